From an optimization exercise on the open Yosys and OpenROAD flow, aimed at small area; shortcuts taken in it are not production practice.
Function was checked by simulation only, so behaviour that the tests miss may differ from the original.
Runs are listed by start time; runs that overlapped did not see each other's results, and the first one shown may already differ from the original design.
The series may have gaps, and a smaller design here may also do less where the tests do not look.
Power and IR drop assume default switching activity.

==> flow/design.v <==
`default_nettype none
package mips_pkg;
  localparam int XLEN   = 32;
  localparam int NREGS  = 32;
  localparam int REG_AW = 5;
  localparam logic [5:0] OPC_RTYPE = 6'b000000;
  localparam logic [5:0] OPC_ADDI  = 6'b001000;
  localparam logic [5:0] OPC_ADDIU = 6'b001001;
  localparam logic [5:0] OPC_SLTI  = 6'b001010;
  localparam logic [5:0] OPC_SLTIU = 6'b001011;
  localparam logic [5:0] OPC_ANDI  = 6'b001100;
  localparam logic [5:0] OPC_ORI   = 6'b001101;
  localparam logic [5:0] OPC_XORI  = 6'b001110;
  localparam logic [5:0] FN_SLL  = 6'b000000;
  localparam logic [5:0] FN_SRL  = 6'b000010;
  localparam logic [5:0] FN_SRA  = 6'b000011;
  localparam logic [5:0] FN_ADD  = 6'b100000;
  localparam logic [5:0] FN_ADDU = 6'b100001;
  localparam logic [5:0] FN_SUB  = 6'b100010;
  localparam logic [5:0] FN_SUBU = 6'b100011;
  localparam logic [5:0] FN_AND  = 6'b100100;
  localparam logic [5:0] FN_OR   = 6'b100101;
  localparam logic [5:0] FN_XOR  = 6'b100110;
  localparam logic [5:0] FN_NOR  = 6'b100111;
  localparam logic [5:0] FN_SLT  = 6'b101010;
  localparam logic [5:0] FN_SLTU = 6'b101011;
  typedef enum logic [3:0] {
    ALU_NONE = 4'd0,
    ALU_ADD  = 4'd1,
    ALU_SUB  = 4'd2,
    ALU_AND  = 4'd3,
    ALU_OR   = 4'd4,
    ALU_XOR  = 4'd5,
    ALU_NOR  = 4'd6,
    ALU_SLT  = 4'd7,
    ALU_SLTU = 4'd8,
    ALU_SLL  = 4'd9,
    ALU_SRL  = 4'd10,
    ALU_SRA  = 4'd11
  } alu_op_t;
  function automatic alu_op_t decode_op(input logic [5:0] opc, input logic [5:0] func);
    alu_op_t op;
    op = ALU_NONE;
    if (opc == OPC_RTYPE) begin
      case (func)
        FN_ADD, FN_ADDU: op = ALU_ADD;
        FN_SUB, FN_SUBU: op = ALU_SUB;
        FN_AND:          op = ALU_AND;
        FN_OR:           op = ALU_OR;
        FN_XOR:          op = ALU_XOR;
        FN_NOR:          op = ALU_NOR;
        FN_SLT:          op = ALU_SLT;
        FN_SLTU:         op = ALU_SLTU;
        FN_SLL:          op = ALU_SLL;
        FN_SRL:          op = ALU_SRL;
        FN_SRA:          op = ALU_SRA;
        default:         op = ALU_NONE;
      endcase
    end else begin
      case (opc)
        OPC_ADDI, OPC_ADDIU: op = ALU_ADD;
        OPC_SLTI:            op = ALU_SLT;
        OPC_SLTIU:           op = ALU_SLTU;
        OPC_ANDI:            op = ALU_AND;
        OPC_ORI:             op = ALU_OR;
        OPC_XORI:            op = ALU_XOR;
        default:             op = ALU_NONE;
      endcase
    end
    decode_op = op;
  endfunction
endpackage
`default_nettype wire
`default_nettype none
import mips_pkg::*;
module mips_alu
#(
  parameter int XLEN = mips_pkg::XLEN
) (
  input  logic [XLEN-1:0] a_i,
  input  logic [XLEN-1:0] b_i,
  input  mips_pkg::alu_op_t op_i,
  output logic [XLEN-1:0] result_o,
  output logic            valid_o
);
  logic [4:0] shamt;
  assign shamt = b_i[4:0];
  always_comb begin
    result_o = '0;
    valid_o  = 1'b1;
    case (op_i)
      ALU_ADD:  result_o = a_i + b_i;
      ALU_SUB:  result_o = a_i - b_i;
      ALU_AND:  result_o = a_i & b_i;
      ALU_OR:   result_o = a_i | b_i;
      ALU_XOR:  result_o = a_i ^ b_i;
      ALU_NOR:  result_o = ~(a_i | b_i);
      ALU_SLT:  result_o = {{(XLEN-1){1'b0}}, ($signed(a_i) < $signed(b_i))};
      ALU_SLTU: result_o = {{(XLEN-1){1'b0}}, (a_i < b_i)};
      ALU_SLL:  result_o = a_i << shamt;
      ALU_SRL:  result_o = a_i >> shamt;
      ALU_SRA:  result_o = $unsigned($signed(a_i) >>> shamt);
      default: begin
        result_o = '0;
        valid_o  = 1'b0;
      end
    endcase
  end
endmodule
`default_nettype wire
`default_nettype none
import mips_pkg::*;
module mips_exec_top
#(
  parameter int XLEN  = mips_pkg::XLEN,
  parameter int NREGS = mips_pkg::NREGS
) (
  input  logic            clock,
  input  logic            reset_n,
  input  logic [5:0]      opc,
  input  logic [5:0]      func,
  input  logic [4:0]      Number1,
  input  logic [4:0]      Number2,
  output logic [XLEN-1:0] exit
);
  logic [XLEN-1:0] regs_q [NREGS];
  logic [XLEN-1:0] exit_q;
  logic [XLEN-1:0] exit_d;
  mips_pkg::alu_op_t alu_op;
  logic            use_imm;
  logic [XLEN-1:0] op_a;
  logic [XLEN-1:0] op_b;
  logic [XLEN-1:0] alu_res;
  logic            alu_valid;
  assign alu_op = mips_pkg::decode_op(opc, func);
  assign use_imm = (opc != OPC_RTYPE);
  assign op_a = (Number1 == 5'd0) ? '0 : regs_q[Number1];
  assign op_b = use_imm            ? {{(XLEN-5){1'b0}}, Number2}
              : (Number2 == 5'd0)  ? '0 : regs_q[Number2];
  mips_alu #(
    .XLEN (XLEN)
  ) u_alu (
    .a_i      (op_a),
    .b_i      (op_b),
    .op_i     (alu_op),
    .result_o (alu_res),
    .valid_o  (alu_valid)
  );
  assign exit_d = alu_valid ? alu_res : exit_q;
  always_ff @(posedge clock or negedge reset_n) begin
    if (!reset_n) begin
      exit_q <= '0;
      for (int i = 0; i < NREGS; i++) begin
        regs_q[i] <= XLEN'(i);
      end
    end else begin
      exit_q <= exit_d;
      if (alu_valid && (Number1 != 5'd0)) begin
        regs_q[Number1] <= alu_res;
      end
    end
  end
  assign exit = exit_q;
endmodule
`default_nettype wire
==> flow/run.sh <==
#!/bin/bash
# synth_recipe.tcl (not shown) runs the flow's synth.tcl, then flattens the netlist and writes it again
# the make line also repeats each setting of config.mk as NAME=value (left out here)
make -C /OpenROAD-flow-scripts/flow DESIGN_CONFIG=/design/flow/config.mk WORK_HOME=/design/flow/orfs CLKGATE_MAP_FILE= SYNTH_SCRIPT=/design/flow/synth_recipe.tcl finish
==> flow/config.mk <==
export PLATFORM = sky130hd
export DESIGN_NAME = mips_exec_top
export DESIGN_NICKNAME = mips_exec_top
export VERILOG_FILES = /design/flow/design.v
export SDC_FILE = /design/flow/constraint.sdc
export NUM_CORES = 4
export LEC_CHECK = 0
export CAP_MARGIN = 20
export CORE_MARGIN = 2
export CORE_UTILIZATION = 40
export SETUP_SLACK_MARGIN = 0.2
export SLEW_MARGIN = 20
==> flow/constraint.sdc <==
create_clock -name core_clock -period 7.0 [get_ports {clock}]
set_input_delay 1.4000 -clock core_clock [delete_from_list [all_inputs] [get_ports {clock}]]
set_output_delay 1.4000 -clock core_clock [all_outputs]
set_load 0.01 [all_outputs]
==> run summary, run 1 <==
Class of the worst hold path - flip-flop to flip-flop
Placement Rows - 141
Die area - 152000 um2
Final period util - 0.967
Vias in the first global route - 64400
Detailed placement HPWL - 278000 um
Combinational power share - 0.246
Initial DRC count - 12200
Area of the multi-input gates - 32000 um2
Syn Std Cell Area - 59600 um2
Cell count of the worst reg-to-reg path - 19
WHS - 0.479 ns
Clock transition at path regs - 0.06 ns
Die H - 390 um
Vias per cell - 6.89
Avg Cell Area, Syn - 8.44 um2
TritonCTS Buffers - 115
RSZ-0062 raised after global routing - false
RePlAce Congestion - 1.12
Worst setup path endpoint - regs_q[11][18]$_DFFE_PN0P_
Seq cells post-synth - 1024
Die X - 390 um
Tmin final - 6.77 ns
Top cells by count, synth - 944 x dfrtp_1, 793 x nand2_1, 683 x nor2_1, 636 x a21oi_1, 596 x o21ai_0
Fmax - 148 MHz
Routed WL - 385000 um
Synth Instances - 7059
DP Area - 72100 um2
Worst Setup Start Kind - input pin
Clk_skew - 0.0875 ns
Peak VDD IR - 0.233 mV
Final setup fails - 0
Slew Viols, Final - 0
Status - complete, no violations
Reg2Reg Setup Slack - 1.23 ns
TritonCTS clock tree - built
Synth area leader - dfrtp_1
Post-Place Cells - 9655
Slowest cell delay on critical path - 0.79 ns
R2r startpoint - regs_q[4][0]$_DFFE_PN0P_
Critical Path RT - 7.61 ns
Critical path class - input pin to flip-flop
I/O pin cnt - 56
Least-Margin Pin Slew - 1.13 ns
Grt ovf - 0
Final std cells w/o fill - 9920
Clock Path Buffers - 3
Number of filler cells placed in the layout - 13900
Post-synth ARST share - 1.00
H-tree depth - 3
Number of synthesized flops with an enable pin - 0
Leakage - 0.0345 uW
R2R Path End - regs_q[11][18]$_DFFE_PN0P_
Synth warnings - 3
Slew headroom - 0.243
Clock sink count - 1024
First-pass GRT wire length - 525000 um
GR Util All Layers - 0.493
DRC violations left - 0
Antenna violations before repair - 20
Core Footprint - 148000 um2
Crit-path cells - clkdlybuf4s50_1, buf_12, buf_4, nand2b_2, nor3_4, buf_6, a22o_1, nor3_1, a32oi_4, buf_4, buf_4, inv_8, buf_4, mux2i_1, buf_4, mux2i_1, buf_4, a222oi_1, nand2_1, a211oi_1, buf_4, and3_1, buf_12, o21ai_0
Nets - 8006
Area occupied by registers - 25700 um2
CP Max Fanout - 36
Top FF cell, synth - dfrtp_1
Sw Share - 0.346
Critical path origin - Number2[0]
Most used cell, CP - buf_4
Post-Route Setup TNS - 0 ns
NetSw - 6610 uW
PD cells - 246 nW/um2
Area Overhead vs Synth - 30.0%
Starting density of the core - 0.403
PortBufs - 55
Cts hold-fix bufs - 0
Via Count - 68400
Clock Latency Late Sink - 0.81 ns
Drt pass-1 iters - 12
Distinct cells, synth - 104
Register share of total power - 0.403
Detail Route Antenna Nets - 0
Number of max-cap violations - 0
Clk pwr share - 0.351
Largest net degree at the start of global routing - 169
Design area - 77500 um2
Crit path DAT - 7.38 ns
Synth top area cells - dfrtp_1 40%, a21oi_1 5.3%, a22oi_1 5.1%
Crit path capture type - flip-flop
Final Hold Fails - 0
Share of layout cells above drive strength 1 - 0.242
Slowest CP cell - a211oi_1
Root Buffer - clkbuf_16
Top-count cell post-synth - dfrtp_1
Wire per inst - 38.8 um
Yosys top cell area share - 0.396
Int Pwr - 12500 uW
Seq/Total Area, Yosys - 0.432
registers in the layout (all words and copies together), names as in the netlist:
signal	flops
regs_q	992
exit_q	32
logic make-up after synthesis:
family                     after synthesis  share of synthesized area
AOI/OAI and AO/OA                     2331                      0.254
adders and majority gates              105                     0.0223
xor gates and xnor gates                29                    0.00426
DFF                                   1024                      0.432
and+or+nand+nor                       2618                      0.204
muxes                                  160                     0.0280
buffers and inverters                  792                     0.0563
how the worst min path moves through the flow:
stage                         startpoint                        end  slack [ns]  cells after the start
2_1_floorplan  regs_q[10][2]$_DFFE_PN0P_  regs_q[10][2]$_DFFE_PN0P_        0.46                      2
3_3_place_gp      exit_q[18]$_DFFE_PN0N_     exit_q[18]$_DFFE_PN0N_        0.46                      2
3_5_place_dp      exit_q[18]$_DFFE_PN0N_     exit_q[18]$_DFFE_PN0N_        0.47                      2
4_1_cts           exit_q[18]$_DFFE_PN0N_     exit_q[18]$_DFFE_PN0N_        0.48                      2
5_1_grt           exit_q[18]$_DFFE_PN0N_     exit_q[18]$_DFFE_PN0N_        0.50                      2
6_report           exit_q[9]$_DFFE_PN0N_      exit_q[9]$_DFFE_PN0N_        0.48                      2
through the flow:
step | setup slack [ns] | utilization | power, uW
4_1_cts | 0.201 | 0.518 | 18800
3_3_place_gp | -1.35 | 0.488 | 12000
6_report | 0.228 | 0.524 | 19100
2_1_floorplan | 0.154 | - | 9340
5_1_grt | 0.0966 | 0.524 | 19600
3_5_place_dp | -1.42 | 0.488 | 12000
critical path: cells and delay by family:
| family | cells | cell delay (ns) |
|---|---|---|
| multiplexers | 2 | 0.21 |
| AND/OR/NAND/NOR | 5 | 0.83 |
| buffers and inverters | 12 | 2.99 |
| AO/OA/AOI/OAI | 5 | 1.78 |
cell usage in the layout, fill, tap and decap left out, types with 80 or more instances in the layout:
cell       synthesis  routed
nand2_1          793     780
dfrtp_1          944     944
clkbuf_16          0     119
ha_1             103      96
nand3_1          526     520
inv_1             92      92
nand4_1          152     152
o21ai_0          596     591
and3_1           140     134
buf_12             2     161
a21oi_1          636     626
a22oi_1          407     407
nor2_1           683     658
mux2i_1          138     137
dfstp_2           80      80
buf_4             15    1154
power by group through the flow:
stage / sequential [uW] / clock, uW / combinational, uW
after floorplan: 7320 / 0 / 2010
after global placement: 7700 / 0 / 4290
after detailed placement: 7700 / 0 / 4340
after CTS: 7610 / 6720 / 4440
after global routing: 7700 / 6940 / 4930
final: 7690 / 6690 / 4700
layer usage:
metal  track usage  share of wire  vias to the layer above
met5        0.0137         0.0013                        -
met4         0.414           0.11                       20
met3         0.194           0.14                     2045
met2         0.699           0.40                     5983
met1         0.584           0.35                    32700
li1              -              -                    27600
repair_timing:
action                                  in CTS  in global routing
pin swaps                                    8                 30
setup buffers                                3                 26
hold endpoints to repair                     0                  0
endpoints found under the setup margin     611                606
cloned                                       2                  4
gates resized for setup                     42                127
layout make-up:
type	instances	area share
clock inverters	65	0.0123
multi-input cells	5243	0.412
clock buffers	151	0.0413
flip-flops and latches	1024	0.332
diodes	14	0.000452
inverters	97	0.00481
repair buffers	1396	0.166
well taps	1930	0.0312
==> run 2: changes to the inputs <==
==> flow/design.v (replaced) <==
`default_nettype none
package mips_pkg;
  localparam int XLEN   = 32;
  localparam int NREGS  = 32;
  localparam int REG_AW = 5;
  localparam logic [5:0] OPC_RTYPE = 6'b000000;
  localparam logic [5:0] OPC_ADDI  = 6'b001000;
  localparam logic [5:0] OPC_ADDIU = 6'b001001;
  localparam logic [5:0] OPC_SLTI  = 6'b001010;
  localparam logic [5:0] OPC_SLTIU = 6'b001011;
  localparam logic [5:0] OPC_ANDI  = 6'b001100;
  localparam logic [5:0] OPC_ORI   = 6'b001101;
  localparam logic [5:0] OPC_XORI  = 6'b001110;
  localparam logic [5:0] FN_SLL  = 6'b000000;
  localparam logic [5:0] FN_SRL  = 6'b000010;
  localparam logic [5:0] FN_SRA  = 6'b000011;
  localparam logic [5:0] FN_ADD  = 6'b100000;
  localparam logic [5:0] FN_ADDU = 6'b100001;
  localparam logic [5:0] FN_SUB  = 6'b100010;
  localparam logic [5:0] FN_SUBU = 6'b100011;
  localparam logic [5:0] FN_AND  = 6'b100100;
  localparam logic [5:0] FN_OR   = 6'b100101;
  localparam logic [5:0] FN_XOR  = 6'b100110;
  localparam logic [5:0] FN_NOR  = 6'b100111;
  localparam logic [5:0] FN_SLT  = 6'b101010;
  localparam logic [5:0] FN_SLTU = 6'b101011;
  typedef enum logic [3:0] {
    ALU_NONE = 4'd0,
    ALU_ADD  = 4'd1,
    ALU_SUB  = 4'd2,
    ALU_AND  = 4'd3,
    ALU_OR   = 4'd4,
    ALU_XOR  = 4'd5,
    ALU_NOR  = 4'd6,
    ALU_SLT  = 4'd7,
    ALU_SLTU = 4'd8,
    ALU_SLL  = 4'd9,
    ALU_SRL  = 4'd10,
    ALU_SRA  = 4'd11
  } alu_op_t;
  function automatic alu_op_t decode_op(input logic [5:0] opc, input logic [5:0] func);
    alu_op_t op;
    op = ALU_NONE;
    if (opc == OPC_RTYPE) begin
      case (func)
        FN_ADD, FN_ADDU: op = ALU_ADD;
        FN_SUB, FN_SUBU: op = ALU_SUB;
        FN_AND:          op = ALU_AND;
        FN_OR:           op = ALU_OR;
        FN_XOR:          op = ALU_XOR;
        FN_NOR:          op = ALU_NOR;
        FN_SLT:          op = ALU_SLT;
        FN_SLTU:         op = ALU_SLTU;
        FN_SLL:          op = ALU_SLL;
        FN_SRL:          op = ALU_SRL;
        FN_SRA:          op = ALU_SRA;
        default:         op = ALU_NONE;
      endcase
    end else begin
      case (opc)
        OPC_ADDI, OPC_ADDIU: op = ALU_ADD;
        OPC_SLTI:            op = ALU_SLT;
        OPC_SLTIU:           op = ALU_SLTU;
        OPC_ANDI:            op = ALU_AND;
        OPC_ORI:             op = ALU_OR;
        OPC_XORI:            op = ALU_XOR;
        default:             op = ALU_NONE;
      endcase
    end
    decode_op = op;
  endfunction
endpackage
`default_nettype wire
`default_nettype none
module mips_alu (
  input  logic [31:0] a_i,
  input  logic [31:0] b_i,
  input  logic        sub_i,    
  input  logic        add_i,    
  input  logic        and_i,
  input  logic        or_i,
  input  logic        xor_i,
  input  logic        nor_i,
  input  logic        slt_i,
  input  logic        sltu_i,
  input  logic        sll_i,
  input  logic        srl_i,
  input  logic        sra_i,
  output logic [31:0] result_o
);
  logic [31:0] bx;
  logic [31:0] sum;
  logic        cout;
  logic        lt_s, lt_u;
  assign bx = b_i ^ {32{sub_i}};
  assign {cout, sum} = {1'b0, a_i} + {1'b0, bx} + {32'd0, sub_i};
  assign lt_u = ~cout;
  assign lt_s = (a_i[31] ^ b_i[31]) ? a_i[31] : sum[31];
  logic [31:0] a_rev, sh_in, sh_out, sh_rev;
  logic [32:0] sh_ext;
  always_comb begin
    for (int i = 0; i < 32; i++) a_rev[i] = a_i[31-i];
  end
  assign sh_in  = sll_i ? a_rev : a_i;
  assign sh_ext = $signed({sra_i & a_i[31], sh_in}) >>> b_i[4:0];
  assign sh_out = sh_ext[31:0];
  always_comb begin
    for (int i = 0; i < 32; i++) sh_rev[i] = sh_out[31-i];
  end
  assign result_o = ({32{add_i}}         & sum)
                  | ({32{and_i}}         & (a_i & b_i))
                  | ({32{or_i}}          & (a_i | b_i))
                  | ({32{xor_i}}         & (a_i ^ b_i))
                  | ({32{nor_i}}         & ~(a_i | b_i))
                  | ({32{sll_i}}         & sh_rev)
                  | ({32{srl_i | sra_i}} & sh_out)
                  | {31'd0, (slt_i & lt_s) | (sltu_i & lt_u)};
endmodule
`default_nettype wire
`default_nettype none
module mips_exec_top (
  input  logic        clock,
  input  logic        reset_n,
  input  logic [5:0]  opc,
  input  logic [5:0]  func,
  input  logic [4:0]  Number1,
  input  logic [4:0]  Number2,
  output logic [31:0] exit
);
  logic [31:0] mem_q [1:31];
  logic [31:1] wr_q;
  logic [31:0] exit_q;
  logic rtype;
  logic c_sub, c_add, c_and, c_or, c_xor, c_nor, c_slt, c_sltu, c_sll, c_srl, c_sra;
  logic valid;
  assign rtype = (opc == 6'b000000);
  always_comb begin
    c_sub = 1'b0; c_add = 1'b0; c_and = 1'b0; c_or = 1'b0; c_xor = 1'b0;
    c_nor = 1'b0; c_slt = 1'b0; c_sltu = 1'b0; c_sll = 1'b0; c_srl = 1'b0;
    c_sra = 1'b0;
    if (rtype) begin
      case (func)
        6'b100000, 6'b100001: c_add = 1'b1;
        6'b100010, 6'b100011: begin c_add = 1'b1; c_sub = 1'b1; end
        6'b100100: c_and = 1'b1;
        6'b100101: c_or  = 1'b1;
        6'b100110: c_xor = 1'b1;
        6'b100111: c_nor = 1'b1;
        6'b101010: begin c_slt  = 1'b1; c_sub = 1'b1; end
        6'b101011: begin c_sltu = 1'b1; c_sub = 1'b1; end
        6'b000000: c_sll = 1'b1;
        6'b000010: c_srl = 1'b1;
        6'b000011: c_sra = 1'b1;
        default: ;
      endcase
    end else begin
      case (opc)
        6'b001000, 6'b001001: c_add = 1'b1;
        6'b001010: begin c_slt  = 1'b1; c_sub = 1'b1; end
        6'b001011: begin c_sltu = 1'b1; c_sub = 1'b1; end
        6'b001100: c_and = 1'b1;
        6'b001101: c_or  = 1'b1;
        6'b001110: c_xor = 1'b1;
        default: ;
      endcase
    end
  end
  assign valid = c_add | c_and | c_or | c_xor | c_nor | c_slt | c_sltu
               | c_sll | c_srl | c_sra;
  logic [31:1] sel_a, sel_b;
  logic [31:0] rd_a, rd_b, op_a, op_b;
  logic        hit_a, hit_b;
  always_comb begin
    rd_a = '0;
    rd_b = '0;
    for (int k = 1; k < 32; k++) begin
      sel_a[k] = (Number1 == 5'(k)) & wr_q[k];
      sel_b[k] = (Number2 == 5'(k)) & wr_q[k];
      rd_a = rd_a | ({32{sel_a[k]}} & mem_q[k]);
      rd_b = rd_b | ({32{sel_b[k]}} & mem_q[k]);
    end
  end
  assign hit_a = |sel_a;
  assign hit_b = |sel_b;
  assign op_a = {rd_a[31:5], rd_a[4:0] | (hit_a ? 5'd0 : Number1)};
  assign op_b = rtype ? {rd_b[31:5], rd_b[4:0] | (hit_b ? 5'd0 : Number2)}
                      : {27'd0, Number2};
  logic [31:0] res;
  mips_alu u_alu (
    .a_i(op_a), .b_i(op_b),
    .sub_i(c_sub), .add_i(c_add), .and_i(c_and), .or_i(c_or), .xor_i(c_xor),
    .nor_i(c_nor), .slt_i(c_slt), .sltu_i(c_sltu), .sll_i(c_sll),
    .srl_i(c_srl), .sra_i(c_sra),
    .result_o(res)
  );
  logic [31:1] we;
  always_comb begin
    for (int k = 1; k < 32; k++) we[k] = valid & (Number1 == 5'(k));
  end
  always_ff @(posedge clock or negedge reset_n) begin
    if (!reset_n) begin
      exit_q <= '0;
      wr_q   <= '0;
    end else begin
      if (valid) exit_q <= res;
      wr_q <= wr_q | we;
    end
  end
  always_ff @(posedge clock) begin
    for (int k = 1; k < 32; k++) begin
      if (we[k]) mem_q[k] <= res;
    end
  end
  assign exit = exit_q;
endmodule
`default_nettype wire
==> run 2 against run 1 <==
Effect of this change:
- still clean on timing, DRC and antenna
- cell area decreased by 10%
- core utilization down 1.7 points
- register-to-register slack got worse by 0.56 ns
- sequential share of layout area is 12 points higher
- cell count shrank 24%
- non-clock buffer count fell by 317
- critical endpoint is now mem_q[21][17]$_DFFE_PP_
- largest power group unchanged
==> run summary, run 2 <==
Synth Instances - 4815
WHS - 0.497 ns
Peak VDD IR - 0.220 mV
Most frequent cells in the layout - 992 x edfxtp_1, 913 x buf_4, 763 x nand3_1, 395 x a22oi_1, 255 x nand2_1
Post-synth ARST share - 0.0597
Synth warnings - 3
Clk pwr share - 0.381
Clock Latency Late Sink - 0.81 ns
Top cells by count, synth - 992 x edfxtp_1, 769 x nand3_1, 396 x a22oi_1, 258 x nand2_1, 217 x nand4_1
Die H - 375 um
Worst Setup Start Kind - input pin
Leakage - 0.0261 uW
Int Pwr - 11200 uW
TritonCTS clock tree - built
DP Area - 65200 um2
Status - complete, no violations
Top-count cell post-synth - edfxtp_1
Placement Rows - 136
Via Count - 55900
Grt ovf - 0
H-tree depth - 3
Tmin final - 6.77 ns
Final setup fails - 0
Fmax - 148 MHz
NetSw - 4400 uW
Number of max-cap violations - 0
Post-place setup slack - -1.26 ns
RSZ-0062 raised after global routing - true
Yosys top cell area share - 0.541
Clock sink count - 1055
Vias per cell - 7.46
Core Footprint - 137000 um2
Cts hold-fix bufs - 0
Critical path class - input pin to flip-flop
Crit path DAT - 7.22 ns
Register share of total power - 0.467
Most common cell after layout, fill and taps aside - edfxtp_1
Combinational power share - 0.151
Detailed placement HPWL - 214000 um
Class of the worst hold path - input pin to asynchronous set/reset pin
Distinct cells, synth - 115
PortBufs - 55
I/O pin cnt - 56
Post-Route Setup TNS - 0 ns
Seq/Total Area, Yosys - 0.569
Antenna violations before repair - 21
Sw Share - 0.282
Share of layout cells above drive strength 1 - 0.261
Clock transition at path regs - 0.06 ns
Avg Cell Area, Syn - 11.4 um2
Least-Margin Pin Slew - 1.30 ns
Slowest CP cell - buf_4
Synth area leader - edfxtp_1
Detail Route Antenna Nets - 0
Synth top area cells - edfxtp_1 54%, nand3_1 7.0%, a22oi_1 5.4%
PD cells - 225 nW/um2
GR Util All Layers - 0.453
Area Overhead vs Synth - 26.2%
Routed WL - 329000 um
Die area - 141000 um2
PnR worst setup slack - 0.228 ns
Critical Path RT - 7.45 ns
Root Buffer - clkbuf_16
Biggest regs - mem_q x992, exit_q x32, wr_q x31
Slew headroom - 0.131
Slowest cell delay on critical path - 0.48 ns
Nets - 5717
Drt pass-1 iters - 14
Crit path capture type - flip-flop
Seq cells post-synth - 1055
Clock Path Buffers - 3
Clk_skew - 0.0780 ns
Wire per inst - 43.8 um
Starting density of the core - 0.402
Syn Std Cell Area - 55100 um2
Vias in the first global route - 51800
Top FF cell, synth - edfxtp_1
Number of filler cells placed in the layout - 12200
Finished Core Util - 0.507
TritonCTS Buffers - 110
DRC violations left - 0
Initial DRC count - 11500
Final Hold Fails - 0
Slew Viols, Final - 0
Design area - 69500 um2
Largest net degree at the start of global routing - 59
Largest Register - mem_q
Final period util - 0.967
Most used cell, CP - buf_4
First-pass GRT wire length - 438000 um
Number of synthesized flops with an enable pin - 992
Max reg flops - 992
Die X - 375 um
CP Max Fanout - 31
RePlAce Congestion - 1.08
-- run 2: cell count changes after synthesis, moves of 36 or more --
cell / previous run / this run
dfstp_2: 80 / 0
edfxtp_1: 0 / 992
nor2_1: 683 / 153
a21oi_1: 636 / 115
o21ai_0: 596 / 73
nand3_1: 526 / 769
mux2i_1: 138 / 83
nand2_1: 793 / 258
nand4_1: 152 / 217
clkbuf_1: 515 / 210
buf_2: 64 / 105
nor4_1: 45 / 84
nor3_1: 92 / 56
dfrtp_1: 944 / 63
-- run 2: worst paths after layout --
check	cells past startpoint	start	end	slack (ns)
worst max register to register	21	wr_q[16]$_DFF_PN0_	mem_q[21][17]$_DFFE_PP_	0.67
worst max-delay path	26	Number2[1]	mem_q[21][17]$_DFFE_PP_	0.23
worst min-delay path	1	reset_n	wr_q[16]$_DFF_PN0_	0.50
min in group core_clock	1	exit_q[24]$_DFFE_PN0N_	exit_q[24]$_DFFE_PN0N_	0.51
worst min register to register	1	exit_q[24]$_DFFE_PN0N_	exit_q[24]$_DFFE_PN0N_	0.51
max in group asynchronous	2	reset_n	exit_q[0]$_DFFE_PN0N_	5.38
-- run 2: power groups by stage --
stage | Clock, uW | Combinational (uW) | Sequential, uW
2_1_floorplan | 0 | 879 | 7320
3_5_place_dp | 0 | 2190 | 7410
6_report | 5950 | 2360 | 7290
3_3_place_gp | 0 | 2180 | 7410
5_1_grt | 6150 | 2390 | 7280
4_1_cts | 5920 | 2230 | 7270
-- run 2: kinds of logic (layout without fill, tap and decap cells) --
logic type                 after synthesis  count (layout)  share of synthesized area
muxes                                  111             111                     0.0229
AOI/OAI and AO/OA                     1078            1078                      0.149
adders and majority gates               96              96                     0.0219
and+or+nand+nor                       1951            1954                      0.192
other                                    0              16                          0
buffers and inverters                  498            1368                     0.0403
xor gates and xnor gates                26              26                    0.00427
DFF                                   1055            1055                      0.569
-- run 2: critical path, delay by kind of cell --
family,cells,cell delay [ns]
AND/OR/NAND/NOR,8,1.79
multiplexers,2,0.32
AO/OA/AOI/OAI,6,1.57
buffers and inverters,9,1.73
adder cells (fa/ha/maj),1,0.27
-- run 2: repair_timing --
item | 4_1_cts | 5_1_grt
pin swaps | 39 | 25
setup buffers | 12 | 2
endpoints found under the hold margin | 0 | 0
setup endpoints to repair | 701 | 446
gates resized for setup | 95 | 38
gates cloned | 4 | 2
-- run 2: layout make-up --
type	instances	area (um2)	share of cell area
Timing Repair Buffer	1079	9430	0.136
Antenna cell	16	40.0	0.000576
Multi-Input combinational cell	3265	22500	0.324
Sequential cell	1055	31400	0.451
Clock buffer	133	2860	0.0412
Tap cell	1794	2240	0.0323
Inverter	86	325	0.00468
Clock inverter	70	697	0.0100
-- run 2: stage by stage --
stage | cells | total power, uW
after floorplan | 4815 | 8200
after global placement | 7259 | 9590
after detailed placement | 7259 | 9590
after CTS | 7478 | 15400
after global routing | 7482 | 15800
final | 7498 | 15600
-- run 2: per-layer routing --
metal  global-route usage  vias to the layer above  wire, um
li1                     -                    21000         -
met1                0.553                    26800    113000
met2                0.619                     6098    128000
met3                0.211                     1962     54700
met4                0.340                       10     32800
met5                    0                        -       327
==> run 3: changes to the inputs <==
==> flow/design.v (replaced) <==
`default_nettype none
package mips_pkg;
  localparam int XLEN  = 32;
  localparam int NREGS = 32;
endpackage
module mips_inv    (input logic a, output logic y); assign y = ~a; endmodule
module mips_nand2  (input logic a, b, output logic y); assign y = ~(a & b); endmodule
module mips_nand3  (input logic a, b, c, output logic y); assign y = ~(a & b & c); endmodule
module mips_nand4  (input logic a, b, c, d, output logic y); assign y = ~(a & b & c & d); endmodule
module mips_nor2   (input logic a, b, output logic y); assign y = ~(a | b); endmodule
module mips_nor3   (input logic a, b, c, output logic y); assign y = ~(a | b | c); endmodule
module mips_nor4   (input logic a, b, c, d, output logic y); assign y = ~(a | b | c | d); endmodule
module mips_xor2   (input logic a, b, output logic y); assign y = a ^ b; endmodule
module mips_xnor2  (input logic a, b, output logic y); assign y = ~(a ^ b); endmodule
module mips_a21oi  (input logic a1, a2, b, output logic y); assign y = ~((a1 & a2) | b); endmodule
module mips_o21ai  (input logic a1, a2, b, output logic y); assign y = ~((a1 | a2) & b); endmodule
module mips_mux2i  (input logic a, b, s, output logic y); assign y = ~(s ? b : a); endmodule
module mips_aoi22  (input logic a0, b0, a1, b1, output logic y);
  assign y = ~((a0 & b0) | (a1 & b1));
endmodule
module mips_aoi221 (input logic a0, b0, a1, b1, c, output logic y);
  assign y = ~((a0 & b0) | (a1 & b1) | c);
endmodule
module mips_aoi222 (input logic a0, b0, a1, b1, a2, b2, output logic y);
  assign y = ~((a0 & b0) | (a1 & b1) | (a2 & b2));
endmodule
`default_nettype wire
`default_nettype none
module mips_alu (
  input  logic [31:0] an_i,
  input  logic [31:0] bxn_i,
  input  logic        sub_i,
  input  logic        cadd_i,
  input  logic        cg_i,
  input  logic        e1_i,
  input  logic        e2_i,
  input  logic [31:0] shen_i,
  input  logic [31:0] fill_i,
  input  logic [4:0]  r_i,
  output logic        p31_o,
  output logic        c31_o,
  output logic        c32_o,
  output logic [31:0] result_o
);
  logic [31:0] g, p;
  logic gg0;
  logic gg0_inv;
  logic gx1;
  logic gx2;
  logic px2;
  logic gx3;
  logic px3;
  logic gx4;
  logic px4;
  logic gx5;
  logic px5;
  logic gx6;
  logic px6;
  logic gx7;
  logic px7;
  logic gx8;
  logic px8;
  logic gx9;
  logic px9;
  logic gx10;
  logic px10;
  logic gx11;
  logic px11;
  logic gx12;
  logic px12;
  logic gx13;
  logic px13;
  logic gx14;
  logic px14;
  logic gx15;
  logic px15;
  logic gx16;
  logic px16;
  logic gx17;
  logic gx18;
  logic px18;
  logic gx19;
  logic px19;
  logic gx20;
  logic px20;
  logic gx21;
  logic px21;
  logic gx22;
  logic px22;
  logic gx23;
  logic px23;
  logic gx24;
  logic px24;
  logic gx25;
  logic gx26;
  logic px26;
  logic gx27;
  logic px27;
  logic gx28;
  logic px28;
  logic gx29;
  logic gx30;
  logic px30;
  logic gx31;
  logic gx29_inv;
  logic gx32;
  logic gx25_inv;
  logic gx33;
  logic gx34;
  logic gx35;
  logic gx17_inv;
  logic gx36;
  logic gx37;
  logic gx38;
  logic gx39;
  logic gx40;
  logic gx32_inv;
  logic gx41;
  logic gx42;
  logic gx1_inv;
  logic gx43;
  logic gx44;
  logic gx45;
  logic gx46;
  logic gx47;
  logic gx33_inv;
  logic gx48;
  logic gx49;
  logic gx50;
  logic gx51;
  logic gx34_inv;
  logic gx52;
  logic gx53;
  logic gx54;
  logic gx55;
  logic gx35_inv;
  logic gx56;
  logic gx57;
  logic rt0_0;
  logic rt0_1;
  logic rt0_2;
  logic rt0_3;
  logic rt0_4;
  logic rt0_5;
  logic rt0_6;
  logic rt0_7;
  logic rt0_8;
  logic rt0_9;
  logic rt0_10;
  logic rt0_11;
  logic rt0_12;
  logic rt0_13;
  logic rt0_14;
  logic rt0_15;
  logic rt0_16;
  logic rt0_17;
  logic rt0_18;
  logic rt0_19;
  logic rt0_20;
  logic rt0_21;
  logic rt0_22;
  logic rt0_23;
  logic rt0_24;
  logic rt0_25;
  logic rt0_26;
  logic rt0_27;
  logic rt0_28;
  logic rt0_29;
  logic rt0_30;
  logic rt0_31;
  logic rt1_0;
  logic rt1_1;
  logic rt1_2;
  logic rt1_3;
  logic rt1_4;
  logic rt1_5;
  logic rt1_6;
  logic rt1_7;
  logic rt1_8;
  logic rt1_9;
  logic rt1_10;
  logic rt1_11;
  logic rt1_12;
  logic rt1_13;
  logic rt1_14;
  logic rt1_15;
  logic rt1_16;
  logic rt1_17;
  logic rt1_18;
  logic rt1_19;
  logic rt1_20;
  logic rt1_21;
  logic rt1_22;
  logic rt1_23;
  logic rt1_24;
  logic rt1_25;
  logic rt1_26;
  logic rt1_27;
  logic rt1_28;
  logic rt1_29;
  logic rt1_30;
  logic rt1_31;
  logic rt2_0;
  logic rt2_1;
  logic rt2_2;
  logic rt2_3;
  logic rt2_4;
  logic rt2_5;
  logic rt2_6;
  logic rt2_7;
  logic rt2_8;
  logic rt2_9;
  logic rt2_10;
  logic rt2_11;
  logic rt2_12;
  logic rt2_13;
  logic rt2_14;
  logic rt2_15;
  logic rt2_16;
  logic rt2_17;
  logic rt2_18;
  logic rt2_19;
  logic rt2_20;
  logic rt2_21;
  logic rt2_22;
  logic rt2_23;
  logic rt2_24;
  logic rt2_25;
  logic rt2_26;
  logic rt2_27;
  logic rt2_28;
  logic rt2_29;
  logic rt2_30;
  logic rt2_31;
  logic rt3_0;
  logic rt3_1;
  logic rt3_2;
  logic rt3_3;
  logic rt3_4;
  logic rt3_5;
  logic rt3_6;
  logic rt3_7;
  logic rt3_8;
  logic rt3_9;
  logic rt3_10;
  logic rt3_11;
  logic rt3_12;
  logic rt3_13;
  logic rt3_14;
  logic rt3_15;
  logic rt3_16;
  logic rt3_17;
  logic rt3_18;
  logic rt3_19;
  logic rt3_20;
  logic rt3_21;
  logic rt3_22;
  logic rt3_23;
  logic rt3_24;
  logic rt3_25;
  logic rt3_26;
  logic rt3_27;
  logic rt3_28;
  logic rt3_29;
  logic rt3_30;
  logic rt3_31;
  logic rt4_0;
  logic rt4_1;
  logic rt4_2;
  logic rt4_3;
  logic rt4_4;
  logic rt4_5;
  logic rt4_6;
  logic rt4_7;
  logic rt4_8;
  logic rt4_9;
  logic rt4_10;
  logic rt4_11;
  logic rt4_12;
  logic rt4_13;
  logic rt4_14;
  logic rt4_15;
  logic rt4_16;
  logic rt4_17;
  logic rt4_18;
  logic rt4_19;
  logic rt4_20;
  logic rt4_21;
  logic rt4_22;
  logic rt4_23;
  logic rt4_24;
  logic rt4_25;
  logic rt4_26;
  logic rt4_27;
  logic rt4_28;
  logic rt4_29;
  logic rt4_30;
  logic rt4_31;
  logic yn0;
  logic p_0_inv;
  logic qn0;
  logic yn1;
  logic p_1_inv;
  logic qn1;
  logic yn2;
  logic p_2_inv;
  logic qn2;
  logic gx43_inv;
  logic yn3;
  logic p_3_inv;
  logic qn3;
  logic yn4;
  logic p_4_inv;
  logic qn4;
  logic gx44_inv;
  logic yn5;
  logic p_5_inv;
  logic qn5;
  logic yn6;
  logic p_6_inv;
  logic qn6;
  logic gx45_inv;
  logic yn7;
  logic p_7_inv;
  logic qn7;
  logic yn8;
  logic p_8_inv;
  logic qn8;
  logic gx46_inv;
  logic yn9;
  logic p_9_inv;
  logic qn9;
  logic yn10;
  logic p_10_inv;
  logic qn10;
  logic gx47_inv;
  logic yn11;
  logic p_11_inv;
  logic qn11;
  logic yn12;
  logic p_12_inv;
  logic qn12;
  logic gx48_inv;
  logic yn13;
  logic p_13_inv;
  logic qn13;
  logic yn14;
  logic p_14_inv;
  logic qn14;
  logic gx49_inv;
  logic yn15;
  logic p_15_inv;
  logic qn15;
  logic yn16;
  logic p_16_inv;
  logic qn16;
  logic gx50_inv;
  logic yn17;
  logic p_17_inv;
  logic qn17;
  logic yn18;
  logic p_18_inv;
  logic qn18;
  logic gx51_inv;
  logic yn19;
  logic p_19_inv;
  logic qn19;
  logic yn20;
  logic p_20_inv;
  logic qn20;
  logic gx52_inv;
  logic yn21;
  logic p_21_inv;
  logic qn21;
  logic yn22;
  logic p_22_inv;
  logic qn22;
  logic gx53_inv;
  logic yn23;
  logic p_23_inv;
  logic qn23;
  logic yn24;
  logic p_24_inv;
  logic qn24;
  logic gx54_inv;
  logic yn25;
  logic p_25_inv;
  logic qn25;
  logic yn26;
  logic p_26_inv;
  logic qn26;
  logic gx55_inv;
  logic yn27;
  logic p_27_inv;
  logic qn27;
  logic yn28;
  logic p_28_inv;
  logic qn28;
  logic gx56_inv;
  logic yn29;
  logic p_29_inv;
  logic qn29;
  logic yn30;
  logic p_30_inv;
  logic qn30;
  logic gx57_inv;
  logic yn31;
  logic p_31_inv;
  logic qn31;
  mips_nor2 u_nor2_1 (.a(an_i[0]), .b(bxn_i[0]), .y(g[0]));
  mips_xor2 u_xor2_1 (.a(an_i[0]), .b(bxn_i[0]), .y(p[0]));
  mips_nor2 u_nor2_2 (.a(an_i[1]), .b(bxn_i[1]), .y(g[1]));
  mips_xor2 u_xor2_2 (.a(an_i[1]), .b(bxn_i[1]), .y(p[1]));
  mips_nor2 u_nor2_3 (.a(an_i[2]), .b(bxn_i[2]), .y(g[2]));
  mips_xor2 u_xor2_3 (.a(an_i[2]), .b(bxn_i[2]), .y(p[2]));
  mips_nor2 u_nor2_4 (.a(an_i[3]), .b(bxn_i[3]), .y(g[3]));
  mips_xor2 u_xor2_4 (.a(an_i[3]), .b(bxn_i[3]), .y(p[3]));
  mips_nor2 u_nor2_5 (.a(an_i[4]), .b(bxn_i[4]), .y(g[4]));
  mips_xor2 u_xor2_5 (.a(an_i[4]), .b(bxn_i[4]), .y(p[4]));
  mips_nor2 u_nor2_6 (.a(an_i[5]), .b(bxn_i[5]), .y(g[5]));
  mips_xor2 u_xor2_6 (.a(an_i[5]), .b(bxn_i[5]), .y(p[5]));
  mips_nor2 u_nor2_7 (.a(an_i[6]), .b(bxn_i[6]), .y(g[6]));
  mips_xor2 u_xor2_7 (.a(an_i[6]), .b(bxn_i[6]), .y(p[6]));
  mips_nor2 u_nor2_8 (.a(an_i[7]), .b(bxn_i[7]), .y(g[7]));
  mips_xor2 u_xor2_8 (.a(an_i[7]), .b(bxn_i[7]), .y(p[7]));
  mips_nor2 u_nor2_9 (.a(an_i[8]), .b(bxn_i[8]), .y(g[8]));
  mips_xor2 u_xor2_9 (.a(an_i[8]), .b(bxn_i[8]), .y(p[8]));
  mips_nor2 u_nor2_10 (.a(an_i[9]), .b(bxn_i[9]), .y(g[9]));
  mips_xor2 u_xor2_10 (.a(an_i[9]), .b(bxn_i[9]), .y(p[9]));
  mips_nor2 u_nor2_11 (.a(an_i[10]), .b(bxn_i[10]), .y(g[10]));
  mips_xor2 u_xor2_11 (.a(an_i[10]), .b(bxn_i[10]), .y(p[10]));
  mips_nor2 u_nor2_12 (.a(an_i[11]), .b(bxn_i[11]), .y(g[11]));
  mips_xor2 u_xor2_12 (.a(an_i[11]), .b(bxn_i[11]), .y(p[11]));
  mips_nor2 u_nor2_13 (.a(an_i[12]), .b(bxn_i[12]), .y(g[12]));
  mips_xor2 u_xor2_13 (.a(an_i[12]), .b(bxn_i[12]), .y(p[12]));
  mips_nor2 u_nor2_14 (.a(an_i[13]), .b(bxn_i[13]), .y(g[13]));
  mips_xor2 u_xor2_14 (.a(an_i[13]), .b(bxn_i[13]), .y(p[13]));
  mips_nor2 u_nor2_15 (.a(an_i[14]), .b(bxn_i[14]), .y(g[14]));
  mips_xor2 u_xor2_15 (.a(an_i[14]), .b(bxn_i[14]), .y(p[14]));
  mips_nor2 u_nor2_16 (.a(an_i[15]), .b(bxn_i[15]), .y(g[15]));
  mips_xor2 u_xor2_16 (.a(an_i[15]), .b(bxn_i[15]), .y(p[15]));
  mips_nor2 u_nor2_17 (.a(an_i[16]), .b(bxn_i[16]), .y(g[16]));
  mips_xor2 u_xor2_17 (.a(an_i[16]), .b(bxn_i[16]), .y(p[16]));
  mips_nor2 u_nor2_18 (.a(an_i[17]), .b(bxn_i[17]), .y(g[17]));
  mips_xor2 u_xor2_18 (.a(an_i[17]), .b(bxn_i[17]), .y(p[17]));
  mips_nor2 u_nor2_19 (.a(an_i[18]), .b(bxn_i[18]), .y(g[18]));
  mips_xor2 u_xor2_19 (.a(an_i[18]), .b(bxn_i[18]), .y(p[18]));
  mips_nor2 u_nor2_20 (.a(an_i[19]), .b(bxn_i[19]), .y(g[19]));
  mips_xor2 u_xor2_20 (.a(an_i[19]), .b(bxn_i[19]), .y(p[19]));
  mips_nor2 u_nor2_21 (.a(an_i[20]), .b(bxn_i[20]), .y(g[20]));
  mips_xor2 u_xor2_21 (.a(an_i[20]), .b(bxn_i[20]), .y(p[20]));
  mips_nor2 u_nor2_22 (.a(an_i[21]), .b(bxn_i[21]), .y(g[21]));
  mips_xor2 u_xor2_22 (.a(an_i[21]), .b(bxn_i[21]), .y(p[21]));
  mips_nor2 u_nor2_23 (.a(an_i[22]), .b(bxn_i[22]), .y(g[22]));
  mips_xor2 u_xor2_23 (.a(an_i[22]), .b(bxn_i[22]), .y(p[22]));
  mips_nor2 u_nor2_24 (.a(an_i[23]), .b(bxn_i[23]), .y(g[23]));
  mips_xor2 u_xor2_24 (.a(an_i[23]), .b(bxn_i[23]), .y(p[23]));
  mips_nor2 u_nor2_25 (.a(an_i[24]), .b(bxn_i[24]), .y(g[24]));
  mips_xor2 u_xor2_25 (.a(an_i[24]), .b(bxn_i[24]), .y(p[24]));
  mips_nor2 u_nor2_26 (.a(an_i[25]), .b(bxn_i[25]), .y(g[25]));
  mips_xor2 u_xor2_26 (.a(an_i[25]), .b(bxn_i[25]), .y(p[25]));
  mips_nor2 u_nor2_27 (.a(an_i[26]), .b(bxn_i[26]), .y(g[26]));
  mips_xor2 u_xor2_27 (.a(an_i[26]), .b(bxn_i[26]), .y(p[26]));
  mips_nor2 u_nor2_28 (.a(an_i[27]), .b(bxn_i[27]), .y(g[27]));
  mips_xor2 u_xor2_28 (.a(an_i[27]), .b(bxn_i[27]), .y(p[27]));
  mips_nor2 u_nor2_29 (.a(an_i[28]), .b(bxn_i[28]), .y(g[28]));
  mips_xor2 u_xor2_29 (.a(an_i[28]), .b(bxn_i[28]), .y(p[28]));
  mips_nor2 u_nor2_30 (.a(an_i[29]), .b(bxn_i[29]), .y(g[29]));
  mips_xor2 u_xor2_30 (.a(an_i[29]), .b(bxn_i[29]), .y(p[29]));
  mips_nor2 u_nor2_31 (.a(an_i[30]), .b(bxn_i[30]), .y(g[30]));
  mips_xor2 u_xor2_31 (.a(an_i[30]), .b(bxn_i[30]), .y(p[30]));
  mips_nor2 u_nor2_32 (.a(an_i[31]), .b(bxn_i[31]), .y(g[31]));
  mips_xor2 u_xor2_32 (.a(an_i[31]), .b(bxn_i[31]), .y(p[31]));
  mips_a21oi u_a21oi_1 (.a1(p[0]), .a2(sub_i), .b(g[0]), .y(gg0));
  mips_inv u_inv_1 (.a(gg0), .y(gg0_inv));
  mips_a21oi u_a21oi_2 (.a1(p[1]), .a2(gg0_inv), .b(g[1]), .y(gx1));
  mips_a21oi u_a21oi_3 (.a1(p[3]), .a2(g[2]), .b(g[3]), .y(gx2));
  mips_nand2 u_nand2_1 (.a(p[3]), .b(p[2]), .y(px2));
  mips_a21oi u_a21oi_4 (.a1(p[5]), .a2(g[4]), .b(g[5]), .y(gx3));
  mips_nand2 u_nand2_2 (.a(p[5]), .b(p[4]), .y(px3));
  mips_a21oi u_a21oi_5 (.a1(p[7]), .a2(g[6]), .b(g[7]), .y(gx4));
  mips_nand2 u_nand2_3 (.a(p[7]), .b(p[6]), .y(px4));
  mips_a21oi u_a21oi_6 (.a1(p[9]), .a2(g[8]), .b(g[9]), .y(gx5));
  mips_nand2 u_nand2_4 (.a(p[9]), .b(p[8]), .y(px5));
  mips_a21oi u_a21oi_7 (.a1(p[11]), .a2(g[10]), .b(g[11]), .y(gx6));
  mips_nand2 u_nand2_5 (.a(p[11]), .b(p[10]), .y(px6));
  mips_a21oi u_a21oi_8 (.a1(p[13]), .a2(g[12]), .b(g[13]), .y(gx7));
  mips_nand2 u_nand2_6 (.a(p[13]), .b(p[12]), .y(px7));
  mips_a21oi u_a21oi_9 (.a1(p[15]), .a2(g[14]), .b(g[15]), .y(gx8));
  mips_nand2 u_nand2_7 (.a(p[15]), .b(p[14]), .y(px8));
  mips_a21oi u_a21oi_10 (.a1(p[17]), .a2(g[16]), .b(g[17]), .y(gx9));
  mips_nand2 u_nand2_8 (.a(p[17]), .b(p[16]), .y(px9));
  mips_a21oi u_a21oi_11 (.a1(p[19]), .a2(g[18]), .b(g[19]), .y(gx10));
  mips_nand2 u_nand2_9 (.a(p[19]), .b(p[18]), .y(px10));
  mips_a21oi u_a21oi_12 (.a1(p[21]), .a2(g[20]), .b(g[21]), .y(gx11));
  mips_nand2 u_nand2_10 (.a(p[21]), .b(p[20]), .y(px11));
  mips_a21oi u_a21oi_13 (.a1(p[23]), .a2(g[22]), .b(g[23]), .y(gx12));
  mips_nand2 u_nand2_11 (.a(p[23]), .b(p[22]), .y(px12));
  mips_a21oi u_a21oi_14 (.a1(p[25]), .a2(g[24]), .b(g[25]), .y(gx13));
  mips_nand2 u_nand2_12 (.a(p[25]), .b(p[24]), .y(px13));
  mips_a21oi u_a21oi_15 (.a1(p[27]), .a2(g[26]), .b(g[27]), .y(gx14));
  mips_nand2 u_nand2_13 (.a(p[27]), .b(p[26]), .y(px14));
  mips_a21oi u_a21oi_16 (.a1(p[29]), .a2(g[28]), .b(g[29]), .y(gx15));
  mips_nand2 u_nand2_14 (.a(p[29]), .b(p[28]), .y(px15));
  mips_a21oi u_a21oi_17 (.a1(p[31]), .a2(g[30]), .b(g[31]), .y(gx16));
  mips_nand2 u_nand2_15 (.a(p[31]), .b(p[30]), .y(px16));
  mips_o21ai u_o21ai_1 (.a1(px2), .a2(gx1), .b(gx2), .y(gx17));
  mips_o21ai u_o21ai_2 (.a1(px4), .a2(gx3), .b(gx4), .y(gx18));
  mips_nor2 u_nor2_33 (.a(px4), .b(px3), .y(px18));
  mips_o21ai u_o21ai_3 (.a1(px6), .a2(gx5), .b(gx6), .y(gx19));
  mips_nor2 u_nor2_34 (.a(px6), .b(px5), .y(px19));
  mips_o21ai u_o21ai_4 (.a1(px8), .a2(gx7), .b(gx8), .y(gx20));
  mips_nor2 u_nor2_35 (.a(px8), .b(px7), .y(px20));
  mips_o21ai u_o21ai_5 (.a1(px10), .a2(gx9), .b(gx10), .y(gx21));
  mips_nor2 u_nor2_36 (.a(px10), .b(px9), .y(px21));
  mips_o21ai u_o21ai_6 (.a1(px12), .a2(gx11), .b(gx12), .y(gx22));
  mips_nor2 u_nor2_37 (.a(px12), .b(px11), .y(px22));
  mips_o21ai u_o21ai_7 (.a1(px14), .a2(gx13), .b(gx14), .y(gx23));
  mips_nor2 u_nor2_38 (.a(px14), .b(px13), .y(px23));
  mips_o21ai u_o21ai_8 (.a1(px16), .a2(gx15), .b(gx16), .y(gx24));
  mips_nor2 u_nor2_39 (.a(px16), .b(px15), .y(px24));
  mips_a21oi u_a21oi_18 (.a1(px18), .a2(gx17), .b(gx18), .y(gx25));
  mips_a21oi u_a21oi_19 (.a1(px20), .a2(gx19), .b(gx20), .y(gx26));
  mips_nand2 u_nand2_16 (.a(px20), .b(px19), .y(px26));
  mips_a21oi u_a21oi_20 (.a1(px22), .a2(gx21), .b(gx22), .y(gx27));
  mips_nand2 u_nand2_17 (.a(px22), .b(px21), .y(px27));
  mips_a21oi u_a21oi_21 (.a1(px24), .a2(gx23), .b(gx24), .y(gx28));
  mips_nand2 u_nand2_18 (.a(px24), .b(px23), .y(px28));
  mips_o21ai u_o21ai_9 (.a1(px26), .a2(gx25), .b(gx26), .y(gx29));
  mips_o21ai u_o21ai_10 (.a1(px28), .a2(gx27), .b(gx28), .y(gx30));
  mips_nor2 u_nor2_40 (.a(px28), .b(px27), .y(px30));
  mips_a21oi u_a21oi_22 (.a1(px30), .a2(gx29), .b(gx30), .y(gx31));
  mips_inv u_inv_2 (.a(gx29), .y(gx29_inv));
  mips_o21ai u_o21ai_11 (.a1(px27), .a2(gx29_inv), .b(gx27), .y(gx32));
  mips_inv u_inv_3 (.a(gx25), .y(gx25_inv));
  mips_a21oi u_a21oi_23 (.a1(px19), .a2(gx25_inv), .b(gx19), .y(gx33));
  mips_a21oi u_a21oi_24 (.a1(px21), .a2(gx29), .b(gx21), .y(gx34));
  mips_a21oi u_a21oi_25 (.a1(px23), .a2(gx32), .b(gx23), .y(gx35));
  mips_inv u_inv_4 (.a(gx17), .y(gx17_inv));
  mips_o21ai u_o21ai_12 (.a1(px3), .a2(gx17_inv), .b(gx3), .y(gx36));
  mips_o21ai u_o21ai_13 (.a1(px5), .a2(gx25), .b(gx5), .y(gx37));
  mips_o21ai u_o21ai_14 (.a1(px7), .a2(gx33), .b(gx7), .y(gx38));
  mips_o21ai u_o21ai_15 (.a1(px9), .a2(gx29_inv), .b(gx9), .y(gx39));
  mips_o21ai u_o21ai_16 (.a1(px11), .a2(gx34), .b(gx11), .y(gx40));
  mips_inv u_inv_5 (.a(gx32), .y(gx32_inv));
  mips_o21ai u_o21ai_17 (.a1(px13), .a2(gx32_inv), .b(gx13), .y(gx41));
  mips_o21ai u_o21ai_18 (.a1(px15), .a2(gx35), .b(gx15), .y(gx42));
  mips_inv u_inv_6 (.a(gx1), .y(gx1_inv));
  mips_a21oi u_a21oi_26 (.a1(p[2]), .a2(gx1_inv), .b(g[2]), .y(gx43));
  mips_a21oi u_a21oi_27 (.a1(p[4]), .a2(gx17), .b(g[4]), .y(gx44));
  mips_a21oi u_a21oi_28 (.a1(p[6]), .a2(gx36), .b(g[6]), .y(gx45));
  mips_a21oi u_a21oi_29 (.a1(p[8]), .a2(gx25_inv), .b(g[8]), .y(gx46));
  mips_a21oi u_a21oi_30 (.a1(p[10]), .a2(gx37), .b(g[10]), .y(gx47));
  mips_inv u_inv_7 (.a(gx33), .y(gx33_inv));
  mips_a21oi u_a21oi_31 (.a1(p[12]), .a2(gx33_inv), .b(g[12]), .y(gx48));
  mips_a21oi u_a21oi_32 (.a1(p[14]), .a2(gx38), .b(g[14]), .y(gx49));
  mips_a21oi u_a21oi_33 (.a1(p[16]), .a2(gx29), .b(g[16]), .y(gx50));
  mips_a21oi u_a21oi_34 (.a1(p[18]), .a2(gx39), .b(g[18]), .y(gx51));
  mips_inv u_inv_8 (.a(gx34), .y(gx34_inv));
  mips_a21oi u_a21oi_35 (.a1(p[20]), .a2(gx34_inv), .b(g[20]), .y(gx52));
  mips_a21oi u_a21oi_36 (.a1(p[22]), .a2(gx40), .b(g[22]), .y(gx53));
  mips_a21oi u_a21oi_37 (.a1(p[24]), .a2(gx32), .b(g[24]), .y(gx54));
  mips_a21oi u_a21oi_38 (.a1(p[26]), .a2(gx41), .b(g[26]), .y(gx55));
  mips_inv u_inv_9 (.a(gx35), .y(gx35_inv));
  mips_a21oi u_a21oi_39 (.a1(p[28]), .a2(gx35_inv), .b(g[28]), .y(gx56));
  mips_a21oi u_a21oi_40 (.a1(p[30]), .a2(gx42), .b(g[30]), .y(gx57));
  mips_mux2i u_mux2i_1 (.a(an_i[0]), .b(an_i[1]), .s(r_i[0]), .y(rt0_0));
  mips_mux2i u_mux2i_2 (.a(an_i[1]), .b(an_i[2]), .s(r_i[0]), .y(rt0_1));
  mips_mux2i u_mux2i_3 (.a(an_i[2]), .b(an_i[3]), .s(r_i[0]), .y(rt0_2));
  mips_mux2i u_mux2i_4 (.a(an_i[3]), .b(an_i[4]), .s(r_i[0]), .y(rt0_3));
  mips_mux2i u_mux2i_5 (.a(an_i[4]), .b(an_i[5]), .s(r_i[0]), .y(rt0_4));
  mips_mux2i u_mux2i_6 (.a(an_i[5]), .b(an_i[6]), .s(r_i[0]), .y(rt0_5));
  mips_mux2i u_mux2i_7 (.a(an_i[6]), .b(an_i[7]), .s(r_i[0]), .y(rt0_6));
  mips_mux2i u_mux2i_8 (.a(an_i[7]), .b(an_i[8]), .s(r_i[0]), .y(rt0_7));
  mips_mux2i u_mux2i_9 (.a(an_i[8]), .b(an_i[9]), .s(r_i[0]), .y(rt0_8));
  mips_mux2i u_mux2i_10 (.a(an_i[9]), .b(an_i[10]), .s(r_i[0]), .y(rt0_9));
  mips_mux2i u_mux2i_11 (.a(an_i[10]), .b(an_i[11]), .s(r_i[0]), .y(rt0_10));
  mips_mux2i u_mux2i_12 (.a(an_i[11]), .b(an_i[12]), .s(r_i[0]), .y(rt0_11));
  mips_mux2i u_mux2i_13 (.a(an_i[12]), .b(an_i[13]), .s(r_i[0]), .y(rt0_12));
  mips_mux2i u_mux2i_14 (.a(an_i[13]), .b(an_i[14]), .s(r_i[0]), .y(rt0_13));
  mips_mux2i u_mux2i_15 (.a(an_i[14]), .b(an_i[15]), .s(r_i[0]), .y(rt0_14));
  mips_mux2i u_mux2i_16 (.a(an_i[15]), .b(an_i[16]), .s(r_i[0]), .y(rt0_15));
  mips_mux2i u_mux2i_17 (.a(an_i[16]), .b(an_i[17]), .s(r_i[0]), .y(rt0_16));
  mips_mux2i u_mux2i_18 (.a(an_i[17]), .b(an_i[18]), .s(r_i[0]), .y(rt0_17));
  mips_mux2i u_mux2i_19 (.a(an_i[18]), .b(an_i[19]), .s(r_i[0]), .y(rt0_18));
  mips_mux2i u_mux2i_20 (.a(an_i[19]), .b(an_i[20]), .s(r_i[0]), .y(rt0_19));
  mips_mux2i u_mux2i_21 (.a(an_i[20]), .b(an_i[21]), .s(r_i[0]), .y(rt0_20));
  mips_mux2i u_mux2i_22 (.a(an_i[21]), .b(an_i[22]), .s(r_i[0]), .y(rt0_21));
  mips_mux2i u_mux2i_23 (.a(an_i[22]), .b(an_i[23]), .s(r_i[0]), .y(rt0_22));
  mips_mux2i u_mux2i_24 (.a(an_i[23]), .b(an_i[24]), .s(r_i[0]), .y(rt0_23));
  mips_mux2i u_mux2i_25 (.a(an_i[24]), .b(an_i[25]), .s(r_i[0]), .y(rt0_24));
  mips_mux2i u_mux2i_26 (.a(an_i[25]), .b(an_i[26]), .s(r_i[0]), .y(rt0_25));
  mips_mux2i u_mux2i_27 (.a(an_i[26]), .b(an_i[27]), .s(r_i[0]), .y(rt0_26));
  mips_mux2i u_mux2i_28 (.a(an_i[27]), .b(an_i[28]), .s(r_i[0]), .y(rt0_27));
  mips_mux2i u_mux2i_29 (.a(an_i[28]), .b(an_i[29]), .s(r_i[0]), .y(rt0_28));
  mips_mux2i u_mux2i_30 (.a(an_i[29]), .b(an_i[30]), .s(r_i[0]), .y(rt0_29));
  mips_mux2i u_mux2i_31 (.a(an_i[30]), .b(an_i[31]), .s(r_i[0]), .y(rt0_30));
  mips_mux2i u_mux2i_32 (.a(an_i[31]), .b(an_i[0]), .s(r_i[0]), .y(rt0_31));
  mips_mux2i u_mux2i_33 (.a(rt0_0), .b(rt0_2), .s(r_i[1]), .y(rt1_0));
  mips_mux2i u_mux2i_34 (.a(rt0_1), .b(rt0_3), .s(r_i[1]), .y(rt1_1));
  mips_mux2i u_mux2i_35 (.a(rt0_2), .b(rt0_4), .s(r_i[1]), .y(rt1_2));
  mips_mux2i u_mux2i_36 (.a(rt0_3), .b(rt0_5), .s(r_i[1]), .y(rt1_3));
  mips_mux2i u_mux2i_37 (.a(rt0_4), .b(rt0_6), .s(r_i[1]), .y(rt1_4));
  mips_mux2i u_mux2i_38 (.a(rt0_5), .b(rt0_7), .s(r_i[1]), .y(rt1_5));
  mips_mux2i u_mux2i_39 (.a(rt0_6), .b(rt0_8), .s(r_i[1]), .y(rt1_6));
  mips_mux2i u_mux2i_40 (.a(rt0_7), .b(rt0_9), .s(r_i[1]), .y(rt1_7));
  mips_mux2i u_mux2i_41 (.a(rt0_8), .b(rt0_10), .s(r_i[1]), .y(rt1_8));
  mips_mux2i u_mux2i_42 (.a(rt0_9), .b(rt0_11), .s(r_i[1]), .y(rt1_9));
  mips_mux2i u_mux2i_43 (.a(rt0_10), .b(rt0_12), .s(r_i[1]), .y(rt1_10));
  mips_mux2i u_mux2i_44 (.a(rt0_11), .b(rt0_13), .s(r_i[1]), .y(rt1_11));
  mips_mux2i u_mux2i_45 (.a(rt0_12), .b(rt0_14), .s(r_i[1]), .y(rt1_12));
  mips_mux2i u_mux2i_46 (.a(rt0_13), .b(rt0_15), .s(r_i[1]), .y(rt1_13));
  mips_mux2i u_mux2i_47 (.a(rt0_14), .b(rt0_16), .s(r_i[1]), .y(rt1_14));
  mips_mux2i u_mux2i_48 (.a(rt0_15), .b(rt0_17), .s(r_i[1]), .y(rt1_15));
  mips_mux2i u_mux2i_49 (.a(rt0_16), .b(rt0_18), .s(r_i[1]), .y(rt1_16));
  mips_mux2i u_mux2i_50 (.a(rt0_17), .b(rt0_19), .s(r_i[1]), .y(rt1_17));
  mips_mux2i u_mux2i_51 (.a(rt0_18), .b(rt0_20), .s(r_i[1]), .y(rt1_18));
  mips_mux2i u_mux2i_52 (.a(rt0_19), .b(rt0_21), .s(r_i[1]), .y(rt1_19));
  mips_mux2i u_mux2i_53 (.a(rt0_20), .b(rt0_22), .s(r_i[1]), .y(rt1_20));
  mips_mux2i u_mux2i_54 (.a(rt0_21), .b(rt0_23), .s(r_i[1]), .y(rt1_21));
  mips_mux2i u_mux2i_55 (.a(rt0_22), .b(rt0_24), .s(r_i[1]), .y(rt1_22));
  mips_mux2i u_mux2i_56 (.a(rt0_23), .b(rt0_25), .s(r_i[1]), .y(rt1_23));
  mips_mux2i u_mux2i_57 (.a(rt0_24), .b(rt0_26), .s(r_i[1]), .y(rt1_24));
  mips_mux2i u_mux2i_58 (.a(rt0_25), .b(rt0_27), .s(r_i[1]), .y(rt1_25));
  mips_mux2i u_mux2i_59 (.a(rt0_26), .b(rt0_28), .s(r_i[1]), .y(rt1_26));
  mips_mux2i u_mux2i_60 (.a(rt0_27), .b(rt0_29), .s(r_i[1]), .y(rt1_27));
  mips_mux2i u_mux2i_61 (.a(rt0_28), .b(rt0_30), .s(r_i[1]), .y(rt1_28));
  mips_mux2i u_mux2i_62 (.a(rt0_29), .b(rt0_31), .s(r_i[1]), .y(rt1_29));
  mips_mux2i u_mux2i_63 (.a(rt0_30), .b(rt0_0), .s(r_i[1]), .y(rt1_30));
  mips_mux2i u_mux2i_64 (.a(rt0_31), .b(rt0_1), .s(r_i[1]), .y(rt1_31));
  mips_mux2i u_mux2i_65 (.a(rt1_0), .b(rt1_4), .s(r_i[2]), .y(rt2_0));
  mips_mux2i u_mux2i_66 (.a(rt1_1), .b(rt1_5), .s(r_i[2]), .y(rt2_1));
  mips_mux2i u_mux2i_67 (.a(rt1_2), .b(rt1_6), .s(r_i[2]), .y(rt2_2));
  mips_mux2i u_mux2i_68 (.a(rt1_3), .b(rt1_7), .s(r_i[2]), .y(rt2_3));
  mips_mux2i u_mux2i_69 (.a(rt1_4), .b(rt1_8), .s(r_i[2]), .y(rt2_4));
  mips_mux2i u_mux2i_70 (.a(rt1_5), .b(rt1_9), .s(r_i[2]), .y(rt2_5));
  mips_mux2i u_mux2i_71 (.a(rt1_6), .b(rt1_10), .s(r_i[2]), .y(rt2_6));
  mips_mux2i u_mux2i_72 (.a(rt1_7), .b(rt1_11), .s(r_i[2]), .y(rt2_7));
  mips_mux2i u_mux2i_73 (.a(rt1_8), .b(rt1_12), .s(r_i[2]), .y(rt2_8));
  mips_mux2i u_mux2i_74 (.a(rt1_9), .b(rt1_13), .s(r_i[2]), .y(rt2_9));
  mips_mux2i u_mux2i_75 (.a(rt1_10), .b(rt1_14), .s(r_i[2]), .y(rt2_10));
  mips_mux2i u_mux2i_76 (.a(rt1_11), .b(rt1_15), .s(r_i[2]), .y(rt2_11));
  mips_mux2i u_mux2i_77 (.a(rt1_12), .b(rt1_16), .s(r_i[2]), .y(rt2_12));
  mips_mux2i u_mux2i_78 (.a(rt1_13), .b(rt1_17), .s(r_i[2]), .y(rt2_13));
  mips_mux2i u_mux2i_79 (.a(rt1_14), .b(rt1_18), .s(r_i[2]), .y(rt2_14));
  mips_mux2i u_mux2i_80 (.a(rt1_15), .b(rt1_19), .s(r_i[2]), .y(rt2_15));
  mips_mux2i u_mux2i_81 (.a(rt1_16), .b(rt1_20), .s(r_i[2]), .y(rt2_16));
  mips_mux2i u_mux2i_82 (.a(rt1_17), .b(rt1_21), .s(r_i[2]), .y(rt2_17));
  mips_mux2i u_mux2i_83 (.a(rt1_18), .b(rt1_22), .s(r_i[2]), .y(rt2_18));
  mips_mux2i u_mux2i_84 (.a(rt1_19), .b(rt1_23), .s(r_i[2]), .y(rt2_19));
  mips_mux2i u_mux2i_85 (.a(rt1_20), .b(rt1_24), .s(r_i[2]), .y(rt2_20));
  mips_mux2i u_mux2i_86 (.a(rt1_21), .b(rt1_25), .s(r_i[2]), .y(rt2_21));
  mips_mux2i u_mux2i_87 (.a(rt1_22), .b(rt1_26), .s(r_i[2]), .y(rt2_22));
  mips_mux2i u_mux2i_88 (.a(rt1_23), .b(rt1_27), .s(r_i[2]), .y(rt2_23));
  mips_mux2i u_mux2i_89 (.a(rt1_24), .b(rt1_28), .s(r_i[2]), .y(rt2_24));
  mips_mux2i u_mux2i_90 (.a(rt1_25), .b(rt1_29), .s(r_i[2]), .y(rt2_25));
  mips_mux2i u_mux2i_91 (.a(rt1_26), .b(rt1_30), .s(r_i[2]), .y(rt2_26));
  mips_mux2i u_mux2i_92 (.a(rt1_27), .b(rt1_31), .s(r_i[2]), .y(rt2_27));
  mips_mux2i u_mux2i_93 (.a(rt1_28), .b(rt1_0), .s(r_i[2]), .y(rt2_28));
  mips_mux2i u_mux2i_94 (.a(rt1_29), .b(rt1_1), .s(r_i[2]), .y(rt2_29));
  mips_mux2i u_mux2i_95 (.a(rt1_30), .b(rt1_2), .s(r_i[2]), .y(rt2_30));
  mips_mux2i u_mux2i_96 (.a(rt1_31), .b(rt1_3), .s(r_i[2]), .y(rt2_31));
  mips_mux2i u_mux2i_97 (.a(rt2_0), .b(rt2_8), .s(r_i[3]), .y(rt3_0));
  mips_mux2i u_mux2i_98 (.a(rt2_1), .b(rt2_9), .s(r_i[3]), .y(rt3_1));
  mips_mux2i u_mux2i_99 (.a(rt2_2), .b(rt2_10), .s(r_i[3]), .y(rt3_2));
  mips_mux2i u_mux2i_100 (.a(rt2_3), .b(rt2_11), .s(r_i[3]), .y(rt3_3));
  mips_mux2i u_mux2i_101 (.a(rt2_4), .b(rt2_12), .s(r_i[3]), .y(rt3_4));
  mips_mux2i u_mux2i_102 (.a(rt2_5), .b(rt2_13), .s(r_i[3]), .y(rt3_5));
  mips_mux2i u_mux2i_103 (.a(rt2_6), .b(rt2_14), .s(r_i[3]), .y(rt3_6));
  mips_mux2i u_mux2i_104 (.a(rt2_7), .b(rt2_15), .s(r_i[3]), .y(rt3_7));
  mips_mux2i u_mux2i_105 (.a(rt2_8), .b(rt2_16), .s(r_i[3]), .y(rt3_8));
  mips_mux2i u_mux2i_106 (.a(rt2_9), .b(rt2_17), .s(r_i[3]), .y(rt3_9));
  mips_mux2i u_mux2i_107 (.a(rt2_10), .b(rt2_18), .s(r_i[3]), .y(rt3_10));
  mips_mux2i u_mux2i_108 (.a(rt2_11), .b(rt2_19), .s(r_i[3]), .y(rt3_11));
  mips_mux2i u_mux2i_109 (.a(rt2_12), .b(rt2_20), .s(r_i[3]), .y(rt3_12));
  mips_mux2i u_mux2i_110 (.a(rt2_13), .b(rt2_21), .s(r_i[3]), .y(rt3_13));
  mips_mux2i u_mux2i_111 (.a(rt2_14), .b(rt2_22), .s(r_i[3]), .y(rt3_14));
  mips_mux2i u_mux2i_112 (.a(rt2_15), .b(rt2_23), .s(r_i[3]), .y(rt3_15));
  mips_mux2i u_mux2i_113 (.a(rt2_16), .b(rt2_24), .s(r_i[3]), .y(rt3_16));
  mips_mux2i u_mux2i_114 (.a(rt2_17), .b(rt2_25), .s(r_i[3]), .y(rt3_17));
  mips_mux2i u_mux2i_115 (.a(rt2_18), .b(rt2_26), .s(r_i[3]), .y(rt3_18));
  mips_mux2i u_mux2i_116 (.a(rt2_19), .b(rt2_27), .s(r_i[3]), .y(rt3_19));
  mips_mux2i u_mux2i_117 (.a(rt2_20), .b(rt2_28), .s(r_i[3]), .y(rt3_20));
  mips_mux2i u_mux2i_118 (.a(rt2_21), .b(rt2_29), .s(r_i[3]), .y(rt3_21));
  mips_mux2i u_mux2i_119 (.a(rt2_22), .b(rt2_30), .s(r_i[3]), .y(rt3_22));
  mips_mux2i u_mux2i_120 (.a(rt2_23), .b(rt2_31), .s(r_i[3]), .y(rt3_23));
  mips_mux2i u_mux2i_121 (.a(rt2_24), .b(rt2_0), .s(r_i[3]), .y(rt3_24));
  mips_mux2i u_mux2i_122 (.a(rt2_25), .b(rt2_1), .s(r_i[3]), .y(rt3_25));
  mips_mux2i u_mux2i_123 (.a(rt2_26), .b(rt2_2), .s(r_i[3]), .y(rt3_26));
  mips_mux2i u_mux2i_124 (.a(rt2_27), .b(rt2_3), .s(r_i[3]), .y(rt3_27));
  mips_mux2i u_mux2i_125 (.a(rt2_28), .b(rt2_4), .s(r_i[3]), .y(rt3_28));
  mips_mux2i u_mux2i_126 (.a(rt2_29), .b(rt2_5), .s(r_i[3]), .y(rt3_29));
  mips_mux2i u_mux2i_127 (.a(rt2_30), .b(rt2_6), .s(r_i[3]), .y(rt3_30));
  mips_mux2i u_mux2i_128 (.a(rt2_31), .b(rt2_7), .s(r_i[3]), .y(rt3_31));
  mips_mux2i u_mux2i_129 (.a(rt3_0), .b(rt3_16), .s(r_i[4]), .y(rt4_0));
  mips_mux2i u_mux2i_130 (.a(rt3_1), .b(rt3_17), .s(r_i[4]), .y(rt4_1));
  mips_mux2i u_mux2i_131 (.a(rt3_2), .b(rt3_18), .s(r_i[4]), .y(rt4_2));
  mips_mux2i u_mux2i_132 (.a(rt3_3), .b(rt3_19), .s(r_i[4]), .y(rt4_3));
  mips_mux2i u_mux2i_133 (.a(rt3_4), .b(rt3_20), .s(r_i[4]), .y(rt4_4));
  mips_mux2i u_mux2i_134 (.a(rt3_5), .b(rt3_21), .s(r_i[4]), .y(rt4_5));
  mips_mux2i u_mux2i_135 (.a(rt3_6), .b(rt3_22), .s(r_i[4]), .y(rt4_6));
  mips_mux2i u_mux2i_136 (.a(rt3_7), .b(rt3_23), .s(r_i[4]), .y(rt4_7));
  mips_mux2i u_mux2i_137 (.a(rt3_8), .b(rt3_24), .s(r_i[4]), .y(rt4_8));
  mips_mux2i u_mux2i_138 (.a(rt3_9), .b(rt3_25), .s(r_i[4]), .y(rt4_9));
  mips_mux2i u_mux2i_139 (.a(rt3_10), .b(rt3_26), .s(r_i[4]), .y(rt4_10));
  mips_mux2i u_mux2i_140 (.a(rt3_11), .b(rt3_27), .s(r_i[4]), .y(rt4_11));
  mips_mux2i u_mux2i_141 (.a(rt3_12), .b(rt3_28), .s(r_i[4]), .y(rt4_12));
  mips_mux2i u_mux2i_142 (.a(rt3_13), .b(rt3_29), .s(r_i[4]), .y(rt4_13));
  mips_mux2i u_mux2i_143 (.a(rt3_14), .b(rt3_30), .s(r_i[4]), .y(rt4_14));
  mips_mux2i u_mux2i_144 (.a(rt3_15), .b(rt3_31), .s(r_i[4]), .y(rt4_15));
  mips_mux2i u_mux2i_145 (.a(rt3_16), .b(rt3_0), .s(r_i[4]), .y(rt4_16));
  mips_mux2i u_mux2i_146 (.a(rt3_17), .b(rt3_1), .s(r_i[4]), .y(rt4_17));
  mips_mux2i u_mux2i_147 (.a(rt3_18), .b(rt3_2), .s(r_i[4]), .y(rt4_18));
  mips_mux2i u_mux2i_148 (.a(rt3_19), .b(rt3_3), .s(r_i[4]), .y(rt4_19));
  mips_mux2i u_mux2i_149 (.a(rt3_20), .b(rt3_4), .s(r_i[4]), .y(rt4_20));
  mips_mux2i u_mux2i_150 (.a(rt3_21), .b(rt3_5), .s(r_i[4]), .y(rt4_21));
  mips_mux2i u_mux2i_151 (.a(rt3_22), .b(rt3_6), .s(r_i[4]), .y(rt4_22));
  mips_mux2i u_mux2i_152 (.a(rt3_23), .b(rt3_7), .s(r_i[4]), .y(rt4_23));
  mips_mux2i u_mux2i_153 (.a(rt3_24), .b(rt3_8), .s(r_i[4]), .y(rt4_24));
  mips_mux2i u_mux2i_154 (.a(rt3_25), .b(rt3_9), .s(r_i[4]), .y(rt4_25));
  mips_mux2i u_mux2i_155 (.a(rt3_26), .b(rt3_10), .s(r_i[4]), .y(rt4_26));
  mips_mux2i u_mux2i_156 (.a(rt3_27), .b(rt3_11), .s(r_i[4]), .y(rt4_27));
  mips_mux2i u_mux2i_157 (.a(rt3_28), .b(rt3_12), .s(r_i[4]), .y(rt4_28));
  mips_mux2i u_mux2i_158 (.a(rt3_29), .b(rt3_13), .s(r_i[4]), .y(rt4_29));
  mips_mux2i u_mux2i_159 (.a(rt3_30), .b(rt3_14), .s(r_i[4]), .y(rt4_30));
  mips_mux2i u_mux2i_160 (.a(rt3_31), .b(rt3_15), .s(r_i[4]), .y(rt4_31));
  mips_aoi222 u_aoi222_1 (.a0(cadd_i), .b0(sub_i), .a1(cg_i), .b1(g[0]), .a2(shen_i[0]), .b2(rt4_0), .y(yn0));
  mips_inv u_inv_10 (.a(p[0]), .y(p_0_inv));
  mips_aoi221 u_aoi221_1 (.a0(p[0]), .b0(e1_i), .a1(p_0_inv), .b1(e2_i), .c(fill_i[0]), .y(qn0));
  mips_xor2 u_xor2_33 (.a(qn0), .b(yn0), .y(result_o[0]));
  mips_aoi222 u_aoi222_2 (.a0(cadd_i), .b0(gg0_inv), .a1(cg_i), .b1(g[1]), .a2(shen_i[1]), .b2(rt4_1), .y(yn1));
  mips_inv u_inv_11 (.a(p[1]), .y(p_1_inv));
  mips_aoi221 u_aoi221_2 (.a0(p[1]), .b0(e1_i), .a1(p_1_inv), .b1(e2_i), .c(fill_i[1]), .y(qn1));
  mips_xor2 u_xor2_34 (.a(qn1), .b(yn1), .y(result_o[1]));
  mips_aoi222 u_aoi222_3 (.a0(cadd_i), .b0(gx1_inv), .a1(cg_i), .b1(g[2]), .a2(shen_i[2]), .b2(rt4_2), .y(yn2));
  mips_inv u_inv_12 (.a(p[2]), .y(p_2_inv));
  mips_aoi221 u_aoi221_3 (.a0(p[2]), .b0(e1_i), .a1(p_2_inv), .b1(e2_i), .c(fill_i[2]), .y(qn2));
  mips_xor2 u_xor2_35 (.a(qn2), .b(yn2), .y(result_o[2]));
  mips_inv u_inv_13 (.a(gx43), .y(gx43_inv));
  mips_aoi222 u_aoi222_4 (.a0(cadd_i), .b0(gx43_inv), .a1(cg_i), .b1(g[3]), .a2(shen_i[3]), .b2(rt4_3), .y(yn3));
  mips_inv u_inv_14 (.a(p[3]), .y(p_3_inv));
  mips_aoi221 u_aoi221_4 (.a0(p[3]), .b0(e1_i), .a1(p_3_inv), .b1(e2_i), .c(fill_i[3]), .y(qn3));
  mips_xor2 u_xor2_36 (.a(qn3), .b(yn3), .y(result_o[3]));
  mips_aoi222 u_aoi222_5 (.a0(cadd_i), .b0(gx17), .a1(cg_i), .b1(g[4]), .a2(shen_i[4]), .b2(rt4_4), .y(yn4));
  mips_inv u_inv_15 (.a(p[4]), .y(p_4_inv));
  mips_aoi221 u_aoi221_5 (.a0(p[4]), .b0(e1_i), .a1(p_4_inv), .b1(e2_i), .c(fill_i[4]), .y(qn4));
  mips_xor2 u_xor2_37 (.a(qn4), .b(yn4), .y(result_o[4]));
  mips_inv u_inv_16 (.a(gx44), .y(gx44_inv));
  mips_aoi222 u_aoi222_6 (.a0(cadd_i), .b0(gx44_inv), .a1(cg_i), .b1(g[5]), .a2(shen_i[5]), .b2(rt4_5), .y(yn5));
  mips_inv u_inv_17 (.a(p[5]), .y(p_5_inv));
  mips_aoi221 u_aoi221_6 (.a0(p[5]), .b0(e1_i), .a1(p_5_inv), .b1(e2_i), .c(fill_i[5]), .y(qn5));
  mips_xor2 u_xor2_38 (.a(qn5), .b(yn5), .y(result_o[5]));
  mips_aoi222 u_aoi222_7 (.a0(cadd_i), .b0(gx36), .a1(cg_i), .b1(g[6]), .a2(shen_i[6]), .b2(rt4_6), .y(yn6));
  mips_inv u_inv_18 (.a(p[6]), .y(p_6_inv));
  mips_aoi221 u_aoi221_7 (.a0(p[6]), .b0(e1_i), .a1(p_6_inv), .b1(e2_i), .c(fill_i[6]), .y(qn6));
  mips_xor2 u_xor2_39 (.a(qn6), .b(yn6), .y(result_o[6]));
  mips_inv u_inv_19 (.a(gx45), .y(gx45_inv));
  mips_aoi222 u_aoi222_8 (.a0(cadd_i), .b0(gx45_inv), .a1(cg_i), .b1(g[7]), .a2(shen_i[7]), .b2(rt4_7), .y(yn7));
  mips_inv u_inv_20 (.a(p[7]), .y(p_7_inv));
  mips_aoi221 u_aoi221_8 (.a0(p[7]), .b0(e1_i), .a1(p_7_inv), .b1(e2_i), .c(fill_i[7]), .y(qn7));
  mips_xor2 u_xor2_40 (.a(qn7), .b(yn7), .y(result_o[7]));
  mips_aoi222 u_aoi222_9 (.a0(cadd_i), .b0(gx25_inv), .a1(cg_i), .b1(g[8]), .a2(shen_i[8]), .b2(rt4_8), .y(yn8));
  mips_inv u_inv_21 (.a(p[8]), .y(p_8_inv));
  mips_aoi221 u_aoi221_9 (.a0(p[8]), .b0(e1_i), .a1(p_8_inv), .b1(e2_i), .c(fill_i[8]), .y(qn8));
  mips_xor2 u_xor2_41 (.a(qn8), .b(yn8), .y(result_o[8]));
  mips_inv u_inv_22 (.a(gx46), .y(gx46_inv));
  mips_aoi222 u_aoi222_10 (.a0(cadd_i), .b0(gx46_inv), .a1(cg_i), .b1(g[9]), .a2(shen_i[9]), .b2(rt4_9), .y(yn9));
  mips_inv u_inv_23 (.a(p[9]), .y(p_9_inv));
  mips_aoi221 u_aoi221_10 (.a0(p[9]), .b0(e1_i), .a1(p_9_inv), .b1(e2_i), .c(fill_i[9]), .y(qn9));
  mips_xor2 u_xor2_42 (.a(qn9), .b(yn9), .y(result_o[9]));
  mips_aoi222 u_aoi222_11 (.a0(cadd_i), .b0(gx37), .a1(cg_i), .b1(g[10]), .a2(shen_i[10]), .b2(rt4_10), .y(yn10));
  mips_inv u_inv_24 (.a(p[10]), .y(p_10_inv));
  mips_aoi221 u_aoi221_11 (.a0(p[10]), .b0(e1_i), .a1(p_10_inv), .b1(e2_i), .c(fill_i[10]), .y(qn10));
  mips_xor2 u_xor2_43 (.a(qn10), .b(yn10), .y(result_o[10]));
  mips_inv u_inv_25 (.a(gx47), .y(gx47_inv));
  mips_aoi222 u_aoi222_12 (.a0(cadd_i), .b0(gx47_inv), .a1(cg_i), .b1(g[11]), .a2(shen_i[11]), .b2(rt4_11), .y(yn11));
  mips_inv u_inv_26 (.a(p[11]), .y(p_11_inv));
  mips_aoi221 u_aoi221_12 (.a0(p[11]), .b0(e1_i), .a1(p_11_inv), .b1(e2_i), .c(fill_i[11]), .y(qn11));
  mips_xor2 u_xor2_44 (.a(qn11), .b(yn11), .y(result_o[11]));
  mips_aoi222 u_aoi222_13 (.a0(cadd_i), .b0(gx33_inv), .a1(cg_i), .b1(g[12]), .a2(shen_i[12]), .b2(rt4_12), .y(yn12));
  mips_inv u_inv_27 (.a(p[12]), .y(p_12_inv));
  mips_aoi221 u_aoi221_13 (.a0(p[12]), .b0(e1_i), .a1(p_12_inv), .b1(e2_i), .c(fill_i[12]), .y(qn12));
  mips_xor2 u_xor2_45 (.a(qn12), .b(yn12), .y(result_o[12]));
  mips_inv u_inv_28 (.a(gx48), .y(gx48_inv));
  mips_aoi222 u_aoi222_14 (.a0(cadd_i), .b0(gx48_inv), .a1(cg_i), .b1(g[13]), .a2(shen_i[13]), .b2(rt4_13), .y(yn13));
  mips_inv u_inv_29 (.a(p[13]), .y(p_13_inv));
  mips_aoi221 u_aoi221_14 (.a0(p[13]), .b0(e1_i), .a1(p_13_inv), .b1(e2_i), .c(fill_i[13]), .y(qn13));
  mips_xor2 u_xor2_46 (.a(qn13), .b(yn13), .y(result_o[13]));
  mips_aoi222 u_aoi222_15 (.a0(cadd_i), .b0(gx38), .a1(cg_i), .b1(g[14]), .a2(shen_i[14]), .b2(rt4_14), .y(yn14));
  mips_inv u_inv_30 (.a(p[14]), .y(p_14_inv));
  mips_aoi221 u_aoi221_15 (.a0(p[14]), .b0(e1_i), .a1(p_14_inv), .b1(e2_i), .c(fill_i[14]), .y(qn14));
  mips_xor2 u_xor2_47 (.a(qn14), .b(yn14), .y(result_o[14]));
  mips_inv u_inv_31 (.a(gx49), .y(gx49_inv));
  mips_aoi222 u_aoi222_16 (.a0(cadd_i), .b0(gx49_inv), .a1(cg_i), .b1(g[15]), .a2(shen_i[15]), .b2(rt4_15), .y(yn15));
  mips_inv u_inv_32 (.a(p[15]), .y(p_15_inv));
  mips_aoi221 u_aoi221_16 (.a0(p[15]), .b0(e1_i), .a1(p_15_inv), .b1(e2_i), .c(fill_i[15]), .y(qn15));
  mips_xor2 u_xor2_48 (.a(qn15), .b(yn15), .y(result_o[15]));
  mips_aoi222 u_aoi222_17 (.a0(cadd_i), .b0(gx29), .a1(cg_i), .b1(g[16]), .a2(shen_i[16]), .b2(rt4_16), .y(yn16));
  mips_inv u_inv_33 (.a(p[16]), .y(p_16_inv));
  mips_aoi221 u_aoi221_17 (.a0(p[16]), .b0(e1_i), .a1(p_16_inv), .b1(e2_i), .c(fill_i[16]), .y(qn16));
  mips_xor2 u_xor2_49 (.a(qn16), .b(yn16), .y(result_o[16]));
  mips_inv u_inv_34 (.a(gx50), .y(gx50_inv));
  mips_aoi222 u_aoi222_18 (.a0(cadd_i), .b0(gx50_inv), .a1(cg_i), .b1(g[17]), .a2(shen_i[17]), .b2(rt4_17), .y(yn17));
  mips_inv u_inv_35 (.a(p[17]), .y(p_17_inv));
  mips_aoi221 u_aoi221_18 (.a0(p[17]), .b0(e1_i), .a1(p_17_inv), .b1(e2_i), .c(fill_i[17]), .y(qn17));
  mips_xor2 u_xor2_50 (.a(qn17), .b(yn17), .y(result_o[17]));
  mips_aoi222 u_aoi222_19 (.a0(cadd_i), .b0(gx39), .a1(cg_i), .b1(g[18]), .a2(shen_i[18]), .b2(rt4_18), .y(yn18));
  mips_inv u_inv_36 (.a(p[18]), .y(p_18_inv));
  mips_aoi221 u_aoi221_19 (.a0(p[18]), .b0(e1_i), .a1(p_18_inv), .b1(e2_i), .c(fill_i[18]), .y(qn18));
  mips_xor2 u_xor2_51 (.a(qn18), .b(yn18), .y(result_o[18]));
  mips_inv u_inv_37 (.a(gx51), .y(gx51_inv));
  mips_aoi222 u_aoi222_20 (.a0(cadd_i), .b0(gx51_inv), .a1(cg_i), .b1(g[19]), .a2(shen_i[19]), .b2(rt4_19), .y(yn19));
  mips_inv u_inv_38 (.a(p[19]), .y(p_19_inv));
  mips_aoi221 u_aoi221_20 (.a0(p[19]), .b0(e1_i), .a1(p_19_inv), .b1(e2_i), .c(fill_i[19]), .y(qn19));
  mips_xor2 u_xor2_52 (.a(qn19), .b(yn19), .y(result_o[19]));
  mips_aoi222 u_aoi222_21 (.a0(cadd_i), .b0(gx34_inv), .a1(cg_i), .b1(g[20]), .a2(shen_i[20]), .b2(rt4_20), .y(yn20));
  mips_inv u_inv_39 (.a(p[20]), .y(p_20_inv));
  mips_aoi221 u_aoi221_21 (.a0(p[20]), .b0(e1_i), .a1(p_20_inv), .b1(e2_i), .c(fill_i[20]), .y(qn20));
  mips_xor2 u_xor2_53 (.a(qn20), .b(yn20), .y(result_o[20]));
  mips_inv u_inv_40 (.a(gx52), .y(gx52_inv));
  mips_aoi222 u_aoi222_22 (.a0(cadd_i), .b0(gx52_inv), .a1(cg_i), .b1(g[21]), .a2(shen_i[21]), .b2(rt4_21), .y(yn21));
  mips_inv u_inv_41 (.a(p[21]), .y(p_21_inv));
  mips_aoi221 u_aoi221_22 (.a0(p[21]), .b0(e1_i), .a1(p_21_inv), .b1(e2_i), .c(fill_i[21]), .y(qn21));
  mips_xor2 u_xor2_54 (.a(qn21), .b(yn21), .y(result_o[21]));
  mips_aoi222 u_aoi222_23 (.a0(cadd_i), .b0(gx40), .a1(cg_i), .b1(g[22]), .a2(shen_i[22]), .b2(rt4_22), .y(yn22));
  mips_inv u_inv_42 (.a(p[22]), .y(p_22_inv));
  mips_aoi221 u_aoi221_23 (.a0(p[22]), .b0(e1_i), .a1(p_22_inv), .b1(e2_i), .c(fill_i[22]), .y(qn22));
  mips_xor2 u_xor2_55 (.a(qn22), .b(yn22), .y(result_o[22]));
  mips_inv u_inv_43 (.a(gx53), .y(gx53_inv));
  mips_aoi222 u_aoi222_24 (.a0(cadd_i), .b0(gx53_inv), .a1(cg_i), .b1(g[23]), .a2(shen_i[23]), .b2(rt4_23), .y(yn23));
  mips_inv u_inv_44 (.a(p[23]), .y(p_23_inv));
  mips_aoi221 u_aoi221_24 (.a0(p[23]), .b0(e1_i), .a1(p_23_inv), .b1(e2_i), .c(fill_i[23]), .y(qn23));
  mips_xor2 u_xor2_56 (.a(qn23), .b(yn23), .y(result_o[23]));
  mips_aoi222 u_aoi222_25 (.a0(cadd_i), .b0(gx32), .a1(cg_i), .b1(g[24]), .a2(shen_i[24]), .b2(rt4_24), .y(yn24));
  mips_inv u_inv_45 (.a(p[24]), .y(p_24_inv));
  mips_aoi221 u_aoi221_25 (.a0(p[24]), .b0(e1_i), .a1(p_24_inv), .b1(e2_i), .c(fill_i[24]), .y(qn24));
  mips_xor2 u_xor2_57 (.a(qn24), .b(yn24), .y(result_o[24]));
  mips_inv u_inv_46 (.a(gx54), .y(gx54_inv));
  mips_aoi222 u_aoi222_26 (.a0(cadd_i), .b0(gx54_inv), .a1(cg_i), .b1(g[25]), .a2(shen_i[25]), .b2(rt4_25), .y(yn25));
  mips_inv u_inv_47 (.a(p[25]), .y(p_25_inv));
  mips_aoi221 u_aoi221_26 (.a0(p[25]), .b0(e1_i), .a1(p_25_inv), .b1(e2_i), .c(fill_i[25]), .y(qn25));
  mips_xor2 u_xor2_58 (.a(qn25), .b(yn25), .y(result_o[25]));
  mips_aoi222 u_aoi222_27 (.a0(cadd_i), .b0(gx41), .a1(cg_i), .b1(g[26]), .a2(shen_i[26]), .b2(rt4_26), .y(yn26));
  mips_inv u_inv_48 (.a(p[26]), .y(p_26_inv));
  mips_aoi221 u_aoi221_27 (.a0(p[26]), .b0(e1_i), .a1(p_26_inv), .b1(e2_i), .c(fill_i[26]), .y(qn26));
  mips_xor2 u_xor2_59 (.a(qn26), .b(yn26), .y(result_o[26]));
  mips_inv u_inv_49 (.a(gx55), .y(gx55_inv));
  mips_aoi222 u_aoi222_28 (.a0(cadd_i), .b0(gx55_inv), .a1(cg_i), .b1(g[27]), .a2(shen_i[27]), .b2(rt4_27), .y(yn27));
  mips_inv u_inv_50 (.a(p[27]), .y(p_27_inv));
  mips_aoi221 u_aoi221_28 (.a0(p[27]), .b0(e1_i), .a1(p_27_inv), .b1(e2_i), .c(fill_i[27]), .y(qn27));
  mips_xor2 u_xor2_60 (.a(qn27), .b(yn27), .y(result_o[27]));
  mips_aoi222 u_aoi222_29 (.a0(cadd_i), .b0(gx35_inv), .a1(cg_i), .b1(g[28]), .a2(shen_i[28]), .b2(rt4_28), .y(yn28));
  mips_inv u_inv_51 (.a(p[28]), .y(p_28_inv));
  mips_aoi221 u_aoi221_29 (.a0(p[28]), .b0(e1_i), .a1(p_28_inv), .b1(e2_i), .c(fill_i[28]), .y(qn28));
  mips_xor2 u_xor2_61 (.a(qn28), .b(yn28), .y(result_o[28]));
  mips_inv u_inv_52 (.a(gx56), .y(gx56_inv));
  mips_aoi222 u_aoi222_30 (.a0(cadd_i), .b0(gx56_inv), .a1(cg_i), .b1(g[29]), .a2(shen_i[29]), .b2(rt4_29), .y(yn29));
  mips_inv u_inv_53 (.a(p[29]), .y(p_29_inv));
  mips_aoi221 u_aoi221_30 (.a0(p[29]), .b0(e1_i), .a1(p_29_inv), .b1(e2_i), .c(fill_i[29]), .y(qn29));
  mips_xor2 u_xor2_62 (.a(qn29), .b(yn29), .y(result_o[29]));
  mips_aoi222 u_aoi222_31 (.a0(cadd_i), .b0(gx42), .a1(cg_i), .b1(g[30]), .a2(shen_i[30]), .b2(rt4_30), .y(yn30));
  mips_inv u_inv_54 (.a(p[30]), .y(p_30_inv));
  mips_aoi221 u_aoi221_31 (.a0(p[30]), .b0(e1_i), .a1(p_30_inv), .b1(e2_i), .c(fill_i[30]), .y(qn30));
  mips_xor2 u_xor2_63 (.a(qn30), .b(yn30), .y(result_o[30]));
  mips_inv u_inv_55 (.a(gx57), .y(gx57_inv));
  mips_aoi222 u_aoi222_32 (.a0(cadd_i), .b0(gx57_inv), .a1(cg_i), .b1(g[31]), .a2(shen_i[31]), .b2(rt4_31), .y(yn31));
  mips_inv u_inv_56 (.a(p[31]), .y(p_31_inv));
  mips_aoi221 u_aoi221_32 (.a0(p[31]), .b0(e1_i), .a1(p_31_inv), .b1(e2_i), .c(fill_i[31]), .y(qn31));
  mips_xor2 u_xor2_64 (.a(qn31), .b(yn31), .y(result_o[31]));
  assign p31_o = p[31];
  assign c31_o = gx57_inv;
  assign c32_o = ~gx31;   
endmodule
`default_nettype wire
`default_nettype none
module mips_rdbit (
  input  logic [30:0] s,
  input  logic [30:0] d,
  output logic [2:0]  u
);
  logic [10:0] t;
  for (genvar i = 0; i < 10; i++) begin : g_aoi
    mips_aoi222 u_aoi (
      .a0(s[3*i]),   .b0(d[3*i]),
      .a1(s[3*i+1]), .b1(d[3*i+1]),
      .a2(s[3*i+2]), .b2(d[3*i+2]),
      .y (t[i])
    );
  end
  mips_nand2 u_last (.a(s[30]), .b(d[30]), .y(t[10]));
  mips_nand4 u_n0 (.a(t[0]), .b(t[1]), .c(t[2]), .d(t[3]), .y(u[0]));
  mips_nand4 u_n1 (.a(t[4]), .b(t[5]), .c(t[6]), .d(t[7]), .y(u[1]));
  mips_nand3 u_n2 (.a(t[8]), .b(t[9]), .c(t[10]), .y(u[2]));
endmodule
module mips_dec (
  input  logic [4:0]  n,
  input  logic        en,
  input  logic [31:1] wr,
  output logic [31:1] sel,
  output logic        hit
);
  always_comb begin
    for (int k = 1; k < 32; k++) sel[k] = (n == 5'(k)) & wr[k] & en;
  end
  assign hit = |sel;
endmodule
module mips_alu_ctl (
  input  logic        c_sub, c_add, c_and, c_or, c_xor, c_nor,
  input  logic        c_slt, c_sltu, c_sll, c_srl, c_sra,
  input  logic [4:0]  bxn,       
  input  logic        an31,      
  input  logic        bxn31,     
  input  logic        p31, c31, c32,
  output logic        cadd, cg, e1, e2,
  output logic [4:0]  r,
  output logic [31:0] shen,
  output logic [31:0] fill
);
  logic [4:0]  s;
  logic [31:0] t;
  logic        a31, sum31, lt_s, lt_u, lt;
  assign s    = ~bxn;
  assign r    = c_sll ? (5'd0 - s) : s;
  assign cadd = c_add;
  assign cg   = c_and | c_or | c_nor;
  assign e1   = c_add | c_or | c_xor;
  assign e2   = c_nor;
  always_comb begin
    for (int i = 0; i < 32; i++) t[i] = (5'(i) >= s);
  end
  assign a31   = ~an31;
  assign sum31 = p31 ^ c31;
  assign lt_s  = (a31 ^ bxn31) ? a31 : sum31;
  assign lt_u  = ~c32;
  assign lt    = (c_slt & lt_s) | (c_sltu & lt_u);
  always_comb begin
    for (int i = 0; i < 32; i++) begin
      shen[i] = (c_sll & t[i]) | ((c_srl | c_sra) & t[31-i]);
      fill[i] = c_sra & a31 & ~t[31-i];
    end
    fill[0] = fill[0] | lt;
  end
endmodule
module mips_exec_top (
  input  logic        clock,
  input  logic        reset_n,
  input  logic [5:0]  opc,
  input  logic [5:0]  func,
  input  logic [4:0]  Number1,
  input  logic [4:0]  Number2,
  output logic [31:0] exit
);
  logic [31:0] mem_q [1:31];
  logic [31:1] wr_q;
  logic [31:0] exit_q;
  logic rtype;
  logic c_sub, c_add, c_and, c_or, c_xor, c_nor, c_slt, c_sltu, c_sll, c_srl, c_sra;
  logic valid;
  assign rtype = (opc == 6'b000000);
  always_comb begin
    c_sub = 1'b0; c_add = 1'b0; c_and = 1'b0; c_or = 1'b0; c_xor = 1'b0;
    c_nor = 1'b0; c_slt = 1'b0; c_sltu = 1'b0; c_sll = 1'b0; c_srl = 1'b0;
    c_sra = 1'b0;
    if (rtype) begin
      case (func)
        6'b100000, 6'b100001: c_add = 1'b1;
        6'b100010, 6'b100011: begin c_add = 1'b1; c_sub = 1'b1; end
        6'b100100: c_and = 1'b1;
        6'b100101: c_or  = 1'b1;
        6'b100110: c_xor = 1'b1;
        6'b100111: c_nor = 1'b1;
        6'b101010: begin c_slt  = 1'b1; c_sub = 1'b1; end
        6'b101011: begin c_sltu = 1'b1; c_sub = 1'b1; end
        6'b000000: c_sll = 1'b1;
        6'b000010: c_srl = 1'b1;
        6'b000011: c_sra = 1'b1;
        default: ;
      endcase
    end else begin
      case (opc)
        6'b001000, 6'b001001: c_add = 1'b1;
        6'b001010: begin c_slt  = 1'b1; c_sub = 1'b1; end
        6'b001011: begin c_sltu = 1'b1; c_sub = 1'b1; end
        6'b001100: c_and = 1'b1;
        6'b001101: c_or  = 1'b1;
        6'b001110: c_xor = 1'b1;
        default: ;
      endcase
    end
  end
  assign valid = c_add | c_and | c_or | c_xor | c_nor | c_slt | c_sltu
               | c_sll | c_srl | c_sra;
  logic [31:1] sel_a, sel_b;
  logic        hit_a, hit_b;
  logic [31:0] an, bn, bxn;
  logic [4:0]  fa, fb;
  mips_dec u_dec_a (.n(Number1), .en(1'b1),  .wr(wr_q), .sel(sel_a), .hit(hit_a));
  mips_dec u_dec_b (.n(Number2), .en(rtype), .wr(wr_q), .sel(sel_b), .hit(hit_b));
  assign fa = hit_a ? 5'd0 : Number1;
  assign fb = hit_b ? 5'd0 : Number2;
  for (genvar i = 0; i < 32; i++) begin : g_rd
    logic [30:0] col;
    logic [2:0]  ua, ub;
    for (genvar k = 1; k < 32; k++) begin : g_col
      assign col[k-1] = mem_q[k][i];
    end
    mips_rdbit u_rd_a (.s(sel_a), .d(col), .u(ua));
    mips_rdbit u_rd_b (.s(sel_b), .d(col), .u(ub));
    if (i < 5) begin : g_lo
      mips_nor4 u_fa (.a(ua[0]), .b(ua[1]), .c(ua[2]), .d(fa[i]), .y(an[i]));
      mips_nor4 u_fb (.a(ub[0]), .b(ub[1]), .c(ub[2]), .d(fb[i]), .y(bn[i]));
    end else begin : g_hi
      mips_nor3 u_fa (.a(ua[0]), .b(ua[1]), .c(ua[2]), .y(an[i]));
      mips_nor3 u_fb (.a(ub[0]), .b(ub[1]), .c(ub[2]), .y(bn[i]));
    end
    mips_xor2 u_bx (.a(bn[i]), .b(c_sub), .y(bxn[i]));
  end
  logic        cadd, cg, e1, e2;
  logic [4:0]  r;
  logic [31:0] shen, fill, res;
  logic        p31, c31, c32;
  mips_alu_ctl u_ctl (
    .c_sub(c_sub), .c_add(c_add), .c_and(c_and), .c_or(c_or), .c_xor(c_xor),
    .c_nor(c_nor), .c_slt(c_slt), .c_sltu(c_sltu), .c_sll(c_sll),
    .c_srl(c_srl), .c_sra(c_sra),
    .bxn(bxn[4:0]), .an31(an[31]), .bxn31(bxn[31]),
    .p31(p31), .c31(c31), .c32(c32),
    .cadd(cadd), .cg(cg), .e1(e1), .e2(e2), .r(r), .shen(shen), .fill(fill)
  );
  mips_alu u_alu (
    .an_i(an), .bxn_i(bxn), .sub_i(c_sub), .cadd_i(cadd), .cg_i(cg),
    .e1_i(e1), .e2_i(e2), .shen_i(shen), .fill_i(fill), .r_i(r),
    .p31_o(p31), .c31_o(c31), .c32_o(c32), .result_o(res)
  );
  logic [31:1] we;
  always_comb begin
    for (int k = 1; k < 32; k++) we[k] = valid & (Number1 == 5'(k));
  end
  always_ff @(posedge clock or negedge reset_n) begin
    if (!reset_n) begin
      exit_q <= '0;
      wr_q   <= '0;
    end else begin
      if (valid) exit_q <= res;
      wr_q <= wr_q | we;
    end
  end
  always_ff @(posedge clock) begin
    for (int k = 1; k < 32; k++) begin
      if (we[k]) mem_q[k] <= res;
    end
  end
  assign exit = exit_q;
endmodule
`default_nettype wire
--- a/flow/config.mk
+++ b/flow/config.mk
@@ -7,6 +7,7 @@
 export LEC_CHECK = 0
 export CAP_MARGIN = 20
 export CORE_MARGIN = 2
-export CORE_UTILIZATION = 40
-export SETUP_SLACK_MARGIN = 0.2
+export CORE_UTILIZATION = 55
+export SETUP_SLACK_MARGIN = 0.1
 export SLEW_MARGIN = 20
+export SYNTH_HIERARCHICAL = 1
==> run 3 against run 2 <==
Effect of this change:
- die area down 35%
- sequential share of layout area grew 3.3 points
- critical path depth is 6 higher
- hold slack gained 0.042 ns
- total power fell by 11%
- now fails the layout checks on negative setup slack
- first-iteration DRC count shrank 2.7%
- clock-buffer cell count down 2
- critical endpoint is now mem_q[31][0]$_DFFE_PP_
- cell count down 26%
- via count is 22% lower
- combinational power fell by 61%
==> run summary, run 3 <==
Seq/Total Area, Yosys - 0.644
TritonCTS clock tree - built
Clock sink count - 1055
Most frequent cells in the layout - 992 x edfxtp_1, 771 x buf_4, 672 x a222oi_1, 163 x nand4_1, 149 x buf_12
Clk_skew - 0.0746 ns
Die X - 302 um
Slowest cell delay on critical path - 0.67 ns
Synth warnings - 10
Detailed placement HPWL - 148000 um
RePlAce Congestion - 1.03
Fmax - 142 MHz
Most common cell after layout, fill and taps aside - edfxtp_1
Avg Cell Area, Syn - 14.8 um2
WHS - 0.539 ns
Detail Route Antenna Nets - 0
Clock Path Buffers - 3
Crit path capture type - flip-flop
Number of max-cap violations - 0
Via Count - 43700
Post-Route Setup TNS - -0.366 ns
PnR worst setup slack - -0.0331 ns
TritonCTS Buffers - 105
Least-Margin Pin Slew - 1.26 ns
Largest Register - mem_q
Crit path DAT - 7.47 ns
Die area - 90900 um2
PortBufs - 55
Share of layout cells above drive strength 1 - 0.337
I/O pin cnt - 56
Clock transition at path regs - 0.07 ns
Slowest CP cell - nor4_4
Synth top area cells - edfxtp_1 61%, a222oi_1 14%, mux2i_1 3.4%
Antenna violations before repair - 16
Root Buffer - clkbuf_16
Vias per cell - 7.86
GR Util All Layers - 0.475
Reg2Reg Setup Slack - 0.97 ns
Final period util - 1.00
Initial DRC count - 11200
Routed WL - 219000 um
Tmin final - 7.03 ns
Layout Check Failures - negative setup slack
Starting density of the core - 0.553
Area Overhead vs Synth - 32.9%
RSZ-0062 raised after global routing - true
Synth area leader - edfxtp_1
Status - failed layout checks
Critical path class - input pin to flip-flop
Nets - 4324
Routed wire length on met2 - 93300 um
First-pass GRT wire length - 306000 um
Synth Instances - 3282
Number of synthesized flops with an enable pin - 992
Placement Rows - 109
PD cells - 215 nW/um2
H-tree depth - 3
Biggest regs - mem_q x992, exit_q x32, wr_q x31
Final Hold Fails - 0
Number of filler cells placed in the layout - 5619
Peak VDD IR - 0.288 mV
Leakage - 0.0238 uW
Vias in the first global route - 42200
Wire per inst - 39.3 um
Post-place setup slack - -1.25 ns
Syn Std Cell Area - 48700 um2
Final std cells w/o fill - 5566
CP Max Fanout - 17
Worst Setup Start Kind - input pin
Grt ovf - 0
Seq cells post-synth - 1055
Top cells by count, synth - 992 x edfxtp_1, 672 x a222oi_1, 163 x mux2i_1, 163 x nand4_1, 106 x nand2_1
Slew Viols, Final - 0
Core Footprint - 88100 um2
Finished Core Util - 0.735
Post-Place Cells - 5307
Yosys top cell area share - 0.612
Slew headroom - 0.158
Met1 WL - 69900 um
Final setup fails - 18
Cts hold-fix bufs - 0
Drt pass-1 iters - 15
Post-synth ARST share - 0.0597
Top-count cell post-synth - edfxtp_1
Metal3 WL - 35500 um
Class of the worst hold path - flip-flop to flip-flop
Clock Latency Late Sink - 0.74 ns
Max reg flops - 992
Distinct cells, synth - 77
Largest net degree at the start of global routing - 66
Top sig layer - met5
Die H - 302 um
Critical Path RT - 7.44 ns
Top FF cell, synth - edfxtp_1
DRC violations left - 0
-- run 3: modules after synthesis (local to each module, per instance), excerpt --
module        flip-flops and latches  times used  cells  area, um2
mips_alu_ctl                       0           1    177       1010
mips_aoi221                        0          32      1       15.0
mips_mux2i                         0         160      1       10.0
mips_xor2                          0          96      1       8.76
mips_a21oi                         0          40      1       8.76
mips_o21ai                         0          18      1       5.00
mips_inv                           0          56      1       3.75
-- run 3: path summary, 6_finish.rpt --
path	from	to	cells past startpoint
min reg2reg	wr_q[4]$_DFF_PN0_	wr_q[4]$_DFF_PN0_	1
max	opc[5]	mem_q[31][0]$_DFFE_PP_	32
min in group asynchronous	reset_n	exit_q[2]$_DFFE_PN0P_	2
max in group asynchronous	reset_n	exit_q[8]$_DFFE_PN0P_	2
max reg2reg	wr_q[7]$_DFF_PN0_	mem_q[31][0]$_DFFE_PP_	28
min	wr_q[4]$_DFF_PN0_	wr_q[4]$_DFF_PN0_	1
-- run 3: kinds of logic (layout without fill, tap and decap cells) --
| kind of cell | count (synthesis) | after routing | share of synthesized area |
|---|---|---|---|
| and+or+nand+nor | 772 | 772 | 0.0932 |
| DFF | 1055 | 1055 | 0.644 |
| other | 1 | 22 | 0.0000770 |
| buffers and inverters | 178 | 1276 | 0.0157 |
| AOI/OAI and AO/OA | 1004 | 1004 | 0.193 |
| muxes | 167 | 167 | 0.0350 |
| adders and majority gates | 6 | 6 | 0.00149 |
| xor gates and xnor gates | 99 | 99 | 0.0178 |
-- run 3: worst max-delay path, delay by kind of cell --
family / cells / cell delay, ns
AO/OA/AOI/OAI: 11 / 1.65
adder cells (fa/ha/maj): 1 / 0.35
buffers and inverters: 11 / 1.83
XOR/XNOR: 3 / 0.55
AND/OR/NAND/NOR: 6 / 1.66
-- run 3: timing repair --
| action | 4_1_cts | 5_1_grt |
|---|---|---|
| pin swaps | 34 | 60 |
| setup endpoints to repair | 996 | 873 |
| resized for setup | 57 | 111 |
| gates cloned | 1 | 0 |
| setup buffers | 19 | 25 |
-- run 3: through the flow --
| stage | power, uW | cell area (um2) |
|---|---|---|
| floorplan | 7420 | 49200 |
| global placement | 7880 | 59800 |
| detailed placement | 7890 | 59900 |
| CTS | 13800 | 64000 |
| global route | 14100 | 64700 |
| finish | 13900 | 64700 |
-- run 3: layer usage --
layer	up-vias	track usage
met5	-	0
met2	4585	0.700
met4	10	0.328
li1	17000	-
met3	972	0.157
met1	21100	0.594
-- run 3: cell type report --
cell class,instances,area [um2],share of cell area
diodes,14,35.0,0.000541
clock buffers,131,2820,0.0435
clock inverters,68,881,0.0136
inverters,72,277,0.00427
multi-input cells,2056,18200,0.281
flip-flops and latches,1055,31400,0.485
well taps,1165,1460,0.0225
repair buffers,1005,9700,0.150
-- run 3: where the power goes --
part           internal, uW  switching [uW]  total (uW)
Combinational           383             529         912
Clock                  3480            2560        6030
Sequential             6870            76.8        6950
==> run 4: changes to the inputs <==
--- a/flow/design.v
+++ b/flow/design.v
@@ -26,6 +26,12 @@
 endmodule
 `default_nettype wire
 `default_nettype none
+module mips_o31ai  (input logic a1, a2, a3, b, output logic y); assign y = ~((a1 | a2 | a3) & b); endmodule
+`default_nettype wire
+`default_nettype none
+module mips_mux2   (input logic a, b, s, output logic y); assign y = s ? b : a; endmodule
+`default_nettype wire
+`default_nettype none
 module mips_alu (
   input  logic [31:0] an_i,
   input  logic [31:0] bxn_i,
@@ -35,11 +41,12 @@
   input  logic        e1_i,
   input  logic        e2_i,
   input  logic [31:0] shen_i,
-  input  logic [31:0] fill_i,
+  input  logic [31:0] fill_i,       
+  input  logic        f0_c0_i,      
+  input  logic        f0_c1_i,      
   input  logic [4:0]  r_i,
   output logic        p31_o,
-  output logic        c31_o,
-  output logic        c32_o,
+  output logic        g31_o,
   output logic [31:0] result_o
 );
   logic [31:0] g, p;
@@ -76,66 +83,130 @@
   logic px15;
   logic gx16;
   logic px16;
+  logic gx1_inv;
   logic gx17;
   logic gx18;
-  logic px18;
+  logic gx3_inv;
   logic gx19;
+  logic px3_inv;
   logic px19;
   logic gx20;
   logic px20;
+  logic gx5_inv;
   logic gx21;
+  logic px5_inv;
   logic px21;
   logic gx22;
   logic px22;
+  logic gx7_inv;
   logic gx23;
+  logic px7_inv;
   logic px23;
   logic gx24;
   logic px24;
+  logic gx9_inv;
   logic gx25;
+  logic px9_inv;
+  logic px25;
   logic gx26;
   logic px26;
+  logic gx11_inv;
   logic gx27;
+  logic px11_inv;
   logic px27;
   logic gx28;
   logic px28;
+  logic gx13_inv;
   logic gx29;
+  logic px13_inv;
+  logic px29;
   logic gx30;
   logic px30;
+  logic gx15_inv;
   logic gx31;
-  logic gx29_inv;
+  logic px15_inv;
+  logic px31;
   logic gx32;
-  logic gx25_inv;
+  logic px32;
   logic gx33;
+  logic gx18_inv;
   logic gx34;
   logic gx35;
-  logic gx17_inv;
   logic gx36;
   logic gx37;
+  logic px37;
+  logic gx22_inv;
   logic gx38;
+  logic px22_inv;
+  logic px38;
   logic gx39;
+  logic px39;
   logic gx40;
-  logic gx32_inv;
+  logic px40;
   logic gx41;
+  logic px41;
+  logic gx26_inv;
   logic gx42;
-  logic gx1_inv;
+  logic px26_inv;
+  logic px42;
   logic gx43;
+  logic px43;
   logic gx44;
+  logic px44;
   logic gx45;
+  logic px45;
+  logic gx30_inv;
   logic gx46;
+  logic px30_inv;
+  logic px46;
   logic gx47;
-  logic gx33_inv;
+  logic px47;
   logic gx48;
+  logic px48;
+  logic gx36_inv;
   logic gx49;
   logic gx50;
   logic gx51;
-  logic gx34_inv;
   logic gx52;
   logic gx53;
   logic gx54;
   logic gx55;
-  logic gx35_inv;
   logic gx56;
+  logic gx44_inv;
   logic gx57;
+  logic px44_inv;
+  logic px57;
+  logic gx58;
+  logic px58;
+  logic gx59;
+  logic px59;
+  logic gx60;
+  logic px60;
+  logic gx61;
+  logic px61;
+  logic gx62;
+  logic px62;
+  logic gx63;
+  logic px63;
+  logic gx64;
+  logic px64;
+  logic gx65;
+  logic gx56_inv;
+  logic gx66;
+  logic gx67;
+  logic gx68;
+  logic gx69;
+  logic gx70;
+  logic gx71;
+  logic gx72;
+  logic gx73;
+  logic gx74;
+  logic gx75;
+  logic gx76;
+  logic gx77;
+  logic gx78;
+  logic gx79;
+  logic gx80;
   logic rt0_0;
   logic rt0_1;
   logic rt0_2;
@@ -299,111 +370,110 @@
   logic yn0;
   logic p_0_inv;
   logic qn0;
+  logic fill0;
   logic yn1;
   logic p_1_inv;
   logic qn1;
   logic yn2;
   logic p_2_inv;
   logic qn2;
-  logic gx43_inv;
+  logic gx17_inv;
   logic yn3;
   logic p_3_inv;
   logic qn3;
   logic yn4;
   logic p_4_inv;
   logic qn4;
-  logic gx44_inv;
+  logic gx33_inv;
   logic yn5;
   logic p_5_inv;
   logic qn5;
   logic yn6;
   logic p_6_inv;
   logic qn6;
-  logic gx45_inv;
   logic yn7;
   logic p_7_inv;
   logic qn7;
   logic yn8;
   logic p_8_inv;
   logic qn8;
-  logic gx46_inv;
+  logic gx49_inv;
   logic yn9;
   logic p_9_inv;
   logic qn9;
   logic yn10;
   logic p_10_inv;
   logic qn10;
-  logic gx47_inv;
   logic yn11;
   logic p_11_inv;
   logic qn11;
+  logic gx52_inv;
   logic yn12;
   logic p_12_inv;
   logic qn12;
-  logic gx48_inv;
   logic yn13;
   logic p_13_inv;
   logic qn13;
+  logic gx54_inv;
   logic yn14;
   logic p_14_inv;
   logic qn14;
-  logic gx49_inv;
+  logic gx55_inv;
   logic yn15;
   logic p_15_inv;
   logic qn15;
   logic yn16;
   logic p_16_inv;
   logic qn16;
-  logic gx50_inv;
+  logic gx65_inv;
   logic yn17;
   logic p_17_inv;
   logic qn17;
   logic yn18;
   logic p_18_inv;
   logic qn18;
-  logic gx51_inv;
   logic yn19;
   logic p_19_inv;
   logic qn19;
+  logic gx68_inv;
   logic yn20;
   logic p_20_inv;
   logic qn20;
-  logic gx52_inv;
   logic yn21;
   logic p_21_inv;
   logic qn21;
+  logic gx70_inv;
   logic yn22;
   logic p_22_inv;
   logic qn22;
-  logic gx53_inv;
+  logic gx71_inv;
   logic yn23;
   logic p_23_inv;
   logic qn23;
   logic yn24;
   logic p_24_inv;
   logic qn24;
-  logic gx54_inv;
   logic yn25;
   logic p_25_inv;
   logic qn25;
+  logic gx74_inv;
   logic yn26;
   logic p_26_inv;
   logic qn26;
-  logic gx55_inv;
+  logic gx75_inv;
   logic yn27;
   logic p_27_inv;
   logic qn27;
   logic yn28;
   logic p_28_inv;
   logic qn28;
-  logic gx56_inv;
+  logic gx77_inv;
   logic yn29;
   logic p_29_inv;
   logic qn29;
   logic yn30;
   logic p_30_inv;
   logic qn30;
-  logic gx57_inv;
   logic yn31;
   logic p_31_inv;
   logic qn31;
@@ -504,66 +574,130 @@
   mips_nand2 u_nand2_14 (.a(p[29]), .b(p[28]), .y(px15));
   mips_a21oi u_a21oi_17 (.a1(p[31]), .a2(g[30]), .b(g[31]), .y(gx16));
   mips_nand2 u_nand2_15 (.a(p[31]), .b(p[30]), .y(px16));
-  mips_o21ai u_o21ai_1 (.a1(px2), .a2(gx1), .b(gx2), .y(gx17));
-  mips_o21ai u_o21ai_2 (.a1(px4), .a2(gx3), .b(gx4), .y(gx18));
-  mips_nor2 u_nor2_33 (.a(px4), .b(px3), .y(px18));
-  mips_o21ai u_o21ai_3 (.a1(px6), .a2(gx5), .b(gx6), .y(gx19));
-  mips_nor2 u_nor2_34 (.a(px6), .b(px5), .y(px19));
-  mips_o21ai u_o21ai_4 (.a1(px8), .a2(gx7), .b(gx8), .y(gx20));
-  mips_nor2 u_nor2_35 (.a(px8), .b(px7), .y(px20));
-  mips_o21ai u_o21ai_5 (.a1(px10), .a2(gx9), .b(gx10), .y(gx21));
-  mips_nor2 u_nor2_36 (.a(px10), .b(px9), .y(px21));
-  mips_o21ai u_o21ai_6 (.a1(px12), .a2(gx11), .b(gx12), .y(gx22));
-  mips_nor2 u_nor2_37 (.a(px12), .b(px11), .y(px22));
-  mips_o21ai u_o21ai_7 (.a1(px14), .a2(gx13), .b(gx14), .y(gx23));
-  mips_nor2 u_nor2_38 (.a(px14), .b(px13), .y(px23));
-  mips_o21ai u_o21ai_8 (.a1(px16), .a2(gx15), .b(gx16), .y(gx24));
-  mips_nor2 u_nor2_39 (.a(px16), .b(px15), .y(px24));
-  mips_a21oi u_a21oi_18 (.a1(px18), .a2(gx17), .b(gx18), .y(gx25));
-  mips_a21oi u_a21oi_19 (.a1(px20), .a2(gx19), .b(gx20), .y(gx26));
-  mips_nand2 u_nand2_16 (.a(px20), .b(px19), .y(px26));
-  mips_a21oi u_a21oi_20 (.a1(px22), .a2(gx21), .b(gx22), .y(gx27));
-  mips_nand2 u_nand2_17 (.a(px22), .b(px21), .y(px27));
-  mips_a21oi u_a21oi_21 (.a1(px24), .a2(gx23), .b(gx24), .y(gx28));
-  mips_nand2 u_nand2_18 (.a(px24), .b(px23), .y(px28));
-  mips_o21ai u_o21ai_9 (.a1(px26), .a2(gx25), .b(gx26), .y(gx29));
-  mips_o21ai u_o21ai_10 (.a1(px28), .a2(gx27), .b(gx28), .y(gx30));
-  mips_nor2 u_nor2_40 (.a(px28), .b(px27), .y(px30));
-  mips_a21oi u_a21oi_22 (.a1(px30), .a2(gx29), .b(gx30), .y(gx31));
-  mips_inv u_inv_2 (.a(gx29), .y(gx29_inv));
-  mips_o21ai u_o21ai_11 (.a1(px27), .a2(gx29_inv), .b(gx27), .y(gx32));
-  mips_inv u_inv_3 (.a(gx25), .y(gx25_inv));
-  mips_a21oi u_a21oi_23 (.a1(px19), .a2(gx25_inv), .b(gx19), .y(gx33));
-  mips_a21oi u_a21oi_24 (.a1(px21), .a2(gx29), .b(gx21), .y(gx34));
-  mips_a21oi u_a21oi_25 (.a1(px23), .a2(gx32), .b(gx23), .y(gx35));
-  mips_inv u_inv_4 (.a(gx17), .y(gx17_inv));
-  mips_o21ai u_o21ai_12 (.a1(px3), .a2(gx17_inv), .b(gx3), .y(gx36));
-  mips_o21ai u_o21ai_13 (.a1(px5), .a2(gx25), .b(gx5), .y(gx37));
-  mips_o21ai u_o21ai_14 (.a1(px7), .a2(gx33), .b(gx7), .y(gx38));
-  mips_o21ai u_o21ai_15 (.a1(px9), .a2(gx29_inv), .b(gx9), .y(gx39));
-  mips_o21ai u_o21ai_16 (.a1(px11), .a2(gx34), .b(gx11), .y(gx40));
-  mips_inv u_inv_5 (.a(gx32), .y(gx32_inv));
-  mips_o21ai u_o21ai_17 (.a1(px13), .a2(gx32_inv), .b(gx13), .y(gx41));
-  mips_o21ai u_o21ai_18 (.a1(px15), .a2(gx35), .b(gx15), .y(gx42));
-  mips_inv u_inv_6 (.a(gx1), .y(gx1_inv));
-  mips_a21oi u_a21oi_26 (.a1(p[2]), .a2(gx1_inv), .b(g[2]), .y(gx43));
-  mips_a21oi u_a21oi_27 (.a1(p[4]), .a2(gx17), .b(g[4]), .y(gx44));
-  mips_a21oi u_a21oi_28 (.a1(p[6]), .a2(gx36), .b(g[6]), .y(gx45));
-  mips_a21oi u_a21oi_29 (.a1(p[8]), .a2(gx25_inv), .b(g[8]), .y(gx46));
-  mips_a21oi u_a21oi_30 (.a1(p[10]), .a2(gx37), .b(g[10]), .y(gx47));
-  mips_inv u_inv_7 (.a(gx33), .y(gx33_inv));
-  mips_a21oi u_a21oi_31 (.a1(p[12]), .a2(gx33_inv), .b(g[12]), .y(gx48));
-  mips_a21oi u_a21oi_32 (.a1(p[14]), .a2(gx38), .b(g[14]), .y(gx49));
-  mips_a21oi u_a21oi_33 (.a1(p[16]), .a2(gx29), .b(g[16]), .y(gx50));
-  mips_a21oi u_a21oi_34 (.a1(p[18]), .a2(gx39), .b(g[18]), .y(gx51));
-  mips_inv u_inv_8 (.a(gx34), .y(gx34_inv));
-  mips_a21oi u_a21oi_35 (.a1(p[20]), .a2(gx34_inv), .b(g[20]), .y(gx52));
-  mips_a21oi u_a21oi_36 (.a1(p[22]), .a2(gx40), .b(g[22]), .y(gx53));
-  mips_a21oi u_a21oi_37 (.a1(p[24]), .a2(gx32), .b(g[24]), .y(gx54));
-  mips_a21oi u_a21oi_38 (.a1(p[26]), .a2(gx41), .b(g[26]), .y(gx55));
-  mips_inv u_inv_9 (.a(gx35), .y(gx35_inv));
-  mips_a21oi u_a21oi_39 (.a1(p[28]), .a2(gx35_inv), .b(g[28]), .y(gx56));
-  mips_a21oi u_a21oi_40 (.a1(p[30]), .a2(gx42), .b(g[30]), .y(gx57));
+  mips_inv u_inv_2 (.a(gx1), .y(gx1_inv));
+  mips_a21oi u_a21oi_18 (.a1(p[2]), .a2(gx1_inv), .b(g[2]), .y(gx17));
+  mips_o21ai u_o21ai_1 (.a1(px2), .a2(gx1), .b(gx2), .y(gx18));
+  mips_inv u_inv_3 (.a(gx3), .y(gx3_inv));
+  mips_a21oi u_a21oi_19 (.a1(p[6]), .a2(gx3_inv), .b(g[6]), .y(gx19));
+  mips_inv u_inv_4 (.a(px3), .y(px3_inv));
+  mips_nand2 u_nand2_16 (.a(p[6]), .b(px3_inv), .y(px19));
+  mips_o21ai u_o21ai_2 (.a1(px4), .a2(gx3), .b(gx4), .y(gx20));
+  mips_nor2 u_nor2_33 (.a(px4), .b(px3), .y(px20));
+  mips_inv u_inv_5 (.a(gx5), .y(gx5_inv));
+  mips_a21oi u_a21oi_20 (.a1(p[10]), .a2(gx5_inv), .b(g[10]), .y(gx21));
+  mips_inv u_inv_6 (.a(px5), .y(px5_inv));
+  mips_nand2 u_nand2_17 (.a(p[10]), .b(px5_inv), .y(px21));
+  mips_o21ai u_o21ai_3 (.a1(px6), .a2(gx5), .b(gx6), .y(gx22));
+  mips_nor2 u_nor2_34 (.a(px6), .b(px5), .y(px22));
+  mips_inv u_inv_7 (.a(gx7), .y(gx7_inv));
+  mips_a21oi u_a21oi_21 (.a1(p[14]), .a2(gx7_inv), .b(g[14]), .y(gx23));
+  mips_inv u_inv_8 (.a(px7), .y(px7_inv));
+  mips_nand2 u_nand2_18 (.a(p[14]), .b(px7_inv), .y(px23));
+  mips_o21ai u_o21ai_4 (.a1(px8), .a2(gx7), .b(gx8), .y(gx24));
+  mips_nor2 u_nor2_35 (.a(px8), .b(px7), .y(px24));
+  mips_inv u_inv_9 (.a(gx9), .y(gx9_inv));
+  mips_a21oi u_a21oi_22 (.a1(p[18]), .a2(gx9_inv), .b(g[18]), .y(gx25));
+  mips_inv u_inv_10 (.a(px9), .y(px9_inv));
+  mips_nand2 u_nand2_19 (.a(p[18]), .b(px9_inv), .y(px25));
+  mips_o21ai u_o21ai_5 (.a1(px10), .a2(gx9), .b(gx10), .y(gx26));
+  mips_nor2 u_nor2_36 (.a(px10), .b(px9), .y(px26));
+  mips_inv u_inv_11 (.a(gx11), .y(gx11_inv));
+  mips_a21oi u_a21oi_23 (.a1(p[22]), .a2(gx11_inv), .b(g[22]), .y(gx27));
+  mips_inv u_inv_12 (.a(px11), .y(px11_inv));
+  mips_nand2 u_nand2_20 (.a(p[22]), .b(px11_inv), .y(px27));
+  mips_o21ai u_o21ai_6 (.a1(px12), .a2(gx11), .b(gx12), .y(gx28));
+  mips_nor2 u_nor2_37 (.a(px12), .b(px11), .y(px28));
+  mips_inv u_inv_13 (.a(gx13), .y(gx13_inv));
+  mips_a21oi u_a21oi_24 (.a1(p[26]), .a2(gx13_inv), .b(g[26]), .y(gx29));
+  mips_inv u_inv_14 (.a(px13), .y(px13_inv));
+  mips_nand2 u_nand2_21 (.a(p[26]), .b(px13_inv), .y(px29));
+  mips_o21ai u_o21ai_7 (.a1(px14), .a2(gx13), .b(gx14), .y(gx30));
+  mips_nor2 u_nor2_38 (.a(px14), .b(px13), .y(px30));
+  mips_inv u_inv_15 (.a(gx15), .y(gx15_inv));
+  mips_a21oi u_a21oi_25 (.a1(p[30]), .a2(gx15_inv), .b(g[30]), .y(gx31));
+  mips_inv u_inv_16 (.a(px15), .y(px15_inv));
+  mips_nand2 u_nand2_22 (.a(p[30]), .b(px15_inv), .y(px31));
+  mips_o21ai u_o21ai_8 (.a1(px16), .a2(gx15), .b(gx16), .y(gx32));
+  mips_nor2 u_nor2_39 (.a(px16), .b(px15), .y(px32));
+  mips_a21oi u_a21oi_26 (.a1(p[4]), .a2(gx18), .b(g[4]), .y(gx33));
+  mips_inv u_inv_17 (.a(gx18), .y(gx18_inv));
+  mips_o21ai u_o21ai_9 (.a1(px3), .a2(gx18_inv), .b(gx3), .y(gx34));
+  mips_o21ai u_o21ai_10 (.a1(px19), .a2(gx18_inv), .b(gx19), .y(gx35));
+  mips_a21oi u_a21oi_27 (.a1(px20), .a2(gx18), .b(gx20), .y(gx36));
+  mips_a21oi u_a21oi_28 (.a1(p[12]), .a2(gx22), .b(g[12]), .y(gx37));
+  mips_nand2 u_nand2_23 (.a(p[12]), .b(px22), .y(px37));
+  mips_inv u_inv_18 (.a(gx22), .y(gx22_inv));
+  mips_o21ai u_o21ai_11 (.a1(px7), .a2(gx22_inv), .b(gx7), .y(gx38));
+  mips_inv u_inv_19 (.a(px22), .y(px22_inv));
+  mips_nor2 u_nor2_40 (.a(px7), .b(px22_inv), .y(px38));
+  mips_o21ai u_o21ai_12 (.a1(px23), .a2(gx22_inv), .b(gx23), .y(gx39));
+  mips_nor2 u_nor2_41 (.a(px23), .b(px22_inv), .y(px39));
+  mips_a21oi u_a21oi_29 (.a1(px24), .a2(gx22), .b(gx24), .y(gx40));
+  mips_nand2 u_nand2_24 (.a(px24), .b(px22), .y(px40));
+  mips_a21oi u_a21oi_30 (.a1(p[20]), .a2(gx26), .b(g[20]), .y(gx41));
+  mips_nand2 u_nand2_25 (.a(p[20]), .b(px26), .y(px41));
+  mips_inv u_inv_20 (.a(gx26), .y(gx26_inv));
+  mips_o21ai u_o21ai_13 (.a1(px11), .a2(gx26_inv), .b(gx11), .y(gx42));
+  mips_inv u_inv_21 (.a(px26), .y(px26_inv));
+  mips_nor2 u_nor2_42 (.a(px11), .b(px26_inv), .y(px42));
+  mips_o21ai u_o21ai_14 (.a1(px27), .a2(gx26_inv), .b(gx27), .y(gx43));
+  mips_nor2 u_nor2_43 (.a(px27), .b(px26_inv), .y(px43));
+  mips_a21oi u_a21oi_31 (.a1(px28), .a2(gx26), .b(gx28), .y(gx44));
+  mips_nand2 u_nand2_26 (.a(px28), .b(px26), .y(px44));
+  mips_a21oi u_a21oi_32 (.a1(p[28]), .a2(gx30), .b(g[28]), .y(gx45));
+  mips_nand2 u_nand2_27 (.a(p[28]), .b(px30), .y(px45));
+  mips_inv u_inv_22 (.a(gx30), .y(gx30_inv));
+  mips_o21ai u_o21ai_15 (.a1(px15), .a2(gx30_inv), .b(gx15), .y(gx46));
+  mips_inv u_inv_23 (.a(px30), .y(px30_inv));
+  mips_nor2 u_nor2_44 (.a(px15), .b(px30_inv), .y(px46));
+  mips_o21ai u_o21ai_16 (.a1(px31), .a2(gx30_inv), .b(gx31), .y(gx47));
+  mips_nor2 u_nor2_45 (.a(px31), .b(px30_inv), .y(px47));
+  mips_a21oi u_a21oi_33 (.a1(px32), .a2(gx30), .b(gx32), .y(gx48));
+  mips_nand2 u_nand2_28 (.a(px32), .b(px30), .y(px48));
+  mips_inv u_inv_24 (.a(gx36), .y(gx36_inv));
+  mips_a21oi u_a21oi_34 (.a1(p[8]), .a2(gx36_inv), .b(g[8]), .y(gx49));
+  mips_o21ai u_o21ai_17 (.a1(px5), .a2(gx36), .b(gx5), .y(gx50));
+  mips_o21ai u_o21ai_18 (.a1(px21), .a2(gx36), .b(gx21), .y(gx51));
+  mips_a21oi u_a21oi_35 (.a1(px22), .a2(gx36_inv), .b(gx22), .y(gx52));
+  mips_o21ai u_o21ai_19 (.a1(px37), .a2(gx36), .b(gx37), .y(gx53));
+  mips_a21oi u_a21oi_36 (.a1(px38), .a2(gx36_inv), .b(gx38), .y(gx54));
+  mips_a21oi u_a21oi_37 (.a1(px39), .a2(gx36_inv), .b(gx39), .y(gx55));
+  mips_o21ai u_o21ai_20 (.a1(px40), .a2(gx36), .b(gx40), .y(gx56));
+  mips_inv u_inv_25 (.a(gx44), .y(gx44_inv));
+  mips_a21oi u_a21oi_38 (.a1(p[24]), .a2(gx44_inv), .b(g[24]), .y(gx57));
+  mips_inv u_inv_26 (.a(px44), .y(px44_inv));
+  mips_nand2 u_nand2_29 (.a(p[24]), .b(px44_inv), .y(px57));
+  mips_o21ai u_o21ai_21 (.a1(px13), .a2(gx44), .b(gx13), .y(gx58));
+  mips_nor2 u_nor2_46 (.a(px13), .b(px44), .y(px58));
+  mips_o21ai u_o21ai_22 (.a1(px29), .a2(gx44), .b(gx29), .y(gx59));
+  mips_nor2 u_nor2_47 (.a(px29), .b(px44), .y(px59));
+  mips_a21oi u_a21oi_39 (.a1(px30), .a2(gx44_inv), .b(gx30), .y(gx60));
+  mips_nand2 u_nand2_30 (.a(px30), .b(px44_inv), .y(px60));
+  mips_o21ai u_o21ai_23 (.a1(px45), .a2(gx44), .b(gx45), .y(gx61));
+  mips_nor2 u_nor2_48 (.a(px45), .b(px44), .y(px61));
+  mips_a21oi u_a21oi_40 (.a1(px46), .a2(gx44_inv), .b(gx46), .y(gx62));
+  mips_nand2 u_nand2_31 (.a(px46), .b(px44_inv), .y(px62));
+  mips_a21oi u_a21oi_41 (.a1(px47), .a2(gx44_inv), .b(gx47), .y(gx63));
+  mips_nand2 u_nand2_32 (.a(px47), .b(px44_inv), .y(px63));
+  mips_o21ai u_o21ai_24 (.a1(px48), .a2(gx44), .b(gx48), .y(gx64));
+  mips_nor2 u_nor2_49 (.a(px48), .b(px44), .y(px64));
+  mips_a21oi u_a21oi_42 (.a1(p[16]), .a2(gx56), .b(g[16]), .y(gx65));
+  mips_inv u_inv_27 (.a(gx56), .y(gx56_inv));
+  mips_o21ai u_o21ai_25 (.a1(px9), .a2(gx56_inv), .b(gx9), .y(gx66));
+  mips_o21ai u_o21ai_26 (.a1(px25), .a2(gx56_inv), .b(gx25), .y(gx67));
+  mips_a21oi u_a21oi_43 (.a1(px26), .a2(gx56), .b(gx26), .y(gx68));
+  mips_o21ai u_o21ai_27 (.a1(px41), .a2(gx56_inv), .b(gx41), .y(gx69));
+  mips_a21oi u_a21oi_44 (.a1(px42), .a2(gx56), .b(gx42), .y(gx70));
+  mips_a21oi u_a21oi_45 (.a1(px43), .a2(gx56), .b(gx43), .y(gx71));
+  mips_o21ai u_o21ai_28 (.a1(px44), .a2(gx56_inv), .b(gx44), .y(gx72));
+  mips_o21ai u_o21ai_29 (.a1(px57), .a2(gx56_inv), .b(gx57), .y(gx73));
+  mips_a21oi u_a21oi_46 (.a1(px58), .a2(gx56), .b(gx58), .y(gx74));
+  mips_a21oi u_a21oi_47 (.a1(px59), .a2(gx56), .b(gx59), .y(gx75));
+  mips_o21ai u_o21ai_30 (.a1(px60), .a2(gx56_inv), .b(gx60), .y(gx76));
+  mips_a21oi u_a21oi_48 (.a1(px61), .a2(gx56), .b(gx61), .y(gx77));
+  mips_o21ai u_o21ai_31 (.a1(px62), .a2(gx56_inv), .b(gx62), .y(gx78));
+  mips_o21ai u_o21ai_32 (.a1(px63), .a2(gx56_inv), .b(gx63), .y(gx79));
+  mips_a21oi u_a21oi_49 (.a1(px64), .a2(gx56), .b(gx64), .y(gx80));
   mips_mux2i u_mux2i_1 (.a(an_i[0]), .b(an_i[1]), .s(r_i[0]), .y(rt0_0));
   mips_mux2i u_mux2i_2 (.a(an_i[1]), .b(an_i[2]), .s(r_i[0]), .y(rt0_1));
   mips_mux2i u_mux2i_3 (.a(an_i[2]), .b(an_i[3]), .s(r_i[0]), .y(rt0_2));
@@ -725,151 +859,149 @@
   mips_mux2i u_mux2i_159 (.a(rt3_30), .b(rt3_14), .s(r_i[4]), .y(rt4_30));
   mips_mux2i u_mux2i_160 (.a(rt3_31), .b(rt3_15), .s(r_i[4]), .y(rt4_31));
   mips_aoi222 u_aoi222_1 (.a0(cadd_i), .b0(sub_i), .a1(cg_i), .b1(g[0]), .a2(shen_i[0]), .b2(rt4_0), .y(yn0));
-  mips_inv u_inv_10 (.a(p[0]), .y(p_0_inv));
-  mips_aoi221 u_aoi221_1 (.a0(p[0]), .b0(e1_i), .a1(p_0_inv), .b1(e2_i), .c(fill_i[0]), .y(qn0));
+  mips_inv u_inv_28 (.a(p[0]), .y(p_0_inv));
+  mips_mux2 u_mux2_1 (.a(f0_c0_i), .b(f0_c1_i), .s(gx79), .y(fill0));
+  mips_aoi221 u_aoi221_1 (.a0(p[0]), .b0(e1_i), .a1(p_0_inv), .b1(e2_i), .c(fill0), .y(qn0));
   mips_xor2 u_xor2_33 (.a(qn0), .b(yn0), .y(result_o[0]));
   mips_aoi222 u_aoi222_2 (.a0(cadd_i), .b0(gg0_inv), .a1(cg_i), .b1(g[1]), .a2(shen_i[1]), .b2(rt4_1), .y(yn1));
-  mips_inv u_inv_11 (.a(p[1]), .y(p_1_inv));
+  mips_inv u_inv_29 (.a(p[1]), .y(p_1_inv));
   mips_aoi221 u_aoi221_2 (.a0(p[1]), .b0(e1_i), .a1(p_1_inv), .b1(e2_i), .c(fill_i[1]), .y(qn1));
   mips_xor2 u_xor2_34 (.a(qn1), .b(yn1), .y(result_o[1]));
   mips_aoi222 u_aoi222_3 (.a0(cadd_i), .b0(gx1_inv), .a1(cg_i), .b1(g[2]), .a2(shen_i[2]), .b2(rt4_2), .y(yn2));
-  mips_inv u_inv_12 (.a(p[2]), .y(p_2_inv));
+  mips_inv u_inv_30 (.a(p[2]), .y(p_2_inv));
   mips_aoi221 u_aoi221_3 (.a0(p[2]), .b0(e1_i), .a1(p_2_inv), .b1(e2_i), .c(fill_i[2]), .y(qn2));
   mips_xor2 u_xor2_35 (.a(qn2), .b(yn2), .y(result_o[2]));
-  mips_inv u_inv_13 (.a(gx43), .y(gx43_inv));
-  mips_aoi222 u_aoi222_4 (.a0(cadd_i), .b0(gx43_inv), .a1(cg_i), .b1(g[3]), .a2(shen_i[3]), .b2(rt4_3), .y(yn3));
-  mips_inv u_inv_14 (.a(p[3]), .y(p_3_inv));
+  mips_inv u_inv_31 (.a(gx17), .y(gx17_inv));
+  mips_aoi222 u_aoi222_4 (.a0(cadd_i), .b0(gx17_inv), .a1(cg_i), .b1(g[3]), .a2(shen_i[3]), .b2(rt4_3), .y(yn3));
+  mips_inv u_inv_32 (.a(p[3]), .y(p_3_inv));
   mips_aoi221 u_aoi221_4 (.a0(p[3]), .b0(e1_i), .a1(p_3_inv), .b1(e2_i), .c(fill_i[3]), .y(qn3));
   mips_xor2 u_xor2_36 (.a(qn3), .b(yn3), .y(result_o[3]));
-  mips_aoi222 u_aoi222_5 (.a0(cadd_i), .b0(gx17), .a1(cg_i), .b1(g[4]), .a2(shen_i[4]), .b2(rt4_4), .y(yn4));
-  mips_inv u_inv_15 (.a(p[4]), .y(p_4_inv));
+  mips_aoi222 u_aoi222_5 (.a0(cadd_i), .b0(gx18), .a1(cg_i), .b1(g[4]), .a2(shen_i[4]), .b2(rt4_4), .y(yn4));
+  mips_inv u_inv_33 (.a(p[4]), .y(p_4_inv));
   mips_aoi221 u_aoi221_5 (.a0(p[4]), .b0(e1_i), .a1(p_4_inv), .b1(e2_i), .c(fill_i[4]), .y(qn4));
   mips_xor2 u_xor2_37 (.a(qn4), .b(yn4), .y(result_o[4]));
-  mips_inv u_inv_16 (.a(gx44), .y(gx44_inv));
-  mips_aoi222 u_aoi222_6 (.a0(cadd_i), .b0(gx44_inv), .a1(cg_i), .b1(g[5]), .a2(shen_i[5]), .b2(rt4_5), .y(yn5));
-  mips_inv u_inv_17 (.a(p[5]), .y(p_5_inv));
+  mips_inv u_inv_34 (.a(gx33), .y(gx33_inv));
+  mips_aoi222 u_aoi222_6 (.a0(cadd_i), .b0(gx33_inv), .a1(cg_i), .b1(g[5]), .a2(shen_i[5]), .b2(rt4_5), .y(yn5));
+  mips_inv u_inv_35 (.a(p[5]), .y(p_5_inv));
   mips_aoi221 u_aoi221_6 (.a0(p[5]), .b0(e1_i), .a1(p_5_inv), .b1(e2_i), .c(fill_i[5]), .y(qn5));
   mips_xor2 u_xor2_38 (.a(qn5), .b(yn5), .y(result_o[5]));
-  mips_aoi222 u_aoi222_7 (.a0(cadd_i), .b0(gx36), .a1(cg_i), .b1(g[6]), .a2(shen_i[6]), .b2(rt4_6), .y(yn6));
-  mips_inv u_inv_18 (.a(p[6]), .y(p_6_inv));
+  mips_aoi222 u_aoi222_7 (.a0(cadd_i), .b0(gx34), .a1(cg_i), .b1(g[6]), .a2(shen_i[6]), .b2(rt4_6), .y(yn6));
+  mips_inv u_inv_36 (.a(p[6]), .y(p_6_inv));
   mips_aoi221 u_aoi221_7 (.a0(p[6]), .b0(e1_i), .a1(p_6_inv), .b1(e2_i), .c(fill_i[6]), .y(qn6));
   mips_xor2 u_xor2_39 (.a(qn6), .b(yn6), .y(result_o[6]));
-  mips_inv u_inv_19 (.a(gx45), .y(gx45_inv));
-  mips_aoi222 u_aoi222_8 (.a0(cadd_i), .b0(gx45_inv), .a1(cg_i), .b1(g[7]), .a2(shen_i[7]), .b2(rt4_7), .y(yn7));
-  mips_inv u_inv_20 (.a(p[7]), .y(p_7_inv));
+  mips_aoi222 u_aoi222_8 (.a0(cadd_i), .b0(gx35), .a1(cg_i), .b1(g[7]), .a2(shen_i[7]), .b2(rt4_7), .y(yn7));
+  mips_inv u_inv_37 (.a(p[7]), .y(p_7_inv));
   mips_aoi221 u_aoi221_8 (.a0(p[7]), .b0(e1_i), .a1(p_7_inv), .b1(e2_i), .c(fill_i[7]), .y(qn7));
   mips_xor2 u_xor2_40 (.a(qn7), .b(yn7), .y(result_o[7]));
-  mips_aoi222 u_aoi222_9 (.a0(cadd_i), .b0(gx25_inv), .a1(cg_i), .b1(g[8]), .a2(shen_i[8]), .b2(rt4_8), .y(yn8));
-  mips_inv u_inv_21 (.a(p[8]), .y(p_8_inv));
+  mips_aoi222 u_aoi222_9 (.a0(cadd_i), .b0(gx36_inv), .a1(cg_i), .b1(g[8]), .a2(shen_i[8]), .b2(rt4_8), .y(yn8));
+  mips_inv u_inv_38 (.a(p[8]), .y(p_8_inv));
   mips_aoi221 u_aoi221_9 (.a0(p[8]), .b0(e1_i), .a1(p_8_inv), .b1(e2_i), .c(fill_i[8]), .y(qn8));
   mips_xor2 u_xor2_41 (.a(qn8), .b(yn8), .y(result_o[8]));
-  mips_inv u_inv_22 (.a(gx46), .y(gx46_inv));
-  mips_aoi222 u_aoi222_10 (.a0(cadd_i), .b0(gx46_inv), .a1(cg_i), .b1(g[9]), .a2(shen_i[9]), .b2(rt4_9), .y(yn9));
-  mips_inv u_inv_23 (.a(p[9]), .y(p_9_inv));
+  mips_inv u_inv_39 (.a(gx49), .y(gx49_inv));
+  mips_aoi222 u_aoi222_10 (.a0(cadd_i), .b0(gx49_inv), .a1(cg_i), .b1(g[9]), .a2(shen_i[9]), .b2(rt4_9), .y(yn9));
+  mips_inv u_inv_40 (.a(p[9]), .y(p_9_inv));
   mips_aoi221 u_aoi221_10 (.a0(p[9]), .b0(e1_i), .a1(p_9_inv), .b1(e2_i), .c(fill_i[9]), .y(qn9));
   mips_xor2 u_xor2_42 (.a(qn9), .b(yn9), .y(result_o[9]));
-  mips_aoi222 u_aoi222_11 (.a0(cadd_i), .b0(gx37), .a1(cg_i), .b1(g[10]), .a2(shen_i[10]), .b2(rt4_10), .y(yn10));
-  mips_inv u_inv_24 (.a(p[10]), .y(p_10_inv));
+  mips_aoi222 u_aoi222_11 (.a0(cadd_i), .b0(gx50), .a1(cg_i), .b1(g[10]), .a2(shen_i[10]), .b2(rt4_10), .y(yn10));
+  mips_inv u_inv_41 (.a(p[10]), .y(p_10_inv));
   mips_aoi221 u_aoi221_11 (.a0(p[10]), .b0(e1_i), .a1(p_10_inv), .b1(e2_i), .c(fill_i[10]), .y(qn10));
   mips_xor2 u_xor2_43 (.a(qn10), .b(yn10), .y(result_o[10]));
-  mips_inv u_inv_25 (.a(gx47), .y(gx47_inv));
-  mips_aoi222 u_aoi222_12 (.a0(cadd_i), .b0(gx47_inv), .a1(cg_i), .b1(g[11]), .a2(shen_i[11]), .b2(rt4_11), .y(yn11));
-  mips_inv u_inv_26 (.a(p[11]), .y(p_11_inv));
+  mips_aoi222 u_aoi222_12 (.a0(cadd_i), .b0(gx51), .a1(cg_i), .b1(g[11]), .a2(shen_i[11]), .b2(rt4_11), .y(yn11));
+  mips_inv u_inv_42 (.a(p[11]), .y(p_11_inv));
   mips_aoi221 u_aoi221_12 (.a0(p[11]), .b0(e1_i), .a1(p_11_inv), .b1(e2_i), .c(fill_i[11]), .y(qn11));
   mips_xor2 u_xor2_44 (.a(qn11), .b(yn11), .y(result_o[11]));
-  mips_aoi222 u_aoi222_13 (.a0(cadd_i), .b0(gx33_inv), .a1(cg_i), .b1(g[12]), .a2(shen_i[12]), .b2(rt4_12), .y(yn12));
-  mips_inv u_inv_27 (.a(p[12]), .y(p_12_inv));
+  mips_inv u_inv_43 (.a(gx52), .y(gx52_inv));
+  mips_aoi222 u_aoi222_13 (.a0(cadd_i), .b0(gx52_inv), .a1(cg_i), .b1(g[12]), .a2(shen_i[12]), .b2(rt4_12), .y(yn12));
+  mips_inv u_inv_44 (.a(p[12]), .y(p_12_inv));
   mips_aoi221 u_aoi221_13 (.a0(p[12]), .b0(e1_i), .a1(p_12_inv), .b1(e2_i), .c(fill_i[12]), .y(qn12));
   mips_xor2 u_xor2_45 (.a(qn12), .b(yn12), .y(result_o[12]));
-  mips_inv u_inv_28 (.a(gx48), .y(gx48_inv));
-  mips_aoi222 u_aoi222_14 (.a0(cadd_i), .b0(gx48_inv), .a1(cg_i), .b1(g[13]), .a2(shen_i[13]), .b2(rt4_13), .y(yn13));
-  mips_inv u_inv_29 (.a(p[13]), .y(p_13_inv));
+  mips_aoi222 u_aoi222_14 (.a0(cadd_i), .b0(gx53), .a1(cg_i), .b1(g[13]), .a2(shen_i[13]), .b2(rt4_13), .y(yn13));
+  mips_inv u_inv_45 (.a(p[13]), .y(p_13_inv));
   mips_aoi221 u_aoi221_14 (.a0(p[13]), .b0(e1_i), .a1(p_13_inv), .b1(e2_i), .c(fill_i[13]), .y(qn13));
   mips_xor2 u_xor2_46 (.a(qn13), .b(yn13), .y(result_o[13]));
-  mips_aoi222 u_aoi222_15 (.a0(cadd_i), .b0(gx38), .a1(cg_i), .b1(g[14]), .a2(shen_i[14]), .b2(rt4_14), .y(yn14));
-  mips_inv u_inv_30 (.a(p[14]), .y(p_14_inv));
+  mips_inv u_inv_46 (.a(gx54), .y(gx54_inv));
+  mips_aoi222 u_aoi222_15 (.a0(cadd_i), .b0(gx54_inv), .a1(cg_i), .b1(g[14]), .a2(shen_i[14]), .b2(rt4_14), .y(yn14));
+  mips_inv u_inv_47 (.a(p[14]), .y(p_14_inv));
   mips_aoi221 u_aoi221_15 (.a0(p[14]), .b0(e1_i), .a1(p_14_inv), .b1(e2_i), .c(fill_i[14]), .y(qn14));
   mips_xor2 u_xor2_47 (.a(qn14), .b(yn14), .y(result_o[14]));
-  mips_inv u_inv_31 (.a(gx49), .y(gx49_inv));
-  mips_aoi222 u_aoi222_16 (.a0(cadd_i), .b0(gx49_inv), .a1(cg_i), .b1(g[15]), .a2(shen_i[15]), .b2(rt4_15), .y(yn15));
-  mips_inv u_inv_32 (.a(p[15]), .y(p_15_inv));
+  mips_inv u_inv_48 (.a(gx55), .y(gx55_inv));
+  mips_aoi222 u_aoi222_16 (.a0(cadd_i), .b0(gx55_inv), .a1(cg_i), .b1(g[15]), .a2(shen_i[15]), .b2(rt4_15), .y(yn15));
+  mips_inv u_inv_49 (.a(p[15]), .y(p_15_inv));
   mips_aoi221 u_aoi221_16 (.a0(p[15]), .b0(e1_i), .a1(p_15_inv), .b1(e2_i), .c(fill_i[15]), .y(qn15));
   mips_xor2 u_xor2_48 (.a(qn15), .b(yn15), .y(result_o[15]));
-  mips_aoi222 u_aoi222_17 (.a0(cadd_i), .b0(gx29), .a1(cg_i), .b1(g[16]), .a2(shen_i[16]), .b2(rt4_16), .y(yn16));
-  mips_inv u_inv_33 (.a(p[16]), .y(p_16_inv));
+  mips_aoi222 u_aoi222_17 (.a0(cadd_i), .b0(gx56), .a1(cg_i), .b1(g[16]), .a2(shen_i[16]), .b2(rt4_16), .y(yn16));
+  mips_inv u_inv_50 (.a(p[16]), .y(p_16_inv));
   mips_aoi221 u_aoi221_17 (.a0(p[16]), .b0(e1_i), .a1(p_16_inv), .b1(e2_i), .c(fill_i[16]), .y(qn16));
   mips_xor2 u_xor2_49 (.a(qn16), .b(yn16), .y(result_o[16]));
-  mips_inv u_inv_34 (.a(gx50), .y(gx50_inv));
-  mips_aoi222 u_aoi222_18 (.a0(cadd_i), .b0(gx50_inv), .a1(cg_i), .b1(g[17]), .a2(shen_i[17]), .b2(rt4_17), .y(yn17));
-  mips_inv u_inv_35 (.a(p[17]), .y(p_17_inv));
+  mips_inv u_inv_51 (.a(gx65), .y(gx65_inv));
+  mips_aoi222 u_aoi222_18 (.a0(cadd_i), .b0(gx65_inv), .a1(cg_i), .b1(g[17]), .a2(shen_i[17]), .b2(rt4_17), .y(yn17));
+  mips_inv u_inv_52 (.a(p[17]), .y(p_17_inv));
   mips_aoi221 u_aoi221_18 (.a0(p[17]), .b0(e1_i), .a1(p_17_inv), .b1(e2_i), .c(fill_i[17]), .y(qn17));
   mips_xor2 u_xor2_50 (.a(qn17), .b(yn17), .y(result_o[17]));
-  mips_aoi222 u_aoi222_19 (.a0(cadd_i), .b0(gx39), .a1(cg_i), .b1(g[18]), .a2(shen_i[18]), .b2(rt4_18), .y(yn18));
-  mips_inv u_inv_36 (.a(p[18]), .y(p_18_inv));
+  mips_aoi222 u_aoi222_19 (.a0(cadd_i), .b0(gx66), .a1(cg_i), .b1(g[18]), .a2(shen_i[18]), .b2(rt4_18), .y(yn18));
+  mips_inv u_inv_53 (.a(p[18]), .y(p_18_inv));
   mips_aoi221 u_aoi221_19 (.a0(p[18]), .b0(e1_i), .a1(p_18_inv), .b1(e2_i), .c(fill_i[18]), .y(qn18));
   mips_xor2 u_xor2_51 (.a(qn18), .b(yn18), .y(result_o[18]));
-  mips_inv u_inv_37 (.a(gx51), .y(gx51_inv));
-  mips_aoi222 u_aoi222_20 (.a0(cadd_i), .b0(gx51_inv), .a1(cg_i), .b1(g[19]), .a2(shen_i[19]), .b2(rt4_19), .y(yn19));
-  mips_inv u_inv_38 (.a(p[19]), .y(p_19_inv));
+  mips_aoi222 u_aoi222_20 (.a0(cadd_i), .b0(gx67), .a1(cg_i), .b1(g[19]), .a2(shen_i[19]), .b2(rt4_19), .y(yn19));
+  mips_inv u_inv_54 (.a(p[19]), .y(p_19_inv));
   mips_aoi221 u_aoi221_20 (.a0(p[19]), .b0(e1_i), .a1(p_19_inv), .b1(e2_i), .c(fill_i[19]), .y(qn19));
   mips_xor2 u_xor2_52 (.a(qn19), .b(yn19), .y(result_o[19]));
-  mips_aoi222 u_aoi222_21 (.a0(cadd_i), .b0(gx34_inv), .a1(cg_i), .b1(g[20]), .a2(shen_i[20]), .b2(rt4_20), .y(yn20));
-  mips_inv u_inv_39 (.a(p[20]), .y(p_20_inv));
+  mips_inv u_inv_55 (.a(gx68), .y(gx68_inv));
+  mips_aoi222 u_aoi222_21 (.a0(cadd_i), .b0(gx68_inv), .a1(cg_i), .b1(g[20]), .a2(shen_i[20]), .b2(rt4_20), .y(yn20));
+  mips_inv u_inv_56 (.a(p[20]), .y(p_20_inv));
   mips_aoi221 u_aoi221_21 (.a0(p[20]), .b0(e1_i), .a1(p_20_inv), .b1(e2_i), .c(fill_i[20]), .y(qn20));
   mips_xor2 u_xor2_53 (.a(qn20), .b(yn20), .y(result_o[20]));
-  mips_inv u_inv_40 (.a(gx52), .y(gx52_inv));
-  mips_aoi222 u_aoi222_22 (.a0(cadd_i), .b0(gx52_inv), .a1(cg_i), .b1(g[21]), .a2(shen_i[21]), .b2(rt4_21), .y(yn21));
-  mips_inv u_inv_41 (.a(p[21]), .y(p_21_inv));
+  mips_aoi222 u_aoi222_22 (.a0(cadd_i), .b0(gx69), .a1(cg_i), .b1(g[21]), .a2(shen_i[21]), .b2(rt4_21), .y(yn21));
+  mips_inv u_inv_57 (.a(p[21]), .y(p_21_inv));
   mips_aoi221 u_aoi221_22 (.a0(p[21]), .b0(e1_i), .a1(p_21_inv), .b1(e2_i), .c(fill_i[21]), .y(qn21));
   mips_xor2 u_xor2_54 (.a(qn21), .b(yn21), .y(result_o[21]));
-  mips_aoi222 u_aoi222_23 (.a0(cadd_i), .b0(gx40), .a1(cg_i), .b1(g[22]), .a2(shen_i[22]), .b2(rt4_22), .y(yn22));
-  mips_inv u_inv_42 (.a(p[22]), .y(p_22_inv));
+  mips_inv u_inv_58 (.a(gx70), .y(gx70_inv));
+  mips_aoi222 u_aoi222_23 (.a0(cadd_i), .b0(gx70_inv), .a1(cg_i), .b1(g[22]), .a2(shen_i[22]), .b2(rt4_22), .y(yn22));
+  mips_inv u_inv_59 (.a(p[22]), .y(p_22_inv));
   mips_aoi221 u_aoi221_23 (.a0(p[22]), .b0(e1_i), .a1(p_22_inv), .b1(e2_i), .c(fill_i[22]), .y(qn22));
   mips_xor2 u_xor2_55 (.a(qn22), .b(yn22), .y(result_o[22]));
-  mips_inv u_inv_43 (.a(gx53), .y(gx53_inv));
-  mips_aoi222 u_aoi222_24 (.a0(cadd_i), .b0(gx53_inv), .a1(cg_i), .b1(g[23]), .a2(shen_i[23]), .b2(rt4_23), .y(yn23));
-  mips_inv u_inv_44 (.a(p[23]), .y(p_23_inv));
+  mips_inv u_inv_60 (.a(gx71), .y(gx71_inv));
+  mips_aoi222 u_aoi222_24 (.a0(cadd_i), .b0(gx71_inv), .a1(cg_i), .b1(g[23]), .a2(shen_i[23]), .b2(rt4_23), .y(yn23));
+  mips_inv u_inv_61 (.a(p[23]), .y(p_23_inv));
   mips_aoi221 u_aoi221_24 (.a0(p[23]), .b0(e1_i), .a1(p_23_inv), .b1(e2_i), .c(fill_i[23]), .y(qn23));
   mips_xor2 u_xor2_56 (.a(qn23), .b(yn23), .y(result_o[23]));
-  mips_aoi222 u_aoi222_25 (.a0(cadd_i), .b0(gx32), .a1(cg_i), .b1(g[24]), .a2(shen_i[24]), .b2(rt4_24), .y(yn24));
-  mips_inv u_inv_45 (.a(p[24]), .y(p_24_inv));
+  mips_aoi222 u_aoi222_25 (.a0(cadd_i), .b0(gx72), .a1(cg_i), .b1(g[24]), .a2(shen_i[24]), .b2(rt4_24), .y(yn24));
+  mips_inv u_inv_62 (.a(p[24]), .y(p_24_inv));
   mips_aoi221 u_aoi221_25 (.a0(p[24]), .b0(e1_i), .a1(p_24_inv), .b1(e2_i), .c(fill_i[24]), .y(qn24));
   mips_xor2 u_xor2_57 (.a(qn24), .b(yn24), .y(result_o[24]));
-  mips_inv u_inv_46 (.a(gx54), .y(gx54_inv));
-  mips_aoi222 u_aoi222_26 (.a0(cadd_i), .b0(gx54_inv), .a1(cg_i), .b1(g[25]), .a2(shen_i[25]), .b2(rt4_25), .y(yn25));
-  mips_inv u_inv_47 (.a(p[25]), .y(p_25_inv));
+  mips_aoi222 u_aoi222_26 (.a0(cadd_i), .b0(gx73), .a1(cg_i), .b1(g[25]), .a2(shen_i[25]), .b2(rt4_25), .y(yn25));
+  mips_inv u_inv_63 (.a(p[25]), .y(p_25_inv));
   mips_aoi221 u_aoi221_26 (.a0(p[25]), .b0(e1_i), .a1(p_25_inv), .b1(e2_i), .c(fill_i[25]), .y(qn25));
   mips_xor2 u_xor2_58 (.a(qn25), .b(yn25), .y(result_o[25]));
-  mips_aoi222 u_aoi222_27 (.a0(cadd_i), .b0(gx41), .a1(cg_i), .b1(g[26]), .a2(shen_i[26]), .b2(rt4_26), .y(yn26));
-  mips_inv u_inv_48 (.a(p[26]), .y(p_26_inv));
+  mips_inv u_inv_64 (.a(gx74), .y(gx74_inv));
+  mips_aoi222 u_aoi222_27 (.a0(cadd_i), .b0(gx74_inv), .a1(cg_i), .b1(g[26]), .a2(shen_i[26]), .b2(rt4_26), .y(yn26));
+  mips_inv u_inv_65 (.a(p[26]), .y(p_26_inv));
   mips_aoi221 u_aoi221_27 (.a0(p[26]), .b0(e1_i), .a1(p_26_inv), .b1(e2_i), .c(fill_i[26]), .y(qn26));
   mips_xor2 u_xor2_59 (.a(qn26), .b(yn26), .y(result_o[26]));
-  mips_inv u_inv_49 (.a(gx55), .y(gx55_inv));
-  mips_aoi222 u_aoi222_28 (.a0(cadd_i), .b0(gx55_inv), .a1(cg_i), .b1(g[27]), .a2(shen_i[27]), .b2(rt4_27), .y(yn27));
-  mips_inv u_inv_50 (.a(p[27]), .y(p_27_inv));
+  mips_inv u_inv_66 (.a(gx75), .y(gx75_inv));
+  mips_aoi222 u_aoi222_28 (.a0(cadd_i), .b0(gx75_inv), .a1(cg_i), .b1(g[27]), .a2(shen_i[27]), .b2(rt4_27), .y(yn27));
+  mips_inv u_inv_67 (.a(p[27]), .y(p_27_inv));
   mips_aoi221 u_aoi221_28 (.a0(p[27]), .b0(e1_i), .a1(p_27_inv), .b1(e2_i), .c(fill_i[27]), .y(qn27));
   mips_xor2 u_xor2_60 (.a(qn27), .b(yn27), .y(result_o[27]));
-  mips_aoi222 u_aoi222_29 (.a0(cadd_i), .b0(gx35_inv), .a1(cg_i), .b1(g[28]), .a2(shen_i[28]), .b2(rt4_28), .y(yn28));
-  mips_inv u_inv_51 (.a(p[28]), .y(p_28_inv));
+  mips_aoi222 u_aoi222_29 (.a0(cadd_i), .b0(gx76), .a1(cg_i), .b1(g[28]), .a2(shen_i[28]), .b2(rt4_28), .y(yn28));
+  mips_inv u_inv_68 (.a(p[28]), .y(p_28_inv));
   mips_aoi221 u_aoi221_29 (.a0(p[28]), .b0(e1_i), .a1(p_28_inv), .b1(e2_i), .c(fill_i[28]), .y(qn28));
   mips_xor2 u_xor2_61 (.a(qn28), .b(yn28), .y(result_o[28]));
-  mips_inv u_inv_52 (.a(gx56), .y(gx56_inv));
-  mips_aoi222 u_aoi222_30 (.a0(cadd_i), .b0(gx56_inv), .a1(cg_i), .b1(g[29]), .a2(shen_i[29]), .b2(rt4_29), .y(yn29));
-  mips_inv u_inv_53 (.a(p[29]), .y(p_29_inv));
+  mips_inv u_inv_69 (.a(gx77), .y(gx77_inv));
+  mips_aoi222 u_aoi222_30 (.a0(cadd_i), .b0(gx77_inv), .a1(cg_i), .b1(g[29]), .a2(shen_i[29]), .b2(rt4_29), .y(yn29));
+  mips_inv u_inv_70 (.a(p[29]), .y(p_29_inv));
   mips_aoi221 u_aoi221_30 (.a0(p[29]), .b0(e1_i), .a1(p_29_inv), .b1(e2_i), .c(fill_i[29]), .y(qn29));
   mips_xor2 u_xor2_62 (.a(qn29), .b(yn29), .y(result_o[29]));
-  mips_aoi222 u_aoi222_31 (.a0(cadd_i), .b0(gx42), .a1(cg_i), .b1(g[30]), .a2(shen_i[30]), .b2(rt4_30), .y(yn30));
-  mips_inv u_inv_54 (.a(p[30]), .y(p_30_inv));
+  mips_aoi222 u_aoi222_31 (.a0(cadd_i), .b0(gx78), .a1(cg_i), .b1(g[30]), .a2(shen_i[30]), .b2(rt4_30), .y(yn30));
+  mips_inv u_inv_71 (.a(p[30]), .y(p_30_inv));
   mips_aoi221 u_aoi221_31 (.a0(p[30]), .b0(e1_i), .a1(p_30_inv), .b1(e2_i), .c(fill_i[30]), .y(qn30));
   mips_xor2 u_xor2_63 (.a(qn30), .b(yn30), .y(result_o[30]));
-  mips_inv u_inv_55 (.a(gx57), .y(gx57_inv));
-  mips_aoi222 u_aoi222_32 (.a0(cadd_i), .b0(gx57_inv), .a1(cg_i), .b1(g[31]), .a2(shen_i[31]), .b2(rt4_31), .y(yn31));
-  mips_inv u_inv_56 (.a(p[31]), .y(p_31_inv));
+  mips_aoi222 u_aoi222_32 (.a0(cadd_i), .b0(gx79), .a1(cg_i), .b1(g[31]), .a2(shen_i[31]), .b2(rt4_31), .y(yn31));
+  mips_inv u_inv_72 (.a(p[31]), .y(p_31_inv));
   mips_aoi221 u_aoi221_32 (.a0(p[31]), .b0(e1_i), .a1(p_31_inv), .b1(e2_i), .c(fill_i[31]), .y(qn31));
   mips_xor2 u_xor2_64 (.a(qn31), .b(yn31), .y(result_o[31]));
   assign p31_o = p[31];
-  assign c31_o = gx57_inv;
-  assign c32_o = ~gx31;   
+  assign g31_o = g[31];
 endmodule
 `default_nettype wire
 `default_nettype none
@@ -892,25 +1024,58 @@
   mips_nand4 u_n1 (.a(t[4]), .b(t[5]), .c(t[6]), .d(t[7]), .y(u[1]));
   mips_nand3 u_n2 (.a(t[8]), .b(t[9]), .c(t[10]), .y(u[2]));
 endmodule
+module mips_rdbit_x (
+  input  logic [30:0] s,
+  input  logic [30:0] d,
+  input  logic        xn,
+  output logic [2:0]  u
+);
+  logic [10:0] t;
+  for (genvar i = 0; i < 10; i++) begin : g_aoi
+    mips_aoi222 u_aoi (
+      .a0(s[3*i]),   .b0(d[3*i]),
+      .a1(s[3*i+1]), .b1(d[3*i+1]),
+      .a2(s[3*i+2]), .b2(d[3*i+2]),
+      .y (t[i])
+    );
+  end
+  mips_nand2 u_last (.a(s[30]), .b(d[30]), .y(t[10]));
+  mips_nand4 u_n0 (.a(t[0]), .b(t[1]), .c(t[2]), .d(t[3]), .y(u[0]));
+  mips_nand4 u_n1 (.a(t[4]), .b(t[5]), .c(t[6]), .d(t[7]), .y(u[1]));
+  mips_nand4 u_n2 (.a(t[8]), .b(t[9]), .c(t[10]), .d(xn), .y(u[2]));
+endmodule
 module mips_dec (
   input  logic [4:0]  n,
-  input  logic        en,
   input  logic [31:1] wr,
+  output logic [31:1] eq,
   output logic [31:1] sel,
   output logic        hit
 );
+  logic [3:0] lo;
+  logic [7:0] hi;
   always_comb begin
-    for (int k = 1; k < 32; k++) sel[k] = (n == 5'(k)) & wr[k] & en;
+    for (int j = 0; j < 4; j++) lo[j] = (n[1:0] == 2'(j));
+    for (int j = 0; j < 8; j++) hi[j] = (n[4:2] == 3'(j));
+    for (int k = 1; k < 32; k++) begin
+      eq[k]  = lo[k % 4] & hi[k / 4];
+      sel[k] = eq[k] & wr[k];
+    end
   end
   assign hit = |sel;
 endmodule
+module mips_rtype (
+  input  logic [5:0] opc,
+  output logic       y
+);
+  assign y = ~(opc[0] | opc[1] | opc[2]) & ~(opc[3] | opc[4] | opc[5]);
+endmodule
 module mips_alu_ctl (
   input  logic        c_sub, c_add, c_and, c_or, c_xor, c_nor,
   input  logic        c_slt, c_sltu, c_sll, c_srl, c_sra,
-  input  logic [4:0]  bxn,       
+  input  logic [4:0]  bn,        
   input  logic        an31,      
-  input  logic        bxn31,     
-  input  logic        p31, c31, c32,
+  input  logic        p31, g31,
+  output logic        f0_c0, f0_c1,   
   output logic        cadd, cg, e1, e2,
   output logic [4:0]  r,
   output logic [31:0] shen,
@@ -918,9 +1083,13 @@
 );
   logic [4:0]  s;
   logic [31:0] t;
-  logic        a31, sum31, lt_s, lt_u, lt;
-  assign s    = ~bxn;
-  assign r    = c_sll ? (5'd0 - s) : s;
+  logic        a31, lt0, lt1;
+  assign s    = ~bn;
+  assign r[0] = s[0];
+  assign r[1] = s[1] ^ (c_sll & s[0]);
+  assign r[2] = s[2] ^ (c_sll & (|s[1:0]));
+  assign r[3] = s[3] ^ (c_sll & (|s[2:0]));
+  assign r[4] = s[4] ^ (c_sll & (|s[3:0]));
   assign cadd = c_add;
   assign cg   = c_and | c_or | c_nor;
   assign e1   = c_add | c_or | c_xor;
@@ -928,18 +1097,47 @@
   always_comb begin
     for (int i = 0; i < 32; i++) t[i] = (5'(i) >= s);
   end
-  assign a31   = ~an31;
-  assign sum31 = p31 ^ c31;
-  assign lt_s  = (a31 ^ bxn31) ? a31 : sum31;
-  assign lt_u  = ~c32;
-  assign lt    = (c_slt & lt_s) | (c_sltu & lt_u);
+  assign a31 = ~an31;
+  assign lt0 = (c_slt & (p31 | a31)) | (c_sltu & ~g31);
+  assign lt1 = (c_slt & ~p31 & a31)  | (c_sltu & ~g31 & ~p31);
   always_comb begin
     for (int i = 0; i < 32; i++) begin
       shen[i] = (c_sll & t[i]) | ((c_srl | c_sra) & t[31-i]);
       fill[i] = c_sra & a31 & ~t[31-i];
     end
-    fill[0] = fill[0] | lt;
   end
+  assign f0_c0 = fill[0] | lt0;
+  assign f0_c1 = fill[0] | lt1;
+endmodule
+module mips_decode (
+  input  logic [5:0] opc,
+  input  logic [5:0] func,
+  output logic       rtype,
+  output logic       c_sub, c_add, c_and, c_or, c_xor, c_nor,
+  output logic       c_slt, c_sltu, c_sll, c_srl, c_sra,
+  output logic       valid
+);
+  logic rt, it, f_alu, f_sh;
+  logic [3:0] fl;    
+  assign rt    = (opc == 6'b000000);
+  assign it    = (opc[5:3] == 3'b001);
+  assign f_alu = rt & (func[5:4] == 2'b10);
+  assign f_sh  = rt & (func[5:2] == 4'b0000);
+  assign fl    = func[3:0];
+  assign rtype  = rt;
+  assign c_sub  = (f_alu & fl[1] & ~fl[2]) | (it & (opc[2:1] == 2'b01));
+  assign c_add  = (f_alu & (fl[3:2] == 2'b00)) | (it & (opc[2:1] == 2'b00));
+  assign c_and  = (f_alu & (fl == 4'b0100)) | (it & (opc[2:0] == 3'b100));
+  assign c_or   = (f_alu & (fl == 4'b0101)) | (it & (opc[2:0] == 3'b101));
+  assign c_xor  = (f_alu & (fl == 4'b0110)) | (it & (opc[2:0] == 3'b110));
+  assign c_nor  = (f_alu & (fl == 4'b0111));
+  assign c_slt  = (f_alu & (fl == 4'b1010)) | (it & (opc[2:0] == 3'b010));
+  assign c_sltu = (f_alu & (fl == 4'b1011)) | (it & (opc[2:0] == 3'b011));
+  assign c_sll  = f_sh & (func[1:0] == 2'b00);
+  assign c_srl  = f_sh & (func[1:0] == 2'b10);
+  assign c_sra  = f_sh & (func[1:0] == 2'b11);
+  assign valid  = c_add | c_and | c_or | c_xor | c_nor | c_slt | c_sltu
+                | c_sll | c_srl | c_sra;
 endmodule
 module mips_exec_top (
   input  logic        clock,
@@ -956,86 +1154,61 @@
   logic rtype;
   logic c_sub, c_add, c_and, c_or, c_xor, c_nor, c_slt, c_sltu, c_sll, c_srl, c_sra;
   logic valid;
-  assign rtype = (opc == 6'b000000);
-  always_comb begin
-    c_sub = 1'b0; c_add = 1'b0; c_and = 1'b0; c_or = 1'b0; c_xor = 1'b0;
-    c_nor = 1'b0; c_slt = 1'b0; c_sltu = 1'b0; c_sll = 1'b0; c_srl = 1'b0;
-    c_sra = 1'b0;
-    if (rtype) begin
-      case (func)
-        6'b100000, 6'b100001: c_add = 1'b1;
-        6'b100010, 6'b100011: begin c_add = 1'b1; c_sub = 1'b1; end
-        6'b100100: c_and = 1'b1;
-        6'b100101: c_or  = 1'b1;
-        6'b100110: c_xor = 1'b1;
-        6'b100111: c_nor = 1'b1;
-        6'b101010: begin c_slt  = 1'b1; c_sub = 1'b1; end
-        6'b101011: begin c_sltu = 1'b1; c_sub = 1'b1; end
-        6'b000000: c_sll = 1'b1;
-        6'b000010: c_srl = 1'b1;
-        6'b000011: c_sra = 1'b1;
-        default: ;
-      endcase
-    end else begin
-      case (opc)
-        6'b001000, 6'b001001: c_add = 1'b1;
-        6'b001010: begin c_slt  = 1'b1; c_sub = 1'b1; end
-        6'b001011: begin c_sltu = 1'b1; c_sub = 1'b1; end
-        6'b001100: c_and = 1'b1;
-        6'b001101: c_or  = 1'b1;
-        6'b001110: c_xor = 1'b1;
-        default: ;
-      endcase
-    end
-  end
-  assign valid = c_add | c_and | c_or | c_xor | c_nor | c_slt | c_sltu
-               | c_sll | c_srl | c_sra;
-  logic [31:1] sel_a, sel_b;
-  logic        hit_a, hit_b;
+  mips_decode u_decode (
+    .opc(opc), .func(func), .rtype(rtype),
+    .c_sub(c_sub), .c_add(c_add), .c_and(c_and), .c_or(c_or), .c_xor(c_xor),
+    .c_nor(c_nor), .c_slt(c_slt), .c_sltu(c_sltu), .c_sll(c_sll),
+    .c_srl(c_srl), .c_sra(c_sra), .valid(valid)
+  );
+  logic [31:1] eq_a, sel_a, eq_b, sel_b;
+  logic        hit_a, hit_b, rt_dp;
   logic [31:0] an, bn, bxn;
-  logic [4:0]  fa, fb;
-  mips_dec u_dec_a (.n(Number1), .en(1'b1),  .wr(wr_q), .sel(sel_a), .hit(hit_a));
-  mips_dec u_dec_b (.n(Number2), .en(rtype), .wr(wr_q), .sel(sel_b), .hit(hit_b));
-  assign fa = hit_a ? 5'd0 : Number1;
-  assign fb = hit_b ? 5'd0 : Number2;
+  logic [4:0]  fan, fsn, sn, n2n;
+  mips_rtype u_rtype (.opc(opc), .y(rt_dp));
+  mips_dec u_dec_a (.n(Number1), .wr(wr_q), .eq(eq_a), .sel(sel_a), .hit(hit_a));
+  mips_dec u_dec_b (.n(Number2), .wr(wr_q), .eq(eq_b), .sel(sel_b), .hit(hit_b));
+  assign fan = ~(Number1 & {5{~hit_a}});
+  assign fsn = ~(Number2 & {5{~hit_b}});
+  assign n2n = ~Number2;
   for (genvar i = 0; i < 32; i++) begin : g_rd
     logic [30:0] col;
     logic [2:0]  ua, ub;
     for (genvar k = 1; k < 32; k++) begin : g_col
       assign col[k-1] = mem_q[k][i];
     end
-    mips_rdbit u_rd_a (.s(sel_a), .d(col), .u(ua));
-    mips_rdbit u_rd_b (.s(sel_b), .d(col), .u(ub));
     if (i < 5) begin : g_lo
-      mips_nor4 u_fa (.a(ua[0]), .b(ua[1]), .c(ua[2]), .d(fa[i]), .y(an[i]));
-      mips_nor4 u_fb (.a(ub[0]), .b(ub[1]), .c(ub[2]), .d(fb[i]), .y(bn[i]));
+      mips_rdbit_x u_rd_a (.s(sel_a), .d(col), .xn(fan[i]), .u(ua));
+      mips_rdbit_x u_rd_b (.s(sel_b), .d(col), .xn(fsn[i]), .u(ub));
+      mips_nor3 u_fa (.a(ua[0]), .b(ua[1]), .c(ua[2]), .y(an[i]));
+      mips_nor3 u_fs (.a(ub[0]), .b(ub[1]), .c(ub[2]), .y(sn[i]));
+      mips_mux2 u_fb (.a(n2n[i]), .b(sn[i]), .s(rt_dp), .y(bn[i]));
     end else begin : g_hi
+      mips_rdbit u_rd_a (.s(sel_a), .d(col), .u(ua));
+      mips_rdbit u_rd_b (.s(sel_b), .d(col), .u(ub));
       mips_nor3 u_fa (.a(ua[0]), .b(ua[1]), .c(ua[2]), .y(an[i]));
-      mips_nor3 u_fb (.a(ub[0]), .b(ub[1]), .c(ub[2]), .y(bn[i]));
+      mips_o31ai u_fb (.a1(ub[0]), .a2(ub[1]), .a3(ub[2]), .b(rt_dp), .y(bn[i]));
     end
     mips_xor2 u_bx (.a(bn[i]), .b(c_sub), .y(bxn[i]));
   end
-  logic        cadd, cg, e1, e2;
+  logic        cadd, cg, e1, e2, f0_c0, f0_c1;
   logic [4:0]  r;
   logic [31:0] shen, fill, res;
-  logic        p31, c31, c32;
+  logic        p31, g31;
   mips_alu_ctl u_ctl (
     .c_sub(c_sub), .c_add(c_add), .c_and(c_and), .c_or(c_or), .c_xor(c_xor),
     .c_nor(c_nor), .c_slt(c_slt), .c_sltu(c_sltu), .c_sll(c_sll),
     .c_srl(c_srl), .c_sra(c_sra),
-    .bxn(bxn[4:0]), .an31(an[31]), .bxn31(bxn[31]),
-    .p31(p31), .c31(c31), .c32(c32),
+    .bn(sn), .an31(an[31]), .p31(p31), .g31(g31),
+    .f0_c0(f0_c0), .f0_c1(f0_c1),
     .cadd(cadd), .cg(cg), .e1(e1), .e2(e2), .r(r), .shen(shen), .fill(fill)
   );
   mips_alu u_alu (
     .an_i(an), .bxn_i(bxn), .sub_i(c_sub), .cadd_i(cadd), .cg_i(cg),
-    .e1_i(e1), .e2_i(e2), .shen_i(shen), .fill_i(fill), .r_i(r),
-    .p31_o(p31), .c31_o(c31), .c32_o(c32), .result_o(res)
+    .e1_i(e1), .e2_i(e2), .shen_i(shen), .fill_i(fill), .f0_c0_i(f0_c0),
+    .f0_c1_i(f0_c1), .r_i(r), .p31_o(p31), .g31_o(g31), .result_o(res)
   );
   logic [31:1] we;
-  always_comb begin
-    for (int k = 1; k < 32; k++) we[k] = valid & (Number1 == 5'(k));
-  end
+  assign we = eq_a & {31{valid}};
   always_ff @(posedge clock or negedge reset_n) begin
     if (!reset_n) begin
       exit_q <= '0;
--- a/flow/config.mk
+++ b/flow/config.mk
@@ -7,7 +7,10 @@
 export LEC_CHECK = 0
 export CAP_MARGIN = 20
 export CORE_MARGIN = 2
-export CORE_UTILIZATION = 55
-export SETUP_SLACK_MARGIN = 0.1
+export CORE_UTILIZATION = 45
+export CTS_BUF_LIST = sky130_fd_sc_hd__clkbuf_8
+export CTS_CLUSTER_DIAMETER = 45
+export CTS_CLUSTER_SIZE = 14
+export SETUP_SLACK_MARGIN = 0.2
 export SLEW_MARGIN = 20
 export SYNTH_HIERARCHICAL = 1
==> run 4 against run 3 <==
Effect of this change:
- the run now finishes clean
- register-to-register slack gained 0.43 ns
- area after synthesis shrank 1.7%
- sequential cell count is the same
- sequential power is essentially flat
- clock-buffer cell count shrank 13
- die area grew 20%
==> run summary, run 4 <==
Status - complete, no violations
Routed wire length on met2 - 91000 um
Detailed placement HPWL - 151000 um
Antenna violations before repair - 9
Clock Path Buffers - 3
Synth Instances - 3141
Grt ovf - 0
Post-place setup slack - -0.354 ns
Slew headroom - 0.163
DRC violations left - 0
Clock transition at path regs - 0.09 ns
Avg Cell Area, Syn - 15.2 um2
Area of the multi-input gates - 16700 um2
Post-Place Cells - 5295
PD cells - 210 nW/um2
Crit path DAT - 7.47 ns
Cell count of the worst reg-to-reg path - 22
Synth warnings - 10
Design area - 60400 um2
PnR worst setup slack - 0.300 ns
Critical path class - input pin to flip-flop
Most common cell after layout, fill and taps aside - edfxtp_1
Met1 WL - 75800 um
Slew Viols, Final - 0
Root Buffer - clkbuf_8
Peak VDD IR - 0.153 mV
Final setup fails - 0
CP Max Fanout - 32
Wire per inst - 39.1 um
Die H - 330 um
Core Footprint - 105000 um2
Power, Total - 12700 uW
Die X - 330 um
Top sig layer - met5
TritonCTS Buffers - 114
Detail Route Antenna Nets - 0
TritonCTS clock tree - built
Syn Std Cell Area - 47900 um2
Starting density of the core - 0.454
Vias in the first global route - 39400
Placement Rows - 119
Number of filler cells placed in the layout - 8279
Clock sink count - 1055
Die area - 109000 um2
Finished Core Util - 0.573
Initial DRC count - 10600
RePlAce Congestion - 1.03
Routed WL - 215000 um
Drt pass-1 iters - 22
PortBufs - 55
Largest Register - mem_q
Share of layout cells above drive strength 1 - 0.308
Max reg flops - 992
Leakage - 0.0224 uW
Biggest regs - mem_q x992, exit_q x32, wr_q x31
Class of the worst hold path - flip-flop to flip-flop
First-pass GRT wire length - 297000 um
Via Count - 40900
Worst Setup Start Kind - input pin
H-tree depth - 3
Tmin final - 6.70 ns
Final period util - 0.957
Clk_skew - 0.0803 ns
Least-Margin Pin Slew - 1.25 ns
DP Area - 57900 um2
GR Util All Layers - 0.388
Most frequent cells in the layout - 992 x edfxtp_1, 672 x a222oi_1, 660 x buf_4, 166 x mux2i_1, 141 x nand4_1
I/O pin cnt - 56
Number of max-cap violations - 0
RSZ-0062 raised after global routing - false
Crit path capture type - flip-flop
Fmax - 149 MHz
Area Overhead vs Synth - 26.2%
Final Hold Fails - 0
Clock Latency Late Sink - 0.84 ns
Critical Path RT - 7.77 ns
Nets - 4045
Hold Path Cell Cnt - 1
Final std cells w/o fill - 5512
Vias per cell - 7.43
Largest net degree at the start of global routing - 95
Metal3 WL - 33600 um
Area occupied by registers - 31400 um2
[run 4: metal layers]
| layer | global-route usage | vias to the layer above |
|---|---|---|
| met1 | 0.513 | 20300 |
| met2 | 0.569 | 3945 |
| met5 | 0 | - |
| met4 | 0.218 | 6 |
| li1 | - | 16000 |
| met3 | 0.122 | 681 |
[run 4: worst max-delay path, stage by stage]
cell and delay [ns]:
clkdlybuf4s50_1 0.51, buf_12 0.21, and3b_1 0.18, buf_4 0.14, and3_2 0.36, buf_4 0.27
buf_4 0.18, a222oi_1 0.33, nand4_1 0.25, o31ai_2 0.55, xor2_1 0.36, xor2_1 0.31
nand2_1 0.13, nor2_1 0.19, a21oi_2 0.10, o21ai_2 0.23, inv_1 0.13, o21ai_1 0.27
mux2_4 0.34, a221oi_2 0.17, buf_4 0.17, xor2_4 0.18, buf_12 0.21, mux2_2 0.18
[run 4: per-stage QoR]
| step | hold WS [ns] | TNS, ns |
|---|---|---|
| after floorplan | 0.432 | 0 |
| after global placement | 0.489 | -69.43 |
| after detailed placement | 0.495 | -72.02 |
| after CTS | 0.462 | 0 |
| after global routing | 0.485 | 0 |
| final | 0.515 | 0 |
[run 4: repair_timing]
item | in CTS | in global routing
resized for setup | 0 | 1
setup buffers | 0 | 1
setup endpoints to repair | 0 | 44
hold buffers | 0 | 0
[run 4: cell type report]
cell class	instances	share of cell area
inverter	85	0.00528
antenna	4	0.000166
clock inverter	94	0.0153
multi-input combinational	1936	0.276
clock buffer	118	0.0269
timing repair buffer	829	0.129
tap	1391	0.0288
sequential	1055	0.519
[run 4: final timing paths]
kind                                  startpoint                     to  slack (ns)
max in group asynchronous                reset_n     wr_q[22]$_DFF_PN0_        5.22
setup reg to reg               wr_q[6]$_DFF_PN0_  exit_q[0]$_DFFE_PN0P_        1.40
setup / recovery                      Number2[3]  exit_q[0]$_DFFE_PN0P_        0.30
hold reg to reg            exit_q[2]$_DFFE_PN0P_  exit_q[2]$_DFFE_PN0P_        0.51
hold / removal             exit_q[2]$_DFFE_PN0P_  exit_q[2]$_DFFE_PN0P_        0.51
min in group asynchronous                reset_n  exit_q[3]$_DFFE_PN0P_        0.52
[run 4: power by group]
| group | internal, uW | switching [uW] |
|---|---|---|
| Sequential | 6860 | 68.9 |
| Combinational | 514 | 754 |
| Clock | 2040 | 2460 |
| Total | 9410 | 3280 |
==> run 5: changes to the inputs <==
--- a/flow/design.v
+++ b/flow/design.v
@@ -367,114 +367,178 @@
   logic rt4_29;
   logic rt4_30;
   logic rt4_31;
-  logic yn0;
+  logic x1_0;
+  logic x2_0;
+  logic y0;
   logic p_0_inv;
   logic qn0;
   logic fill0;
-  logic yn1;
+  logic x1_1;
+  logic x2_1;
+  logic y1;
   logic p_1_inv;
   logic qn1;
-  logic yn2;
+  logic x1_2;
+  logic x2_2;
+  logic y2;
   logic p_2_inv;
   logic qn2;
   logic gx17_inv;
-  logic yn3;
+  logic x1_3;
+  logic x2_3;
+  logic y3;
   logic p_3_inv;
   logic qn3;
-  logic yn4;
+  logic x1_4;
+  logic x2_4;
+  logic y4;
   logic p_4_inv;
   logic qn4;
   logic gx33_inv;
-  logic yn5;
+  logic x1_5;
+  logic x2_5;
+  logic y5;
   logic p_5_inv;
   logic qn5;
-  logic yn6;
+  logic x1_6;
+  logic x2_6;
+  logic y6;
   logic p_6_inv;
   logic qn6;
-  logic yn7;
+  logic x1_7;
+  logic x2_7;
+  logic y7;
   logic p_7_inv;
   logic qn7;
-  logic yn8;
+  logic x1_8;
+  logic x2_8;
+  logic y8;
   logic p_8_inv;
   logic qn8;
   logic gx49_inv;
-  logic yn9;
+  logic x1_9;
+  logic x2_9;
+  logic y9;
   logic p_9_inv;
   logic qn9;
-  logic yn10;
+  logic x1_10;
+  logic x2_10;
+  logic y10;
   logic p_10_inv;
   logic qn10;
-  logic yn11;
+  logic x1_11;
+  logic x2_11;
+  logic y11;
   logic p_11_inv;
   logic qn11;
   logic gx52_inv;
-  logic yn12;
+  logic x1_12;
+  logic x2_12;
+  logic y12;
   logic p_12_inv;
   logic qn12;
-  logic yn13;
+  logic x1_13;
+  logic x2_13;
+  logic y13;
   logic p_13_inv;
   logic qn13;
   logic gx54_inv;
-  logic yn14;
+  logic x1_14;
+  logic x2_14;
+  logic y14;
   logic p_14_inv;
   logic qn14;
   logic gx55_inv;
-  logic yn15;
+  logic x1_15;
+  logic x2_15;
+  logic y15;
   logic p_15_inv;
   logic qn15;
-  logic yn16;
+  logic x1_16;
+  logic x2_16;
+  logic y16;
   logic p_16_inv;
   logic qn16;
   logic gx65_inv;
-  logic yn17;
+  logic x1_17;
+  logic x2_17;
+  logic y17;
   logic p_17_inv;
   logic qn17;
-  logic yn18;
+  logic x1_18;
+  logic x2_18;
+  logic y18;
   logic p_18_inv;
   logic qn18;
-  logic yn19;
+  logic x1_19;
+  logic x2_19;
+  logic y19;
   logic p_19_inv;
   logic qn19;
   logic gx68_inv;
-  logic yn20;
+  logic x1_20;
+  logic x2_20;
+  logic y20;
   logic p_20_inv;
   logic qn20;
-  logic yn21;
+  logic x1_21;
+  logic x2_21;
+  logic y21;
   logic p_21_inv;
   logic qn21;
   logic gx70_inv;
-  logic yn22;
+  logic x1_22;
+  logic x2_22;
+  logic y22;
   logic p_22_inv;
   logic qn22;
   logic gx71_inv;
-  logic yn23;
+  logic x1_23;
+  logic x2_23;
+  logic y23;
   logic p_23_inv;
   logic qn23;
-  logic yn24;
+  logic x1_24;
+  logic x2_24;
+  logic y24;
   logic p_24_inv;
   logic qn24;
-  logic yn25;
+  logic x1_25;
+  logic x2_25;
+  logic y25;
   logic p_25_inv;
   logic qn25;
   logic gx74_inv;
-  logic yn26;
+  logic x1_26;
+  logic x2_26;
+  logic y26;
   logic p_26_inv;
   logic qn26;
   logic gx75_inv;
-  logic yn27;
+  logic x1_27;
+  logic x2_27;
+  logic y27;
   logic p_27_inv;
   logic qn27;
-  logic yn28;
+  logic x1_28;
+  logic x2_28;
+  logic y28;
   logic p_28_inv;
   logic qn28;
   logic gx77_inv;
-  logic yn29;
+  logic x1_29;
+  logic x2_29;
+  logic y29;
   logic p_29_inv;
   logic qn29;
-  logic yn30;
+  logic x1_30;
+  logic x2_30;
+  logic y30;
   logic p_30_inv;
   logic qn30;
-  logic yn31;
+  logic x1_31;
+  logic x2_31;
+  logic y31;
   logic p_31_inv;
   logic qn31;
   mips_nor2 u_nor2_1 (.a(an_i[0]), .b(bxn_i[0]), .y(g[0]));
@@ -858,148 +922,212 @@
   mips_mux2i u_mux2i_158 (.a(rt3_29), .b(rt3_13), .s(r_i[4]), .y(rt4_29));
   mips_mux2i u_mux2i_159 (.a(rt3_30), .b(rt3_14), .s(r_i[4]), .y(rt4_30));
   mips_mux2i u_mux2i_160 (.a(rt3_31), .b(rt3_15), .s(r_i[4]), .y(rt4_31));
-  mips_aoi222 u_aoi222_1 (.a0(cadd_i), .b0(sub_i), .a1(cg_i), .b1(g[0]), .a2(shen_i[0]), .b2(rt4_0), .y(yn0));
+  mips_aoi22 u_aoi22_1 (.a0(cadd_i), .b0(sub_i), .a1(cg_i), .b1(g[0]), .y(x1_0));
+  mips_nand2 u_nand2_33 (.a(shen_i[0]), .b(rt4_0), .y(x2_0));
+  mips_nand2 u_nand2_34 (.a(x1_0), .b(x2_0), .y(y0));
   mips_inv u_inv_28 (.a(p[0]), .y(p_0_inv));
   mips_mux2 u_mux2_1 (.a(f0_c0_i), .b(f0_c1_i), .s(gx79), .y(fill0));
   mips_aoi221 u_aoi221_1 (.a0(p[0]), .b0(e1_i), .a1(p_0_inv), .b1(e2_i), .c(fill0), .y(qn0));
-  mips_xor2 u_xor2_33 (.a(qn0), .b(yn0), .y(result_o[0]));
-  mips_aoi222 u_aoi222_2 (.a0(cadd_i), .b0(gg0_inv), .a1(cg_i), .b1(g[1]), .a2(shen_i[1]), .b2(rt4_1), .y(yn1));
+  mips_xnor2 u_xnor2_1 (.a(qn0), .b(y0), .y(result_o[0]));
+  mips_aoi22 u_aoi22_2 (.a0(cadd_i), .b0(gg0_inv), .a1(cg_i), .b1(g[1]), .y(x1_1));
+  mips_nand2 u_nand2_35 (.a(shen_i[1]), .b(rt4_1), .y(x2_1));
+  mips_nand2 u_nand2_36 (.a(x1_1), .b(x2_1), .y(y1));
   mips_inv u_inv_29 (.a(p[1]), .y(p_1_inv));
   mips_aoi221 u_aoi221_2 (.a0(p[1]), .b0(e1_i), .a1(p_1_inv), .b1(e2_i), .c(fill_i[1]), .y(qn1));
-  mips_xor2 u_xor2_34 (.a(qn1), .b(yn1), .y(result_o[1]));
-  mips_aoi222 u_aoi222_3 (.a0(cadd_i), .b0(gx1_inv), .a1(cg_i), .b1(g[2]), .a2(shen_i[2]), .b2(rt4_2), .y(yn2));
+  mips_xnor2 u_xnor2_2 (.a(qn1), .b(y1), .y(result_o[1]));
+  mips_aoi22 u_aoi22_3 (.a0(cadd_i), .b0(gx1_inv), .a1(cg_i), .b1(g[2]), .y(x1_2));
+  mips_nand2 u_nand2_37 (.a(shen_i[2]), .b(rt4_2), .y(x2_2));
+  mips_nand2 u_nand2_38 (.a(x1_2), .b(x2_2), .y(y2));
   mips_inv u_inv_30 (.a(p[2]), .y(p_2_inv));
   mips_aoi221 u_aoi221_3 (.a0(p[2]), .b0(e1_i), .a1(p_2_inv), .b1(e2_i), .c(fill_i[2]), .y(qn2));
-  mips_xor2 u_xor2_35 (.a(qn2), .b(yn2), .y(result_o[2]));
+  mips_xnor2 u_xnor2_3 (.a(qn2), .b(y2), .y(result_o[2]));
   mips_inv u_inv_31 (.a(gx17), .y(gx17_inv));
-  mips_aoi222 u_aoi222_4 (.a0(cadd_i), .b0(gx17_inv), .a1(cg_i), .b1(g[3]), .a2(shen_i[3]), .b2(rt4_3), .y(yn3));
+  mips_aoi22 u_aoi22_4 (.a0(cadd_i), .b0(gx17_inv), .a1(cg_i), .b1(g[3]), .y(x1_3));
+  mips_nand2 u_nand2_39 (.a(shen_i[3]), .b(rt4_3), .y(x2_3));
+  mips_nand2 u_nand2_40 (.a(x1_3), .b(x2_3), .y(y3));
   mips_inv u_inv_32 (.a(p[3]), .y(p_3_inv));
   mips_aoi221 u_aoi221_4 (.a0(p[3]), .b0(e1_i), .a1(p_3_inv), .b1(e2_i), .c(fill_i[3]), .y(qn3));
-  mips_xor2 u_xor2_36 (.a(qn3), .b(yn3), .y(result_o[3]));
-  mips_aoi222 u_aoi222_5 (.a0(cadd_i), .b0(gx18), .a1(cg_i), .b1(g[4]), .a2(shen_i[4]), .b2(rt4_4), .y(yn4));
+  mips_xnor2 u_xnor2_4 (.a(qn3), .b(y3), .y(result_o[3]));
+  mips_aoi22 u_aoi22_5 (.a0(cadd_i), .b0(gx18), .a1(cg_i), .b1(g[4]), .y(x1_4));
+  mips_nand2 u_nand2_41 (.a(shen_i[4]), .b(rt4_4), .y(x2_4));
+  mips_nand2 u_nand2_42 (.a(x1_4), .b(x2_4), .y(y4));
   mips_inv u_inv_33 (.a(p[4]), .y(p_4_inv));
   mips_aoi221 u_aoi221_5 (.a0(p[4]), .b0(e1_i), .a1(p_4_inv), .b1(e2_i), .c(fill_i[4]), .y(qn4));
-  mips_xor2 u_xor2_37 (.a(qn4), .b(yn4), .y(result_o[4]));
+  mips_xnor2 u_xnor2_5 (.a(qn4), .b(y4), .y(result_o[4]));
   mips_inv u_inv_34 (.a(gx33), .y(gx33_inv));
-  mips_aoi222 u_aoi222_6 (.a0(cadd_i), .b0(gx33_inv), .a1(cg_i), .b1(g[5]), .a2(shen_i[5]), .b2(rt4_5), .y(yn5));
+  mips_aoi22 u_aoi22_6 (.a0(cadd_i), .b0(gx33_inv), .a1(cg_i), .b1(g[5]), .y(x1_5));
+  mips_nand2 u_nand2_43 (.a(shen_i[5]), .b(rt4_5), .y(x2_5));
+  mips_nand2 u_nand2_44 (.a(x1_5), .b(x2_5), .y(y5));
   mips_inv u_inv_35 (.a(p[5]), .y(p_5_inv));
   mips_aoi221 u_aoi221_6 (.a0(p[5]), .b0(e1_i), .a1(p_5_inv), .b1(e2_i), .c(fill_i[5]), .y(qn5));
-  mips_xor2 u_xor2_38 (.a(qn5), .b(yn5), .y(result_o[5]));
-  mips_aoi222 u_aoi222_7 (.a0(cadd_i), .b0(gx34), .a1(cg_i), .b1(g[6]), .a2(shen_i[6]), .b2(rt4_6), .y(yn6));
+  mips_xnor2 u_xnor2_6 (.a(qn5), .b(y5), .y(result_o[5]));
+  mips_aoi22 u_aoi22_7 (.a0(cadd_i), .b0(gx34), .a1(cg_i), .b1(g[6]), .y(x1_6));
+  mips_nand2 u_nand2_45 (.a(shen_i[6]), .b(rt4_6), .y(x2_6));
+  mips_nand2 u_nand2_46 (.a(x1_6), .b(x2_6), .y(y6));
   mips_inv u_inv_36 (.a(p[6]), .y(p_6_inv));
   mips_aoi221 u_aoi221_7 (.a0(p[6]), .b0(e1_i), .a1(p_6_inv), .b1(e2_i), .c(fill_i[6]), .y(qn6));
-  mips_xor2 u_xor2_39 (.a(qn6), .b(yn6), .y(result_o[6]));
-  mips_aoi222 u_aoi222_8 (.a0(cadd_i), .b0(gx35), .a1(cg_i), .b1(g[7]), .a2(shen_i[7]), .b2(rt4_7), .y(yn7));
+  mips_xnor2 u_xnor2_7 (.a(qn6), .b(y6), .y(result_o[6]));
+  mips_aoi22 u_aoi22_8 (.a0(cadd_i), .b0(gx35), .a1(cg_i), .b1(g[7]), .y(x1_7));
+  mips_nand2 u_nand2_47 (.a(shen_i[7]), .b(rt4_7), .y(x2_7));
+  mips_nand2 u_nand2_48 (.a(x1_7), .b(x2_7), .y(y7));
   mips_inv u_inv_37 (.a(p[7]), .y(p_7_inv));
   mips_aoi221 u_aoi221_8 (.a0(p[7]), .b0(e1_i), .a1(p_7_inv), .b1(e2_i), .c(fill_i[7]), .y(qn7));
-  mips_xor2 u_xor2_40 (.a(qn7), .b(yn7), .y(result_o[7]));
-  mips_aoi222 u_aoi222_9 (.a0(cadd_i), .b0(gx36_inv), .a1(cg_i), .b1(g[8]), .a2(shen_i[8]), .b2(rt4_8), .y(yn8));
+  mips_xnor2 u_xnor2_8 (.a(qn7), .b(y7), .y(result_o[7]));
+  mips_aoi22 u_aoi22_9 (.a0(cadd_i), .b0(gx36_inv), .a1(cg_i), .b1(g[8]), .y(x1_8));
+  mips_nand2 u_nand2_49 (.a(shen_i[8]), .b(rt4_8), .y(x2_8));
+  mips_nand2 u_nand2_50 (.a(x1_8), .b(x2_8), .y(y8));
   mips_inv u_inv_38 (.a(p[8]), .y(p_8_inv));
   mips_aoi221 u_aoi221_9 (.a0(p[8]), .b0(e1_i), .a1(p_8_inv), .b1(e2_i), .c(fill_i[8]), .y(qn8));
-  mips_xor2 u_xor2_41 (.a(qn8), .b(yn8), .y(result_o[8]));
+  mips_xnor2 u_xnor2_9 (.a(qn8), .b(y8), .y(result_o[8]));
   mips_inv u_inv_39 (.a(gx49), .y(gx49_inv));
-  mips_aoi222 u_aoi222_10 (.a0(cadd_i), .b0(gx49_inv), .a1(cg_i), .b1(g[9]), .a2(shen_i[9]), .b2(rt4_9), .y(yn9));
+  mips_aoi22 u_aoi22_10 (.a0(cadd_i), .b0(gx49_inv), .a1(cg_i), .b1(g[9]), .y(x1_9));
+  mips_nand2 u_nand2_51 (.a(shen_i[9]), .b(rt4_9), .y(x2_9));
+  mips_nand2 u_nand2_52 (.a(x1_9), .b(x2_9), .y(y9));
   mips_inv u_inv_40 (.a(p[9]), .y(p_9_inv));
   mips_aoi221 u_aoi221_10 (.a0(p[9]), .b0(e1_i), .a1(p_9_inv), .b1(e2_i), .c(fill_i[9]), .y(qn9));
-  mips_xor2 u_xor2_42 (.a(qn9), .b(yn9), .y(result_o[9]));
-  mips_aoi222 u_aoi222_11 (.a0(cadd_i), .b0(gx50), .a1(cg_i), .b1(g[10]), .a2(shen_i[10]), .b2(rt4_10), .y(yn10));
+  mips_xnor2 u_xnor2_10 (.a(qn9), .b(y9), .y(result_o[9]));
+  mips_aoi22 u_aoi22_11 (.a0(cadd_i), .b0(gx50), .a1(cg_i), .b1(g[10]), .y(x1_10));
+  mips_nand2 u_nand2_53 (.a(shen_i[10]), .b(rt4_10), .y(x2_10));
+  mips_nand2 u_nand2_54 (.a(x1_10), .b(x2_10), .y(y10));
   mips_inv u_inv_41 (.a(p[10]), .y(p_10_inv));
   mips_aoi221 u_aoi221_11 (.a0(p[10]), .b0(e1_i), .a1(p_10_inv), .b1(e2_i), .c(fill_i[10]), .y(qn10));
-  mips_xor2 u_xor2_43 (.a(qn10), .b(yn10), .y(result_o[10]));
-  mips_aoi222 u_aoi222_12 (.a0(cadd_i), .b0(gx51), .a1(cg_i), .b1(g[11]), .a2(shen_i[11]), .b2(rt4_11), .y(yn11));
+  mips_xnor2 u_xnor2_11 (.a(qn10), .b(y10), .y(result_o[10]));
+  mips_aoi22 u_aoi22_12 (.a0(cadd_i), .b0(gx51), .a1(cg_i), .b1(g[11]), .y(x1_11));
+  mips_nand2 u_nand2_55 (.a(shen_i[11]), .b(rt4_11), .y(x2_11));
+  mips_nand2 u_nand2_56 (.a(x1_11), .b(x2_11), .y(y11));
   mips_inv u_inv_42 (.a(p[11]), .y(p_11_inv));
   mips_aoi221 u_aoi221_12 (.a0(p[11]), .b0(e1_i), .a1(p_11_inv), .b1(e2_i), .c(fill_i[11]), .y(qn11));
-  mips_xor2 u_xor2_44 (.a(qn11), .b(yn11), .y(result_o[11]));
+  mips_xnor2 u_xnor2_12 (.a(qn11), .b(y11), .y(result_o[11]));
   mips_inv u_inv_43 (.a(gx52), .y(gx52_inv));
-  mips_aoi222 u_aoi222_13 (.a0(cadd_i), .b0(gx52_inv), .a1(cg_i), .b1(g[12]), .a2(shen_i[12]), .b2(rt4_12), .y(yn12));
+  mips_aoi22 u_aoi22_13 (.a0(cadd_i), .b0(gx52_inv), .a1(cg_i), .b1(g[12]), .y(x1_12));
+  mips_nand2 u_nand2_57 (.a(shen_i[12]), .b(rt4_12), .y(x2_12));
+  mips_nand2 u_nand2_58 (.a(x1_12), .b(x2_12), .y(y12));
   mips_inv u_inv_44 (.a(p[12]), .y(p_12_inv));
   mips_aoi221 u_aoi221_13 (.a0(p[12]), .b0(e1_i), .a1(p_12_inv), .b1(e2_i), .c(fill_i[12]), .y(qn12));
-  mips_xor2 u_xor2_45 (.a(qn12), .b(yn12), .y(result_o[12]));
-  mips_aoi222 u_aoi222_14 (.a0(cadd_i), .b0(gx53), .a1(cg_i), .b1(g[13]), .a2(shen_i[13]), .b2(rt4_13), .y(yn13));
+  mips_xnor2 u_xnor2_13 (.a(qn12), .b(y12), .y(result_o[12]));
+  mips_aoi22 u_aoi22_14 (.a0(cadd_i), .b0(gx53), .a1(cg_i), .b1(g[13]), .y(x1_13));
+  mips_nand2 u_nand2_59 (.a(shen_i[13]), .b(rt4_13), .y(x2_13));
+  mips_nand2 u_nand2_60 (.a(x1_13), .b(x2_13), .y(y13));
   mips_inv u_inv_45 (.a(p[13]), .y(p_13_inv));
   mips_aoi221 u_aoi221_14 (.a0(p[13]), .b0(e1_i), .a1(p_13_inv), .b1(e2_i), .c(fill_i[13]), .y(qn13));
-  mips_xor2 u_xor2_46 (.a(qn13), .b(yn13), .y(result_o[13]));
+  mips_xnor2 u_xnor2_14 (.a(qn13), .b(y13), .y(result_o[13]));
   mips_inv u_inv_46 (.a(gx54), .y(gx54_inv));
-  mips_aoi222 u_aoi222_15 (.a0(cadd_i), .b0(gx54_inv), .a1(cg_i), .b1(g[14]), .a2(shen_i[14]), .b2(rt4_14), .y(yn14));
+  mips_aoi22 u_aoi22_15 (.a0(cadd_i), .b0(gx54_inv), .a1(cg_i), .b1(g[14]), .y(x1_14));
+  mips_nand2 u_nand2_61 (.a(shen_i[14]), .b(rt4_14), .y(x2_14));
+  mips_nand2 u_nand2_62 (.a(x1_14), .b(x2_14), .y(y14));
   mips_inv u_inv_47 (.a(p[14]), .y(p_14_inv));
   mips_aoi221 u_aoi221_15 (.a0(p[14]), .b0(e1_i), .a1(p_14_inv), .b1(e2_i), .c(fill_i[14]), .y(qn14));
-  mips_xor2 u_xor2_47 (.a(qn14), .b(yn14), .y(result_o[14]));
+  mips_xnor2 u_xnor2_15 (.a(qn14), .b(y14), .y(result_o[14]));
   mips_inv u_inv_48 (.a(gx55), .y(gx55_inv));
-  mips_aoi222 u_aoi222_16 (.a0(cadd_i), .b0(gx55_inv), .a1(cg_i), .b1(g[15]), .a2(shen_i[15]), .b2(rt4_15), .y(yn15));
+  mips_aoi22 u_aoi22_16 (.a0(cadd_i), .b0(gx55_inv), .a1(cg_i), .b1(g[15]), .y(x1_15));
+  mips_nand2 u_nand2_63 (.a(shen_i[15]), .b(rt4_15), .y(x2_15));
+  mips_nand2 u_nand2_64 (.a(x1_15), .b(x2_15), .y(y15));
   mips_inv u_inv_49 (.a(p[15]), .y(p_15_inv));
   mips_aoi221 u_aoi221_16 (.a0(p[15]), .b0(e1_i), .a1(p_15_inv), .b1(e2_i), .c(fill_i[15]), .y(qn15));
-  mips_xor2 u_xor2_48 (.a(qn15), .b(yn15), .y(result_o[15]));
-  mips_aoi222 u_aoi222_17 (.a0(cadd_i), .b0(gx56), .a1(cg_i), .b1(g[16]), .a2(shen_i[16]), .b2(rt4_16), .y(yn16));
+  mips_xnor2 u_xnor2_16 (.a(qn15), .b(y15), .y(result_o[15]));
+  mips_aoi22 u_aoi22_17 (.a0(cadd_i), .b0(gx56), .a1(cg_i), .b1(g[16]), .y(x1_16));
+  mips_nand2 u_nand2_65 (.a(shen_i[16]), .b(rt4_16), .y(x2_16));
+  mips_nand2 u_nand2_66 (.a(x1_16), .b(x2_16), .y(y16));
   mips_inv u_inv_50 (.a(p[16]), .y(p_16_inv));
   mips_aoi221 u_aoi221_17 (.a0(p[16]), .b0(e1_i), .a1(p_16_inv), .b1(e2_i), .c(fill_i[16]), .y(qn16));
-  mips_xor2 u_xor2_49 (.a(qn16), .b(yn16), .y(result_o[16]));
+  mips_xnor2 u_xnor2_17 (.a(qn16), .b(y16), .y(result_o[16]));
   mips_inv u_inv_51 (.a(gx65), .y(gx65_inv));
-  mips_aoi222 u_aoi222_18 (.a0(cadd_i), .b0(gx65_inv), .a1(cg_i), .b1(g[17]), .a2(shen_i[17]), .b2(rt4_17), .y(yn17));
+  mips_aoi22 u_aoi22_18 (.a0(cadd_i), .b0(gx65_inv), .a1(cg_i), .b1(g[17]), .y(x1_17));
+  mips_nand2 u_nand2_67 (.a(shen_i[17]), .b(rt4_17), .y(x2_17));
+  mips_nand2 u_nand2_68 (.a(x1_17), .b(x2_17), .y(y17));
   mips_inv u_inv_52 (.a(p[17]), .y(p_17_inv));
   mips_aoi221 u_aoi221_18 (.a0(p[17]), .b0(e1_i), .a1(p_17_inv), .b1(e2_i), .c(fill_i[17]), .y(qn17));
-  mips_xor2 u_xor2_50 (.a(qn17), .b(yn17), .y(result_o[17]));
-  mips_aoi222 u_aoi222_19 (.a0(cadd_i), .b0(gx66), .a1(cg_i), .b1(g[18]), .a2(shen_i[18]), .b2(rt4_18), .y(yn18));
+  mips_xnor2 u_xnor2_18 (.a(qn17), .b(y17), .y(result_o[17]));
+  mips_aoi22 u_aoi22_19 (.a0(cadd_i), .b0(gx66), .a1(cg_i), .b1(g[18]), .y(x1_18));
+  mips_nand2 u_nand2_69 (.a(shen_i[18]), .b(rt4_18), .y(x2_18));
+  mips_nand2 u_nand2_70 (.a(x1_18), .b(x2_18), .y(y18));
   mips_inv u_inv_53 (.a(p[18]), .y(p_18_inv));
   mips_aoi221 u_aoi221_19 (.a0(p[18]), .b0(e1_i), .a1(p_18_inv), .b1(e2_i), .c(fill_i[18]), .y(qn18));
-  mips_xor2 u_xor2_51 (.a(qn18), .b(yn18), .y(result_o[18]));
-  mips_aoi222 u_aoi222_20 (.a0(cadd_i), .b0(gx67), .a1(cg_i), .b1(g[19]), .a2(shen_i[19]), .b2(rt4_19), .y(yn19));
+  mips_xnor2 u_xnor2_19 (.a(qn18), .b(y18), .y(result_o[18]));
+  mips_aoi22 u_aoi22_20 (.a0(cadd_i), .b0(gx67), .a1(cg_i), .b1(g[19]), .y(x1_19));
+  mips_nand2 u_nand2_71 (.a(shen_i[19]), .b(rt4_19), .y(x2_19));
+  mips_nand2 u_nand2_72 (.a(x1_19), .b(x2_19), .y(y19));
   mips_inv u_inv_54 (.a(p[19]), .y(p_19_inv));
   mips_aoi221 u_aoi221_20 (.a0(p[19]), .b0(e1_i), .a1(p_19_inv), .b1(e2_i), .c(fill_i[19]), .y(qn19));
-  mips_xor2 u_xor2_52 (.a(qn19), .b(yn19), .y(result_o[19]));
+  mips_xnor2 u_xnor2_20 (.a(qn19), .b(y19), .y(result_o[19]));
   mips_inv u_inv_55 (.a(gx68), .y(gx68_inv));
-  mips_aoi222 u_aoi222_21 (.a0(cadd_i), .b0(gx68_inv), .a1(cg_i), .b1(g[20]), .a2(shen_i[20]), .b2(rt4_20), .y(yn20));
+  mips_aoi22 u_aoi22_21 (.a0(cadd_i), .b0(gx68_inv), .a1(cg_i), .b1(g[20]), .y(x1_20));
+  mips_nand2 u_nand2_73 (.a(shen_i[20]), .b(rt4_20), .y(x2_20));
+  mips_nand2 u_nand2_74 (.a(x1_20), .b(x2_20), .y(y20));
   mips_inv u_inv_56 (.a(p[20]), .y(p_20_inv));
   mips_aoi221 u_aoi221_21 (.a0(p[20]), .b0(e1_i), .a1(p_20_inv), .b1(e2_i), .c(fill_i[20]), .y(qn20));
-  mips_xor2 u_xor2_53 (.a(qn20), .b(yn20), .y(result_o[20]));
-  mips_aoi222 u_aoi222_22 (.a0(cadd_i), .b0(gx69), .a1(cg_i), .b1(g[21]), .a2(shen_i[21]), .b2(rt4_21), .y(yn21));
+  mips_xnor2 u_xnor2_21 (.a(qn20), .b(y20), .y(result_o[20]));
+  mips_aoi22 u_aoi22_22 (.a0(cadd_i), .b0(gx69), .a1(cg_i), .b1(g[21]), .y(x1_21));
+  mips_nand2 u_nand2_75 (.a(shen_i[21]), .b(rt4_21), .y(x2_21));
+  mips_nand2 u_nand2_76 (.a(x1_21), .b(x2_21), .y(y21));
   mips_inv u_inv_57 (.a(p[21]), .y(p_21_inv));
   mips_aoi221 u_aoi221_22 (.a0(p[21]), .b0(e1_i), .a1(p_21_inv), .b1(e2_i), .c(fill_i[21]), .y(qn21));
-  mips_xor2 u_xor2_54 (.a(qn21), .b(yn21), .y(result_o[21]));
+  mips_xnor2 u_xnor2_22 (.a(qn21), .b(y21), .y(result_o[21]));
   mips_inv u_inv_58 (.a(gx70), .y(gx70_inv));
-  mips_aoi222 u_aoi222_23 (.a0(cadd_i), .b0(gx70_inv), .a1(cg_i), .b1(g[22]), .a2(shen_i[22]), .b2(rt4_22), .y(yn22));
+  mips_aoi22 u_aoi22_23 (.a0(cadd_i), .b0(gx70_inv), .a1(cg_i), .b1(g[22]), .y(x1_22));
+  mips_nand2 u_nand2_77 (.a(shen_i[22]), .b(rt4_22), .y(x2_22));
+  mips_nand2 u_nand2_78 (.a(x1_22), .b(x2_22), .y(y22));
   mips_inv u_inv_59 (.a(p[22]), .y(p_22_inv));
   mips_aoi221 u_aoi221_23 (.a0(p[22]), .b0(e1_i), .a1(p_22_inv), .b1(e2_i), .c(fill_i[22]), .y(qn22));
-  mips_xor2 u_xor2_55 (.a(qn22), .b(yn22), .y(result_o[22]));
+  mips_xnor2 u_xnor2_23 (.a(qn22), .b(y22), .y(result_o[22]));
   mips_inv u_inv_60 (.a(gx71), .y(gx71_inv));
-  mips_aoi222 u_aoi222_24 (.a0(cadd_i), .b0(gx71_inv), .a1(cg_i), .b1(g[23]), .a2(shen_i[23]), .b2(rt4_23), .y(yn23));
+  mips_aoi22 u_aoi22_24 (.a0(cadd_i), .b0(gx71_inv), .a1(cg_i), .b1(g[23]), .y(x1_23));
+  mips_nand2 u_nand2_79 (.a(shen_i[23]), .b(rt4_23), .y(x2_23));
+  mips_nand2 u_nand2_80 (.a(x1_23), .b(x2_23), .y(y23));
   mips_inv u_inv_61 (.a(p[23]), .y(p_23_inv));
   mips_aoi221 u_aoi221_24 (.a0(p[23]), .b0(e1_i), .a1(p_23_inv), .b1(e2_i), .c(fill_i[23]), .y(qn23));
-  mips_xor2 u_xor2_56 (.a(qn23), .b(yn23), .y(result_o[23]));
-  mips_aoi222 u_aoi222_25 (.a0(cadd_i), .b0(gx72), .a1(cg_i), .b1(g[24]), .a2(shen_i[24]), .b2(rt4_24), .y(yn24));
+  mips_xnor2 u_xnor2_24 (.a(qn23), .b(y23), .y(result_o[23]));
+  mips_aoi22 u_aoi22_25 (.a0(cadd_i), .b0(gx72), .a1(cg_i), .b1(g[24]), .y(x1_24));
+  mips_nand2 u_nand2_81 (.a(shen_i[24]), .b(rt4_24), .y(x2_24));
+  mips_nand2 u_nand2_82 (.a(x1_24), .b(x2_24), .y(y24));
   mips_inv u_inv_62 (.a(p[24]), .y(p_24_inv));
   mips_aoi221 u_aoi221_25 (.a0(p[24]), .b0(e1_i), .a1(p_24_inv), .b1(e2_i), .c(fill_i[24]), .y(qn24));
-  mips_xor2 u_xor2_57 (.a(qn24), .b(yn24), .y(result_o[24]));
-  mips_aoi222 u_aoi222_26 (.a0(cadd_i), .b0(gx73), .a1(cg_i), .b1(g[25]), .a2(shen_i[25]), .b2(rt4_25), .y(yn25));
+  mips_xnor2 u_xnor2_25 (.a(qn24), .b(y24), .y(result_o[24]));
+  mips_aoi22 u_aoi22_26 (.a0(cadd_i), .b0(gx73), .a1(cg_i), .b1(g[25]), .y(x1_25));
+  mips_nand2 u_nand2_83 (.a(shen_i[25]), .b(rt4_25), .y(x2_25));
+  mips_nand2 u_nand2_84 (.a(x1_25), .b(x2_25), .y(y25));
   mips_inv u_inv_63 (.a(p[25]), .y(p_25_inv));
   mips_aoi221 u_aoi221_26 (.a0(p[25]), .b0(e1_i), .a1(p_25_inv), .b1(e2_i), .c(fill_i[25]), .y(qn25));
-  mips_xor2 u_xor2_58 (.a(qn25), .b(yn25), .y(result_o[25]));
+  mips_xnor2 u_xnor2_26 (.a(qn25), .b(y25), .y(result_o[25]));
   mips_inv u_inv_64 (.a(gx74), .y(gx74_inv));
-  mips_aoi222 u_aoi222_27 (.a0(cadd_i), .b0(gx74_inv), .a1(cg_i), .b1(g[26]), .a2(shen_i[26]), .b2(rt4_26), .y(yn26));
+  mips_aoi22 u_aoi22_27 (.a0(cadd_i), .b0(gx74_inv), .a1(cg_i), .b1(g[26]), .y(x1_26));
+  mips_nand2 u_nand2_85 (.a(shen_i[26]), .b(rt4_26), .y(x2_26));
+  mips_nand2 u_nand2_86 (.a(x1_26), .b(x2_26), .y(y26));
   mips_inv u_inv_65 (.a(p[26]), .y(p_26_inv));
   mips_aoi221 u_aoi221_27 (.a0(p[26]), .b0(e1_i), .a1(p_26_inv), .b1(e2_i), .c(fill_i[26]), .y(qn26));
-  mips_xor2 u_xor2_59 (.a(qn26), .b(yn26), .y(result_o[26]));
+  mips_xnor2 u_xnor2_27 (.a(qn26), .b(y26), .y(result_o[26]));
   mips_inv u_inv_66 (.a(gx75), .y(gx75_inv));
-  mips_aoi222 u_aoi222_28 (.a0(cadd_i), .b0(gx75_inv), .a1(cg_i), .b1(g[27]), .a2(shen_i[27]), .b2(rt4_27), .y(yn27));
+  mips_aoi22 u_aoi22_28 (.a0(cadd_i), .b0(gx75_inv), .a1(cg_i), .b1(g[27]), .y(x1_27));
+  mips_nand2 u_nand2_87 (.a(shen_i[27]), .b(rt4_27), .y(x2_27));
+  mips_nand2 u_nand2_88 (.a(x1_27), .b(x2_27), .y(y27));
   mips_inv u_inv_67 (.a(p[27]), .y(p_27_inv));
   mips_aoi221 u_aoi221_28 (.a0(p[27]), .b0(e1_i), .a1(p_27_inv), .b1(e2_i), .c(fill_i[27]), .y(qn27));
-  mips_xor2 u_xor2_60 (.a(qn27), .b(yn27), .y(result_o[27]));
-  mips_aoi222 u_aoi222_29 (.a0(cadd_i), .b0(gx76), .a1(cg_i), .b1(g[28]), .a2(shen_i[28]), .b2(rt4_28), .y(yn28));
+  mips_xnor2 u_xnor2_28 (.a(qn27), .b(y27), .y(result_o[27]));
+  mips_aoi22 u_aoi22_29 (.a0(cadd_i), .b0(gx76), .a1(cg_i), .b1(g[28]), .y(x1_28));
+  mips_nand2 u_nand2_89 (.a(shen_i[28]), .b(rt4_28), .y(x2_28));
+  mips_nand2 u_nand2_90 (.a(x1_28), .b(x2_28), .y(y28));
   mips_inv u_inv_68 (.a(p[28]), .y(p_28_inv));
   mips_aoi221 u_aoi221_29 (.a0(p[28]), .b0(e1_i), .a1(p_28_inv), .b1(e2_i), .c(fill_i[28]), .y(qn28));
-  mips_xor2 u_xor2_61 (.a(qn28), .b(yn28), .y(result_o[28]));
+  mips_xnor2 u_xnor2_29 (.a(qn28), .b(y28), .y(result_o[28]));
   mips_inv u_inv_69 (.a(gx77), .y(gx77_inv));
-  mips_aoi222 u_aoi222_30 (.a0(cadd_i), .b0(gx77_inv), .a1(cg_i), .b1(g[29]), .a2(shen_i[29]), .b2(rt4_29), .y(yn29));
+  mips_aoi22 u_aoi22_30 (.a0(cadd_i), .b0(gx77_inv), .a1(cg_i), .b1(g[29]), .y(x1_29));
+  mips_nand2 u_nand2_91 (.a(shen_i[29]), .b(rt4_29), .y(x2_29));
+  mips_nand2 u_nand2_92 (.a(x1_29), .b(x2_29), .y(y29));
   mips_inv u_inv_70 (.a(p[29]), .y(p_29_inv));
   mips_aoi221 u_aoi221_30 (.a0(p[29]), .b0(e1_i), .a1(p_29_inv), .b1(e2_i), .c(fill_i[29]), .y(qn29));
-  mips_xor2 u_xor2_62 (.a(qn29), .b(yn29), .y(result_o[29]));
-  mips_aoi222 u_aoi222_31 (.a0(cadd_i), .b0(gx78), .a1(cg_i), .b1(g[30]), .a2(shen_i[30]), .b2(rt4_30), .y(yn30));
+  mips_xnor2 u_xnor2_30 (.a(qn29), .b(y29), .y(result_o[29]));
+  mips_aoi22 u_aoi22_31 (.a0(cadd_i), .b0(gx78), .a1(cg_i), .b1(g[30]), .y(x1_30));
+  mips_nand2 u_nand2_93 (.a(shen_i[30]), .b(rt4_30), .y(x2_30));
+  mips_nand2 u_nand2_94 (.a(x1_30), .b(x2_30), .y(y30));
   mips_inv u_inv_71 (.a(p[30]), .y(p_30_inv));
   mips_aoi221 u_aoi221_31 (.a0(p[30]), .b0(e1_i), .a1(p_30_inv), .b1(e2_i), .c(fill_i[30]), .y(qn30));
-  mips_xor2 u_xor2_63 (.a(qn30), .b(yn30), .y(result_o[30]));
-  mips_aoi222 u_aoi222_32 (.a0(cadd_i), .b0(gx79), .a1(cg_i), .b1(g[31]), .a2(shen_i[31]), .b2(rt4_31), .y(yn31));
+  mips_xnor2 u_xnor2_31 (.a(qn30), .b(y30), .y(result_o[30]));
+  mips_aoi22 u_aoi22_32 (.a0(cadd_i), .b0(gx79), .a1(cg_i), .b1(g[31]), .y(x1_31));
+  mips_nand2 u_nand2_95 (.a(shen_i[31]), .b(rt4_31), .y(x2_31));
+  mips_nand2 u_nand2_96 (.a(x1_31), .b(x2_31), .y(y31));
   mips_inv u_inv_72 (.a(p[31]), .y(p_31_inv));
   mips_aoi221 u_aoi221_32 (.a0(p[31]), .b0(e1_i), .a1(p_31_inv), .b1(e2_i), .c(fill_i[31]), .y(qn31));
-  mips_xor2 u_xor2_64 (.a(qn31), .b(yn31), .y(result_o[31]));
+  mips_xnor2 u_xnor2_32 (.a(qn31), .b(y31), .y(result_o[31]));
   assign p31_o = p[31];
   assign g31_o = g[31];
 endmodule
==> flow/flow/run.sh (new file) <==
#!/bin/bash
# Layout flow: the standard ORFS flow (standard.sh, unchanged synthesis),
# with faster port buffers (buf_4 instead of the default delay-cell choice).
# make's full output goes to flow_make.log in this folder; ORFS keeps each
# tool's own log under orfs/logs/.
set -euo pipefail
bash standard.sh \
  BUFFER_PORTS_ARGS="-buffer_cell sky130_fd_sc_hd__buf_4" \
  finish > flow_make.log 2>&1
==> flow/standard.sh (new file) <==
#!/bin/bash
# synth_recipe.tcl (not shown) runs the flow's synth.tcl, then flattens the netlist and writes it again
# the make line also repeats each setting of config.mk as NAME=value (left out here)
make -C /OpenROAD-flow-scripts/flow DESIGN_CONFIG=/design/flow/config.mk WORK_HOME=/design/flow/orfs CLKGATE_MAP_FILE= SYNTH_SCRIPT=/design/flow/synth_recipe.tcl "${@:-finish}"
--- a/flow/config.mk
+++ b/flow/config.mk
@@ -11,6 +11,7 @@
 export CTS_BUF_LIST = sky130_fd_sc_hd__clkbuf_8
 export CTS_CLUSTER_DIAMETER = 45
 export CTS_CLUSTER_SIZE = 14
+export GPL_TIMING_DRIVEN = 0
 export SETUP_SLACK_MARGIN = 0.2
 export SLEW_MARGIN = 20
 export SYNTH_HIERARCHICAL = 1
removed: flow/run.sh
==> run 5 against run 4 <==
Effect of this change:
- sequential power is essentially flat
- die area is 0.66% higher
- critical endpoint unchanged
- register-to-register slack worse by 0.62 ns
- sequential share of layout area up 3.3 points
- critical path depth decreased by 2
- largest cell class unchanged
- first-iteration DRC count decreased by 14%
- non-clock buffer count down 529
- area after synthesis rose by 0.67%
- global-route usage down 3.8 points
- clock power increased by 2%
==> run summary, run 5 <==
Status - complete, no violations
Biggest regs - mem_q x992, exit_q x32, wr_q x31
Peak VDD IR - 0.269 mV
GR Util All Layers - 0.350
Clock transition at path regs - 0.08 ns
Least-Margin Pin Slew - 1.16 ns
Post-place setup slack - -3.14 ns
TritonCTS clock tree - built
Clk_skew - 0.102 ns
Die area - 110000 um2
Vias in the first global route - 37100
Fmax - 145 MHz
Grt ovf - 0
Die X - 331 um
Slew Viols, Final - 0
Routed WL - 200000 um
Core Footprint - 107000 um2
Wire per inst - 39.6 um
Starting density of the core - 0.452
Final period util - 0.982
DRC violations left - 0
Slew headroom - 0.226
Clock sink count - 1055
Detail Route Antenna Nets - 0
Detailed placement HPWL - 129000 um
Met1 usage - 0.460
PD cells - 220 nW/um2
Most frequent cells in the layout - 992 x edfxtp_1, 640 x a222oi_1, 191 x nand2_1, 166 x mux2i_1, 141 x nand4_1
Placement Rows - 120
Final Hold Fails - 0
I/O pin cnt - 56
Area Overhead vs Synth - 17.9%
TritonCTS Buffers - 113
Class of the worst hold path - flip-flop to flip-flop
Leakage - 0.0204 uW
Root Buffer - clkbuf_8
Largest net degree at the start of global routing - 64
Max reg flops - 992
Critical Path RT - 7.76 ns
CP Max Fanout - 20
Nets - 3588
Met2 Resource Use GR - 0.508
Most Crowded Layer GR - met2
PnR worst setup slack - 0.126 ns
Most common cell after layout, fill and taps aside - edfxtp_1
Die H - 331 um
Antenna violations before repair - 18
Critical path class - input pin to flip-flop
Crit path capture type - flip-flop
Crit path DAT - 7.63 ns
Tmin final - 6.87 ns
Initial DRC count - 9156
Syn Std Cell Area - 48200 um2
Synth warnings - 10
Post-Place Cells - 4800
Final std cells w/o fill - 5064
Synth Instances - 3205
Grt met3 use - 0.121
RSZ-0062 raised after global routing - false
Avg Cell Area, Syn - 15.0 um2
Vias per cell - 7.57
Via Count - 38400
Number of max-cap violations - 0
Clock Latency Late Sink - 0.87 ns
Worst Setup Start Kind - input pin
PortBufs - 55
Share of layout cells above drive strength 1 - 0.241
Drt pass-1 iters - 13
Final setup fails - 0
Power, Total - 12500 uW
Clock Path Buffers - 3
First-pass GRT wire length - 273000 um
RePlAce Congestion - 0.977
Largest Register - mem_q
H-tree depth - 3
==> run 5: routing by layer <==
| layer | vias up | part of all wire |
|---|---|---|
| li1 | 15100 | - |
| met3 | 582 | 0.16 |
| met5 | - | 0.0010 |
| met2 | 3482 | 0.43 |
| met4 | 10 | 0.060 |
| met1 | 19200 | 0.35 |
==> run 5: where the power goes <==
| group | total, uW | internal (uW) | switching (uW) |
|---|---|---|---|
| combinational | 1010 | 358 | 652 |
| sequential | 6930 | 6860 | 70.0 |
| clock | 4590 | 2150 | 2430 |
| total | 12500 | 9370 | 3150 |
==> run 5: worst max-delay path: stages <==
cell and delay (ns):
buf_4 0.20, buf_4 0.24, nor2_1 0.10, and2_2 0.32, and3_4 0.36, a222oi_1 0.51
nand4_1 0.49, nor3_2 0.67, mux2_4 0.31, xor2_1 0.21, xor2_1 0.20, nand2_1 0.11
nor2_1 0.16, a21oi_2 0.14, o21ai_4 0.36, clkinvlp_4 0.22, o21ai_2 0.24, mux2_4 0.37
a221oi_4 0.28, xnor2_4 0.19, buf_8 0.21, mux2_2 0.27
==> run 5: worst paths after layout <==
path / from / to / slack (ns) / cells past startpoint
hold reg to reg: wr_q[25]$_DFF_PN0_ / wr_q[25]$_DFF_PN0_ / 0.50 / 1
hold / removal: wr_q[25]$_DFF_PN0_ / wr_q[25]$_DFF_PN0_ / 0.50 / 1
min in group asynchronous: reset_n / exit_q[2]$_DFFE_PN0P_ / 0.63 / 1
setup / recovery: Number2[2] / exit_q[0]$_DFFE_PN0P_ / 0.13 / 22
setup reg to reg: wr_q[4]$_DFF_PN0_ / exit_q[26]$_DFFE_PN0P_ / 0.78 / 26
max in group asynchronous: reset_n / wr_q[15]$_DFF_PN0_ / 5.74 / 1
==> run 5: layout make-up <==
| class | count | area, um2 |
|---|---|---|
| repair buffers | 236 | 3150 |
| diodes | 7 | 17.5 |
| clock inverters | 90 | 1010 |
| well taps | 1403 | 1760 |
| clock buffers | 115 | 1580 |
| multi-input cells | 2009 | 17200 |
| inverters | 85 | 323 |
| fillers | 8682 | 49800 |
| plain buffers | 64 | 364 |
| flip-flops and latches | 1055 | 31400 |
==> run 5: timing repair <==
item / CTS / global route
pin swaps: 21 / 32
setup buffers: 13 / 31
endpoints found under the setup margin: 1024 / 595
gates resized for setup: 42 / 53
gates cloned: 7 / 2
hold buffers: 0 / 0
==> run 5: through the flow <==
stage	cell area [um2]	setup TNS (ns)	util	hold slack (ns)
2_1_floorplan	48300	0	-	0.432
3_3_place_gp	50500	-4345.54	0.474	0.451
3_5_place_dp	53200	-1872.90	0.499	0.457
4_1_cts	56200	0	0.527	0.490
5_1_grt	56800	0	0.533	0.503
6_report	56800	0	0.533	0.499
==> run 6: changes to the inputs <==
==> flow/flow/run.sh (replaced) <==
#!/bin/bash
# Layout flow: the standard ORFS flow (standard.sh, unchanged synthesis)
# with two settings changed: port buffers are buf_4 (instead of the delay
# cells the default choice picks), and the resizer may change a gate's drive
# strength across footprints (MATCH_CELL_FOOTPRINT=0), so it can upsize a
# weak gate instead of adding buffers after it.
# make's full output goes to flow_make.log in this folder; ORFS keeps each
# tool's own log under orfs/logs/.
set -euo pipefail
bash standard.sh \
  BUFFER_PORTS_ARGS="-buffer_cell sky130_fd_sc_hd__buf_4" \
  MATCH_CELL_FOOTPRINT=0 \
  finish > flow_make.log 2>&1
--- a/flow/config.mk
+++ b/flow/config.mk
@@ -12,6 +12,6 @@
 export CTS_CLUSTER_DIAMETER = 45
 export CTS_CLUSTER_SIZE = 14
 export GPL_TIMING_DRIVEN = 0
-export SETUP_SLACK_MARGIN = 0.2
+export SETUP_SLACK_MARGIN = 0.3
 export SLEW_MARGIN = 20
 export SYNTH_HIERARCHICAL = 1
==> run 6 against run 5 <==
Effect of this change:
- fmax increased by 0.93%
- clock skew shrank 0.041 ns
- cell area about the same
- cell count about the same
- wire length decreased by 1.2%
- combinational power about the same
- first-iteration DRC count increased by 0.96%
- total power shrank 1.7%
- sequential share of layout area hardly changed
- non-clock buffer count down 1
- critical path depth grew 1
- synthesized cell count unchanged
- critical path type unchanged
- largest power group unchanged
- highest routed layer unchanged
==> run summary, run 6 <==
Max reg flops - 992
Core Footprint - 107000 um2
Final period util - 0.973
Worst Setup Start Kind - input pin
Design area - 56800 um2
Final Hold Fails - 0
Clk pwr share - 0.357
Least-Margin Pin Slew - 1.17 ns
PortBufs - 55
Peak VDD IR - 0.195 mV
Critical path class - input pin to flip-flop
Detailed placement HPWL - 132000 um
TritonCTS Buffers - 111
Status - complete, no violations
Leakage - 0.0203 uW
RSZ-0062 raised after global routing - true
Synth warnings - 10
Most common cell after layout, fill and taps aside - edfxtp_1
Initial DRC count - 9244
I/O pin cnt - 56
Syn Std Cell Area - 48200 um2
Critical Path RT - 7.68 ns
Final std cells w/o fill - 5062
Die area - 110000 um2
Area of the multi-input gates - 17100 um2
Avg Cell Area, Syn - 15.0 um2
Fmax - 147 MHz
PnR worst setup slack - 0.189 ns
Tmin final - 6.81 ns
Area occupied by registers - 31400 um2
Clk_skew - 0.0611 ns
Most used cell, CP - mux2_4
Sw Share - 0.250
Register share of total power - 0.562
Wire per inst - 39.1 um
Vias per cell - 7.54
Slew Viols, Final - 0
Crit path DAT - 7.49 ns
Combinational power share - 0.081
GR Util All Layers - 0.348
Class of the worst hold path - flip-flop to flip-flop
Most frequent cells in the layout - 992 x edfxtp_1, 640 x a222oi_1, 190 x nand2_1, 164 x mux2i_1, 141 x nand4_1
Number of filler cells placed in the layout - 8700
Clock Path Buffers - 3
Area Overhead vs Synth - 17.8%
Vias in the first global route - 37000
Starting density of the core - 0.452
Clock sink count - 1055
Antenna violations before repair - 6
Grt ovf - 0
Clock Latency Late Sink - 0.84 ns
Biggest regs - mem_q x992, exit_q x32, wr_q x31
Share of layout cells above drive strength 1 - 0.236
Slowest cell delay on critical path - 0.43 ns
Post-place setup slack - -2.66 ns
Via Count - 38200
Nets - 3584
Post-Route Setup TNS - 0 ns
Delay-heaviest family, CP - simple AND/OR/NAND/NOR gates
Slowest CP cell - nand4_1
Finished Core Util - 0.533
Int Pwr - 9240 uW
NetSw - 3080 uW
Die X - 331 um
Post-Place Cells - 4811
Slew headroom - 0.222
Placement Rows - 120
Crit-path cells - buf_4, buf_2, nor2_2, and2_1, and3_2, buf_12, a222oi_1, nand4_1, nor3_4, mux2_4, xor2_1, xor2_2, nand2_1, nor2_1, a21oi_2, o21ai_4, clkinvlp_4, o21ai_2, mux2_4, a221oi_4, xnor2_4, buf_16, mux2_2
Detail Route Antenna Nets - 0
Crit path capture type - flip-flop
RePlAce Congestion - 0.978
Die H - 331 um
TritonCTS clock tree - built
Largest net degree at the start of global routing - 64
CP Buf/Inv Count - 5
Final setup fails - 0
Largest Register - mem_q
First-pass GRT wire length - 272000 um
DRC violations left - 0
Synth Instances - 3205
Number of max-cap violations - 0
PD cells - 217 nW/um2
CP Max Fanout - 22
Routed WL - 198000 um
Clock transition at path regs - 0.07 ns
DP Area - 53600 um2
Drt pass-1 iters - 14
H-tree depth - 3
Root Buffer - clkbuf_8
## run 6: per-stage QoR
step	total power (uW)	hold WS [ns]
3_3_place_gp	7880	0.447
6_report	12300	0.480
2_1_floorplan	7570	0.432
5_1_grt	12600	0.501
4_1_cts	12300	0.479
3_5_place_dp	7940	0.452
## run 6: final timing paths
path	from	endpoint	slack (ns)	cells past startpoint
setup reg to reg	wr_q[27]$_DFF_PN0_	exit_q[0]$_DFFE_PN0P_	0.95	18
hold reg to reg	wr_q[25]$_DFF_PN0_	wr_q[25]$_DFF_PN0_	0.48	1
setup / recovery	Number2[0]	exit_q[0]$_DFFE_PN0P_	0.19	23
max in group asynchronous	reset_n	wr_q[23]$_DFF_PN0_	5.74	1
hold / removal	wr_q[25]$_DFF_PN0_	wr_q[25]$_DFF_PN0_	0.48	1
min in group asynchronous	reset_n	exit_q[30]$_DFFE_PN0P_	0.68	1
## run 6: cell type report
cell class / count / area share
well taps: 1403 / 0.0309
multi-input cells: 2008 / 0.301
diodes: 9 / 0.000397
inverters: 85 / 0.00569
clock inverters: 90 / 0.0158
repair buffers: 234 / 0.0594
plain buffers: 65 / 0.00657
clock buffers: 113 / 0.0274
flip-flops and latches: 1055 / 0.552
## run 6: repair_timing
item,4_1_cts,5_1_grt
cloned,7,1
endpoints found under the setup margin,1024,322
gates resized for setup,45,41
hold buffers,0,0
setup buffers,20,11
pin swaps,26,24
## run 6: power by group through the flow
stage / Sequential (uW) / Clock [uW] / Combinational (uW)
after detailed placement: 7040 / 0 / 900
after CTS: 6910 / 4430 / 945
after global placement: 7050 / 0 / 832
final: 6920 / 4400 / 995
after floorplan: 7030 / 0 / 544
after global routing: 6920 / 4670 / 1030
## run 6: layer usage
metal	global-route usage	wire length, um	vias to the layer above
met5	0	27	-
met4	0.182	12000	4
li1	-	-	15100
met2	0.529	87100	3384
met1	0.447	69200	19100
met3	0.110	29500	570
==> run 7: changes to the inputs <==
==> flow/flow/run.sh (replaced) <==
#!/bin/bash
# Layout flow: the standard ORFS flow (standard.sh, unchanged synthesis)
# with three settings changed: port buffers are buf_4 (instead of the delay
# cells the default choice picks); the resizer may change a gate's drive
# strength across footprints (MATCH_CELL_FOOTPRINT=0), so it can upsize a
# weak gate instead of adding buffers after it; and CTS builds the tree from
# clkbuf_8 in small sink clusters without dummy load cells.
# make's full output goes to flow_make.log in this folder; ORFS keeps each
# tool's own log under orfs/logs/.
set -euo pipefail
bash standard.sh \
  BUFFER_PORTS_ARGS="-buffer_cell sky130_fd_sc_hd__buf_4" \
  MATCH_CELL_FOOTPRINT=0 \
  CTS_ARGS="-sink_clustering_enable -repair_clock_nets -sink_clustering_size 14 -sink_clustering_max_diameter 45 -buf_list sky130_fd_sc_hd__clkbuf_8 -dont_use_dummy_load" \
  finish > flow_make.log 2>&1
==> run 7 against run 6 <==
Effect of this change:
- global-route usage decreased by 0.13 points
- clock skew up 0.051 ns
- cell area fell by 1.3%
- total power shrank 8.0%
- synthesized cell count unchanged
- hold slack worse by 0.0012 ns
- die area unchanged
- sequential cell count is the same
- critical path type unchanged
==> run summary, run 7 <==
Number of filler cells placed in the layout - 8750
Max reg flops - 992
Root Buffer - clkbuf_8
RSZ-0062 raised after global routing - true
Clock Path Buffers - 3
Syn Std Cell Area - 48200 um2
First-pass GRT wire length - 271000 um
DRC violations left - 0
Antenna violations before repair - 10
Cts hold-fix bufs - 0
Worst Setup Start Kind - input pin
Most common cell after layout, fill and taps aside - edfxtp_1
Critical Path RT - 7.67 ns
Least-Margin Pin Slew - 1.17 ns
Delay-heaviest family, CP - compound AO/OA/AOI/OAI gates
Initial DRC count - 8998
Synth warnings - 10
Grt ovf - 0
Avg Cell Area, Syn - 15.0 um2
Number of max-cap violations - 0
PortBufs - 55
CP Buf/Inv Count - 4
Share of layout cells above drive strength 1 - 0.227
I/O pin cnt - 56
Slew headroom - 0.217
Crit path DAT - 7.41 ns
Peak VDD IR - 0.183 mV
Leakage - 0.0199 uW
Power, Total - 11300 uW
TritonCTS Buffers - 111
Final Hold Fails - 0
Most frequent cells in the layout - 992 x edfxtp_1, 640 x a222oi_1, 190 x nand2_1, 163 x mux2i_1, 141 x nand4_1
Detailed placement HPWL - 132000 um
Largest net degree at the start of global routing - 64
Class of the worst hold path - flip-flop to flip-flop
Area Overhead vs Synth - 16.3%
Clock transition at path regs - 0.05 ns
Biggest regs - mem_q x992, exit_q x32, wr_q x31
Core Footprint - 107000 um2
Area of the multi-input gates - 17200 um2
Die X - 331 um
Detail Route Antenna Nets - 0
Wire per inst - 39.8 um
Slowest cell delay on critical path - 0.61 ns
Vias in the first global route - 37000
Die H - 331 um
Tmin final - 6.74 ns
Clock sink count - 1055
Clock Latency Late Sink - 0.84 ns
Routed WL - 198000 um
Fmax - 148 MHz
Nets - 3596
Area occupied by registers - 31400 um2
H-tree depth - 3
Largest Register - mem_q
Slowest CP cell - nand4_1
RePlAce Congestion - 0.978
Starting density of the core - 0.452
Slew Viols, Final - 0
GR Util All Layers - 0.347
TritonCTS clock tree - built
Crit-path cells - buf_4, clkbuf_4, and3b_1, and3_2, a222oi_1, nand4_1, nor3_4, mux2_4, xor2_1, xor2_2, nand2_1, o21ai_4, a21oi_2, o21ai_4, clkinvlp_4, o21ai_2, mux2_4, a221oi_4, xnor2_4, buf_16, mux2_2
Status - complete, no violations
Final setup fails - 0
Placement Rows - 120
Final std cells w/o fill - 4987
Critical path class - input pin to flip-flop
Crit path capture type - flip-flop
Via Count - 38000
Post-Place Cells - 4811
Clk_skew - 0.112 ns
CP Max Fanout - 20
Vias per cell - 7.63
Drt pass-1 iters - 11
Final period util - 0.963
Die area - 110000 um2
Design area - 56100 um2
Synth Instances - 3205
DP Area - 53600 um2
PD cells - 202 nW/um2
run 7: timing repair:
item,CTS,global route
resized for setup,46,62
cloned,7,3
setup buffers,18,23
pin swaps,25,42
endpoints found under the setup margin,1024,466
run 7: power by group:
part | leakage [uW] | switching (uW) | total [uW] | internal [uW]
logic | 0.00792 | 650 | 1000 | 353
clock network | 0.000798 | 2000 | 3390 | 1390
registers | 0.0112 | 70.0 | 6930 | 6860
total | 0.0199 | 2720 | 11300 | 8610
run 7: area by class of cell:
| class | count | area share |
|---|---|---|
| Sequential cell | 1055 | 0.560 |
| Multi-Input combinational cell | 2010 | 0.307 |
| Timing Repair Buffer | 244 | 0.0618 |
| Tap cell | 1403 | 0.0313 |
| Clock buffer | 111 | 0.0273 |
| Buffer | 65 | 0.00679 |
| Inverter | 85 | 0.00576 |
| Antenna cell | 14 | 0.000625 |
run 7: final timing paths:
| check | from | endpoint | slack, ns | cells after the start |
|---|---|---|---|---|
| max reg2reg | wr_q[27]$_DFF_PN0_ | exit_q[0]$_DFFE_PN0P_ | 0.94 | 18 |
| min | wr_q[25]$_DFF_PN0_ | wr_q[25]$_DFF_PN0_ | 0.48 | 1 |
| min in group asynchronous | reset_n | exit_q[27]$_DFFE_PN0P_ | 0.69 | 1 |
| max in group asynchronous | reset_n | wr_q[20]$_DFF_PN0_ | 5.70 | 1 |
| min reg2reg | wr_q[25]$_DFF_PN0_ | wr_q[25]$_DFF_PN0_ | 0.48 | 1 |
| max | Number2[3] | exit_q[0]$_DFFE_PN0P_ | 0.26 | 21 |
run 7: per-stage QoR:
| stage | utilization | TNS, ns | hold WS, ns | worst slack, ns |
|---|---|---|---|---|
| 5_1_grt | 0.526 | 0 | 0.495 | 0.278 |
| 4_1_cts | 0.521 | 0 | 0.474 | 0.277 |
| 2_1_floorplan | - | 0 | 0.432 | 0.318 |
| 6_report | 0.526 | 0 | 0.479 | 0.261 |
| 3_5_place_dp | 0.503 | -1577.57 | 0.452 | -2.66 |
| 3_3_place_gp | 0.474 | -4233.02 | 0.447 | -4.92 |
run 7: routing by layer:
layer / GRT usage / vias to the layer above / part of all wire
met2: 0.523 / 3414 / 0.44
met1: 0.445 / 19000 / 0.35
met3: 0.110 / 586 / 0.15
li1: - / 15100 / -
met5: 0 / - / 0.00024
met4: 0.189 / 6 / 0.064
==> run 8: changes to the inputs <==
--- a/flow/config.mk
+++ b/flow/config.mk
@@ -12,6 +12,7 @@
 export CTS_CLUSTER_DIAMETER = 45
 export CTS_CLUSTER_SIZE = 14
 export GPL_TIMING_DRIVEN = 0
+export PLACE_DENSITY = 0.7
 export SETUP_SLACK_MARGIN = 0.3
 export SLEW_MARGIN = 20
 export SYNTH_HIERARCHICAL = 1
==> run 8 against run 7 <==
Effect of this change:
- still clean on timing, DRC and antenna
- synthesized cell count unchanged
- clock skew up 0.0041 ns
- critical path depth up 2
- cell count down 0.22%
- die area unchanged
- sequential cell count unchanged
- total power down 0.44%
- combinational power about the same
- global-route usage down 1.3 points
- cell area down 0.16%
- largest power group unchanged
==> run summary, run 8 <==
Post-Place Cells - 4808
RSZ-0062 raised after global routing - false
PD cells - 201 nW/um2
PortBufs - 55
Fmax - 147 MHz
TritonCTS clock tree - built
Worst Setup Start Kind - input pin
R2R Path End - exit_q[0]$_DFFE_PN0P_
Cell count of the worst reg-to-reg path - 23
Share of layout cells above drive strength 1 - 0.227
Synth Instances - 3205
Avg Cell Area, Syn - 15.0 um2
Largest Register - mem_q
Detailed placement HPWL - 124000 um
Clock Latency Late Sink - 0.83 ns
Synth warnings - 10
Routed WL - 191000 um
First-pass GRT wire length - 263000 um
Nets - 3592
Number of max-cap violations - 0
Critical path class - input pin to flip-flop
Critical Path RT - 7.64 ns
Number of filler cells placed in the layout - 8711
Critical path origin - Number2[1]
Crit path DAT - 7.44 ns
Class of the worst hold path - flip-flop to flip-flop
WHS - 0.493 ns
Largest net degree at the start of global routing - 64
Initial DRC count - 9358
Grt ovf - 0
DRC violations left - 0
TritonCTS Buffers - 107
Status - complete, no violations
Reg2Reg Setup Slack - 0.92 ns
I/O pin cnt - 56
Post-place setup slack - -2.45 ns
Syn Std Cell Area - 48200 um2
Drt pass-1 iters - 14
Tmin final - 6.79 ns
Clock Path Buffers - 3
R2r startpoint - wr_q[14]$_DFF_PN0_
Final Hold Fails - 0
Die H - 331 um
CP Max Fanout - 20
Area Overhead vs Synth - 16.1%
Detail Route Antenna Nets - 0
Slowest cell delay on critical path - 0.55 ns
Core Footprint - 107000 um2
Die X - 331 um
Final period util - 0.970
Clk_skew - 0.116 ns
Final std cells w/o fill - 4976
Vias in the first global route - 36400
Biggest regs - mem_q x992, exit_q x32, wr_q x31
Slew Viols, Final - 0
Clock transition at path regs - 0.08 ns
Most used cell, CP - o21ai_4
Area occupied by registers - 31400 um2
Crit path capture type - flip-flop
Root Buffer - clkbuf_8
Slowest CP cell - nand4_1
PnR worst setup slack - 0.209 ns
GR Util All Layers - 0.334
Die area - 110000 um2
Crit-path cells - buf_4, buf_6, and2_4, buf_6, and3_2, buf_12, a222oi_1, nand4_1, nor3_4, mux2_4, xor2_2, xor2_2, nand2_1, o21ai_4, a21oi_4, o21ai_4, clkinvlp_4, o21ai_4, mux2_4, a221oi_4, xnor2_4, buf_16, mux2_2
Clock sink count - 1055
Peak VDD IR - 0.172 mV
Worst setup path endpoint - exit_q[0]$_DFFE_PN0P_
Least-Margin Pin Slew - 1.12 ns
Power, Total - 11300 uW
Cts hold-fix bufs - 0
H-tree depth - 3
Finished Core Util - 0.525
Starting density of the core - 0.452
Wire per inst - 38.4 um
Placement Rows - 120
Leakage - 0.0199 uW
Most common cell after layout, fill and taps aside - edfxtp_1
Most frequent cells in the layout - 992 x edfxtp_1, 640 x a222oi_1, 191 x nand2_1, 166 x mux2i_1, 141 x nand4_1
Antenna violations before repair - 10
Vias per cell - 7.70
Via Count - 38300
Slew headroom - 0.251
Area of the multi-input gates - 17200 um2
Max reg flops - 992
RePlAce Congestion - 0.968
Final setup fails - 0
-- run 8: routing by layer --
layer	GRT usage	wire, um
met1	0.436	65100
met4	0.197	13200
met2	0.469	78700
met3	0.133	34100
met5	0	0
-- run 8: power breakdown --
group          switching, uW  total [uW]  internal [uW]
registers               68.5        6930           6860
logic                    649        1010            359
clock network           1990        3340           1350
total                   2710       11300           8570
-- run 8: worst min-delay path by stage --
stage | slack, ns | to | cells after the start | start
after detailed placement | 0.46 | wr_q[25]$_DFF_PN0_ | 1 | wr_q[25]$_DFF_PN0_
final | 0.49 | wr_q[25]$_DFF_PN0_ | 1 | wr_q[25]$_DFF_PN0_
after floorplan | 0.43 | wr_q[11]$_DFF_PN0_ | 1 | wr_q[11]$_DFF_PN0_
after global routing | 0.52 | wr_q[23]$_DFF_PN0_ | 1 | wr_q[23]$_DFF_PN0_
after CTS | 0.48 | wr_q[25]$_DFF_PN0_ | 1 | wr_q[25]$_DFF_PN0_
after global placement | 0.45 | wr_q[26]$_DFF_PN0_ | 1 | wr_q[26]$_DFF_PN0_
-- run 8: metrics by stage --
| step | setup TNS (ns) | cell area (um2) |
|---|---|---|
| global route | 0 | 56000 |
| detailed placement | -1304.11 | 53500 |
| CTS | 0 | 55400 |
| floorplan | 0 | 48300 |
| global placement | -4288.92 | 50500 |
| finish | 0 | 56000 |
-- run 8: critical path: cells and delay by family --
kind	cells	cell delay, ns
AO/OA/AOI/OAI	6	1.69
XOR/XNOR	3	0.72
buffers and inverters	6	1.16
multiplexers	3	0.83
AND/OR/NAND/NOR	5	1.59
-- run 8: final cells by class --
| cell class | instances | share of cell area |
|---|---|---|
| clock buffer | 107 | 0.0263 |
| inverter | 85 | 0.00577 |
| tap | 1403 | 0.0314 |
| timing repair buffer | 246 | 0.0612 |
| antenna | 7 | 0.000313 |
| buffer | 65 | 0.00668 |
| sequential | 1055 | 0.560 |
| multi-input combinational | 2008 | 0.308 |
-- run 8: what timing repair did --
action                                  in CTS  in global routing
endpoints found under the setup margin    1024                563
gates cloned                                 8                  0
setup buffers                               20                 26
gates resized for setup                     42                 68
pin swaps                                   22                 40
==> run 9: changes to the inputs <==
--- a/flow/flow/run.sh
+++ b/flow/flow/run.sh
@@ -11,5 +11,5 @@
 bash standard.sh \
   BUFFER_PORTS_ARGS="-buffer_cell sky130_fd_sc_hd__buf_4" \
   MATCH_CELL_FOOTPRINT=0 \
-  CTS_ARGS="-sink_clustering_enable -repair_clock_nets -sink_clustering_size 14 -sink_clustering_max_diameter 45 -buf_list sky130_fd_sc_hd__clkbuf_8 -dont_use_dummy_load" \
+  CTS_ARGS="-sink_clustering_enable -repair_clock_nets -sink_clustering_size 20 -sink_clustering_max_diameter 60 -buf_list sky130_fd_sc_hd__clkbuf_8 -dont_use_dummy_load" \
   finish > flow_make.log 2>&1
--- a/flow/config.mk
+++ b/flow/config.mk
@@ -9,10 +9,9 @@
 export CORE_MARGIN = 2
 export CORE_UTILIZATION = 45
 export CTS_BUF_LIST = sky130_fd_sc_hd__clkbuf_8
-export CTS_CLUSTER_DIAMETER = 45
-export CTS_CLUSTER_SIZE = 14
+export CTS_CLUSTER_DIAMETER = 60
+export CTS_CLUSTER_SIZE = 20
 export GPL_TIMING_DRIVEN = 0
-export PLACE_DENSITY = 0.7
 export SETUP_SLACK_MARGIN = 0.3
 export SLEW_MARGIN = 20
 export SYNTH_HIERARCHICAL = 1
==> run 9 against run 8 <==
Effect of this change:
- critical path depth is 1 lower
- global-route usage is 1.0 points higher
- clock skew is 0.022 ns lower
- hold slack worse by 0.0045 ns
- setup slack better by 0.027 ns
- synthesized cell count stayed put
- cell count is 0.38% lower
- first-iteration DRC count is 4.2% lower
- critical endpoint unchanged
- largest cell class unchanged
- highest routed layer is now met5
==> run summary, run 9 <==
Grt ovf - 0
Max reg flops - 992
RSZ-0062 raised after global routing - true
CP Max Fanout - 21
Largest net degree at the start of global routing - 64
First-pass GRT wire length - 270000 um
Synth warnings - 10
Avg Cell Area, Syn - 15.0 um2
Crit path DAT - 7.42 ns
TritonCTS clock tree - built
Slew headroom - 0.246
Finished Core Util - 0.522
Cell count of the worst reg-to-reg path - 18
Class of the worst hold path - flip-flop to flip-flop
WHS - 0.488 ns
TritonCTS Buffers - 82
Share of layout cells above drive strength 1 - 0.224
Status - complete, no violations
Initial DRC count - 8961
Most common cell after layout, fill and taps aside - edfxtp_1
Clock Latency Late Sink - 0.80 ns
Final period util - 0.966
Slew Viols, Final - 0
Tmin final - 6.76 ns
R2r startpoint - wr_q[27]$_DFF_PN0_
Vias per cell - 7.63
Design area - 55700 um2
Critical Path RT - 7.66 ns
I/O pin cnt - 56
Antenna violations before repair - 10
Number of max-cap violations - 0
Most frequent cells in the layout - 992 x edfxtp_1, 640 x a222oi_1, 190 x nand2_1, 162 x mux2i_1, 141 x nand4_1
Root Buffer - clkbuf_8
Leakage - 0.0198 uW
Die H - 331 um
Area Overhead vs Synth - 15.5%
PD cells - 196 nW/um2
Drt pass-1 iters - 12
DP Area - 53600 um2
Hold Path Cell Cnt - 1
Vias in the first global route - 36700
Clock transition at path regs - 0.08 ns
R2R Path End - exit_q[0]$_DFFE_PN0P_
Die X - 331 um
Largest Register - mem_q
DRC violations left - 0
Post-Route Setup TNS - 0 ns
Worst Hold Path EP - wr_q[25]$_DFF_PN0_
Detail Route Antenna Nets - 0
Detailed placement HPWL - 132000 um
Synth Instances - 3205
Least-Margin Pin Slew - 1.13 ns
Clock sink count - 1055
Peak VDD IR - 0.172 mV
Nets - 3573
Wire per inst - 39.9 um
Crit path capture type - flip-flop
Die area - 110000 um2
Biggest regs - mem_q x992, exit_q x32, wr_q x31
RePlAce Congestion - 0.978
GR Util All Layers - 0.344
Via Count - 37800
Fmax - 148 MHz
PortBufs - 55
Placement Rows - 120
Critical path class - input pin to flip-flop
Core Footprint - 107000 um2
H-tree depth - 3
Routed WL - 198000 um
Hold path start - wr_q[25]$_DFF_PN0_
Starting density of the core - 0.452
Reg2Reg Setup Slack - 0.93 ns
Clock Path Buffers - 3
Syn Std Cell Area - 48200 um2
Clk_skew - 0.0943 ns
Worst Setup Start Kind - input pin
Final setup fails - 0
Final Hold Fails - 0
-- run 9: changes by cell type in the layout (fill, tap and decap cells not counted), sizes merged --
cell    previous run  this run
xnor2             34        35
and3              64        65
clkbuf           133       113
buf              285       284
-- run 9: layout make-up --
| cell class | instances | area (um2) |
|---|---|---|
| tap | 1403 | 1760 |
| inverter | 85 | 323 |
| clock buffer | 82 | 1130 |
| multi-input combinational | 2010 | 17200 |
| timing repair buffer | 250 | 3490 |
| buffer | 65 | 380 |
| sequential | 1055 | 31400 |
| antenna | 7 | 17.5 |
| fill | 8741 | 50900 |
-- run 9: metrics by stage --
stage	cells	power, uW	setup WS, ns
4_1_cts	4920	10800	0.252
5_1_grt	4951	11200	0.241
3_5_place_dp	4811	7940	-2.66
3_3_place_gp	4663	7880	-4.92
2_1_floorplan	3205	7570	0.318
6_report	4957	10900	0.236
-- run 9: worst max path at each step --
stage / startpoint / end / cells after the start
floorplan: Number2[2] / exit_q[0]$_DFFE_PN0P_ / 24
global placement: Number1[3] / mem_q[16][30]$_DFFE_PP_ / 20
detailed placement: Number2[0] / exit_q[0]$_DFFE_PN0P_ / 26
CTS: Number2[2] / exit_q[0]$_DFFE_PN0P_ / 23
global route: Number2[3] / exit_q[0]$_DFFE_PN0P_ / 25
finish: Number2[4] / exit_q[0]$_DFFE_PN0P_ / 22
-- run 9: worst max-delay path, stage by stage --
cell and delay [ns]:
buf_4 0.18, clkbuf_4 0.29, nor2_1 0.12, and2_1 0.35
and3_4 0.37, buf_12 0.20, a222oi_1 0.40, nand4_1 0.48
o31ai_2 0.39, xor2_1 0.26, xor2_1 0.42, nand2_1 0.16
o21ai_1 0.20, a21oi_2 0.11, o21ai_4 0.32, clkinvlp_4 0.18
o21ai_2 0.23, mux2_4 0.38, a221oi_4 0.30, xnor2_4 0.16
buf_16 0.19, mux2_2 0.27
-- run 9: routing by layer --
| layer | part of all wire | vias to the layer above | global-route usage |
|---|---|---|---|
| met5 | 0.00048 | - | 0 |
| met3 | 0.15 | 569 | 0.107 |
| met1 | 0.35 | 19000 | 0.443 |
| met2 | 0.44 | 3290 | 0.523 |
| met4 | 0.063 | 12 | 0.184 |
| li1 | - | 15000 | - |
-- run 9: what timing repair did --
action	in CTS	in global routing
pin swaps	24	44
hold buffers	0	0
gates resized for setup	45	63
endpoints found under the setup margin	1024	455
setup buffers	20	27
gates cloned	7	3
-- run 9: where the power goes --
part           leakage [uW]  internal, uW  switching, uW
sequential           0.0112          6860           70.1
combinational       0.00795           355            651
clock              0.000590          1050           1910

## afterwards: timing with drivers on the ports
The flow's constraints put no driver on any port. The routed layouts listed below were extracted and timed again, unchanged, in two steps.
Step 1: set_driving_cell puts a clkbuf_16 on clock and a buf_2 on each other input, an assumption about the parent block.
Step 2 also shifts input and output timing later by t, the mid clock arrival at the registers, as if the neighbouring blocks saw the same clock.
a / b / c = no drivers / after step 1 / after step 2; a / b = the first two.
run | t, ns | setup WS [ns] | hold WS [ns] | worst data-port slew with drivers (ns) | pins driven straight from the clock port
run 1 | 0.850 | 0.228 / 0.188 / -0.662 | 0.479 / 0.479 / 0.479 | 0.18 | 1
run 2 | 0.850 | 0.228 / 0.284 / -0.566 | 0.497 / 0.446 / 0.506 | 0.04 | 1
run 3 | 0.774 | -0.033 / -0.033 / -0.807 | 0.539 / 0.539 / 0.539 | 0.09 | 1
run 4 | 0.869 | 0.300 / 0.340 / -0.529 | 0.515 / 0.473 / 0.515 | 0.04 | 1
run 5 | 0.888 | 0.126 / 0.159 / -0.729 | 0.499 / 0.499 / 0.499 | 0.10 | 1
run 6 | 0.873 | 0.189 / 0.229 / -0.644 | 0.480 / 0.480 / 0.480 | 0.04 | 1
run 7 | 0.855 | 0.261 / 0.301 / -0.554 | 0.479 / 0.479 / 0.479 | 0.04 | 1
run 8 | 0.842 | 0.209 / 0.253 / -0.589 | 0.493 / 0.493 / 0.493 | 0.07 | 1
run 9 | 0.816 | 0.236 / 0.276 / -0.540 | 0.488 / 0.488 / 0.488 | 0.04 | 1
Met with ideal ports but missed after step 2: setup timing in 8 of these runs. The setup slack of run 1, which loses most, moves by -0.040 ns with the drivers and by -0.890 ns with both steps.
